From an optimization exercise on the open Yosys and OpenROAD flow, aimed at small area, a short achievable clock period and few clock cycles per item; shortcuts taken in it are not production practice. RTL that was checked went through simulation tests only; none was proved equivalent to the original. Runs are listed by start time; runs that overlapped did not see each other's results, and the first one shown may already differ from the original design. Not every run is shown, and edits may drop behaviour that the tests do not exercise. For runs 3 to 8, 10, 13, 17 and 18, only the layout was checked, not whether the RTL still works.

File: design/flow/design.v
module multicycle_processor #(
    parameter int                DATA_W   = 32,
    parameter int                NUM_REGS = 16,
    parameter int                ADDR_W   = 32,
    parameter logic [ADDR_W-1:0] RESET_PC = '0
) (
    input  logic                   clk,
    input  logic                   reset,
    output logic                   imem_req,
    output logic [ADDR_W-1:0]      imem_addr,
    input  logic                   imem_ack,
    input  logic [31:0]            imem_rdata,
    output logic                   dmem_req,
    output logic                   dmem_we,
    output logic [ADDR_W-1:0]      dmem_addr,
    output logic [DATA_W-1:0]      dmem_wdata,
    input  logic                   dmem_ack,
    input  logic [DATA_W-1:0]      dmem_rdata,
    output logic                   retire,
    output logic                   halted
);
    localparam int RW = (NUM_REGS > 1) ? $clog2(NUM_REGS) : 1;
    typedef enum logic [1:0] {S_FETCH, S_EXEC, S_MEM, S_HALT} state_e;
    typedef logic [DATA_W-1:0] word_t;
    state_e            state_q, state_d;
    logic [ADDR_W-1:0] pc_q, pc_d;
    logic [31:0]       ir_q, ir_d;
    word_t             regs_q [NUM_REGS];
    logic              z_q, z_d;
    logic              n_q, n_d;
    logic              retire_q, retire_d;
    logic              halted_q, halted_d;
    logic              we_q, we_d;
    logic [ADDR_W-1:0] daddr_q, daddr_d;
    word_t             wdata_q, wdata_d;
    logic [1:0]        op, arg;
    logic [3:0]        sh;
    logic [RW-1:0]     fi, b2i, b3i, b4i;
    word_t             imm_w, rf, rb2, rb3, rb4, opnd, alu_res;
    logic [ADDR_W-1:0] imm_a, pc_inc;
    logic              taken;
    logic              wr_en;
    logic [RW-1:0]     wr_idx;
    word_t             wr_val;
    always_comb begin
        op     = ir_q[31:30];
        arg    = ir_q[29:28];
        sh     = ir_q[27:24];
        fi     = ir_q[24 +: RW];
        b2i    = ir_q[16 +: RW];
        b3i    = ir_q[8 +: RW];
        b4i    = ir_q[0 +: RW];
        imm_w  = DATA_W'(ir_q[23:0]);
        imm_a  = ADDR_W'(ir_q[23:0]);
        pc_inc = pc_q + ADDR_W'(1);
        rf     = '0;
        rb2    = '0;
        rb3    = '0;
        rb4    = '0;
        if (int'(fi)  < NUM_REGS) rf  = regs_q[fi];
        if (int'(b2i) < NUM_REGS) rb2 = regs_q[b2i];
        if (int'(b3i) < NUM_REGS) rb3 = regs_q[b3i];
        if (int'(b4i) < NUM_REGS) rb4 = regs_q[b4i];
    end
    always_comb begin
        opnd = rb4 << sh;
        unique case (arg)
            2'b00:   alu_res = rb3 + opnd;
            2'b01:   alu_res = rb3 - opnd;
            2'b10:   alu_res = rb3 & opnd;
            default: alu_res = rb3 | opnd;
        endcase
        unique case (arg)
            2'b00:   taken = 1'b1;
            2'b01:   taken = z_q;
            2'b10:   taken = ~z_q;
            default: taken = n_q;
        endcase
    end
    always_comb begin
        state_d  = state_q;
        pc_d     = pc_q;
        ir_d     = ir_q;
        z_d      = z_q;
        n_d      = n_q;
        retire_d = 1'b0;
        halted_d = halted_q;
        we_d     = we_q;
        daddr_d  = daddr_q;
        wdata_d  = wdata_q;
        wr_en    = 1'b0;
        wr_idx   = fi;
        wr_val   = rf;
        unique case (state_q)
            S_FETCH: begin
                if (imem_ack) begin
                    ir_d    = imem_rdata;
                    state_d = S_EXEC;
                end
            end
            S_EXEC: begin
                retire_d = 1'b1;
                state_d  = S_FETCH;
                pc_d     = pc_inc;
                unique case (op)
                    2'b00: begin
                        unique case (arg)
                            2'b00, 2'b10: begin
                                we_d     = arg[1];
                                daddr_d  = ADDR_W'(rb2);
                                wdata_d  = rf;
                                retire_d = 1'b0;
                                pc_d     = pc_q;
                                state_d  = S_MEM;
                            end
                            2'b01: begin
                                wr_en  = 1'b1;
                                wr_val = imm_w;
                            end
                            default: begin
                                wr_en  = 1'b1;
                                wr_val = rb2;
                            end
                        endcase
                    end
                    2'b01: begin
                        retire_d = 1'b0;
                        halted_d = 1'b1;
                        pc_d     = pc_q;
                        state_d  = S_HALT;
                    end
                    2'b10: begin
                        if (taken) pc_d = sh[0] ? imm_a : ADDR_W'(rb2);
                    end
                    default: begin
                        wr_en  = 1'b1;
                        wr_idx = b2i;
                        wr_val = alu_res;
                        z_d    = (alu_res == '0);
                        n_d    = alu_res[DATA_W-1];
                    end
                endcase
            end
            S_MEM: begin
                if (dmem_ack) begin
                    wr_en    = ~we_q;
                    wr_val   = dmem_rdata;
                    pc_d     = pc_inc;
                    retire_d = 1'b1;
                    state_d  = S_FETCH;
                end
            end
            default: ;
        endcase
    end
    always_ff @(posedge clk or negedge reset) begin
        if (!reset) begin
            state_q  <= S_FETCH;
            pc_q     <= RESET_PC;
            ir_q     <= '0;
            for (int i = 0; i < NUM_REGS; i++) regs_q[i] <= '0;
            z_q      <= 1'b0;
            n_q      <= 1'b0;
            retire_q <= 1'b0;
            halted_q <= 1'b0;
            we_q     <= 1'b0;
            daddr_q  <= '0;
            wdata_q  <= '0;
        end else begin
            state_q  <= state_d;
            pc_q     <= pc_d;
            ir_q     <= ir_d;
            if (wr_en && (int'(wr_idx) < NUM_REGS)) regs_q[wr_idx] <= wr_val;
            z_q      <= z_d;
            n_q      <= n_d;
            retire_q <= retire_d;
            halted_q <= halted_d;
            we_q     <= we_d;
            daddr_q  <= daddr_d;
            wdata_q  <= wdata_d;
        end
    end
    assign imem_req   = (state_q == S_FETCH) && reset;
    assign imem_addr  = pc_q;
    assign dmem_req   = (state_q == S_MEM);
    assign dmem_we    = we_q && (state_q == S_MEM);
    assign dmem_addr  = daddr_q;
    assign dmem_wdata = wdata_q;
    assign retire         = retire_q;
    assign halted         = halted_q;
endmodule
File: design/flow/constraint.sdc
create_clock -name core_clock -period 9.0 [get_ports {clk}]
set_input_delay 1.8000 -clock core_clock [delete_from_list [all_inputs] [get_ports {clk}]]
set_output_delay 1.8000 -clock core_clock [all_outputs]
set_load 0.01 [all_outputs]
File: design/flow/run.sh
#!/bin/bash
# synth_recipe.tcl (not shown) runs the flow's synth.tcl, then flattens the netlist and writes it again
# the make line also repeats each setting of config.mk as NAME=value (left out here)
make -C /OpenROAD-flow-scripts/flow DESIGN_CONFIG=/design/flow/config.mk WORK_HOME=/design/flow/orfs CLKGATE_MAP_FILE= SYNTH_SCRIPT=/design/flow/synth_recipe.tcl finish
File: design/flow/config.mk
export PLATFORM = sky130hd
export DESIGN_NAME = multicycle_processor
export DESIGN_NICKNAME = multicycle_processor
export VERILOG_FILES = /design/flow/design.v
export SDC_FILE = /design/flow/constraint.sdc
export NUM_CORES = 4
export LEC_CHECK = 0
export CAP_MARGIN = 20
export CORE_MARGIN = 2
export CORE_UTILIZATION = 25
export SLEW_MARGIN = 20
==> key figures, run 1 <==
Outcome
  • Status: timing/DRC/antenna clean

Setup path
  • Worst Path Max Fanout: 35
  • Critical path required time: 9550 ps
  • Most used cell along the critical path: o21ai_0
  • Slowest stage cell, crit path: nor3_1
  • Critical Path AT: 9210 ps
  • CP Class: reg -> reg
  • Crit path capture type: register
  • Setup crit start kind: register
  • Max stage delay on crit path: 840 ps

Synth
  • Seq cells post-synth: 647
  • Ranking of synthesized cells by area: dfrtp_1, a22oi_1, a21oi_1, mux2_2, nor2_1
  • Leading area contributor after synthesis: dfrtp_1
  • Cell variety after synth: 99
  • Avg Inst Size Synth: 8.53 µm²
  • Mapped Area: 0.0448 mm²
  • Seq/Total Area, Yosys: 36.2%
  • Prevailing post-synth register cell: dfrtp_1
  • Cells after Synth: 5250
  • Yosys top cell area share: 36.2%
  • Synthesized net count: 5369
  • Synth cell count leaders: dfrtp_1, a22oi_1, a21oi_1
  • Post-synth EDFFs: 0
  • Synth warn: 2
  • Async S/R FF share, synth: 100%
  • Most common cell in the netlist: dfrtp_1

Final layout
  • Layout cell share with drive strength beyond 1: 13.7%
  • # fillers: 18757
  • Post-Layout Cell Count: 7683
  • Fin nets: 5378
  • P&R area growth vs syn: 17.6%
  • Post-route design area: 0.0527 mm²

Detailed routing
  • Drt first pass iters: 14
  • Mean number of vias per cell: 6.76
  • Max Used Layer: met5
  • Remaining DRCs: 0
  • Routed Antenna Nets: 0
  • M1 wire length: 109 mm
  • Via Count: 51964
  • Metal3 WL: 41.3 mm
  • Detailed Route Iter0 Violations: 10910
  • DR WL met2: 120 mm
  • WL final: 301 mm
  • Wire per inst: 39.2 µm

STA
  • RSZ-0062 raised after global routing: false
  • Least-Margin Pin Slew: 1270 ps
  • Final worst-path cycle share: 96.2%
  • Max Fclk: 0.115 GHz
  • Max Clock Skew: 48.4 ps
  • Final WS setup: 339 ps
  • Post-Route Setup TNS: 0 ps
  • Post-route minimum period: 8660 ps
  • Setup violators final: 0
  • Final Hold Fails: 0
  • Relative slew margins: 15.4%
  • Slew Viols, Final: 0

Clock tree
  • CTS tree: built
  • Clock Tree Root: clkbuf_16
  • H-tree lvl count: 3
  • Clk sink count: 647
  • CTS Hold Bufs: 0
  • Clock Tree Buf Depth: 3
  • Clock slew at reported path FFs: 60 ps
  • CTS Buf Count: 76
  • Worst-Skew Late Latency: 740 ps

Floorplan
  • Core ar.: 0.178 mm²
  • Row cnt: 155
  • Width of the die: 427 µm
  • Die area: 0.182 mm²
  • Initial Util: 25.1%
  • Top Ports: 169
  • Die height: 427 µm

Global routing
  • Grt total ovfl: 0
  • Largest net degree at the start of global routing: 164
  • Antenna violations before repair: 26
  • Vias in the first global route: 48052
  • Total global-route track usage: 31.8%
  • First-pass GRT wire length: 407 mm

Placed design
  • Dpl cell area: 0.0500 mm²
  • Setup WS pre-CTS: 485 ps
  • Port Buf Inserts: 168
  • Placer Congestion: 1.13
  • Post-DP HPWL: 215 mm
  • Placed insts: 7532

Min path
  • Worst hold path class: reg -> reg

Flow run
  • Max Cap Viol: 0
[cells by family after synthesis]
logic type / after synthesis / share of synthesized area [%]
fa+ha+maj: 63 / 1.72
compound gates: 2184 / 33.0
flops: 647 / 36.2
buf+inv: 569 / 5.19
xor+xnor: 54 / 1.06
mux: 297 / 7.86
simple gates: 1436 / 15.1
[cell usage in the layout (no fill, tap or decap), drive strengths merged, types with 38 or more instances in the layout]
cell           synthesis  final
a21oi                560    560
a221oi               119    119
a22o                 106    106
a22oi                561    561
a31oi                 38     38
buf                  102    268
clkbuf               402    106
clkdlybuf4s50          0    167
dfrtp                647    647
ha                    50     50
inv                   64     72
mux2                 171    171
mux2i                100    100
nand2                402    402
nand3                137    137
nand4                106    106
nor2                 501    501
nor3                  49     49
o21ai                349    349
o22a                  72     72
o22ai                 68     68
[worst paths after layout]
path,startpoint,end,slack (ps),cells after the start
min reg2reg,daddr_q[28]$_DFFE_PN0P_,daddr_q[28]$_DFFE_PN0P_,480,2
min in group asynchronous,reset,state_q[0]$_DFFE_PN0P_,1030,1
max in group asynchronous,reset,regs_q[13][8]$_DFFE_PN0P_,5550,3
max,ir_q[1]$_DFFE_PN0P_,regs_q[11][27]$_DFFE_PN0P_,340,27
min,daddr_q[28]$_DFFE_PN0P_,daddr_q[28]$_DFFE_PN0P_,480,2
max reg2reg,ir_q[1]$_DFFE_PN0P_,regs_q[11][27]$_DFFE_PN0P_,340,27
[flip-flops by register name, indices dropped and copies added (netlist names)]
register and flops:
n_q 1, z_q 1, pc_q 32, daddr_q 32, wdata_q 32, we_q 1
halted_q 1, state_q 2, regs_q 512, retire_q 1, ir_q 32
[stage by stage]
step	hold slack [ps]	util (%)
floorplan	464	-
global route	504	29.5
finish	479	29.6
CTS	487	29.5
detailed placement	472	28.1
global placement	470	28.0
[layer usage]
metal / vias up / global-route usage, %
met2: 4905 / 44.4
met1: 25317 / 38.3
li1: 20164 / -
met4: 22 / 25.3
met3: 1556 / 12.9
met5: - / 0
[repair_timing]
action	in CTS	in global routing
gates resized for setup	0	4
hold endpoints to repair	0	0
setup endpoints to repair	0	33
setup buffers	0	1
[critical path: cells and delay by family (launching register included)]
family / cells / cell delay [ps]
XOR/XNOR: 2 / 250
buffers and inverters: 2 / 720
AND/OR/NAND/NOR: 7 / 1900
multiplexers: 2 / 850
adder cells (fa/ha/maj): 1 / 410
AO/OA/AOI/OAI: 13 / 3540
flip-flops: 1 / 740
[area by class of cell]
class,count,area (µm²),area share [%]
Timing Repair Buffer,435,3870,7.35
Sequential cell,647,16200,30.8
Tap cell,2355,2950,5.59
Clock buffer,106,2200,4.17
Inverter,65,244,0.463
Multi-Input combinational cell,4034,26800,50.9
Clock inverter,29,344,0.653
Antenna cell,12,30.0,0.0570
Testbench counts, summed over its fixed seeds: cycles 155,642, instructions 72,675.
Power of run 1 is not shown: the default activity estimate is doubtful for this run.
==> run 2: changes to the inputs <==
==> design/flow/design.v (replaced) <==
module multicycle_processor #(
    parameter int                DATA_W   = 32,
    parameter int                NUM_REGS = 16,
    parameter int                ADDR_W   = 32,
    parameter logic [ADDR_W-1:0] RESET_PC = '0
) (
    input  logic                   clk,
    input  logic                   reset,
    output logic                   imem_req,
    output logic [ADDR_W-1:0]      imem_addr,
    input  logic                   imem_ack,
    input  logic [31:0]            imem_rdata,
    output logic                   dmem_req,
    output logic                   dmem_we,
    output logic [ADDR_W-1:0]      dmem_addr,
    output logic [DATA_W-1:0]      dmem_wdata,
    input  logic                   dmem_ack,
    input  logic [DATA_W-1:0]      dmem_rdata,
    output logic                   retire,
    output logic                   halted
);
    typedef logic [DATA_W-1:0] word_t;
    logic [ADDR_W-1:0] pc_q, pc_d;
    logic              v_q, v_d;
    logic [31:0]       ir_q, ir_d;
    logic [3:0]        ra_q, ra_d;       
    logic [3:0]        rb_q, rb_d;       
    word_t             regs_q [16];
    logic [15:0]       rv_q;             
    logic              z_q, z_d;
    logic              n_q, n_d;
    logic              retire_q, retire_d;
    logic              halted_q, halted_d;
    logic [1:0]        op, arg;
    logic [3:0]        sh, fi, b2i;
    word_t             rA, rB, opnd, sum, alu_res, other_val, wr_val;
    logic              is_mem, is_alu, is_jmp, is_halt;
    logic              taken, fire, ex_free, accept;
    logic              wr_en;
    logic [3:0]        wr_idx;
    logic              z_alu;
    assign op   = ir_q[31:30];
    assign arg  = ir_q[29:28];
    assign sh   = ir_q[27:24];
    assign fi   = ir_q[27:24];
    assign b2i  = ir_q[19:16];
    assign is_mem  = v_q && (op == 2'b00) && !arg[0];
    assign is_alu  = (op == 2'b11);
    assign is_jmp  = (op == 2'b10);
    assign is_halt = (op == 2'b01);
    always_comb begin
        rA = '0;
        rB = '0;
        for (int i = 0; i < 16; i++) begin
            if (ra_q == 4'(i) && rv_q[i]) rA = rA | regs_q[i];
            if (rb_q == 4'(i) && rv_q[i]) rB = rB | regs_q[i];
        end
    end
    always_comb begin
        opnd = rB << sh;
        sum  = rA + (arg[0] ? ~opnd : opnd) + word_t'(arg[0]);
        unique case (arg)
            2'b00, 2'b01: alu_res = sum;
            2'b10:        alu_res = rA & opnd;
            default:      alu_res = rA | opnd;
        endcase
        unique case (arg)
            2'b00:   z_alu = ((rA ^ opnd) == {(rA[DATA_W-2:0] | opnd[DATA_W-2:0]), 1'b0});
            2'b01:   z_alu = (rA == opnd);
            2'b10:   z_alu = ((rA & opnd) == '0);
            default: z_alu = ((rA | opnd) == '0);
        endcase
        unique case (arg)
            2'b00:   taken = 1'b1;
            2'b01:   taken = z_q;
            2'b10:   taken = ~z_q;
            default: taken = n_q;
        endcase
    end
    always_comb begin
        if (!arg[0])      other_val = dmem_rdata;              
        else if (!arg[1]) other_val = DATA_W'(ir_q[23:0]);     
        else              other_val = rA;                      
        wr_val = is_alu ? alu_res : other_val;
    end
    always_comb begin
        if (!v_q)                         fire = 1'b0;
        else if (is_mem)                  fire = dmem_ack;
        else if (is_jmp || is_halt)       fire = imem_ack;    
        else                              fire = 1'b1;
        ex_free = !v_q || fire;
        accept  = imem_req && imem_ack;
        pc_d     = pc_q;
        v_d      = v_q;
        ir_d     = ir_q;
        ra_d     = ra_q;
        rb_d     = rb_q;
        z_d      = z_q;
        n_d      = n_q;
        halted_d = halted_q;
        retire_d = fire && !is_halt;
        wr_en    = 1'b0;
        wr_idx   = is_alu ? b2i : fi;
        if (fire) begin
            if (is_alu) begin
                wr_en = 1'b1;
                z_d   = z_alu;
                n_d   = alu_res[DATA_W-1];
            end else if (op == 2'b00) begin
                wr_en = (arg != 2'b10);
            end
        end
        if (fire && is_halt) begin
            halted_d = 1'b1;
            v_d      = 1'b0;
        end else if (fire && is_jmp && taken) begin
            pc_d = sh[0] ? ADDR_W'(ir_q[23:0]) : ADDR_W'(rA);
            v_d  = 1'b0;
        end else if (ex_free) begin
            v_d = accept;
            if (accept) begin
                ir_d = imem_rdata;
                ra_d = (imem_rdata[31:30] == 2'b11) ? imem_rdata[11:8] : imem_rdata[19:16];
                rb_d = (imem_rdata[31:30] == 2'b11) ? imem_rdata[3:0]  : imem_rdata[27:24];
                pc_d = pc_q + ADDR_W'(1);
            end
        end
    end
    always_ff @(posedge clk) begin
        for (int i = 0; i < 16; i++)
            if (wr_en && wr_idx == 4'(i)) regs_q[i] <= wr_val;
    end
    always_ff @(posedge clk or negedge reset) begin
        if (!reset) begin
            pc_q     <= RESET_PC;
            v_q      <= 1'b0;
            ir_q     <= '0;
            ra_q     <= '0;
            rb_q     <= '0;
            rv_q     <= '0;
            z_q      <= 1'b0;
            n_q      <= 1'b0;
            retire_q <= 1'b0;
            halted_q <= 1'b0;
        end else begin
            pc_q     <= pc_d;
            v_q      <= v_d;
            ir_q     <= ir_d;
            ra_q     <= ra_d;
            rb_q     <= rb_d;
            if (wr_en) rv_q[wr_idx] <= 1'b1;
            z_q      <= z_d;
            n_q      <= n_d;
            retire_q <= retire_d;
            halted_q <= halted_d;
        end
    end
    assign imem_req   = reset && !halted_q;
    assign imem_addr  = pc_q;
    assign dmem_req   = is_mem;
    assign dmem_we    = arg[1];
    assign dmem_addr  = ADDR_W'(rA);
    assign dmem_wdata = rB;
    assign retire     = retire_q;
    assign halted     = halted_q;
endmodule
==> run 2 against run 1 <==
  * Sequential share of layout area up 13 points
  * Core utilization rose by 0.51 points
  * Count of clock-buffer cells in the layout is 25 lower
  * Via count down 43%
  * Global-route usage down 11 points
  * Hold slack improved by 34 ps
  * Critical endpoint is now regs_q[7][24]$_DFFE_PP_
==> key figures, run 2 <==
Outcome
  • Status: timing/DRC/antenna clean

Floorplan
  • Initial Util: 25.2%
  • Top Ports: 169
  • Core ar.: 0.133 mm²
  • Die area: 0.137 mm²
  • Row cnt: 134
  • Width of the die: 371 µm
  • Die height: 371 µm

Setup path
  • Worst Path Max Fanout: 17
  • Critical path required time: 9250 ps
  • Crit path capture type: register
  • Setup crit start kind: register
  • CP Class: reg -> reg
  • Critical Path AT: 8200 ps

Synth
  • Prevailing post-synth register cell: edfxtp_1
  • Cell variety after synth: 87
  • Ranking of synthesized cells by area: edfxtp_1, dfrtp_1, a22oi_1, ha_1, and3_1
  • Most common cell in the netlist: edfxtp_1
  • Mapped Area: 0.0336 mm²
  • Synthesized net count: 3206
  • Seq/Total Area, Yosys: 52.7%
  • Leading area contributor after synthesis: edfxtp_1
  • Avg Inst Size Synth: 11.1 µm²
  • Seq cells post-synth: 605
  • Synth cell count leaders: edfxtp_1, a22oi_1, nand2_1
  • Cells after Synth: 3034
  • Post-synth EDFFs: 512
  • Yosys top cell area share: 45.8%
  • Async S/R FF share, synth: 15.4%
  • Synth warn: 2

Detailed routing
  • Routed Antenna Nets: 0
  • Remaining DRCs: 0
  • Detailed Route Iter0 Violations: 4898
  • Mean number of vias per cell: 5.88
  • Drt first pass iters: 6
  • Via Count: 29465
  • WL final: 149 mm
  • Wire per inst: 29.7 µm

Clock tree
  • Worst-Skew Late Latency: 640 ps
  • Post-CTS Repair Setup Buffers: 0
  • CTS tree: built
  • CTS-repair resized insts: 0
  • CTS Buf Count: 70
  • CTS Hold Bufs: 0
  • Clock slew at reported path FFs: 70 ps
  • Clock Tree Buf Depth: 3
  • Clk sink count: 605
  • Clock Tree Root: clkbuf_16
  • H-tree lvl count: 3

STA
  • Least-Margin Pin Slew: 1280 ps
  • Final worst-path cycle share: 88.4%
  • Relative slew margins: 14.2%
  • Post-route minimum period: 7950 ps
  • Slew Viols, Final: 0
  • Final Hold Fails: 0
  • Max Fclk: 0.126 GHz
  • Post-Route Setup TNS: 0 ps
  • Setup violators final: 0
  • RSZ-0062 raised after global routing: false
  • Max Clock Skew: 36.0 ps

Final layout
  • Layout cell share with drive strength beyond 1: 11.9%
  • Post-layout util: 30.1%
  • Most frequent cells in the layout: edfxtp_1, a22oi_1, nand2_1
  • P&R area growth vs syn: 19.5%
  • Fin nets: 3352
  • Max reg flops: 512
  • Top flop regs: regs_q (512), ir_q (32), pc_q (32)
  • # fillers: 13617
  • Largest Register: regs_q
  • Most common cell after layout, fill and taps aside: edfxtp_1

Global routing
  • Grt total ovfl: 0
  • GRT met1 Usage: 26.9%
  • Antenna violations before repair: 8
  • Vias in the first global route: 27860
  • Total global-route track usage: 20.8%
  • Largest net degree at the start of global routing: 61
  • Met3 usage: 6.77%
  • Met2 Use GR: 31.2%
  • First-pass GRT wire length: 207 mm
  • GRT busiest layer: met2

Placed design
  • Placer Congestion: 0.997
  • Port Buf Inserts: 168
  • Post-DP HPWL: 99.7 mm

Min path
  • Worst hold path class: reg -> reg

Flow run
  • Max Cap Viol: 0
==> run 2: layout make-up <==
cell class	instances	area, µm²	share of cell area (%)
clock inverters	47	495	1.23
flip-flops and latches	605	17700	44.1
multi-input cells	2085	14800	36.8
diodes	4	10.0	0.0249
repair buffers	292	2610	6.50
clock buffers	81	1860	4.62
well taps	1768	2210	5.51
inverters	126	473	1.18
==> run 2: metrics by stage <==
step	cells	hold WS (ps)	worst slack (ps)	cell area, µm²
detailed placement	4876	496	1390	37800
CTS	5004	511	1400	40100
finish	5008	513	1050	40100
global placement	4876	494	1320	37700
floorplan	3034	433	3300	33600
global route	5004	529	878	40100
==> run 2: path summary, 6_finish.rpt <==
path	startpoint	to	slack (ps)	cells past startpoint
max reg2reg	rb_q[1]$_DFFE_PN0P_	regs_q[7][24]$_DFFE_PP_	1050	22
min reg2reg	n_q$_DFFE_PN0P_	n_q$_DFFE_PN0P_	510	2
max in group asynchronous	reset	ir_q[28]$_DFFE_PN0P_	6640	2
min	n_q$_DFFE_PN0P_	n_q$_DFFE_PN0P_	510	2
min in group asynchronous	reset	ir_q[24]$_DFFE_PN0P_	1170	1
max	rb_q[1]$_DFFE_PN0P_	regs_q[7][24]$_DFFE_PP_	1050	22
==> run 2: per-layer routing <==
| metal | share of wire (%) | vias up |
|---|---|---|
| li1 | - | 12143 |
| met1 | 38 | 14206 |
| met2 | 43 | 2576 |
| met3 | 14 | 530 |
| met4 | 5.3 | 10 |
| met5 | 0.046 | - |
==> run 2: cell families (layout without fill, tap and decap cells) <==
| group | after synthesis | count (layout) | synth area share, % |
|---|---|---|---|
| multiplexers | 155 | 155 | 5.19 |
| XOR/XNOR | 88 | 88 | 2.32 |
| flip-flops | 605 | 605 | 52.7 |
| AO/OA/AOI/OAI | 855 | 855 | 18.3 |
| AND/OR/NAND/NOR | 883 | 883 | 13.6 |
| other | 0 | 4 | 0 |
| buffers and inverters | 344 | 546 | 4.05 |
| adder cells (fa/ha/maj) | 104 | 104 | 3.90 |
==> run 2: critical path: stages (launching register included) <==
cell and delay, ps:
dfrtp_1 550, and2_1 480, buf_4 320, and2_1 560
a22oi_1 410, nand4_1 110, nor3_1 850, mux2i_1 220
mux2i_1 270, mux2i_1 150, and2_1 270, xnor2_1 160
ha_1 400, a21o_1 250, a21o_1 220, o21ai_0 230
a21oi_1 210, a31oi_1 570, o21ai_0 270, a31o_2 310
a211oi_1 240, a31oi_1 60, o21a_1 460
Testbench counts for the RTL of run 2, summed over its fixed seeds: cycles 80,566, instructions 72,675.
Power of run 2 is not shown: the default activity estimate is doubtful for this run.
==> run 3: changes to the inputs <==
--- a/design/flow/design.v
+++ b/design/flow/design.v
@@ -20,7 +20,8 @@
     output logic                   halted
 );
     typedef logic [DATA_W-1:0] word_t;
-    logic [ADDR_W-1:0] pc_q, pc_d;
+    logic [ADDR_W-1:0] pc_q, pc_d;       
+    logic [ADDR_W-1:0] faddr;
     logic              v_q, v_d;
     logic [31:0]       ir_q, ir_d;
     logic [3:0]        ra_q, ra_d;       
@@ -86,7 +87,7 @@
     always_comb begin
         if (!v_q)                         fire = 1'b0;
         else if (is_mem)                  fire = dmem_ack;
-        else if (is_jmp || is_halt)       fire = imem_ack;    
+        else if (is_jmp)                  fire = imem_ack;    
         else                              fire = 1'b1;
         ex_free = !v_q || fire;
         accept  = imem_req && imem_ack;
@@ -113,16 +114,13 @@
         if (fire && is_halt) begin
             halted_d = 1'b1;
             v_d      = 1'b0;
-        end else if (fire && is_jmp && taken) begin
-            pc_d = sh[0] ? ADDR_W'(ir_q[23:0]) : ADDR_W'(rA);
-            v_d  = 1'b0;
         end else if (ex_free) begin
             v_d = accept;
             if (accept) begin
                 ir_d = imem_rdata;
                 ra_d = (imem_rdata[31:30] == 2'b11) ? imem_rdata[11:8] : imem_rdata[19:16];
                 rb_d = (imem_rdata[31:30] == 2'b11) ? imem_rdata[3:0]  : imem_rdata[27:24];
-                pc_d = pc_q + ADDR_W'(1);
+                pc_d = faddr + ADDR_W'(1);
             end
         end
     end
@@ -155,8 +153,9 @@
             halted_q <= halted_d;
         end
     end
-    assign imem_req   = reset && !halted_q;
-    assign imem_addr  = pc_q;
+    assign faddr      = (v_q && is_jmp && taken) ? (sh[0] ? ADDR_W'(ir_q[23:0]) : ADDR_W'(rA)) : pc_q;
+    assign imem_req   = reset && !halted_q && !(v_q && is_halt);
+    assign imem_addr  = faddr;
     assign dmem_req   = is_mem;
     assign dmem_we    = arg[1];
     assign dmem_addr  = ADDR_W'(rA);
--- a/design/flow/config.mk
+++ b/design/flow/config.mk
@@ -5,7 +5,8 @@
 export SDC_FILE = /design/flow/constraint.sdc
 export NUM_CORES = 4
 export LEC_CHECK = 0
+export ABC_CLOCK_PERIOD_IN_PS = 4000
 export CAP_MARGIN = 20
 export CORE_MARGIN = 2
-export CORE_UTILIZATION = 25
+export CORE_UTILIZATION = 50
 export SLEW_MARGIN = 20
==> run 3 against run 2 <==
  * Sequential share of layout area is 0.18 points lower
  * Via count up 14%
  * Critical endpoint is now regs_q[7][30]$_DFFE_PP_
  * Core utilization is 29 points higher
  * Cell count down 8.7%
  * Non-clock buffer count is 49 higher
  * First-iteration DRC count up 26%
  * Routed wire length rose by 15%
  * Count of clock-buffer cells in the layout rose by 3
  * Critical path depth increased by 2
  * Global-route usage rose by 26 points
  * Hold slack worse by 30 ps
==> key figures, run 3 <==
Outcome
  • Status: timing/DRC/antenna clean

Synth
  • Seq cells post-synth: 605
  • Cells after Synth: 3426
  • Avg Inst Size Synth: 10.1 µm²
  • Ranking of synthesized cells by area: edfxtp_1, dfrtp_1, nand2_1, o22ai_1, ha_1
  • Mapped Area: 0.0348 mm²
  • Most common cell in the netlist: nand2_1
  • Async S/R FF share, synth: 15.4%
  • Leading area contributor after synthesis: edfxtp_1
  • Cell variety after synth: 102
  • Seq/Total Area, Yosys: 50.9%
  • Synthesized net count: 3594
  • Prevailing post-synth register cell: edfxtp_1
  • Synth warn: 2
  • Synth cell count leaders: nand2_1, edfxtp_1, o22ai_1
  • Yosys top cell area share: 44.2%
  • Post-synth EDFFs: 512

STA
  • Post-route minimum period: 8030 ps
  • Least-Margin Pin Slew: 1260 ps
  • Slew Viols, Final: 0
  • Final Hold Fails: 0
  • Max Fclk: 0.124 GHz
  • RSZ-0062 raised after global routing: false
  • Max Clock Skew: 43.5 ps
  • Relative slew margins: 16.1%
  • Final worst-path cycle share: 89.3%
  • Setup violators final: 0
  • Post-Route Setup TNS: 0 ps

Detailed routing
  • WL final: 171 mm
  • Routed Antenna Nets: 0
  • Wire per inst: 37.4 µm
  • Drt first pass iters: 10
  • Detailed Route Iter0 Violations: 6185
  • Via Count: 33612
  • Remaining DRCs: 0
  • Mean number of vias per cell: 7.35

Clock tree
  • Clock slew at reported path FFs: 60 ps
  • CTS Buf Count: 67
  • Clock Tree Buf Depth: 3
  • CTS-repair resized insts: 0
  • Clock Tree Root: clkbuf_16
  • CTS Hold Bufs: 0
  • Post-CTS Repair Setup Buffers: 0
  • Worst-Skew Late Latency: 630 ps
  • Clk sink count: 605
  • CTS tree: built
  • H-tree lvl count: 3

Floorplan
  • Width of the die: 268 µm
  • Core ar.: 0.0687 mm²
  • Top Ports: 169
  • Row cnt: 96
  • Die area: 0.0717 mm²
  • Initial Util: 50.6%
  • Die height: 268 µm

Final layout
  • Max reg flops: 512
  • Most frequent cells in the layout: nand2_1, edfxtp_1, o22ai_1
  • Top flop regs: regs_q (512), ir_q (32), pc_q (32)
  • Layout cell share with drive strength beyond 1: 10.5%
  • Largest Register: regs_q
  • P&R area growth vs syn: 15.9%
  • Fin nets: 3749
  • Most common cell after layout, fill and taps aside: nand2_1

Global routing
  • Antenna violations before repair: 11
  • Vias in the first global route: 31738
  • First-pass GRT wire length: 235 mm
  • Grt total ovfl: 0
  • Total global-route track usage: 46.9%
  • Largest net degree at the start of global routing: 106

Flow run
  • Max Cap Viol: 0

Setup path
  • Max stage delay on crit path: 1100 ps
  • Worst Path Max Fanout: 27
  • Slowest stage cell, crit path: dfrtp_1
  • Worst Reg2Reg Path Length in Cells: 24
  • Setup crit start kind: register
  • Critical Path AT: 8490 ps
  • Crit path from: rb_q[0]$_DFFE_PN0P_
  • Cells along the critical path: or4b_1 -> buf_4 -> o22ai_1 -> a221o_1 -> nor3_1 -> a21oi_1 -> nand2_1 -> o21ai_1 -> o21ai_0 -> or2_2 -> xnor2_1 -> ha_1 -> o21a_1 -> o221a_2 -> o31ai_1 -> o31ai_1 -> buf_4 -> a41oi_1 -> nor2_1 -> a21oi_1 -> a21oi_1 -> xnor2_1 -> a221oi_1 -> buf_4
  • R2R Path End: regs_q[7][30]$_DFFE_PP_
  • CP Class: reg -> reg
  • Crit path capture type: register
  • Worst R2R Start: rb_q[0]$_DFFE_PN0P_
  • Top Family by Delay on Critical Path: compound AO/OA/AOI/OAI gates
  • Critical path required time: 9460 ps
  • R2R setup slack: 970 ps
  • Buf/Inv on CP: 3

Placed design
  • Placer Congestion: 1.06
  • Port Buf Inserts: 168
  • Post-DP HPWL: 114 mm

Min path
  • Hold path start: pc_q[13]$_DFFE_PN0P_
  • Min-Delay Endpoint: pc_q[13]$_DFFE_PN0P_
  • WHS Path Cells: 2
  • Worst hold path class: reg -> reg
[run 3: cell families (layout without fill, tap and decap cells)]
family,count (synthesis),in the layout,share of synthesized area [%]
compound gates,904,904,17.4
xor+xnor,119,119,3.00
fa+ha+maj,100,100,3.62
buf+inv,352,559,4.44
flops,605,605,50.9
mux,114,114,3.57
other cells,0,7,0
simple gates,1232,1232,17.1
[run 3: worst max-delay path by stage]
| stage | end | cells past startpoint |
|---|---|---|
| 6_report | regs_q[7][30]$_DFFE_PP_ | 24 |
| 5_1_grt | regs_q[7][30]$_DFFE_PP_ | 24 |
| 3_3_place_gp | regs_q[1][31]$_DFFE_PP_ | 22 |
| 3_5_place_dp | regs_q[1][31]$_DFFE_PP_ | 24 |
| 2_1_floorplan | regs_q[0][30]$_DFFE_PP_ | 27 |
| 4_1_cts | regs_q[14][31]$_DFFE_PP_ | 24 |
[run 3: layout make-up]
type                            count  area, µm²
Tap cell                          931       1160
Fill cell                        5844      28400
Antenna cell                        7       17.5
Multi-Input combinational cell   2469      15800
Sequential cell                   605      17700
Clock buffer                       84       1790
Clock inverter                     37        487
Inverter                           97        364
Timing Repair Buffer              341       2990
[run 3: tightest hold or removal path, cell delays in order (launching register included)]
cell	delay, ps
dfrtp_1	340
nand2_1	50
o21ai_0	60
[run 3: stage by stage]
stage / setup slack [ps] / std cells / area (µm²) / hold slack [ps] / util [%]
2_1_floorplan: 2790 / 3426 / 34800 / 450 / -
5_1_grt: 712 / 4564 / 40300 / 525 / 58.6
6_report: 965 / 4571 / 40300 / 483 / 58.6
3_3_place_gp: 1400 / 4442 / 38000 / 461 / 55.3
4_1_cts: 1190 / 4564 / 40300 / 488 / 58.6
3_5_place_dp: 1240 / 4443 / 38000 / 475 / 55.3
[run 3: per-layer routing]
| metal | up-vias | track usage [%] | part of all wire [%] |
|---|---|---|---|
| met5 | - | 1.28 | 0.037 |
| met4 | 8 | 34.5 | 9.2 |
| met3 | 942 | 19.8 | 16 |
| met2 | 3303 | 67.1 | 41 |
| met1 | 16038 | 56.3 | 34 |
| li1 | 13321 | - | - |
Power of run 3 is not shown: the default activity estimate is doubtful for this run.
==> run 4: changes to the inputs <==
==> design/flow/design.v (replaced) <==
module multicycle_processor #(
    parameter int                DATA_W   = 32,
    parameter int                NUM_REGS = 16,
    parameter int                ADDR_W   = 32,
    parameter logic [ADDR_W-1:0] RESET_PC = '0
) (
    input  logic                   clk,
    input  logic                   reset,
    output logic                   imem_req,
    output logic [ADDR_W-1:0]      imem_addr,
    input  logic                   imem_ack,
    input  logic [31:0]            imem_rdata,
    output logic                   dmem_req,
    output logic                   dmem_we,
    output logic [ADDR_W-1:0]      dmem_addr,
    output logic [DATA_W-1:0]      dmem_wdata,
    input  logic                   dmem_ack,
    input  logic [DATA_W-1:0]      dmem_rdata,
    output logic                   retire,
    output logic                   halted
);
    typedef logic [DATA_W-1:0] word_t;
    logic              run_q;                  
    logic [ADDR_W-1:0] fa_q, fa_d;             
    logic              retire_q, retire_d;
    logic              halted_q, halted_d;
    logic              z_q, z_d, n_q, n_d;
    logic              ev_q, ev_d;
    logic [31:0]       ir_q, ir_d;
    logic [3:0]        ra_q, ra_d;             
    logic [3:0]        rb_q, rb_d;             
    logic              pred_q, pred_d;         
    logic [ADDR_W-1:0] alt_q, alt_d;           
    logic              xv_q, xv_d;
    logic              xalu_q, xld_q, xst_q, xwen_q;
    logic [1:0]        xarg_q;
    logic [3:0]        xwi_q;
    word_t             xa_q, xa_d, xb_q, xb_d;
    word_t             regs_q [16];
    logic [15:0]       rv_q;
    word_t  sum, alu_res, x_val;
    logic   z_alu, n_alu, x_mem, x_done, x_free, x_wr;
    always_comb begin
        sum = xa_q + (xarg_q[0] ? ~xb_q : xb_q) + word_t'(xarg_q[0]);
        unique case (xarg_q)
            2'b00, 2'b01: alu_res = sum;
            2'b10:        alu_res = xa_q & xb_q;
            default:      alu_res = xa_q | xb_q;
        endcase
        unique case (xarg_q)
            2'b00:   z_alu = ((xa_q ^ xb_q) == {(xa_q[DATA_W-2:0] | xb_q[DATA_W-2:0]), 1'b0});
            2'b01:   z_alu = (xa_q == xb_q);
            2'b10:   z_alu = ((xa_q & xb_q) == '0);
            default: z_alu = ((xa_q | xb_q) == '0);
        endcase
        n_alu = alu_res[DATA_W-1];
        x_mem  = xld_q || xst_q;
        x_done = !x_mem || dmem_ack;
        x_free = !xv_q || x_done;
        x_wr   = xv_q && x_done && xwen_q;
        x_val  = xalu_q ? alu_res : (xld_q ? dmem_rdata : xa_q);
    end
    logic [1:0]  e_op, e_arg;
    logic [3:0]  e_f;
    logic        e_alu, e_jmp, e_halt, e_limm, e_ld, e_st;
    word_t       rA_raw, rB_raw, rA, rB_sh, imm_w;
    logic        fwdA, fwdB, stall_sh, zf, nf, taken, redirect, e_go, e_free;
    logic        fetch_free, accept, halt_go;
    logic [ADDR_W-1:0] target, raddr, fa_inc;
    assign e_op   = ir_q[31:30];
    assign e_arg  = ir_q[29:28];
    assign e_f    = ir_q[27:24];
    assign e_alu  = (e_op == 2'b11);
    assign e_jmp  = (e_op == 2'b10);
    assign e_halt = (e_op == 2'b01);
    assign e_limm = (e_op == 2'b00) && (e_arg == 2'b01);
    assign e_ld   = (e_op == 2'b00) && (e_arg == 2'b00);
    assign e_st   = (e_op == 2'b00) && (e_arg == 2'b10);
    assign imm_w  = DATA_W'(ir_q[23:0]);
    always_comb begin
        rA_raw = '0;
        rB_raw = '0;
        for (int i = 0; i < 16; i++) begin
            if (ra_q == 4'(i) && rv_q[i]) rA_raw = rA_raw | regs_q[i];
            if (rb_q == 4'(i) && rv_q[i]) rB_raw = rB_raw | regs_q[i];
        end
        fwdA     = xv_q && xwen_q && (xwi_q == ra_q);
        fwdB     = xv_q && xwen_q && (xwi_q == rb_q);
        rA       = fwdA ? x_val : rA_raw;
        rB_sh    = rB_raw << (e_alu ? e_f : 4'd0);
        stall_sh = fwdB && e_alu && (e_f != 4'd0);
        xa_d     = e_limm ? imm_w : rA;
        xb_d     = fwdB ? x_val : rB_sh;
        zf = (xv_q && xalu_q) ? z_alu : z_q;
        nf = (xv_q && xalu_q) ? n_alu : n_q;
        unique case (e_arg)
            2'b00:   taken = 1'b1;
            2'b01:   taken = zf;
            2'b10:   taken = ~zf;
            default: taken = nf;
        endcase
        target   = e_f[0] ? ADDR_W'(ir_q[23:0]) : ADDR_W'(rA);
        redirect = e_jmp && (taken != pred_q);
        raddr    = pred_q ? alt_q : target;
        fetch_free = !imem_req || imem_ack;
        e_go    = ev_q && !e_halt && x_free && !stall_sh && (!e_jmp || fetch_free);
        halt_go = ev_q && e_halt && x_free;
        e_free  = !ev_q || e_go;
        accept  = imem_req && imem_ack && e_free && !(e_go && redirect);
        fa_inc  = fa_q + ADDR_W'(1);
    end
    always_comb begin
        fa_d     = fa_q;
        ev_d     = ev_q;
        ir_d     = ir_q;
        ra_d     = ra_q;
        rb_d     = rb_q;
        pred_d   = pred_q;
        alt_d    = alt_q;
        xv_d     = xv_q;
        halted_d = halted_q || halt_go;
        retire_d = xv_q && x_done;
        z_d      = z_q;
        n_d      = n_q;
        if (xv_q && xalu_q) begin
            z_d = z_alu;
            n_d = n_alu;
        end
        if (e_go && redirect) begin
            fa_d = raddr;
            ev_d = 1'b0;
        end else if (accept) begin
            ev_d = 1'b1;
            if (imem_rdata[31:30] == 2'b10 && imem_rdata[24] && imem_rdata[29:28] != 2'b11) begin
                fa_d   = ADDR_W'(imem_rdata[23:0]);
                pred_d = 1'b1;
            end else begin
                fa_d   = fa_inc;
                pred_d = 1'b0;
            end
        end else if (e_go || halt_go) begin
            ev_d = 1'b0;
        end
        if (imem_ack && e_free) begin
            ir_d  = imem_rdata;
            ra_d  = (imem_rdata[31:30] == 2'b11) ? imem_rdata[11:8] : imem_rdata[19:16];
            rb_d  = (imem_rdata[31:30] == 2'b11) ? imem_rdata[3:0]  : imem_rdata[27:24];
            alt_d = fa_inc;
        end
        if (e_go)        xv_d = 1'b1;
        else if (x_done) xv_d = 1'b0;
    end
    always_ff @(posedge clk) begin
        if (e_go) begin
            xalu_q <= e_alu;
            xld_q  <= e_ld;
            xst_q  <= e_st;
            xwen_q <= e_alu || e_ld || e_limm || (e_op == 2'b00 && e_arg == 2'b11);
            xwi_q  <= e_alu ? ir_q[19:16] : e_f;
            xarg_q <= e_arg;
            xa_q   <= xa_d;
            xb_q   <= xb_d;
        end
        for (int i = 0; i < 16; i++)
            if (x_wr && xwi_q == 4'(i)) regs_q[i] <= x_val;
    end
    always_ff @(posedge clk or negedge reset) begin
        if (!reset) begin
            run_q    <= 1'b0;
            fa_q     <= RESET_PC;
            retire_q <= 1'b0;
            halted_q <= 1'b0;
            z_q      <= 1'b0;
            n_q      <= 1'b0;
            ev_q     <= 1'b0;
            ir_q     <= '0;
            ra_q     <= '0;
            rb_q     <= '0;
            pred_q   <= 1'b0;
            alt_q    <= '0;
            xv_q     <= 1'b0;
            rv_q     <= '0;
        end else begin
            run_q    <= 1'b1;
            fa_q     <= fa_d;
            retire_q <= retire_d;
            halted_q <= halted_d;
            z_q      <= z_d;
            n_q      <= n_d;
            ev_q     <= ev_d;
            ir_q     <= ir_d;
            ra_q     <= ra_d;
            rb_q     <= rb_d;
            pred_q   <= pred_d;
            alt_q    <= alt_d;
            xv_q     <= xv_d;
            if (x_wr) rv_q[xwi_q] <= 1'b1;
        end
    end
    assign imem_req   = run_q && !halted_q && !(ev_q && e_halt);
    assign imem_addr  = fa_q;
    assign dmem_req   = xv_q && x_mem;
    assign dmem_we    = xst_q;
    assign dmem_addr  = ADDR_W'(xa_q);
    assign dmem_wdata = xb_q;
    assign retire     = retire_q;
    assign halted     = halted_q;
endmodule
--- a/design/flow/config.mk
+++ b/design/flow/config.mk
@@ -5,8 +5,9 @@
 export SDC_FILE = /design/flow/constraint.sdc
 export NUM_CORES = 4
 export LEC_CHECK = 0
-export ABC_CLOCK_PERIOD_IN_PS = 4000
+export ABC_CLOCK_PERIOD_IN_PS = 3500
 export CAP_MARGIN = 20
 export CORE_MARGIN = 2
-export CORE_UTILIZATION = 50
+export CORE_UTILIZATION = 35
+export SETUP_SLACK_MARGIN = 5
 export SLEW_MARGIN = 20
==> run 4 against run 3 <==
  * Final area up 18%
  * Setup slack better by 3900 ps
  * Register-to-register slack better by 3900 ps
  * Synthesized area up 14%
  * Cell count up 21%
  * Highest routed layer unchanged
  * Maximum frequency up 93%
  * Synthesized cell count up 11%
  * Hold slack better by 41 ps
  * Non-clock buffer count up 42
  * Die area up 62%
  * Critical path type unchanged
  * Count of clock-buffer cells in the layout up 24
==> key figures, run 4 <==
Synth
  • Leading area contributor after synthesis: edfxtp_1
  • Post-synth EDFFs: 586
  • Seq/Total Area, Yosys: 52.4%
  • Synthesized net count: 3977
  • Most common cell in the netlist: edfxtp_1
  • Post-synthesis xor/xnor area fraction: 2.47%
  • Yosys top cell area share: 44.3%
  • Cell variety after synth: 91
  • Compound-Gate Fraction of Synth Area: 12.8%
  • Largest family of logic cells by synthesized area: simple AND/OR/NAND/NOR gates
  • Synth cell count leaders: edfxtp_1, nand3_1, nand2_1
  • Simple-gate share of the synthesized area: 19.6%
  • Avg Inst Size Synth: 10.4 µm²
  • Ranking of synthesized cells by area: edfxtp_1, dfrtp_1, nand3_1, a22oi_1, mux2i_1
  • Seq cells post-synth: 714
  • Prevailing post-synth register cell: edfxtp_1
  • Post-synthesis adder-cell area fraction: 3.20%
  • Mapped Area: 0.0397 mm²
  • Synth warn: 2
  • Async S/R FF share, synth: 17.9%
  • Multiplexer area fraction after synthesis: 5.42%
  • Cells after Synth: 3808

Setup path
  • Crit path capture type: register
  • Cells along the critical path: buf_4 -> and4_2 -> buf_4 -> a22oi_1 -> nand3_1 -> nor3_1 -> a221o_2 -> o21ai_0
  • Max stage delay on crit path: 720 ps
  • Worst Path Max Fanout: 34
  • Critical path required time: 9350 ps
  • CP Class: reg -> reg
  • Top Family by Delay on Critical Path: compound AO/OA/AOI/OAI gates
  • Setup crit start kind: register
  • Slowest stage cell, crit path: and4_2
  • Critical Path AT: 4510 ps
  • Buf/Inv on CP: 2
  • Most used cell along the critical path: buf_4

Floorplan
  • Top Ports: 169
  • Width of the die: 341 µm
  • Core ar.: 0.112 mm²
  • Initial Util: 35.3%
  • Die area: 0.116 mm²
  • Row cnt: 123
  • Die height: 341 µm

Global routing
  • Grt total ovfl: 0
  • Vias in the first global route: 34109
  • Total global-route track usage: 30.9%
  • Antenna violations before repair: 13
  • First-pass GRT wire length: 257 mm
  • Largest net degree at the start of global routing: 92

Final layout
  • Largest Register: regs_q
  • # fillers: 10580
  • Post-route design area: 0.0477 mm²
  • Most frequent cells in the layout: edfxtp_1, nand3_1, nand2_1
  • Layout cell share with drive strength beyond 1: 14.2%
  • Fin nets: 4136
  • P&R area growth vs syn: 20.0%
  • Most common cell after layout, fill and taps aside: edfxtp_1
  • Max reg flops: 512

STA
  • Post-Route Setup TNS: 0 ps
  • Max Fclk: 0.240 GHz
  • Least-Margin Pin Slew: 1090 ps
  • RSZ-0062 raised after global routing: true
  • Max Clock Skew: 47.8 ps
  • Post-route minimum period: 4160 ps
  • Slew Viols, Final: 0
  • Final Hold Fails: 0
  • Setup violators final: 0
  • Relative slew margins: 27.3%
  • Final worst-path cycle share: 46.3%

Clock tree
  • Clock Tree Root: clkbuf_16
  • CTS Hold Bufs: 0
  • Clock slew at reported path FFs: 60 ps
  • Worst-Skew Late Latency: 700 ps
  • H-tree lvl count: 3
  • Clock Tree Buf Depth: 3
  • CTS tree: built
  • Clk sink count: 714
  • CTS Buf Count: 79

Outcome
  • Status: timing/DRC/antenna clean

Placed design
  • Post-DP HPWL: 113 mm
  • Placer Congestion: 0.982
  • Dpl cell area: 0.0435 mm²
  • Port Buf Inserts: 168

Detailed routing
  • Drt first pass iters: 7
  • Mean number of vias per cell: 6.60
  • WL final: 188 mm
  • Routed Antenna Nets: 0
  • Remaining DRCs: 0
  • Detailed Route Iter0 Violations: 6479
  • Via Count: 36499
  • Wire per inst: 33.9 µm

Flow run
  • Max Cap Viol: 0

Min path
  • Worst hold path class: reg -> reg
[run 4: cell count changes after synthesis, moves of 35 or more]
| cell | change |
|---|---|
| nand3_1 | +445 |
| nand2_1 | -303 |
| o22ai_1 | -258 |
| a22oi_1 | +181 |
| nand4_1 | +109 |
| clkbuf_1 | +75 |
| edfxtp_1 | +74 |
| mux2i_1 | +54 |
| a21oi_1 | +43 |
| xnor2_1 | -42 |
| dfrtp_1 | +35 |
| xor2_1 | +35 |
[run 4: path summary, 6_finish.rpt]
kind / start / end / slack, ps / cells past startpoint
hold / removal: alt_q[0]$_DFFE_PN0P_ / alt_q[0]$_DFFE_PN0P_ / 520 / 2
max in group asynchronous: reset / ra_q[0]$_DFFE_PN0P_ / 6460 / 2
hold reg to reg: alt_q[0]$_DFFE_PN0P_ / alt_q[0]$_DFFE_PN0P_ / 520 / 2
min in group asynchronous: reset / fa_q[1]$_DFFE_PN0P_ / 1130 / 1
setup reg to reg: rv_q[12]$_DFFE_PN0P_ / xa_q[6]$_DFFE_PP_ / 4840 / 8
setup / recovery: rv_q[12]$_DFFE_PN0P_ / xa_q[6]$_DFFE_PP_ / 4840 / 8
[run 4: stage by stage]
stage	util [%]	setup slack, ps	hold WS [ps]	std cells
floorplan	-	4220	423	3808
global placement	38.6	3790	501	5298
detailed placement	38.6	3710	513	5298
CTS	41.5	4860	526	5480
global route	42.4	4870	541	5526
finish	42.4	4840	524	5529
[run 4: logic make-up after synthesis]
family | count (synthesis)
AO/OA/AOI/OAI | 746
other | 1
multiplexers | 204
XOR/XNOR | 112
AND/OR/NAND/NOR | 1514
flip-flops | 714
adder cells (fa/ha/maj) | 101
buffers and inverters | 416
[run 4: area by class of cell]
class                           instances  area [µm²]  share of cell area [%]
Sequential cell                       714       20800                    43.7
Inverter                              110         420                   0.882
Antenna cell                            3        7.51                  0.0158
Timing Repair Buffer                  383        3580                    7.52
Clock buffer                          108        2130                    4.46
Multi-Input combinational cell       2679       18500                    38.8
Tap cell                             1500        1880                    3.94
Clock inverter                         32         335                   0.704
[run 4: worst reg2reg max path: cells and delay by family (launching register included)]
kind	cells	cell delay [ps]
buffers and inverters	2	1220
AND/OR/NAND/NOR	3	930
flip-flops	1	320
AO/OA/AOI/OAI	3	1400
[run 4: metal layers]
| layer | wire length, µm | vias to the layer above | share of wire [%] | track usage [%] |
|---|---|---|---|---|
| li1 | - | 14893 | - | - |
| met1 | 66000 | 17602 | 35 | 38.4 |
| met2 | 80800 | 3168 | 43 | 46.5 |
| met3 | 26100 | 820 | 14 | 9.81 |
| met4 | 14500 | 16 | 7.7 | 20.0 |
| met5 | 140 | - | 0.075 | 0 |
[run 4: what timing repair did]
item | in CTS | in global routing
setup buffers | 40 | 40
pin swaps | 26 | 30
gates cloned | 2 | 6
resized for setup | 88 | 86
hold endpoints to repair | 0 | 0
setup endpoints to repair | 428 | 209
Power of run 4 is not shown: the default activity estimate is doubtful for this run.
==> run 5: changes to the inputs <==
--- a/design/flow/config.mk
+++ b/design/flow/config.mk
@@ -11,3 +11,4 @@
 export CORE_UTILIZATION = 35
 export SETUP_SLACK_MARGIN = 5
 export SLEW_MARGIN = 20
+export TNS_END_PERCENT = 10
==> run 5 against run 4 <==
  * Hold slack lost 29 ps
  * Maximum frequency fell by 5.6%
  * Still clean
  * Synthesized area unchanged
  * Critical path type unchanged
  * Cell count about the same
  * First-iteration DRC count shrank 5.5%
  * Highest routed layer unchanged
  * Largest cell class unchanged
  * Critical path depth increased by 1
==> key figures, run 5 <==
Synth
  • Seq/Total Area, Yosys: 52.4%
  • Post-synthesis adder-cell area fraction: 3.20%
  • Seq cells post-synth: 714
  • Synth cell count leaders: edfxtp_1, nand3_1, nand2_1
  • Cell variety after synth: 91
  • Simple-gate share of the synthesized area: 19.6%
  • Mapped Area: 0.0397 mm²
  • Synth warn: 2
  • Avg Inst Size Synth: 10.4 µm²
  • Synthesized net count: 3977
  • Largest family of logic cells by synthesized area: simple AND/OR/NAND/NOR gates
  • Async S/R FF share, synth: 17.9%
  • Leading area contributor after synthesis: edfxtp_1
  • Multiplexer area fraction after synthesis: 5.42%
  • Cells after Synth: 3808
  • Most common cell in the netlist: edfxtp_1
  • Post-synthesis xor/xnor area fraction: 2.47%
  • Yosys top cell area share: 44.3%
  • Compound-Gate Fraction of Synth Area: 12.8%
  • Ranking of synthesized cells by area: edfxtp_1, dfrtp_1, nand3_1, a22oi_1, mux2i_1
  • Post-synth EDFFs: 586
  • Prevailing post-synth register cell: edfxtp_1

Clock tree
  • Worst-Skew Late Latency: 710 ps
  • Clock Tree Buf Depth: 3
  • CTS tree: built
  • CTS Buf Count: 79
  • Clk sink count: 714
  • Clock slew at reported path FFs: 70 ps
  • Clock Tree Root: clkbuf_16
  • H-tree lvl count: 3
  • CTS Hold Bufs: 0

Final layout
  • Layout cell share with drive strength beyond 1: 14.0%
  • P&R area growth vs syn: 19.7%
  • Max reg flops: 512
  • # fillers: 10625
  • Fin nets: 4133
  • Most common cell after layout, fill and taps aside: edfxtp_1
  • Most frequent cells in the layout: edfxtp_1, nand3_1, nand2_1
  • Largest Register: regs_q

STA
  • Least-Margin Pin Slew: 1120 ps
  • Max Clock Skew: 78.6 ps
  • RSZ-0062 raised after global routing: true
  • Post-route minimum period: 4410 ps
  • Relative slew margins: 24.9%
  • Final worst-path cycle share: 49.0%
  • Final Hold Fails: 0
  • Setup violators final: 0
  • Max Fclk: 0.227 GHz
  • Post-Route Setup TNS: 0 ps
  • Slew Viols, Final: 0

Setup path
  • CP Class: reg -> reg
  • Max stage delay on crit path: 820 ps
  • Crit path capture type: register
  • Cells along the critical path: and4b_1 -> and2_1 -> buf_4 -> a22o_1 -> a221oi_1 -> and4_1 -> nand2_1 -> nand2_1 -> o21ai_1
  • Setup crit start kind: register
  • Worst R2R Start: ra_q[2]$_DFFE_PN0P_
  • Worst Path Max Fanout: 19
  • Crit path from: ra_q[2]$_DFFE_PN0P_
  • Critical path required time: 9440 ps
  • Slowest stage cell, crit path: dfrtp_1
  • Critical Path AT: 4850 ps
  • Most used cell along the critical path: nand2_1

Floorplan
  • Initial Util: 35.3%
  • Row cnt: 123
  • Width of the die: 341 µm
  • Die height: 341 µm
  • Core ar.: 0.112 mm²
  • Die area: 0.116 mm²
  • Top Ports: 169

Global routing
  • Antenna violations before repair: 11
  • Total global-route track usage: 31.3%
  • Grt total ovfl: 0
  • Largest net degree at the start of global routing: 107
  • Vias in the first global route: 34993
  • First-pass GRT wire length: 261 mm

Detailed routing
  • Remaining DRCs: 0
  • Drt first pass iters: 8
  • Via Count: 36411
  • Mean number of vias per cell: 6.58
  • Detailed Route Iter0 Violations: 6121
  • Wire per inst: 34.0 µm
  • Routed Antenna Nets: 0
  • WL final: 188 mm

Flow run
  • Max Cap Viol: 0

Min path
  • Hold path start: halted_q$_DFF_PN0_
  • Worst hold path class: reg -> reg

Placed design
  • Placer Congestion: 0.974
  • Port Buf Inserts: 168
  • Post-DP HPWL: 118 mm

Outcome
  • Status: timing/DRC/antenna clean
[run 5: cell counts after synthesis]
Identical to the previous run, type by type.
[run 5: worst max-delay path: cells and delay by family (launching register included)]
kind | cells | cell delay (ps)
AOI/OAI and AO/OA | 3 | 710
buffers and inverters | 1 | 580
DFF | 1 | 820
and+or+nand+nor | 5 | 2020
[run 5: metal layers]
layer  vias to the layer above  wire (µm)  track usage, %
met5                         -         53               0
met4                         8      15500            21.3
met3                       888      26100            10.6
met2                      3179      81100            47.5
met1                     17442      65300            37.5
li1                      14894          -               -
[run 5: cell type report]
cell class / count / area (µm²) / share of cell area, %
diodes: 4 / 10.0 / 0.0211
inverters: 110 / 415 / 0.874
multi-input cells: 2678 / 18200 / 38.3
repair buffers: 381 / 3580 / 7.54
well taps: 1500 / 1880 / 3.95
clock buffers: 85 / 2020 / 4.25
clock inverters: 60 / 581 / 1.22
flip-flops and latches: 714 / 20800 / 43.8
[run 5: repair_timing]
item / 4_1_cts / 5_1_grt
endpoints found under the setup margin: 325 / 179
resized for setup: 91 / 41
pin swaps: 29 / 10
gates cloned: 7 / 1
setup buffers: 45 / 9
[run 5: cell families after synthesis]
logic type	Yosys count
multiplexers	204
AO/OA/AOI/OAI	746
other	1
buffers and inverters	416
adder cells (fa/ha/maj)	101
XOR/XNOR	112
AND/OR/NAND/NOR	1514
flip-flops	714
[run 5: path summary, 6_finish.rpt]
check | end | slack (ps) | cells after the start
hold / removal | halted_q$_DFF_PN0_ | 500 | 1
min in group asynchronous | alt_q[2]$_DFFE_PN0P_ | 1150 | 1
hold reg to reg | halted_q$_DFF_PN0_ | 500 | 1
setup / recovery | xa_q[7]$_DFFE_PP_ | 4590 | 9
max in group asynchronous | ir_q[29]$_DFFE_PN0P_ | 6670 | 2
setup reg to reg | xa_q[7]$_DFFE_PP_ | 4590 | 9
[run 5: per-stage QoR]
stage / worst slack, ps / hold WS, ps / utilization [%] / instances / cell area, µm²
CTS: 4750 / 497 / 41.9 / 5516 / 47200
detailed placement: 3700 / 483 / 38.7 / 5319 / 43600
global placement: 3740 / 479 / 38.7 / 5318 / 43500
global route: 4720 / 516 / 42.2 / 5529 / 47500
floorplan: 4190 / 423 / - / 3808 / 39900
finish: 4590 / 495 / 42.2 / 5532 / 47500
Power of run 5 is not shown: the default activity estimate is doubtful for this run.
==> run 6: changes to the inputs <==
--- a/design/flow/design.v
+++ b/design/flow/design.v
@@ -65,7 +65,10 @@
     logic        e_alu, e_jmp, e_halt, e_limm, e_ld, e_st;
     word_t       rA_raw, rB_raw, rA, rB_sh, imm_w;
     logic        fwdA, fwdB, stall_sh, zf, nf, taken, redirect, e_go, e_free;
-    logic        fetch_free, accept, halt_go;
+    logic        fetch_free, accept, halt_go, zE, e_setf, zF_ok, zF, nF_ok;
+    logic        w_jmp, w_lfwd, w_known, w_taken;
+    word_t       zA, zB;
+    logic [ADDR_W-1:0] w_tgt;
     logic [ADDR_W-1:0] target, raddr, fa_inc;
     assign e_op   = ir_q[31:30];
     assign e_arg  = ir_q[29:28];
@@ -88,7 +91,8 @@
         fwdB     = xv_q && xwen_q && (xwi_q == rb_q);
         rA       = fwdA ? x_val : rA_raw;
         rB_sh    = rB_raw << (e_alu ? e_f : 4'd0);
-        stall_sh = fwdB && e_alu && (e_f != 4'd0);
+        stall_sh = (fwdB && e_alu && (e_f != 4'd0)) ||
+                   (fwdA && xalu_q && e_jmp && !e_f[0] && !pred_q);
         xa_d     = e_limm ? imm_w : rA;
         xb_d     = fwdB ? x_val : rB_sh;
         zf = (xv_q && xalu_q) ? z_alu : z_q;
@@ -99,9 +103,31 @@
             2'b10:   taken = ~zf;
             default: taken = nf;
         endcase
-        target   = e_f[0] ? ADDR_W'(ir_q[23:0]) : ADDR_W'(rA);
+        target   = e_f[0] ? ADDR_W'(ir_q[23:0]) :
+                   ADDR_W'(fwdA ? (xld_q ? dmem_rdata : xa_q) : rA_raw);
         redirect = e_jmp && (taken != pred_q);
         raddr    = pred_q ? alt_q : target;
+        zA = fwdA ? (xld_q ? dmem_rdata : xa_q) : rA_raw;
+        zB = fwdB ? (xld_q ? dmem_rdata : xa_q) : rB_raw;
+        unique case (e_arg)
+            2'b00:   zE = ((zA ^ zB) == {(zA[DATA_W-2:0] | zB[DATA_W-2:0]), 1'b0});
+            2'b01:   zE = (zA == zB);
+            2'b10:   zE = ((zA & zB) == '0);
+            default: zE = ((zA | zB) == '0);
+        endcase
+        e_setf = ev_q && e_alu;
+        zF_ok  = e_setf ? ((e_f == 4'd0) && !(xalu_q && (fwdA || fwdB))) : 1'b1;
+        zF     = e_setf ? zE : zf;
+        nF_ok  = !e_setf && !(xv_q && xalu_q);
+        w_jmp  = (imem_rdata[31:30] == 2'b10);
+        w_lfwd = ev_q && e_limm && (imem_rdata[19:16] == e_f);
+        w_tgt  = imem_rdata[24] ? ADDR_W'(imem_rdata[23:0]) : ADDR_W'(ir_q[23:0]);
+        unique case (imem_rdata[29:28])
+            2'b00:   begin w_known = 1'b1;  w_taken = 1'b1; end
+            2'b01:   begin w_known = zF_ok; w_taken = zF;   end
+            2'b10:   begin w_known = zF_ok; w_taken = ~zF;  end
+            default: begin w_known = nF_ok; w_taken = n_q;  end
+        endcase
         fetch_free = !imem_req || imem_ack;
         e_go    = ev_q && !e_halt && x_free && !stall_sh && (!e_jmp || fetch_free);
         halt_go = ev_q && e_halt && x_free;
@@ -131,8 +157,11 @@
             ev_d = 1'b0;
         end else if (accept) begin
             ev_d = 1'b1;
-            if (imem_rdata[31:30] == 2'b10 && imem_rdata[24] && imem_rdata[29:28] != 2'b11) begin
-                fa_d   = ADDR_W'(imem_rdata[23:0]);
+            if (w_jmp && (imem_rdata[24] || w_lfwd) && w_known) begin
+                fa_d   = w_taken ? w_tgt : fa_inc;
+                pred_d = w_taken;
+            end else if (w_jmp && (imem_rdata[24] || w_lfwd) && imem_rdata[29:28] != 2'b11) begin
+                fa_d   = w_tgt;
                 pred_d = 1'b1;
             end else begin
                 fa_d   = fa_inc;
@@ -149,6 +178,13 @@
         end
         if (e_go)        xv_d = 1'b1;
         else if (x_done) xv_d = 1'b0;
+    end
+    always_ff @(posedge clk) begin
+        ir_q   <= ir_d;
+        ra_q   <= ra_d;
+        rb_q   <= rb_d;
+        pred_q <= pred_d;
+        alt_q  <= alt_d;
     end
     always_ff @(posedge clk) begin
         if (e_go) begin
@@ -173,11 +209,6 @@
             z_q      <= 1'b0;
             n_q      <= 1'b0;
             ev_q     <= 1'b0;
-            ir_q     <= '0;
-            ra_q     <= '0;
-            rb_q     <= '0;
-            pred_q   <= 1'b0;
-            alt_q    <= '0;
             xv_q     <= 1'b0;
             rv_q     <= '0;
         end else begin
@@ -188,11 +219,6 @@
             z_q      <= z_d;
             n_q      <= n_d;
             ev_q     <= ev_d;
-            ir_q     <= ir_d;
-            ra_q     <= ra_d;
-            rb_q     <= rb_d;
-            pred_q   <= pred_d;
-            alt_q    <= alt_d;
             xv_q     <= xv_d;
             if (x_wr) rv_q[xwi_q] <= 1'b1;
         end
@@ -204,5 +230,5 @@
     assign dmem_addr  = ADDR_W'(xa_q);
     assign dmem_wdata = xb_q;
     assign retire     = retire_q;
-    assign halted     = halted_q;
+    assign halted     = halted_q || (ev_q && e_halt && !xv_q);
 endmodule
--- a/design/flow/config.mk
+++ b/design/flow/config.mk
@@ -9,6 +9,6 @@
 export CAP_MARGIN = 20
 export CORE_MARGIN = 2
 export CORE_UTILIZATION = 35
+export CTS_BUF_LIST = sky130_fd_sc_hd__clkbuf_4 sky130_fd_sc_hd__clkbuf_8
 export SETUP_SLACK_MARGIN = 5
 export SLEW_MARGIN = 20
-export TNS_END_PERCENT = 10
==> run 6 against run 5 <==
  * Count of clock-buffer cells in the layout is 74 higher
  * Register-to-register slack worse by 840 ps
  * Global-route usage is 0.43 points lower
  * First-iteration DRC count rose by 12%
  * Clock skew decreased by 14 ps
  * Hold slack better by 4.2 ps
==> key figures, run 6 <==
Synth
  • Avg Inst Size Synth: 10.9 µm²
  • Prevailing post-synth register cell: edfxtp_1
  • Cell variety after synth: 75
  • Post-synth EDFFs: 659
  • Most common cell in the netlist: edfxtp_1
  • Yosys top cell area share: 48.9%
  • Leading area contributor after synthesis: edfxtp_1
  • Cells after Synth: 3726
  • Ranking of synthesized cells by area: edfxtp_1, a22oi_1, ha_1, mux2i_1, nand2_1
  • Synth cell count leaders: edfxtp_1, a22oi_1, nand2_1
  • Mapped Area: 0.0405 mm²
  • Async S/R FF share, synth: 7.70%
  • Synthesized net count: 3961
  • Seq cells post-synth: 714
  • Seq/Total Area, Yosys: 52.3%
  • Synth warn: 2

Clock tree
  • Worst-Skew Late Latency: 830 ps
  • Clock Tree Root: clkbuf_8
  • CTS tree: built
  • Clock slew at reported path FFs: 70 ps
  • CTS Buf Count: 119
  • Clk sink count: 714
  • Clock Tree Buf Depth: 3
  • H-tree lvl count: 3

Setup path
  • R2R setup slack: 3750 ps
  • CP Class: reg -> reg
  • Worst Reg2Reg Path Length in Cells: 22
  • Critical path required time: 9670 ps
  • Worst Path Max Fanout: 10
  • Setup crit start kind: register
  • R2R Path End: fa_q[9]$_DFFE_PN0P_
  • Crit path from: rb_q[1]$_DFFE_PP_
  • Setup crit end: fa_q[9]$_DFFE_PN0P_
  • Worst R2R Start: rb_q[1]$_DFFE_PP_
  • Crit path capture type: register
  • Critical Path AT: 5920 ps

STA
  • Final Hold Fails: 0
  • Final worst-path cycle share: 58.3%
  • Slew Viols, Final: 0
  • Max Clock Skew: 64.7 ps
  • Least-Margin Pin Slew: 1300 ps
  • RSZ-0062 raised after global routing: true
  • Post-route minimum period: 5250 ps
  • Max Fclk: 0.190 GHz
  • Setup violators final: 0
  • Post-Route Setup TNS: 0 ps
  • Relative slew margins: 12.4%

Detailed routing
  • Drt first pass iters: 10
  • Mean number of vias per cell: 6.45
  • Routed Antenna Nets: 0
  • Remaining DRCs: 0
  • Wire per inst: 34.0 µm
  • Via Count: 37244
  • Detailed Route Iter0 Violations: 6845
  • WL final: 196 mm

Floorplan
  • Width of the die: 344 µm
  • Initial Util: 35.3%
  • Die area: 0.118 mm²
  • Die height: 344 µm
  • Top Ports: 169
  • Row cnt: 124
  • Core ar.: 0.115 mm²

Final layout
  • Post-route design area: 0.0528 mm²
  • Most common cell after layout, fill and taps aside: edfxtp_1
  • Fin nets: 4384
  • Area occupied by multi-input gates: 0.0205 mm²
  • Largest Register: regs_q
  • # fillers: 10393
  • P&R area growth vs syn: 30.6%
  • Register Area: 0.0212 mm²
  • Max reg flops: 512
  • Most frequent cells in the layout: edfxtp_1, a22oi_1, nand2_1
  • Layout cell share with drive strength beyond 1: 25.0%

Placed design
  • Post-DP HPWL: 123 mm
  • Port Buf Inserts: 168
  • Placer Congestion: 0.994
  • Dpl cell area: 0.0446 mm²

Global routing
  • First-pass GRT wire length: 260 mm
  • Antenna violations before repair: 7
  • Vias in the first global route: 34651
  • Total global-route track usage: 30.9%
  • Grt total ovfl: 0
  • Largest net degree at the start of global routing: 73

Min path
  • Worst hold path class: reg -> reg

Flow run
  • Max Cap Viol: 0

Outcome
  • Status: timing/DRC/antenna clean
==> run 6: cell types whose count changed after synthesis, moves of 30 or more <==
| cell | previous run | this run |
|---|---|---|
| clkbuf_1 | 231 | 187 |
| edfxtp_1 | 586 | 659 |
| inv_1 | 109 | 174 |
| a22oi_1 | 232 | 466 |
| nand4_1 | 163 | 106 |
| ha_1 | 100 | 166 |
| xor2_1 | 70 | 100 |
| nand2_1 | 301 | 417 |
| nor2_1 | 170 | 121 |
| dfrtp_1 | 128 | 55 |
| nand3_1 | 554 | 145 |
==> run 6: worst max-delay path: stages, from the launching register on <==
cell and delay [ps]:
edfxtp_1 510, buf_12 200, nor4bb_2 160, buf_4 170, and2_4 220, buf_12 170, a22oi_1 240, nand2_1 130
nor4_4 290, buf_4 200, nand2_1 120, o21ai_2 130, ha_1 290, or4_4 510, nor4_4 260, a211oi_2 70
a22oi_2 250, and3_4 240, o21a_4 190, clkbuf_16 190, o2111ai_1 140, and3_1 170, mux2_4 250
==> run 6: what timing repair did <==
| action | CTS | global route |
|---|---|---|
| gates resized for setup | 277 | 350 |
| gates cloned | 8 | 25 |
| hold buffers | 0 | 0 |
| endpoints found under the setup margin | 335 | 130 |
| pin swaps | 83 | 112 |
| setup buffers | 131 | 95 |
==> run 6: metal layers <==
metal / vias up / GRT usage (%) / share of wire, %
met5: - / 0 / 0
met4: 0 / 18.5 / 7.3
met3: 729 / 9.14 / 14
met2: 3288 / 43.8 / 41
met1: 18105 / 41.4 / 37
li1: 15122 / - / -
==> run 6: final cells by class <==
cell class	count	share of cell area [%]
timing repair inverter	1	0.00947
inverter	175	1.26
clock inverter	67	1.26
multi-input combinational	2586	38.8
tap	1512	3.58
antenna	4	0.0189
sequential	714	40.1
timing repair buffer	552	11.2
clock buffer	159	3.79
==> run 6: how the worst min path moves through the flow <==
stage                                   from                 end  cells past startpoint
after global placement    halted_q$_DFF_PN0_  halted_q$_DFF_PN0_                      1
after global routing      halted_q$_DFF_PN0_  halted_q$_DFF_PN0_                      1
after CTS                 halted_q$_DFF_PN0_  halted_q$_DFF_PN0_                      1
after floorplan           halted_q$_DFF_PN0_  halted_q$_DFF_PN0_                      1
after detailed placement  halted_q$_DFF_PN0_  halted_q$_DFF_PN0_                      1
final                     halted_q$_DFF_PN0_  halted_q$_DFF_PN0_                      1
==> run 6: cells by family (layout without fill, tap and decap cells) <==
family / count (synthesis) / in the layout / synth area share [%]
other: 1 / 5 / 0.00927
adders and majority gates: 167 / 167 / 5.18
AOI/OAI and AO/OA: 967 / 969 / 16.6
muxes: 202 / 202 / 5.14
xor gates and xnor gates: 156 / 156 / 3.38
and+or+nand+nor: 1088 / 1091 / 13.2
buffers and inverters: 431 / 954 / 4.24
DFF: 714 / 714 / 52.3
==> run 6: through the flow <==
| step | hold WS (ps) | setup WS, ps | instances | util, % |
|---|---|---|---|---|
| floorplan | 451 | 4170 | 3726 | - |
| detailed placement | 482 | 2120 | 5280 | 39.0 |
| finish | 499 | 3750 | 5770 | 46.2 |
| global placement | 481 | 2120 | 5280 | 39.0 |
| global route | 524 | 3630 | 5768 | 46.1 |
| CTS | 493 | 3810 | 5645 | 43.5 |
Power of run 6 is not shown: the default activity estimate is doubtful for this run.
==> run 7: changes to the inputs <==
--- a/design/flow/config.mk
+++ b/design/flow/config.mk
@@ -9,6 +9,5 @@
 export CAP_MARGIN = 20
 export CORE_MARGIN = 2
 export CORE_UTILIZATION = 35
-export CTS_BUF_LIST = sky130_fd_sc_hd__clkbuf_4 sky130_fd_sc_hd__clkbuf_8
 export SETUP_SLACK_MARGIN = 5
 export SLEW_MARGIN = 20
==> run 7 against run 6 <==
  * Still clean on timing, DRC and antenna
  * Register-to-register slack is essentially flat
  * First-iteration DRC count grew 1.6%
  * Die area is the same
  * Via count shrank 0.48%
  * Critical endpoint is now fa_q[11]$_DFFE_PN0P_
==> key figures, run 7 <==
Setup path
  • Top Family by Delay on Critical Path: simple AND/OR/NAND/NOR gates
  • Critical path required time: 9520 ps
  • Slowest stage cell, crit path: nor4_4
  • Worst R2R Start: rb_q[1]$_DFFE_PP_
  • Buf/Inv on CP: 7
  • Setup crit start kind: register
  • R2R Path End: fa_q[11]$_DFFE_PN0P_
  • CP Class: reg -> reg
  • Critical Path AT: 5780 ps
  • Max stage delay on crit path: 700 ps
  • Worst Path Max Fanout: 8
  • Worst Reg2Reg Path Length in Cells: 24
  • Cells along the critical path: buf_12 -> nor4bb_1 -> buf_4 -> buf_4 -> nand3_1 -> nand4_1 -> nor4_4 -> nand2_1 -> o21ai_0 -> ha_1 -> xor2_1 -> nand4_1 -> nor4_4 -> a211oi_2 -> a22oi_2 -> and3_4 -> buf_8 -> o21ai_4 -> buf_12 -> buf_12 -> buf_4 -> a21oi_2 -> o31a_1 -> mux2i_1
  • R2R setup slack: 3740 ps
  • Crit path capture type: register

Global routing
  • First-pass GRT wire length: 265 mm
  • Largest net degree at the start of global routing: 73
  • Vias in the first global route: 34695
  • Total global-route track usage: 31.6%
  • Met2 Use GR: 44.6%
  • Antenna violations before repair: 6
  • Grt total ovfl: 0
  • Met3 usage: 9.76%
  • GRT busiest layer: met2
  • GRT met1 Usage: 42.4%

Final layout
  • Max reg flops: 512
  • Largest Register: regs_q
  • Most frequent cells in the layout: edfxtp_1, a22oi_1, nand2_1
  • Layout cell share with drive strength beyond 1: 23.9%
  • P&R area growth vs syn: 31.1%
  • # fillers: 10359
  • Fin nets: 4363
  • Register Area: 0.0212 mm²
  • Most common cell after layout, fill and taps aside: edfxtp_1
  • Area occupied by multi-input gates: 0.0205 mm²

Synth
  • Prevailing post-synth register cell: edfxtp_1
  • Seq cells post-synth: 714
  • Leading area contributor after synthesis: edfxtp_1
  • Most common cell in the netlist: edfxtp_1
  • Cells after Synth: 3726
  • Async S/R FF share, synth: 7.70%
  • Yosys top cell area share: 48.9%
  • Ranking of synthesized cells by area: edfxtp_1, a22oi_1, ha_1, mux2i_1, nand2_1
  • Avg Inst Size Synth: 10.9 µm²
  • Synthesized net count: 3961
  • Seq/Total Area, Yosys: 52.3%
  • Cell variety after synth: 75
  • Synth warn: 2
  • Mapped Area: 0.0405 mm²
  • Post-synth EDFFs: 659
  • Synth cell count leaders: edfxtp_1, a22oi_1, nand2_1

STA
  • Final worst-path cycle share: 58.4%
  • Setup violators final: 0
  • Post-Route Setup TNS: 0 ps
  • Slew Viols, Final: 0
  • WHS: 490 ps
  • Relative slew margins: 26.5%
  • Least-Margin Pin Slew: 1100 ps
  • Max Clock Skew: 42.5 ps
  • Final Hold Fails: 0
  • Post-route minimum period: 5260 ps
  • RSZ-0062 raised after global routing: true
  • Max Fclk: 0.190 GHz

Clock tree
  • CTS Buf Count: 80
  • H-tree lvl count: 3
  • CTS tree: built
  • CTS Hold Bufs: 0
  • Clock slew at reported path FFs: 60 ps
  • Clock Tree Buf Depth: 3
  • Worst-Skew Late Latency: 690 ps
  • Clk sink count: 714
  • Clock Tree Root: clkbuf_16

Detailed routing
  • Routed Antenna Nets: 0
  • WL final: 196 mm
  • Detailed Route Iter0 Violations: 6954
  • Wire per inst: 34.3 µm
  • Mean number of vias per cell: 6.50
  • Via Count: 37064
  • Remaining DRCs: 0
  • Drt first pass iters: 8

Floorplan
  • Core ar.: 0.115 mm²
  • Die height: 344 µm
  • Top Ports: 169
  • Row cnt: 124
  • Die area: 0.118 mm²
  • Initial Util: 35.3%
  • Width of the die: 344 µm

Min path
  • Hold path start: halted_q$_DFF_PN0_
  • WHS Path Cells: 1
  • Min-Delay Endpoint: halted_q$_DFF_PN0_
  • Worst hold path class: reg -> reg

Placed design
  • Post-DP HPWL: 123 mm
  • Port Buf Inserts: 168
  • Placer Congestion: 0.994

Flow run
  • Max Cap Viol: 0

Outcome
  • Status: timing/DRC/antenna clean
[run 7: cell types whose count changed in the layout (fill, tap and decap cells not counted), sizes merged, moves of 2 or more]
cell,before,now
bufbuf,1,3
clkinv,51,25
clkinvlp,4,8
diode,4,2
clkdlybuf4s50,163,165
clkbuf,177,110
buf,367,389
[run 7: area by class of cell]
type,instances,share of cell area [%]
repair buffers,568,11.4
clock buffers,100,4.09
well taps,1512,3.56
flip-flops and latches,714,39.9
inverters,175,1.25
diodes,2,0.00943
repair inverters,1,0.0118
clock inverters,45,1.15
multi-input cells,2588,38.6
[run 7: how the worst max path moves through the flow]
stage | startpoint | endpoint | slack (ps) | cells after the start
floorplan | dmem_ack | regs_q[4][0]$_DFFE_PP_ | 4170 | 4
global placement | dmem_rdata[8] | fa_q[9]$_DFFE_PN0P_ | 2120 | 14
detailed placement | rb_q[2]$_DFFE_PP_ | fa_q[0]$_DFFE_PN0P_ | 2120 | 20
CTS | rb_q[2]$_DFFE_PP_ | fa_q[0]$_DFFE_PN0P_ | 3990 | 26
global route | rb_q[1]$_DFFE_PP_ | fa_q[19]$_DFFE_PN0P_ | 3670 | 26
finish | rb_q[1]$_DFFE_PP_ | fa_q[11]$_DFFE_PN0P_ | 3740 | 24
[run 7: cell families (layout without fill, tap and decap cells)]
group           after synthesis  in the layout  share of synthesized area (%)
xor+xnor                    156            156                           3.38
other cells                   1              3                        0.00927
flops                       714            714                           52.3
simple gates               1088           1092                           13.2
compound gates              967            970                           16.6
fa+ha+maj                   167            167                           5.18
mux                         202            202                           5.14
buf+inv                     431            889                           4.24
[run 7: per-stage QoR]
stage	setup slack, ps	cell area, µm²	cells	util [%]
3_5_place_dp	2120	44600	5280	39.0
2_1_floorplan	4170	41000	3726	-
6_report	3740	53100	5705	46.4
4_1_cts	3990	51200	5627	44.7
5_1_grt	3670	53100	5703	46.4
3_3_place_gp	2120	44600	5280	39.0
[run 7: timing repair]
action / CTS / global route
setup buffers: 182 / 61
setup endpoints to repair: 328 / 185
cloned: 20 / 13
pin swaps: 119 / 90
gates resized for setup: 413 / 208
[run 7: layer usage]
layer  vias to the layer above  routed length (µm)
met3                       714               27900
met2                      3236               80200
met5                         -                  42
met1                     18074               73400
li1                      15034                   -
met4                         6               14000
Power of run 7 is not shown: the default activity estimate is doubtful for this run.
==> run 8: changes to the inputs <==
--- a/design/flow/design.v
+++ b/design/flow/design.v
@@ -29,6 +29,8 @@
     logic [31:0]       ir_q, ir_d;
     logic [3:0]        ra_q, ra_d;             
     logic [3:0]        rb_q, rb_d;             
+    logic [15:0]       sa_q, sb_q;             
+    logic [15:0]       rv_n;
     logic              pred_q, pred_d;         
     logic [ADDR_W-1:0] alt_q, alt_d;           
     logic              xv_q, xv_d;
@@ -65,9 +67,8 @@
     logic        e_alu, e_jmp, e_halt, e_limm, e_ld, e_st;
     word_t       rA_raw, rB_raw, rA, rB_sh, imm_w;
     logic        fwdA, fwdB, stall_sh, zf, nf, taken, redirect, e_go, e_free;
-    logic        fetch_free, accept, halt_go, zE, e_setf, zF_ok, zF, nF_ok;
+    logic        fetch_free, accept, halt_go, e_setf, zF_ok, zF, nF_ok;
     logic        w_jmp, w_lfwd, w_known, w_taken;
-    word_t       zA, zB;
     logic [ADDR_W-1:0] w_tgt;
     logic [ADDR_W-1:0] target, raddr, fa_inc;
     assign e_op   = ir_q[31:30];
@@ -84,8 +85,8 @@
         rA_raw = '0;
         rB_raw = '0;
         for (int i = 0; i < 16; i++) begin
-            if (ra_q == 4'(i) && rv_q[i]) rA_raw = rA_raw | regs_q[i];
-            if (rb_q == 4'(i) && rv_q[i]) rB_raw = rB_raw | regs_q[i];
+            if (sa_q[i]) rA_raw = rA_raw | regs_q[i];
+            if (sb_q[i]) rB_raw = rB_raw | regs_q[i];
         end
         fwdA     = xv_q && xwen_q && (xwi_q == ra_q);
         fwdB     = xv_q && xwen_q && (xwi_q == rb_q);
@@ -107,17 +108,9 @@
                    ADDR_W'(fwdA ? (xld_q ? dmem_rdata : xa_q) : rA_raw);
         redirect = e_jmp && (taken != pred_q);
         raddr    = pred_q ? alt_q : target;
-        zA = fwdA ? (xld_q ? dmem_rdata : xa_q) : rA_raw;
-        zB = fwdB ? (xld_q ? dmem_rdata : xa_q) : rB_raw;
-        unique case (e_arg)
-            2'b00:   zE = ((zA ^ zB) == {(zA[DATA_W-2:0] | zB[DATA_W-2:0]), 1'b0});
-            2'b01:   zE = (zA == zB);
-            2'b10:   zE = ((zA & zB) == '0);
-            default: zE = ((zA | zB) == '0);
-        endcase
         e_setf = ev_q && e_alu;
-        zF_ok  = e_setf ? ((e_f == 4'd0) && !(xalu_q && (fwdA || fwdB))) : 1'b1;
-        zF     = e_setf ? zE : zf;
+        zF_ok  = !e_setf;
+        zF     = zf;
         nF_ok  = !e_setf && !(xv_q && xalu_q);
         w_jmp  = (imem_rdata[31:30] == 2'b10);
         w_lfwd = ev_q && e_limm && (imem_rdata[19:16] == e_f);
@@ -176,6 +169,8 @@
             rb_d  = (imem_rdata[31:30] == 2'b11) ? imem_rdata[3:0]  : imem_rdata[27:24];
             alt_d = fa_inc;
         end
+        rv_n = rv_q;
+        if (x_wr) rv_n[xwi_q] = 1'b1;
         if (e_go)        xv_d = 1'b1;
         else if (x_done) xv_d = 1'b0;
     end
@@ -185,6 +180,10 @@
         rb_q   <= rb_d;
         pred_q <= pred_d;
         alt_q  <= alt_d;
+        for (int i = 0; i < 16; i++) begin
+            sa_q[i] <= (ra_d == 4'(i)) && rv_n[i];
+            sb_q[i] <= (rb_d == 4'(i)) && rv_n[i];
+        end
     end
     always_ff @(posedge clk) begin
         if (e_go) begin
@@ -230,5 +229,5 @@
     assign dmem_addr  = ADDR_W'(xa_q);
     assign dmem_wdata = xb_q;
     assign retire     = retire_q;
-    assign halted     = halted_q || (ev_q && e_halt && !xv_q);
+    assign halted     = halted_q;
 endmodule
==> run 8 against run 7 <==
  * Still clean
  * Non-clock buffer count shrank 260
  * Synthesized area shrank 4.7%
  * Cell count shrank 11%
  * Critical endpoint is now fa_q[0]$_DFFE_PN0P_
  * Largest cell class unchanged
==> key figures, run 8 <==
STA
  • Slew Viols, Final: 0
  • Post-route minimum period: 4120 ps
  • Setup violators final: 0
  • Final worst-path cycle share: 45.8%
  • WHS: 471 ps
  • Least-Margin Pin Slew: 1090 ps
  • RSZ-0062 raised after global routing: true
  • Final Hold Fails: 0
  • Post-Route Setup TNS: 0 ps
  • Relative slew margins: 27.0%
  • Max Clock Skew: 42.8 ps
  • Max Fclk: 0.243 GHz

Detailed routing
  • WL final: 159 mm
  • Mean number of vias per cell: 6.34
  • Wire per inst: 31.4 µm
  • Via Count: 32063
  • Remaining DRCs: 0
  • Detailed Route Iter0 Violations: 5087
  • Routed Antenna Nets: 0
  • Drt first pass iters: 7

Synth
  • Post-synth EDFFs: 651
  • Cell variety after synth: 82
  • Async S/R FF share, synth: 7.37%
  • Synth cell count leaders: edfxtp_1, a22oi_1, nand2_1
  • Cells after Synth: 3341
  • Synth warn: 2
  • Yosys top cell area share: 50.7%
  • Ranking of synthesized cells by area: edfxtp_1, a22oi_1, mux2i_1, dfrtp_1, ha_1
  • Most common cell in the netlist: edfxtp_1
  • Synthesized net count: 3512
  • Prevailing post-synth register cell: edfxtp_1
  • Avg Inst Size Synth: 11.5 µm²
  • Leading area contributor after synthesis: edfxtp_1
  • Seq/Total Area, Yosys: 56.3%
  • Seq cells post-synth: 746
  • Mapped Area: 0.0386 mm²

Global routing
  • Grt total ovfl: 0
  • Met2 Use GR: 40.6%
  • First-pass GRT wire length: 221 mm
  • Antenna violations before repair: 2
  • GRT met1 Usage: 36.6%
  • Vias in the first global route: 30031
  • GRT busiest layer: met2
  • Met3 usage: 6.26%
  • Total global-route track usage: 27.2%
  • Largest net degree at the start of global routing: 70

Placed design
  • Placed insts: 4848
  • Port Buf Inserts: 168
  • Placer Congestion: 1.01
  • Post-DP HPWL: 97.4 mm

Floorplan
  • Core ar.: 0.109 mm²
  • Die area: 0.113 mm²
  • Initial Util: 35.3%
  • Row cnt: 121
  • Top Ports: 169
  • Width of the die: 336 µm
  • Die height: 336 µm

Setup path
  • Critical Path AT: 4690 ps
  • CP Class: reg -> reg
  • Most used cell along the critical path: o21ai_0
  • Setup crit start kind: register
  • Slowest stage cell, crit path: buf_4
  • Crit path capture type: register
  • Worst Path Max Fanout: 43
  • Cells along the critical path: xor2_1 -> nor3_1 -> and2_2 -> buf_4 -> or3_1 -> o21ai_0 -> o21ai_0 -> nand2_1 -> a311o_1 -> o311a_1 -> o31ai_1
  • Critical path required time: 9570 ps
  • Max stage delay on crit path: 710 ps

Final layout
  • Post-Layout Cell Count: 5060
  • Fin nets: 3684
  • Most common cell after layout, fill and taps aside: edfxtp_1
  • Layout cell share with drive strength beyond 1: 12.4%
  • P&R area growth vs syn: 19.4%
  • Most frequent cells in the layout: edfxtp_1, a22oi_1, nand2_1
  • Max reg flops: 512
  • Largest Register: regs_q

Clock tree
  • CTS Hold Bufs: 0
  • CTS Buf Count: 83
  • Worst-Skew Late Latency: 670 ps
  • Clk sink count: 746
  • CTS tree: built
  • H-tree lvl count: 3
  • Clock Tree Root: clkbuf_16
  • Clock Tree Buf Depth: 3
  • Clock slew at reported path FFs: 60 ps

Min path
  • Worst hold path class: reg -> reg

Outcome
  • Status: timing/DRC/antenna clean

Flow run
  • Max Cap Viol: 0
==> run 8: timing repair <==
action / CTS / global route
gates cloned: 3 / 5
pin swaps: 11 / 31
setup buffers: 22 / 26
resized for setup: 41 / 56
endpoints found under the hold margin: 0 / 0
setup endpoints to repair: 340 / 259
==> run 8: cells by family after synthesis <==
| family | after synthesis | share of synthesized area [%] |
|---|---|---|
| and+or+nand+nor | 847 | 10.9 |
| DFF | 746 | 56.3 |
| xor gates and xnor gates | 120 | 2.72 |
| AOI/OAI and AO/OA | 1027 | 19.5 |
| adders and majority gates | 103 | 3.36 |
| muxes | 140 | 3.65 |
| buffers and inverters | 357 | 3.60 |
| other | 1 | 0.00972 |
==> run 8: worst max-delay path: cells and delay by family (launching register included) <==
kind,cells,cell delay (ps)
AND/OR/NAND/NOR,4,1170
XOR/XNOR,1,240
flip-flops,1,580
buffers and inverters,1,710
AO/OA/AOI/OAI,5,1260
==> run 8: area by class of cell <==
cell class / instances / area [µm²]
fill: 10198 / 63100
antenna: 1 / 2.50
timing repair inverter: 1 / 7.51
timing repair buffer: 308 / 2980
tap: 1476 / 1850
clock inverter: 53 / 609
clock buffer: 102 / 2180
multi-input combinational: 2241 / 16200
sequential: 746 / 21800
inverter: 132 / 499
==> run 8: worst paths after layout <==
path	cells after the start	endpoint	slack (ps)	startpoint
max	11	fa_q[0]$_DFFE_PN0P_	4880	xwi_q[2]$_DFFE_PP_
min	2	rv_q[7]$_DFF_PN0_	470	rv_q[7]$_DFF_PN0_
max reg2reg	11	fa_q[0]$_DFFE_PN0P_	4880	xwi_q[2]$_DFFE_PP_
min reg2reg	2	rv_q[7]$_DFF_PN0_	470	rv_q[7]$_DFF_PN0_
max in group asynchronous	2	rv_q[12]$_DFF_PN0_	7150	reset
min in group asynchronous	2	fa_q[6]$_DFFE_PN0P_	1300	reset
==> run 8: per-layer routing <==
| metal | wire (µm) | vias to the layer above |
|---|---|---|
| met5 | 0 | - |
| met3 | 18900 | 503 |
| met2 | 68300 | 2358 |
| met1 | 61600 | 15735 |
| met4 | 10100 | 0 |
| li1 | - | 13467 |
==> run 8: through the flow <==
stage               utilization (%)  setup WS [ps]  instance area (µm²)
floorplan                         -           4820                38900
global placement               38.6           3680                42200
detailed placement             38.6           3670                42200
CTS                            41.6           4940                45400
global route                   42.2           4850                46000
finish                         42.2           4880                46000
Power of run 8 is not shown: the default activity estimate is doubtful for this run.
==> run 9: changes to the inputs <==
--- a/design/flow/design.v
+++ b/design/flow/design.v
@@ -67,9 +67,7 @@
     logic        e_alu, e_jmp, e_halt, e_limm, e_ld, e_st;
     word_t       rA_raw, rB_raw, rA, rB_sh, imm_w;
     logic        fwdA, fwdB, stall_sh, zf, nf, taken, redirect, e_go, e_free;
-    logic        fetch_free, accept, halt_go, e_setf, zF_ok, zF, nF_ok;
-    logic        w_jmp, w_lfwd, w_known, w_taken;
-    logic [ADDR_W-1:0] w_tgt;
+    logic        fetch_free, accept, halt_go;
     logic [ADDR_W-1:0] target, raddr, fa_inc;
     assign e_op   = ir_q[31:30];
     assign e_arg  = ir_q[29:28];
@@ -108,19 +106,6 @@
                    ADDR_W'(fwdA ? (xld_q ? dmem_rdata : xa_q) : rA_raw);
         redirect = e_jmp && (taken != pred_q);
         raddr    = pred_q ? alt_q : target;
-        e_setf = ev_q && e_alu;
-        zF_ok  = !e_setf;
-        zF     = zf;
-        nF_ok  = !e_setf && !(xv_q && xalu_q);
-        w_jmp  = (imem_rdata[31:30] == 2'b10);
-        w_lfwd = ev_q && e_limm && (imem_rdata[19:16] == e_f);
-        w_tgt  = imem_rdata[24] ? ADDR_W'(imem_rdata[23:0]) : ADDR_W'(ir_q[23:0]);
-        unique case (imem_rdata[29:28])
-            2'b00:   begin w_known = 1'b1;  w_taken = 1'b1; end
-            2'b01:   begin w_known = zF_ok; w_taken = zF;   end
-            2'b10:   begin w_known = zF_ok; w_taken = ~zF;  end
-            default: begin w_known = nF_ok; w_taken = n_q;  end
-        endcase
         fetch_free = !imem_req || imem_ack;
         e_go    = ev_q && !e_halt && x_free && !stall_sh && (!e_jmp || fetch_free);
         halt_go = ev_q && e_halt && x_free;
@@ -150,11 +135,12 @@
             ev_d = 1'b0;
         end else if (accept) begin
             ev_d = 1'b1;
-            if (w_jmp && (imem_rdata[24] || w_lfwd) && w_known) begin
-                fa_d   = w_taken ? w_tgt : fa_inc;
-                pred_d = w_taken;
-            end else if (w_jmp && (imem_rdata[24] || w_lfwd) && imem_rdata[29:28] != 2'b11) begin
-                fa_d   = w_tgt;
+            if (imem_rdata[31:30] == 2'b10 && imem_rdata[24] && imem_rdata[29:28] != 2'b11) begin
+                fa_d   = ADDR_W'(imem_rdata[23:0]);
+                pred_d = 1'b1;
+            end else if (imem_rdata[31:30] == 2'b10 && imem_rdata[29:28] != 2'b11 &&
+                         ev_q && e_limm && imem_rdata[19:16] == e_f) begin
+                fa_d   = ADDR_W'(ir_q[23:0]);
                 pred_d = 1'b1;
             end else begin
                 fa_d   = fa_inc;
==> run 9 against run 8 <==
  * Still clean
  * Routed wire length rose by 0.80%
  * Final area is 1.3% lower
  * Hold slack got worse by 6.7 ps
  * Clock skew grew 22 ps
  * Maximum frequency grew 1.8%
  * Sequential share of layout area is 0.61 points higher
  * Synthesized cell count grew 1.3%
  * Critical path type unchanged
==> key figures, run 9 <==
Global routing
  • Met3 usage: 6.67%
  • GRT met1 Usage: 34.2%
  • Antenna violations before repair: 2
  • Grt total ovfl: 0
  • Total global-route track usage: 27.4%
  • Largest net degree at the start of global routing: 69
  • Vias in the first global route: 30717
  • Met2 Use GR: 43.5%
  • First-pass GRT wire length: 223 mm
  • GRT busiest layer: met2

Synth
  • Cells after Synth: 3383
  • Synth cell count leaders: edfxtp_1, nand2_1, a22oi_1
  • Avg Inst Size Synth: 11.4 µm²
  • Most common cell in the netlist: edfxtp_1
  • Leading area contributor after synthesis: edfxtp_1
  • Seq/Total Area, Yosys: 56.5%
  • Seq cells post-synth: 746
  • Synth warn: 2
  • Yosys top cell area share: 50.8%
  • Cell variety after synth: 74
  • Synthesized net count: 3552
  • Prevailing post-synth register cell: edfxtp_1
  • Ranking of synthesized cells by area: edfxtp_1, a22oi_1, dfrtp_1, ha_1, mux2i_1
  • Async S/R FF share, synth: 7.37%
  • Post-synth EDFFs: 651
  • Mapped Area: 0.0385 mm²

Clock tree
  • CTS Buf Count: 79
  • Clock Tree Buf Depth: 3
  • H-tree lvl count: 3
  • Worst-Skew Late Latency: 670 ps
  • Clk sink count: 746
  • CTS Hold Bufs: 0
  • CTS tree: built
  • Clock Tree Root: clkbuf_16
  • Clock slew at reported path FFs: 60 ps

Placed design
  • Dpl cell area: 0.0419 mm²
  • Post-DP HPWL: 95.7 mm
  • Port Buf Inserts: 168
  • Placer Congestion: 1.01

STA
  • Post-route minimum period: 4050 ps
  • Slew Viols, Final: 0
  • WHS: 464 ps
  • Least-Margin Pin Slew: 1160 ps
  • Final worst-path cycle share: 45.0%
  • Max Clock Skew: 64.7 ps
  • Relative slew margins: 21.5%
  • Max Fclk: 0.247 GHz
  • RSZ-0062 raised after global routing: true
  • Setup violators final: 0
  • Final Hold Fails: 0
  • Post-Route Setup TNS: 0 ps

Final layout
  • Layout cell share with drive strength beyond 1: 10.8%
  • P&R area growth vs syn: 18.1%
  • Most common cell after layout, fill and taps aside: edfxtp_1
  • Fin nets: 3718
  • Largest Register: regs_q
  • Max reg flops: 512
  • Post-route design area: 0.0455 mm²
  • Most frequent cells in the layout: edfxtp_1, nand2_1, a22oi_1

Detailed routing
  • Detailed Route Iter0 Violations: 4786
  • Routed Antenna Nets: 0
  • Mean number of vias per cell: 6.40
  • Wire per inst: 31.9 µm
  • Drt first pass iters: 6
  • Via Count: 32186
  • WL final: 160 mm
  • Remaining DRCs: 0

Setup path
  • Crit path capture type: register
  • Critical path required time: 9360 ps
  • Critical Path AT: 4410 ps
  • Setup crit start kind: register
  • Worst Path Max Fanout: 23
  • CP Class: reg -> reg

Floorplan
  • Width of the die: 336 µm
  • Row cnt: 121
  • Die area: 0.113 mm²
  • Initial Util: 35.3%
  • Core ar.: 0.109 mm²
  • Die height: 336 µm
  • Top Ports: 169

Outcome
  • Status: timing/DRC/antenna clean

Flow run
  • Max Cap Viol: 0

Min path
  • Worst hold path class: reg -> reg
[run 9: cell count changes in the layout (fill, tap and decap cells not counted), sizes merged, moves of 11 or more]
cell,change
o21ai,+79
nand3,-74
nand2,+67
nor2,+34
xnor2,+23
o211ai,-20
xor2,-18
and3,+17
or3,-16
mux2i,-14
nor3,-13
buf,-11
[run 9: worst max-delay path, stage by stage, from the launching register on]
cell and delay (ps):
edfxtp_1 460, buf_12 200, buf_16 180, xor2_2 200, ha_4 340, and4_1 200
a211o_1 190, a2111oi_4 100, o32a_2 390, o21a_2 150, o211ai_4 340, a21oi_4 110
a31oi_4 310, buf_12 170, mux2_4 310, nor2_1 110
[run 9: path summary, 6_finish.rpt]
check                      slack (ps)                    to                start  depth (start not counted)
max                              4950  pred_q$_SDFFCE_PP1P_  xarg_q[0]$_DFFE_PP_                         15
min                               460    rv_q[13]$_DFF_PN0_   rv_q[13]$_DFF_PN0_                          2
max reg2reg                      4950  pred_q$_SDFFCE_PP1P_  xarg_q[0]$_DFFE_PP_                         15
min reg2reg                       460    rv_q[13]$_DFF_PN0_   rv_q[13]$_DFF_PN0_                          2
max in group asynchronous        7080    rv_q[10]$_DFF_PN0_                reset                          2
min in group asynchronous        1300  fa_q[13]$_DFFE_PN0P_                reset                          2
[run 9: routing by layer]
metal  part of all wire (%)  up-vias
met5                      0        -
met4                    6.7        0
met3                     12      558
met2                     45     2365
met1                     37    15765
li1                       -    13498
[run 9: timing repair]
action / in CTS / in global routing
setup buffers: 10 / 23
gates cloned: 4 / 5
pin swaps: 6 / 14
resized for setup: 45 / 46
endpoints found under the setup margin: 344 / 237
[run 9: cell type report]
class | count | area [µm²]
Fill cell | 10226 | 63600
Sequential cell | 746 | 21800
Multi-Input combinational cell | 2294 | 15900
Timing Repair Buffer | 299 | 2900
Clock buffer | 100 | 2160
Tap cell | 1414 | 1770
Clock inverter | 45 | 493
Inverter | 128 | 488
Timing Repair inverter | 1 | 7.51
Antenna cell | 1 | 2.50
[run 9: stage by stage]
step	instances	setup slack, ps	util, %
global placement	4840	3500	38.4
detailed placement	4840	3470	38.4
CTS	4999	4830	41.2
finish	5028	4950	41.7
global route	5027	4890	41.7
floorplan	3383	4990	-
[run 9: cells by family after synthesis]
group,Yosys count,synth area share [%]
fa+ha+maj,101,3.30
flops,746,56.5
xor+xnor,125,2.85
simple gates,856,10.6
compound gates,1072,19.6
mux,138,3.75
other cells,1,0.00975
buf+inv,344,3.50
Testbench counts for the RTL of run 9, summed over its fixed seeds: cycles 77,176, instructions 72,675.
Power of run 9 is not shown: the default activity estimate is doubtful for this run.
==> run 10: changes to the inputs <==
--- a/design/flow/design.v
+++ b/design/flow/design.v
@@ -32,7 +32,6 @@
     logic [15:0]       sa_q, sb_q;             
     logic [15:0]       rv_n;
     logic              pred_q, pred_d;         
-    logic [ADDR_W-1:0] alt_q, alt_d;           
     logic              xv_q, xv_d;
     logic              xalu_q, xld_q, xst_q, xwen_q;
     logic [1:0]        xarg_q;
@@ -68,7 +67,8 @@
     word_t       rA_raw, rB_raw, rA, rB_sh, imm_w;
     logic        fwdA, fwdB, stall_sh, zf, nf, taken, redirect, e_go, e_free;
     logic        fetch_free, accept, halt_go;
-    logic [ADDR_W-1:0] target, raddr, fa_inc;
+    logic [ADDR_W-1:0] target, raddr, fa_inc, faddr;
+    logic        w_pred, w_lfwd;
     assign e_op   = ir_q[31:30];
     assign e_arg  = ir_q[29:28];
     assign e_f    = ir_q[27:24];
@@ -105,13 +105,18 @@
         target   = e_f[0] ? ADDR_W'(ir_q[23:0]) :
                    ADDR_W'(fwdA ? (xld_q ? dmem_rdata : xa_q) : rA_raw);
         redirect = e_jmp && (taken != pred_q);
-        raddr    = pred_q ? alt_q : target;
+        raddr    = pred_q ? fa_q : target;
         fetch_free = !imem_req || imem_ack;
         e_go    = ev_q && !e_halt && x_free && !stall_sh && (!e_jmp || fetch_free);
         halt_go = ev_q && e_halt && x_free;
         e_free  = !ev_q || e_go;
         accept  = imem_req && imem_ack && e_free && !(e_go && redirect);
-        fa_inc  = fa_q + ADDR_W'(1);
+        faddr   = (ev_q && e_jmp && pred_q) ? ADDR_W'(ir_q[23:0]) : fa_q;
+        fa_inc  = faddr + ADDR_W'(1);
+        w_lfwd  = (imem_rdata[31:30] == 2'b10) && !imem_rdata[24] &&
+                  ev_q && e_limm && (imem_rdata[19:16] == e_f);
+        w_pred  = (imem_rdata[31:30] == 2'b10) && (imem_rdata[24] || w_lfwd) &&
+                  (imem_rdata[29:28] != 2'b11);
     end
     always_comb begin
         fa_d     = fa_q;
@@ -120,7 +125,6 @@
         ra_d     = ra_q;
         rb_d     = rb_q;
         pred_d   = pred_q;
-        alt_d    = alt_q;
         xv_d     = xv_q;
         halted_d = halted_q || halt_go;
         retire_d = xv_q && x_done;
@@ -134,26 +138,16 @@
             fa_d = raddr;
             ev_d = 1'b0;
         end else if (accept) begin
-            ev_d = 1'b1;
-            if (imem_rdata[31:30] == 2'b10 && imem_rdata[24] && imem_rdata[29:28] != 2'b11) begin
-                fa_d   = ADDR_W'(imem_rdata[23:0]);
-                pred_d = 1'b1;
-            end else if (imem_rdata[31:30] == 2'b10 && imem_rdata[29:28] != 2'b11 &&
-                         ev_q && e_limm && imem_rdata[19:16] == e_f) begin
-                fa_d   = ADDR_W'(ir_q[23:0]);
-                pred_d = 1'b1;
-            end else begin
-                fa_d   = fa_inc;
-                pred_d = 1'b0;
-            end
+            ev_d   = 1'b1;
+            fa_d   = fa_inc;
+            pred_d = w_pred;
         end else if (e_go || halt_go) begin
             ev_d = 1'b0;
         end
         if (imem_ack && e_free) begin
-            ir_d  = imem_rdata;
+            ir_d  = w_lfwd ? {imem_rdata[31:25], 1'b1, ir_q[23:0]} : imem_rdata;
             ra_d  = (imem_rdata[31:30] == 2'b11) ? imem_rdata[11:8] : imem_rdata[19:16];
             rb_d  = (imem_rdata[31:30] == 2'b11) ? imem_rdata[3:0]  : imem_rdata[27:24];
-            alt_d = fa_inc;
         end
         rv_n = rv_q;
         if (x_wr) rv_n[xwi_q] = 1'b1;
@@ -165,7 +159,6 @@
         ra_q   <= ra_d;
         rb_q   <= rb_d;
         pred_q <= pred_d;
-        alt_q  <= alt_d;
         for (int i = 0; i < 16; i++) begin
             sa_q[i] <= (ra_d == 4'(i)) && rv_n[i];
             sb_q[i] <= (rb_d == 4'(i)) && rv_n[i];
@@ -209,7 +202,7 @@
         end
     end
     assign imem_req   = run_q && !halted_q && !(ev_q && e_halt);
-    assign imem_addr  = fa_q;
+    assign imem_addr  = faddr;
     assign dmem_req   = xv_q && x_mem;
     assign dmem_we    = xst_q;
     assign dmem_addr  = ADDR_W'(xa_q);
==> run 10 against run 9 <==
  * Highest routed layer unchanged
  * First-iteration DRC count fell by 4.5%
  * Synthesized cell count fell by 3.5%
  * Count of clock-buffer cells in the layout fell by 9
  * Cell count fell by 1.4%
  * Setup slack got worse by 130 ps
  * Critical path type unchanged
  * Still clean on timing, DRC and antenna
  * Final area fell by 0.73%
  * Critical path depth rose by 3
  * Synthesized area fell by 4.1%
==> key figures, run 10 <==
STA
  • Least-Margin Pin Slew: 1050 ps
  • Slew Viols, Final: 0
  • Post-Route Setup TNS: 0 ps
  • Setup violators final: 0
  • Max Fclk: 0.239 GHz
  • RSZ-0062 raised after global routing: true
  • Final WS setup: 4820 ps
  • Final worst-path cycle share: 46.4%
  • Max Clock Skew: 56.0 ps
  • Post-route minimum period: 4180 ps
  • Relative slew margins: 29.3%
  • Final Hold Fails: 0

Global routing
  • Largest net degree at the start of global routing: 69
  • Total global-route track usage: 27.8%
  • First-pass GRT wire length: 216 mm
  • Antenna violations before repair: 1
  • Vias in the first global route: 30068
  • Grt total ovfl: 0

Synth
  • Leading area contributor after synthesis: edfxtp_1
  • Avg Inst Size Synth: 11.3 µm²
  • Synthesized net count: 3435
  • Seq cells post-synth: 714
  • Mapped Area: 0.0369 mm²
  • Ranking of synthesized cells by area: edfxtp_1, a22oi_1, dfrtp_1, mux2i_1, ha_1
  • Most common cell in the netlist: edfxtp_1
  • Synth warn: 2
  • Prevailing post-synth register cell: edfxtp_1
  • Post-synthesis adder-cell area fraction: 3.45%
  • Yosys top cell area share: 50.4%
  • Seq/Total Area, Yosys: 56.3%
  • Multiplexer area fraction after synthesis: 3.90%
  • Synth cell count leaders: edfxtp_1, a22oi_1, nand2_1
  • Simple-gate share of the synthesized area: 11.4%
  • Largest family of logic cells by synthesized area: compound AO/OA/AOI/OAI gates
  • Compound-Gate Fraction of Synth Area: 18.3%
  • Cell variety after synth: 85
  • Async S/R FF share, synth: 7.70%
  • Post-synthesis xor/xnor area fraction: 3.04%
  • Post-synth EDFFs: 619
  • Cells after Synth: 3266

Min path
  • Worst hold path class: reg -> reg
  • WHS Path Cells: 2
  • Min-Delay Endpoint: rv_q[0]$_DFF_PN0_
  • Hold path start: rv_q[0]$_DFF_PN0_

Placed design
  • Port Buf Inserts: 168
  • Placer Congestion: 0.969
  • Setup WS pre-CTS: 3720 ps
  • Post-DP HPWL: 92.2 mm

Clock tree
  • Clock Tree Buf Depth: 3
  • CTS tree: built
  • CTS Hold Bufs: 0
  • Clock slew at reported path FFs: 60 ps
  • Clk sink count: 714
  • H-tree lvl count: 3
  • Clock Tree Root: clkbuf_16
  • Worst-Skew Late Latency: 680 ps
  • CTS Buf Count: 80

Floorplan
  • Die height: 329 µm
  • Initial Util: 35.1%
  • Die area: 0.108 mm²
  • Core ar.: 0.105 mm²
  • Top Ports: 169
  • Width of the die: 329 µm
  • Row cnt: 119

Final layout
  • Layout cell share with drive strength beyond 1: 15.3%
  • Most common cell after layout, fill and taps aside: edfxtp_1
  • P&R area growth vs syn: 22.3%
  • Max reg flops: 512
  • # fillers: 9707
  • Fin nets: 3666
  • Most frequent cells in the layout: edfxtp_1, a22oi_1, nand2_1
  • Largest Register: regs_q

Setup path
  • Setup crit start kind: register
  • Crit path capture type: register
  • Critical Path AT: 4760 ps
  • Worst Path Max Fanout: 8
  • CP Class: reg -> reg
  • Worst R2R Start: xarg_q[0]$_DFFE_PP_
  • Worst Reg2Reg Path Length in Cells: 18
  • R2R setup slack: 4820 ps
  • Critical path required time: 9580 ps
  • R2R Path End: fa_q[19]$_DFFE_PN0P_

Detailed routing
  • Remaining DRCs: 0
  • WL final: 157 mm
  • Drt first pass iters: 6
  • Wire per inst: 31.7 µm
  • Mean number of vias per cell: 6.37
  • Detailed Route Iter0 Violations: 4570
  • Via Count: 31581
  • Routed Antenna Nets: 0

Flow run
  • Max Cap Viol: 0

Outcome
  • Status: timing/DRC/antenna clean
[run 10: cell count changes after synthesis, sizes merged, moves of 20 or more]
| cell | change |
|---|---|
| and3 | -23 |
| o21ai | -69 |
| a22oi | +57 |
| a22o | -34 |
| inv | +20 |
| a221oi | -29 |
| nand3 | +42 |
| edfxtp | -32 |
[run 10: worst max path at each step]
stage | endpoint | slack (ps) | start | cells past startpoint
2_1_floorplan | ev_q$_DFFE_PN0P_ | 4950 | dmem_ack | 5
3_3_place_gp | fa_q[7]$_DFFE_PN0P_ | 3780 | xarg_q[0]$_DFFE_PP_ | 15
3_5_place_dp | fa_q[7]$_DFFE_PN0P_ | 3720 | xarg_q[0]$_DFFE_PP_ | 15
4_1_cts | imem_addr[12] | 4770 | ir_q[30]$_DFFE_PP_ | 5
5_1_grt | imem_req | 4720 | ir_q[31]$_DFFE_PP_ | 6
6_report | fa_q[19]$_DFFE_PN0P_ | 4820 | xarg_q[0]$_DFFE_PP_ | 18
[run 10: cell families after synthesis]
kind of cell    count (synthesis)
simple gates                  882
flops                         714
compound gates                952
mux                           141
xor+xnor                      128
buf+inv                       347
fa+ha+maj                     101
other cells                     1
[run 10: metrics by stage]
| step | cells | hold slack [ps] | cell area, µm² | util [%] |
|---|---|---|---|---|
| floorplan | 3266 | 425 | 37000 | - |
| global placement | 4701 | 452 | 40300 | 38.4 |
| CTS | 4900 | 474 | 44000 | 41.9 |
| finish | 4956 | 477 | 45100 | 43.0 |
| global route | 4955 | 488 | 45100 | 43.0 |
| detailed placement | 4701 | 458 | 40300 | 38.4 |
[run 10: area by class of cell]
class,instances,area [µm²],area share [%]
Clock buffer,91,2140,4.74
Tap cell,1391,1740,3.86
Multi-Input combinational cell,2215,15800,35.1
Sequential cell,714,20800,46.1
Antenna cell,1,2.50,0.00555
Timing Repair Buffer,337,3300,7.32
Clock inverter,58,741,1.64
Timing Repair inverter,1,7.51,0.0166
Inverter,148,566,1.25
[run 10: repair_timing]
item	CTS	global route
gates cloned	9	8
endpoints found under the setup margin	355	203
pin swaps	15	68
setup buffers	41	47
resized for setup	87	173
[run 10: layer usage]
layer,GRT usage (%),share of wire [%],vias up
met2,44.2,45,2442
met5,0,0,-
met1,34.3,36,15501
li1,-,-,13105
met4,15.7,6.6,0
met3,7.12,12,533
[run 10: critical path, cell delays in order, from the launching register on]
cell	delay (ps)
edfxtp_1	490
buf_12	200
buf_12	130
buf_16	140
xor2_2	170
ha_1	360
a211o_1	310
a221o_1	290
a41oi_2	240
a21o_1	160
o21ai_2	60
or4_4	510
mux2i_4	280
buf_6	150
nand2_8	70
buf_12	180
nor2_4	150
a21oi_2	50
a21oi_1	170
Power of run 10 is not shown: the default activity estimate is doubtful for this run.
==> run 11: changes to the inputs <==
==> design/flow/design.v: back to that of run 9 <==
--- a/design/flow/config.mk
+++ b/design/flow/config.mk
@@ -9,5 +9,7 @@
 export CAP_MARGIN = 20
 export CORE_MARGIN = 2
 export CORE_UTILIZATION = 35
+export CTS_CLUSTER_DIAMETER = 60
+export CTS_CLUSTER_SIZE = 24
 export SETUP_SLACK_MARGIN = 5
 export SLEW_MARGIN = 20
==> run 11 against run 10 <==
  * Routed wire length increased by 2.3%
  * Flip-flop and latch count increased by 32
  * Critical path type unchanged
  * First-iteration DRC count increased by 4.4%
  * Still clean on timing, DRC and antenna
  * Register-to-register slack improved by 80 ps
  * Critical path depth decreased by 3
  * Synthesized cell count increased by 3.6%
==> key figures, run 11 <==
Synth
  • Leading area contributor after synthesis: edfxtp_1
  • Yosys top cell area share: 50.8%
  • Synth cell count leaders: edfxtp_1, nand2_1, a22oi_1
  • Ranking of synthesized cells by area: edfxtp_1, a22oi_1, dfrtp_1, ha_1, mux2i_1
  • Seq cells post-synth: 746
  • Most common cell in the netlist: edfxtp_1
  • Prevailing post-synth register cell: edfxtp_1
  • Async S/R FF share, synth: 7.37%
  • Cells after Synth: 3383
  • Post-synth EDFFs: 651
  • Cell variety after synth: 74
  • Mapped Area: 0.0385 mm²
  • Seq/Total Area, Yosys: 56.5%
  • Avg Inst Size Synth: 11.4 µm²
  • Synthesized net count: 3552
  • Synth warn: 2

Detailed routing
  • Routed Antenna Nets: 0
  • Drt first pass iters: 9
  • Wire per inst: 32.0 µm
  • Detailed Route Iter0 Violations: 4772
  • Mean number of vias per cell: 6.38
  • Remaining DRCs: 0
  • Via Count: 31986
  • WL final: 160 mm

STA
  • Final Hold Fails: 0
  • Max Fclk: 0.244 GHz
  • Least-Margin Pin Slew: 1200 ps
  • Relative slew margins: 19.5%
  • Post-Route Setup TNS: 0 ps
  • Slew Viols, Final: 0
  • Post-route minimum period: 4100 ps
  • Max Clock Skew: 55.2 ps
  • Setup violators final: 0
  • RSZ-0062 raised after global routing: true
  • Final worst-path cycle share: 45.5%

Global routing
  • Antenna violations before repair: 3
  • Grt total ovfl: 0
  • Total global-route track usage: 27.3%
  • Vias in the first global route: 30543
  • First-pass GRT wire length: 222 mm
  • Largest net degree at the start of global routing: 69

Final layout
  • Layout cell share with drive strength beyond 1: 11.3%
  • P&R area growth vs syn: 17.7%
  • Largest Register: regs_q
  • Most common cell after layout, fill and taps aside: edfxtp_1
  • Fin nets: 3721
  • Most frequent cells in the layout: edfxtp_1, nand2_1, a22oi_1
  • Max reg flops: 512

Clock tree
  • Clock Tree Buf Depth: 3
  • Clock Tree Root: clkbuf_16
  • CTS tree: built
  • Worst-Skew Late Latency: 690 ps
  • H-tree lvl count: 2
  • CTS Buf Count: 59
  • Clk sink count: 746
  • Clock slew at reported path FFs: 90 ps

Setup path
  • R2R setup slack: 4900 ps
  • Worst Path Max Fanout: 8
  • Worst R2R Start: xarg_q[0]$_DFFE_PP_
  • Setup crit start kind: register
  • Crit path capture type: register
  • Crit path from: xarg_q[0]$_DFFE_PP_
  • R2R Path End: pred_q$_SDFFCE_PP1P_
  • Worst Reg2Reg Path Length in Cells: 15
  • Setup crit end: pred_q$_SDFFCE_PP1P_
  • Critical path required time: 9390 ps
  • Critical Path AT: 4480 ps
  • CP Class: reg -> reg

Floorplan
  • Core ar.: 0.109 mm²
  • Die height: 336 µm
  • Top Ports: 169
  • Width of the die: 336 µm
  • Die area: 0.113 mm²
  • Row cnt: 121
  • Initial Util: 35.3%

Min path
  • Worst hold path class: reg -> reg
  • Hold path start: rv_q[13]$_DFF_PN0_

Placed design
  • Port Buf Inserts: 168
  • Post-DP HPWL: 95.7 mm
  • Placer Congestion: 1.01

Outcome
  • Status: timing/DRC/antenna clean

Flow run
  • Max Cap Viol: 0
==> run 11: cell types whose count changed after synthesis, moves of 11 or more <==
cell,before,now
a22oi_1,302,245
o21ai_0,137,205
xor2_1,81,68
mux2_4,1,12
and3_1,9,32
a221oi_1,107,136
a22o_1,105,139
a21oi_1,147,161
nand3_1,145,104
a211oi_1,13,32
nor3_1,66,52
edfxtp_1,619,651
inv_1,147,128
clkbuf_1,147,166
==> run 11: stage by stage <==
step / util (%) / worst slack [ps] / hold WS, ps / cells / area [µm²]
floorplan: - / 4990 / 421 / 3383 / 38500
global placement: 38.4 / 3500 / 446 / 4840 / 41900
detailed placement: 38.4 / 3470 / 450 / 4840 / 41900
CTS: 40.8 / 4850 / 472 / 4963 / 44500
global route: 41.5 / 4880 / 515 / 5012 / 45300
finish: 41.5 / 4900 / 472 / 5014 / 45300
==> run 11: repair_timing <==
action / in CTS / in global routing
gates resized for setup: 43 / 72
pin swaps: 6 / 28
cloned: 6 / 7
setup endpoints to repair: 317 / 271
setup buffers: 10 / 41
hold buffers: 0 / 0
==> run 11: cells by family (layout without fill, tap and decap cells) <==
family                   Yosys count  count (layout)  synth area share, %
buffers and inverters            344             558                 3.50
flip-flops                       746             746                 56.5
XOR/XNOR                         125             125                 2.85
multiplexers                     138             138                 3.75
adder cells (fa/ha/maj)          101             101                 3.30
AND/OR/NAND/NOR                  856             856                 10.6
other                              1               3              0.00975
AO/OA/AOI/OAI                   1072            1073                 19.6
==> run 11: worst min-delay path by stage <==
| stage | end | slack [ps] | cells after the start |
|---|---|---|---|
| after floorplan | xarg_q[0]$_DFFE_PP_ | 420 | 0 |
| after global placement | rv_q[13]$_DFF_PN0_ | 450 | 2 |
| after detailed placement | rv_q[13]$_DFF_PN0_ | 450 | 2 |
| after CTS | rv_q[13]$_DFF_PN0_ | 470 | 2 |
| after global routing | rv_q[15]$_DFF_PN0_ | 510 | 2 |
| final | rv_q[13]$_DFF_PN0_ | 470 | 2 |
==> run 11: final cells by class <==
type / count / area [µm²]
Antenna cell: 2 / 5.00
Clock buffer: 65 / 1540
Clock inverter: 42 / 586
Fill cell: 10231 / 63700
Inverter: 128 / 488
Multi-Input combinational cell: 2294 / 16000
Sequential cell: 746 / 21800
Tap cell: 1414 / 1770
Timing Repair Buffer: 322 / 3160
Timing Repair inverter: 1 / 7.51
==> run 11: worst max-delay path, stage by stage, from the launching register on <==
cell and delay [ps]:
edfxtp_1 490, buf_6 180, clkbuf_16 150, xor2_1 160
ha_1 360, nand2_1 80, o211ai_1 320, a41o_1 350
o21ai_4 120, o21a_4 240, o211ai_4 350, a21oi_4 110
a31oi_4 310, buf_12 170, mux2_4 300, nor2_1 100
==> run 11: metal layers <==
metal | part of all wire (%) | global-route usage [%] | up-vias
met5 | 0.0075 | 0 | -
met2 | 45 | 43.3 | 2390
met3 | 12 | 6.55 | 516
met1 | 36 | 34.2 | 15580
li1 | - | - | 13498
met4 | 6.5 | 15.2 | 2
Testbench counts for the RTL of run 11, summed over its fixed seeds: cycles 77,176, instructions 72,675.
Power of run 11 is not shown: the default activity estimate is doubtful for this run.
==> run 12: changes to the inputs <==
--- a/design/flow/config.mk
+++ b/design/flow/config.mk
@@ -9,7 +9,6 @@
 export CAP_MARGIN = 20
 export CORE_MARGIN = 2
 export CORE_UTILIZATION = 35
-export CTS_CLUSTER_DIAMETER = 60
-export CTS_CLUSTER_SIZE = 24
+export CTS_BUF_LIST = sky130_fd_sc_hd__clkbuf_8
 export SETUP_SLACK_MARGIN = 5
 export SLEW_MARGIN = 20
==> run 12 against run 11 <==
  * Critical endpoint unchanged
  * Cell count grew 1.8%
  * Critical path depth shrank 2
  * Hold slack is essentially flat
  * Synthesized area is the same
  * Routed wire length grew 0.12%
  * Final area shrank 0.36%
  * Non-clock buffer count shrank 23
  * Synthesized cell count is the same
==> key figures, run 12 <==
Clock tree
  • CTS Buf Count: 117
  • CTS tree: built
  • Clock Tree Root: clkbuf_8
  • Worst-Skew Late Latency: 800 ps
  • Clk sink count: 746
  • H-tree lvl count: 3
  • Clock Tree Buf Depth: 3
  • Clock slew at reported path FFs: 70 ps
  • CTS Hold Bufs: 0

Synth
  • Cell variety after synth: 74
  • Async S/R FF share, synth: 7.37%
  • Post-synth EDFFs: 651
  • Avg Inst Size Synth: 11.4 µm²
  • Ranking of synthesized cells by area: edfxtp_1, a22oi_1, dfrtp_1, ha_1, mux2i_1
  • Seq cells post-synth: 746
  • Synth cell count leaders: edfxtp_1, nand2_1, a22oi_1
  • Prevailing post-synth register cell: edfxtp_1
  • Yosys top cell area share: 50.8%
  • Seq/Total Area, Yosys: 56.5%
  • Synthesized net count: 3552
  • Most common cell in the netlist: edfxtp_1
  • Leading area contributor after synthesis: edfxtp_1
  • Cells after Synth: 3383
  • Synth warn: 2
  • Mapped Area: 0.0385 mm²

Global routing
  • First-pass GRT wire length: 224 mm
  • Grt total ovfl: 0
  • Antenna violations before repair: 6
  • Total global-route track usage: 27.5%
  • Vias in the first global route: 31084
  • Largest net degree at the start of global routing: 69

Detailed routing
  • Via Count: 32329
  • Remaining DRCs: 0
  • Wire per inst: 31.5 µm
  • Mean number of vias per cell: 6.33
  • Routed Antenna Nets: 0
  • Detailed Route Iter0 Violations: 4748
  • WL final: 161 mm
  • Drt first pass iters: 8

Setup path
  • R2R Path End: pred_q$_SDFFCE_PP1P_
  • Worst Path Max Fanout: 9
  • Worst Reg2Reg Path Length in Cells: 13
  • Critical path required time: 9500 ps
  • Critical Path AT: 4520 ps
  • Crit path capture type: register
  • R2R setup slack: 4980 ps
  • CP Class: reg -> reg
  • Setup crit start kind: register
  • Worst R2R Start: xa_q[26]$_SDFFCE_PP0P_

Placed design
  • Placer Congestion: 1.01
  • Port Buf Inserts: 168
  • Post-DP HPWL: 95.7 mm

Final layout
  • Area occupied by multi-input gates: 0.0158 mm²
  • Register Area: 0.0218 mm²
  • Largest Register: regs_q
  • Max reg flops: 512
  • Fin nets: 3756
  • P&R area growth vs syn: 17.3%
  • Most frequent cells in the layout: edfxtp_1, nand2_1, a22oi_1
  • Layout cell share with drive strength beyond 1: 11.6%
  • Most common cell after layout, fill and taps aside: edfxtp_1
  • # fillers: 10302

Min path
  • Min-Delay Endpoint: rv_q[13]$_DFF_PN0_
  • Worst hold path class: reg -> reg
  • WHS Path Cells: 2
  • Hold path start: rv_q[13]$_DFF_PN0_

STA
  • Max Clock Skew: 90.5 ps
  • Max Fclk: 0.248 GHz
  • Final Hold Fails: 0
  • Final worst-path cycle share: 44.7%
  • RSZ-0062 raised after global routing: true
  • Least-Margin Pin Slew: 1210 ps
  • Slew Viols, Final: 0
  • Post-route minimum period: 4020 ps
  • Post-Route Setup TNS: 0 ps
  • Relative slew margins: 18.6%
  • Setup violators final: 0

Flow run
  • Max Cap Viol: 0

Floorplan
  • Die area: 0.113 mm²
  • Core ar.: 0.109 mm²
  • Top Ports: 169
  • Initial Util: 35.3%
  • Row cnt: 121
  • Die height: 336 µm
  • Width of the die: 336 µm

Outcome
  • Status: timing/DRC/antenna clean
==> run 12: cell counts after synthesis <==
Identical to the previous run, type by type.
==> run 12: timing repair <==
item / 4_1_cts / 5_1_grt
cloned: 5 / 5
setup endpoints to repair: 309 / 265
pin swaps: 4 / 9
resized for setup: 43 / 32
setup buffers: 9 / 23
==> run 12: logic make-up (layout without fill, tap and decap cells) <==
logic type,count (synthesis),in the layout,synth area share [%]
AOI/OAI and AO/OA,1072,1073,19.6
and+or+nand+nor,856,856,10.6
DFF,746,746,56.5
buffers and inverters,344,647,3.50
muxes,138,138,3.75
xor gates and xnor gates,125,125,2.85
adders and majority gates,101,101,3.30
other,1,5,0.00975
==> run 12: cell type report <==
type	count	share of cell area, %
diodes	4	0.0222
clock buffers	123	3.75
clock inverters	96	1.53
inverters	128	1.08
multi-input cells	2294	35.0
flip-flops and latches	746	48.2
well taps	1414	3.92
repair buffers	299	6.45
repair inverters	1	0.0166
==> run 12: critical path: stages, from the launching register on <==
cell and delay [ps]:
edfxtp_1 480, inv_1 80, ha_1 340, nor4b_1 620, nand4_1 170, nor4_1 270
nand4_1 120, nand4_1 130, o221ai_1 270, mux2i_2 520, a31oi_4 120, buf_12 210
mux2_4 300, nor2_1 100
==> run 12: through the flow <==
stage	cells	worst slack, ps	cell area (µm²)	utilization (%)	hold WS [ps]
after floorplan	3383	4990	38500	-	421
after global placement	4840	3500	41900	38.4	446
after detailed placement	4840	3470	41900	38.4	450
after CTS	5073	4810	44700	41.0	472
after global routing	5103	4900	45100	41.4	508
final	5105	4980	45100	41.4	473
==> run 12: worst max path at each step <==
| stage | start | end | slack [ps] | depth (start not counted) |
|---|---|---|---|---|
| after floorplan | dmem_ack | sb_q[0]$_DFF_P_ | 4990 | 11 |
| after global placement | xarg_q[0]$_DFFE_PP_ | pred_q$_SDFFCE_PP1P_ | 3500 | 15 |
| after detailed placement | xarg_q[0]$_DFFE_PP_ | pred_q$_SDFFCE_PP1P_ | 3470 | 15 |
| after CTS | xa_q[26]$_SDFFCE_PP0P_ | pred_q$_SDFFCE_PP1P_ | 4810 | 13 |
| after global routing | xarg_q[0]$_DFFE_PP_ | pred_q$_SDFFCE_PP1P_ | 4900 | 15 |
| final | xa_q[26]$_SDFFCE_PP0P_ | pred_q$_SDFFCE_PP1P_ | 4980 | 13 |
==> run 12: routing by layer <==
metal  routed length (µm)  GRT usage (%)  vias to the layer above
met4                10300           16.1                        2
li1                     -              -                    13603
met3                18400           6.92                      549
met1                59100           34.1                    15862
met2                72800           43.5                     2313
met5                   12              0                        -
Power of run 12 is not shown: the default activity estimate is doubtful for this run.
==> run 13: changes to the inputs <==
--- a/design/flow/design.v
+++ b/design/flow/design.v
@@ -20,7 +20,7 @@
     output logic                   halted
 );
     typedef logic [DATA_W-1:0] word_t;
-    logic              run_q;                  
+    logic              ireq_q, ireq_d;         
     logic [ADDR_W-1:0] fa_q, fa_d;             
     logic              retire_q, retire_d;
     logic              halted_q, halted_d;
@@ -32,7 +32,6 @@
     logic [15:0]       sa_q, sb_q;             
     logic [15:0]       rv_n;
     logic              pred_q, pred_d;         
-    logic [ADDR_W-1:0] alt_q, alt_d;           
     logic              xv_q, xv_d;
     logic              xalu_q, xld_q, xst_q, xwen_q;
     logic [1:0]        xarg_q;
@@ -68,7 +67,9 @@
     word_t       rA_raw, rB_raw, rA, rB_sh, imm_w;
     logic        fwdA, fwdB, stall_sh, zf, nf, taken, redirect, e_go, e_free;
     logic        fetch_free, accept, halt_go;
-    logic [ADDR_W-1:0] target, raddr, fa_inc;
+    logic [ADDR_W-1:0] target, raddr, fa_inc, faddr;
+    logic        w_pred, w_lfwd, zE, zE_ok;
+    word_t       zA, zB;
     assign e_op   = ir_q[31:30];
     assign e_arg  = ir_q[29:28];
     assign e_f    = ir_q[27:24];
@@ -105,13 +106,28 @@
         target   = e_f[0] ? ADDR_W'(ir_q[23:0]) :
                    ADDR_W'(fwdA ? (xld_q ? dmem_rdata : xa_q) : rA_raw);
         redirect = e_jmp && (taken != pred_q);
-        raddr    = pred_q ? alt_q : target;
+        raddr    = pred_q ? fa_q : target;
         fetch_free = !imem_req || imem_ack;
         e_go    = ev_q && !e_halt && x_free && !stall_sh && (!e_jmp || fetch_free);
         halt_go = ev_q && e_halt && x_free;
         e_free  = !ev_q || e_go;
         accept  = imem_req && imem_ack && e_free && !(e_go && redirect);
-        fa_inc  = fa_q + ADDR_W'(1);
+        faddr   = (ev_q && e_jmp && pred_q) ? ADDR_W'(ir_q[23:0]) : fa_q;
+        fa_inc  = faddr + ADDR_W'(1);
+        w_lfwd  = (imem_rdata[31:30] == 2'b10) && !imem_rdata[24] &&
+                  ev_q && e_limm && (imem_rdata[19:16] == e_f);
+        zA = fwdA ? (xld_q ? dmem_rdata : xa_q) : rA_raw;
+        zB = fwdB ? (xld_q ? dmem_rdata : xa_q) : rB_raw;
+        unique case (e_arg)
+            2'b00:   zE = ((zA ^ zB) == {(zA[DATA_W-2:0] | zB[DATA_W-2:0]), 1'b0});
+            2'b01:   zE = (zA == zB);
+            2'b10:   zE = ((zA & zB) == '0);
+            default: zE = ((zA | zB) == '0);
+        endcase
+        zE_ok   = ev_q && e_alu && (e_f == 4'd0) && !(xalu_q && (fwdA || fwdB));
+        w_pred  = (imem_rdata[31:30] == 2'b10) && (imem_rdata[24] || w_lfwd) &&
+                  ((zE_ok && imem_rdata[29] != imem_rdata[28]) ? (zE ^ imem_rdata[29]) :
+                   (imem_rdata[29:28] != 2'b11));
     end
     always_comb begin
         fa_d     = fa_q;
@@ -120,7 +136,6 @@
         ra_d     = ra_q;
         rb_d     = rb_q;
         pred_d   = pred_q;
-        alt_d    = alt_q;
         xv_d     = xv_q;
         halted_d = halted_q || halt_go;
         retire_d = xv_q && x_done;
@@ -134,27 +149,18 @@
             fa_d = raddr;
             ev_d = 1'b0;
         end else if (accept) begin
-            ev_d = 1'b1;
-            if (imem_rdata[31:30] == 2'b10 && imem_rdata[24] && imem_rdata[29:28] != 2'b11) begin
-                fa_d   = ADDR_W'(imem_rdata[23:0]);
-                pred_d = 1'b1;
-            end else if (imem_rdata[31:30] == 2'b10 && imem_rdata[29:28] != 2'b11 &&
-                         ev_q && e_limm && imem_rdata[19:16] == e_f) begin
-                fa_d   = ADDR_W'(ir_q[23:0]);
-                pred_d = 1'b1;
-            end else begin
-                fa_d   = fa_inc;
-                pred_d = 1'b0;
-            end
+            ev_d   = 1'b1;
+            fa_d   = fa_inc;
+            pred_d = w_pred;
         end else if (e_go || halt_go) begin
             ev_d = 1'b0;
         end
         if (imem_ack && e_free) begin
-            ir_d  = imem_rdata;
+            ir_d  = w_lfwd ? {imem_rdata[31:25], 1'b1, ir_q[23:0]} : imem_rdata;
             ra_d  = (imem_rdata[31:30] == 2'b11) ? imem_rdata[11:8] : imem_rdata[19:16];
             rb_d  = (imem_rdata[31:30] == 2'b11) ? imem_rdata[3:0]  : imem_rdata[27:24];
-            alt_d = fa_inc;
-        end
+        end
+        ireq_d = !halted_d && !(ev_d && ir_d[31:30] == 2'b01);
         rv_n = rv_q;
         if (x_wr) rv_n[xwi_q] = 1'b1;
         if (e_go)        xv_d = 1'b1;
@@ -165,7 +171,6 @@
         ra_q   <= ra_d;
         rb_q   <= rb_d;
         pred_q <= pred_d;
-        alt_q  <= alt_d;
         for (int i = 0; i < 16; i++) begin
             sa_q[i] <= (ra_d == 4'(i)) && rv_n[i];
             sb_q[i] <= (rb_d == 4'(i)) && rv_n[i];
@@ -187,7 +192,7 @@
     end
     always_ff @(posedge clk or negedge reset) begin
         if (!reset) begin
-            run_q    <= 1'b0;
+            ireq_q   <= 1'b0;
             fa_q     <= RESET_PC;
             retire_q <= 1'b0;
             halted_q <= 1'b0;
@@ -197,7 +202,7 @@
             xv_q     <= 1'b0;
             rv_q     <= '0;
         end else begin
-            run_q    <= 1'b1;
+            ireq_q   <= ireq_d;
             fa_q     <= fa_d;
             retire_q <= retire_d;
             halted_q <= halted_d;
@@ -208,8 +213,8 @@
             if (x_wr) rv_q[xwi_q] <= 1'b1;
         end
     end
-    assign imem_req   = run_q && !halted_q && !(ev_q && e_halt);
-    assign imem_addr  = fa_q;
+    assign imem_req   = ireq_q;
+    assign imem_addr  = faddr;
     assign dmem_req   = xv_q && x_mem;
     assign dmem_we    = xst_q;
     assign dmem_addr  = ADDR_W'(xa_q);
--- a/design/flow/config.mk
+++ b/design/flow/config.mk
@@ -9,6 +9,5 @@
 export CAP_MARGIN = 20
 export CORE_MARGIN = 2
 export CORE_UTILIZATION = 35
-export CTS_BUF_LIST = sky130_fd_sc_hd__clkbuf_8
 export SETUP_SLACK_MARGIN = 5
 export SLEW_MARGIN = 20
==> run 13 against run 12 <==
  * Cell count grew 5.3%
  * Critical path depth grew 8
  * Setup slack worse by 210 ps
  * Still clean on timing, DRC and antenna
  * Final area increased by 8.1%
  * Synthesized area rose by 0.76%
  * Global-route usage is 1.2 points higher
  * Register-to-register slack got worse by 210 ps
==> key figures, run 13 <==
STA
  • Relative slew margins: 24.6%
  • Max Fclk: 0.236 GHz
  • Final worst-path cycle share: 47.1%
  • Post-route minimum period: 4240 ps
  • Least-Margin Pin Slew: 1130 ps
  • Final Hold Fails: 0
  • RSZ-0062 raised after global routing: true
  • Slew Viols, Final: 0
  • Setup violators final: 0
  • Final WS setup: 4760 ps
  • Post-Route Setup TNS: 0 ps
  • Max Clock Skew: 45.5 ps

Placed design
  • Placer Congestion: 1.03
  • Placed insts: 5053
  • Post-DP HPWL: 102 mm
  • Setup WS pre-CTS: 3100 ps
  • Port Buf Inserts: 168

Setup path
  • Worst Reg2Reg Path Length in Cells: 21
  • Top Family by Delay on Critical Path: buffers and inverters
  • Critical path required time: 9600 ps
  • Max stage delay on crit path: 430 ps
  • Critical Path AT: 4840 ps
  • Crit path from: xarg_q[0]$_DFFE_PP_
  • Setup crit start kind: register
  • Worst Path Max Fanout: 8
  • Most used cell along the critical path: buf_6
  • CP Class: reg -> reg
  • Crit path capture type: register
  • Cells along the critical path: buf_6 -> buf_12 -> xor2_1 -> ha_2 -> nand3_2 -> o211ai_1 -> buf_4 -> a211oi_4 -> a21oi_4 -> buf_6 -> mux2i_1 -> nand3_2 -> buf_12 -> a21oi_4 -> buf_6 -> mux2i_4 -> buf_6 -> buf_12 -> nand3_4 -> a21oi_2 -> a311o_1
  • Worst R2R Start: xarg_q[0]$_DFFE_PP_
  • Critical Path Stages: 21
  • Buf/Inv on CP: 8
  • Slowest stage cell, crit path: edfxtp_1

Detailed routing
  • Mean number of vias per cell: 6.31
  • WL final: 171 mm
  • Via Count: 33925
  • Drt first pass iters: 6
  • Detailed Route Iter0 Violations: 5115
  • Routed Antenna Nets: 0
  • Remaining DRCs: 0
  • Wire per inst: 31.7 µm

Clock tree
  • Clk sink count: 714
  • Clock Tree Buf Depth: 3
  • Clock slew at reported path FFs: 70 ps
  • Worst-Skew Late Latency: 660 ps
  • CTS Hold Bufs: 0
  • H-tree lvl count: 3
  • CTS tree: built
  • Clock Tree Root: clkbuf_16
  • CTS Buf Count: 75

Floorplan
  • Row cnt: 122
  • Die height: 337 µm
  • Initial Util: 35.2%
  • Core ar.: 0.110 mm²
  • Die area: 0.113 mm²
  • Top Ports: 169
  • Width of the die: 337 µm

Synth
  • Avg Inst Size Synth: 11.0 µm²
  • Async S/R FF share, synth: 7.70%
  • Prevailing post-synth register cell: edfxtp_1
  • Ranking of synthesized cells by area: edfxtp_1, a22oi_1, ha_1, dfrtp_1, mux2i_1
  • Synth cell count leaders: edfxtp_1, a22oi_1, nand2_1
  • Yosys top cell area share: 47.8%
  • Most common cell in the netlist: edfxtp_1
  • Synth warn: 2
  • Cell variety after synth: 86
  • Leading area contributor after synthesis: edfxtp_1
  • Synthesized net count: 3759
  • Seq/Total Area, Yosys: 53.5%
  • Cells after Synth: 3525
  • Mapped Area: 0.0388 mm²
  • Seq cells post-synth: 714
  • Post-synth EDFFs: 617

Final layout
  • Max reg flops: 512
  • # fillers: 10180
  • Most frequent cells in the layout: edfxtp_1, a22oi_1, nand2_1
  • Layout cell share with drive strength beyond 1: 20.7%
  • Largest Register: regs_q
  • Post-Layout Cell Count: 5374
  • Fin nets: 4060
  • P&R area growth vs syn: 25.8%
  • Most common cell after layout, fill and taps aside: edfxtp_1

Global routing
  • Total global-route track usage: 28.8%
  • Largest net degree at the start of global routing: 69
  • Antenna violations before repair: 4
  • First-pass GRT wire length: 234 mm
  • Vias in the first global route: 32567
  • Grt total ovfl: 0

Min path
  • Worst hold path class: reg -> reg
  • Hold path start: rv_q[9]$_DFF_PN0_
  • WHS Path Cells: 2

Outcome
  • Status: timing/DRC/antenna clean

Flow run
  • Max Cap Viol: 0
==> run 13: cell count changes after synthesis, moves of 35 or more <==
cell	delta
ha_1	+65
a22o_1	-44
a22oi_1	+77
a221oi_1	-35
o21ai_0	-58
inv_1	+80
a21oi_1	-42
==> run 13: worst paths after layout <==
check,end,slack (ps)
max,fa_q[31]$_DFFE_PN0P_,4760
max reg2reg,fa_q[31]$_DFFE_PN0P_,4760
max in group asynchronous,ev_q$_DFF_PN0_,7050
min,rv_q[9]$_DFF_PN0_,460
min in group asynchronous,fa_q[24]$_DFFE_PN0P_,1300
min reg2reg,rv_q[9]$_DFF_PN0_,460
==> run 13: repair_timing <==
action                     CTS  global route
resized for setup          420           190
gates cloned                15             8
setup buffers              107            54
setup endpoints to repair  321           276
pin swaps                   91            62
==> run 13: routing by layer <==
layer  track usage, %  up-vias  share of wire (%)
met5                0        -                  0
met4             17.4        0                6.9
met3             6.88      593                 12
met2             44.4     2554                 44
met1             36.6    16613                 37
li1                 -    14165                  -
==> run 13: logic make-up after synthesis <==
group | count (synthesis) | synth area share, %
multiplexers | 120 | 3.21
buffers and inverters | 424 | 4.20
adder cells (fa/ha/maj) | 166 | 5.38
AO/OA/AOI/OAI | 1008 | 18.6
flip-flops | 714 | 53.5
AND/OR/NAND/NOR | 941 | 11.7
XOR/XNOR | 152 | 3.43
==> run 13: cell type report <==
class | instances | area [µm²] | share of cell area [%]
flip-flops and latches | 714 | 20800 | 42.6
clock inverters | 48 | 490 | 1.01
repair buffers | 425 | 4180 | 8.57
multi-input cells | 2395 | 18700 | 38.3
inverters | 213 | 820 | 1.68
repair inverters | 2 | 8.76 | 0.0180
clock buffers | 88 | 1960 | 4.01
well taps | 1488 | 1860 | 3.82
diodes | 1 | 2.50 | 0.00513
==> run 13: worst register-to-register path, cell delays in order, from the launching register on <==
cell and delay (ps):
edfxtp_1 430, buf_6 170, buf_12 150, xor2_1 150, ha_2 400, nand3_2 90
o211ai_1 300, buf_4 190, a211oi_4 60, a21oi_4 280, buf_6 150, mux2i_1 210
nand3_2 120, buf_12 160, a21oi_4 190, buf_6 140, mux2i_4 300, buf_6 150
buf_12 150, nand3_4 120, a21oi_2 190, a311o_1 120
==> run 13: metrics by stage <==
stage	util, %	area [µm²]	hold slack (ps)
finish	44.3	48800	460
global route	44.3	48800	477
CTS	43.1	47500	458
detailed placement	38.4	42300	444
global placement	38.4	42300	442
floorplan	-	38900	424
Power of run 13 is not shown: the default activity estimate is doubtful for this run.
==> run 14: changes to the inputs <==
==> design/flow/design.v: back to that of run 9 <==
--- a/design/flow/config.mk
+++ b/design/flow/config.mk
@@ -5,6 +5,7 @@
 export SDC_FILE = /design/flow/constraint.sdc
 export NUM_CORES = 4
 export LEC_CHECK = 0
+export ABC_AREA = 1
 export ABC_CLOCK_PERIOD_IN_PS = 3500
 export CAP_MARGIN = 20
 export CORE_MARGIN = 2
==> run 14 against run 13 <==
  * Still clean on timing, DRC and antenna
  * Global-route usage down 1.1 points
  * Register-to-register slack better by 200 ps
  * Die area up 1.9%
  * Routed wire length down 2.6%
  * Final area down 4.8%
  * Via count up 4.1%
  * Sequential share of layout area up 4.2 points
==> key figures, run 14 <==
Synth
  • Simple-gate share of the synthesized area: 21.1%
  • Compound-Gate Fraction of Synth Area: 12.7%
  • Async S/R FF share, synth: 7.37%
  • Seq/Total Area, Yosys: 55.0%
  • Cell variety after synth: 61
  • Prevailing post-synth register cell: edfxtp_1
  • Ranking of synthesized cells by area: edfxtp_1, nand2_1, nand3_1, inv_1, o21ai_0
  • Synth cell count leaders: nand2_1, edfxtp_1, inv_1
  • Largest family of logic cells by synthesized area: simple AND/OR/NAND/NOR gates
  • Seq cells post-synth: 746
  • Avg Inst Size Synth: 9.19 µm²
  • Yosys top cell area share: 49.5%
  • Post-synthesis xor/xnor area fraction: 1.88%
  • Multiplexer area fraction after synthesis: 0.0285%
  • Most common cell in the netlist: nand2_1
  • Post-synthesis adder-cell area fraction: 3.22%
  • Leading area contributor after synthesis: edfxtp_1
  • Post-synth EDFFs: 651
  • Synthesized net count: 4465
  • Synth warn: 2
  • Cells after Synth: 4296
  • Mapped Area: 0.0395 mm²

Detailed routing
  • Routed Antenna Nets: 0
  • WL final: 166 mm
  • Wire per inst: 27.5 µm
  • Drt first pass iters: 8
  • Mean number of vias per cell: 5.85
  • Via Count: 35300
  • Detailed Route Iter0 Violations: 5029
  • Remaining DRCs: 0

STA
  • Post-Route Setup TNS: 0 ps
  • Final worst-path cycle share: 44.8%
  • Relative slew margins: 13.9%
  • Slew Viols, Final: 0
  • RSZ-0062 raised after global routing: true
  • Least-Margin Pin Slew: 1280 ps
  • Max Fclk: 0.248 GHz
  • Post-route minimum period: 4040 ps
  • Max Clock Skew: 54.0 ps
  • Final Hold Fails: 0
  • Setup violators final: 0

Clock tree
  • H-tree lvl count: 3
  • CTS tree: built
  • Clock slew at reported path FFs: 60 ps
  • Worst-Skew Late Latency: 680 ps
  • CTS Buf Count: 83
  • Clk sink count: 746
  • Clock Tree Buf Depth: 3
  • Clock Tree Root: clkbuf_16

Outcome
  • Status: timing/DRC/antenna clean

Floorplan
  • Die area: 0.116 mm²
  • Top Ports: 169
  • Core ar.: 0.112 mm²
  • Die height: 340 µm
  • Row cnt: 123
  • Width of the die: 340 µm
  • Initial Util: 35.2%

Global routing
  • Antenna violations before repair: 7
  • Vias in the first global route: 33075
  • Grt total ovfl: 0
  • Total global-route track usage: 27.6%
  • First-pass GRT wire length: 233 mm
  • Largest net degree at the start of global routing: 75

Setup path
  • Worst Path Max Fanout: 18
  • Critical path required time: 9550 ps
  • R2R Path End: fa_q[18]$_DFFE_PN0P_
  • CP Class: reg -> reg
  • Crit path from: sa_q[13]$_DFF_P_
  • R2R setup slack: 4960 ps
  • Crit path capture type: register
  • Critical Path AT: 4580 ps
  • Setup crit end: fa_q[18]$_DFFE_PN0P_
  • Worst Reg2Reg Path Length in Cells: 11
  • Worst R2R Start: sa_q[13]$_DFF_P_
  • Setup crit start kind: register

Final layout
  • Max reg flops: 512
  • Layout cell share with drive strength beyond 1: 7.85%
  • Area occupied by multi-input gates: 0.0156 mm²
  • P&R area growth vs syn: 17.6%
  • Register Area: 0.0217 mm²
  • Most frequent cells in the layout: nand2_1, edfxtp_1, inv_1
  • Post-route design area: 0.0464 mm²
  • Fin nets: 4635
  • # fillers: 10892
  • Largest Register: regs_q
  • Most common cell after layout, fill and taps aside: nand2_1

Placed design
  • Post-DP HPWL: 109 mm
  • Dpl cell area: 0.0431 mm²
  • Port Buf Inserts: 168
  • Placer Congestion: 0.965

Flow run
  • Max Cap Viol: 0

Min path
  • Worst hold path class: reg -> reg
run 14: per-stage QoR:
| stage | hold WS, ps | utilization [%] | setup WS, ps | cells |
|---|---|---|---|---|
| after detailed placement | 444 | 38.4 | 4160 | 5864 |
| after floorplan | 426 | - | 4140 | 4296 |
| after global routing | 490 | 41.4 | 4920 | 6037 |
| final | 460 | 41.4 | 4960 | 6038 |
| after global placement | 440 | 38.4 | 3960 | 5864 |
| after CTS | 459 | 41.1 | 4870 | 6023 |
run 14: critical path: stages, from the launching register on:
cell	delay, ps
dfxtp_1	300
buf_4	260
inv_1	760
o21ai_0	220
a221oi_1	230
o21ai_0	150
o31ai_1	930
nand3_1	470
o21ai_0	290
o21ai_0	130
nand2_1	100
nand3_1	70
run 14: worst min path at each step:
stage	from	cells after the start	slack [ps]	end
5_1_grt	rv_q[2]$_DFF_PN0_	2	490	rv_q[2]$_DFF_PN0_
2_1_floorplan	rv_q[0]$_DFF_PN0_	2	430	rv_q[0]$_DFF_PN0_
3_5_place_dp	rv_q[1]$_DFF_PN0_	2	440	rv_q[1]$_DFF_PN0_
3_3_place_gp	rv_q[1]$_DFF_PN0_	2	440	rv_q[1]$_DFF_PN0_
4_1_cts	rv_q[1]$_DFF_PN0_	2	460	rv_q[1]$_DFF_PN0_
6_report	rv_q[1]$_DFF_PN0_	2	460	rv_q[1]$_DFF_PN0_
run 14: metal layers:
| metal | vias to the layer above | global-route usage [%] | routed length, µm | part of all wire [%] |
|---|---|---|---|---|
| li1 | 15429 | - | - | - |
| met1 | 17078 | 36.1 | 63500 | 38 |
| met2 | 2327 | 43.8 | 74900 | 45 |
| met3 | 464 | 5.64 | 18700 | 11 |
| met4 | 2 | 13.4 | 9030 | 5.4 |
| met5 | - | 0 | 12 | 0.0072 |
run 14: timing repair:
item | in CTS | in global routing
gates resized for setup | 15 | 23
cloned | 0 | 4
pin swaps | 2 | 3
setup buffers | 3 | 10
setup endpoints to repair | 209 | 191
hold buffers | 0 | 0
run 14: kinds of logic after synthesis:
group	count (synthesis)
flip-flops	746
AND/OR/NAND/NOR	1959
buffers and inverters	615
other	1
XOR/XNOR	85
AO/OA/AOI/OAI	788
multiplexers	1
adder cells (fa/ha/maj)	101
run 14: area by class of cell:
class	count	share of cell area (%)
tap	1500	4.04
clock inverter	50	1.43
multi-input combinational	2936	33.6
timing repair buffer	280	5.73
sequential	746	46.8
antenna	1	0.00539
inverter	419	3.44
clock buffer	106	4.97
Testbench counts for the RTL of run 14, summed over its fixed seeds: cycles 77,176, instructions 72,675.
Power of run 14 is not shown: the default activity estimate is doubtful for this run.
==> run 15: changes to the inputs <==
==> design/flow/flow/run.sh (new file) <==
#!/bin/bash
# The standard layout (standard.sh, all steps, the standard synthesis
# unchanged), except: the ports are buffered with the smallest buffer instead
# of the one buffer_ports picks by itself (timing repair resizes them where a
# path needs it), and timing repair aims at a setup slack of 5.5 ns.
set -euo pipefail
bash standard.sh "BUFFER_PORTS_ARGS=-buffer_cell sky130_fd_sc_hd__buf_1" SETUP_SLACK_MARGIN=5.5 finish > standard_flow.log 2>&1
==> design/flow/standard.sh (new file) <==
#!/bin/bash
# synth_recipe.tcl (not shown) runs the flow's synth.tcl, then flattens the netlist and writes it again
# the make line also repeats each setting of config.mk as NAME=value (left out here)
make -C /OpenROAD-flow-scripts/flow DESIGN_CONFIG=/design/flow/config.mk WORK_HOME=/design/flow/orfs CLKGATE_MAP_FILE= SYNTH_SCRIPT=/design/flow/synth_recipe.tcl "${@:-finish}"
--- a/design/flow/config.mk
+++ b/design/flow/config.mk
@@ -5,10 +5,8 @@
 export SDC_FILE = /design/flow/constraint.sdc
 export NUM_CORES = 4
 export LEC_CHECK = 0
-export ABC_AREA = 1
 export ABC_CLOCK_PERIOD_IN_PS = 3500
 export CAP_MARGIN = 20
 export CORE_MARGIN = 2
 export CORE_UTILIZATION = 35
-export SETUP_SLACK_MARGIN = 5
 export SLEW_MARGIN = 20
removed: design/flow/run.sh
==> run 15 against run 14 <==
  * Still clean on timing, DRC and antenna
  * Final area is 0.27% higher
  * Setup slack better by 92 ps
  * Register-to-register slack better by 90 ps
  * Hold slack worse by 8.1 ps
  * Clock skew is 8.7 ps lower
  * Synthesized cell count is 21% lower
  * Core utilization is 1.3 points higher
  * Flip-flop and latch count stayed put
  * First-iteration DRC count is 0.64% lower
  * Critical endpoint is now pred_q$_SDFFCE_PP1P_
  * Highest routed layer unchanged
==> key figures, run 15 <==
Outcome
  • Status: timing/DRC/antenna clean

Setup path
  • Worst R2R Start: xb_q[26]$_DFFE_PP_
  • Setup crit start kind: register
  • R2R setup slack: 5060 ps
  • Crit path capture type: register
  • Critical path required time: 9390 ps
  • Critical Path AT: 4330 ps
  • Worst Reg2Reg Path Length in Cells: 13
  • Worst Path Max Fanout: 4
  • CP Class: reg -> reg
  • R2R Path End: pred_q$_SDFFCE_PP1P_

Floorplan
  • Die area: 0.113 mm²
  • Core ar.: 0.109 mm²
  • Die height: 336 µm
  • Top Ports: 169
  • Width of the die: 336 µm
  • Initial Util: 35.3%
  • Row cnt: 121

Global routing
  • Largest net degree at the start of global routing: 68
  • Vias in the first global route: 31509
  • Antenna violations before repair: 3
  • Grt total ovfl: 0
  • Total global-route track usage: 27.7%
  • First-pass GRT wire length: 225 mm

Placed design
  • Placer Congestion: 0.986
  • Port Buf Inserts: 168
  • Post-DP HPWL: 94.2 mm

Detailed routing
  • Remaining DRCs: 0
  • Detailed Route Iter0 Violations: 4997
  • WL final: 163 mm
  • Wire per inst: 31.9 µm
  • Routed Antenna Nets: 0
  • Via Count: 32845
  • Mean number of vias per cell: 6.44
  • Drt first pass iters: 6

Synth
  • Synthesized net count: 3552
  • Cell variety after synth: 74
  • Post-synth EDFFs: 651
  • Most common cell in the netlist: edfxtp_1
  • Ranking of synthesized cells by area: edfxtp_1, a22oi_1, dfrtp_1, ha_1, mux2i_1
  • Leading area contributor after synthesis: edfxtp_1
  • Yosys top cell area share: 50.8%
  • Cells after Synth: 3383
  • Seq cells post-synth: 746
  • Synth cell count leaders: edfxtp_1, nand2_1, a22oi_1
  • Synth warn: 2
  • Avg Inst Size Synth: 11.4 µm²
  • Seq/Total Area, Yosys: 56.5%
  • Async S/R FF share, synth: 7.37%
  • Prevailing post-synth register cell: edfxtp_1
  • Mapped Area: 0.0385 mm²

STA
  • Max Clock Skew: 45.3 ps
  • Post-route minimum period: 3940 ps
  • Slew Viols, Final: 0
  • Final worst-path cycle share: 43.8%
  • Relative slew margins: 31.8%
  • Setup violators final: 0
  • Post-Route Setup TNS: 0 ps
  • Least-Margin Pin Slew: 1020 ps
  • RSZ-0062 raised after global routing: true
  • Max Fclk: 0.254 GHz
  • Final Hold Fails: 0

Clock tree
  • H-tree lvl count: 3
  • Clock Tree Buf Depth: 3
  • CTS Hold Bufs: 0
  • Clk sink count: 746
  • CTS Buf Count: 81
  • Clock slew at reported path FFs: 70 ps
  • Clock Tree Root: clkbuf_16
  • CTS tree: built
  • Worst-Skew Late Latency: 680 ps

Final layout
  • Register Area: 0.0218 mm²
  • Most common cell after layout, fill and taps aside: edfxtp_1
  • Fin nets: 3786
  • Most frequent cells in the layout: edfxtp_1, nand2_1, a22oi_1
  • Largest Register: regs_q
  • Area occupied by multi-input gates: 0.0169 mm²
  • Max reg flops: 512
  • P&R area growth vs syn: 21.0%
  • Layout cell share with drive strength beyond 1: 16.1%
  • # fillers: 10126

Min path
  • Min-Delay Endpoint: rv_q[3]$_DFF_PN0_
  • WHS Path Cells: 2
  • Worst hold path class: reg -> reg
  • Hold path start: rv_q[3]$_DFF_PN0_

Flow run
  • Max Cap Viol: 0
[run 15: final cells by class]
type / count / share of cell area (%)
well taps: 1414 / 3.80
clock buffers: 98 / 4.67
flip-flops and latches: 746 / 46.8
repair buffers: 360 / 6.07
diodes: 3 / 0.0161
multi-input cells: 2297 / 36.3
inverters: 128 / 1.06
clock inverters: 50 / 1.31
repair inverters: 3 / 0.0457
[run 15: worst max path at each step]
stage,startpoint,endpoint,slack [ps]
2_1_floorplan,xarg_q[0]$_DFFE_PP_,pred_q$_SDFFCE_PP1P_,5180
3_3_place_gp,xarg_q[0]$_DFFE_PP_,pred_q$_SDFFCE_PP1P_,3640
3_5_place_dp,xarg_q[0]$_DFFE_PP_,pred_q$_SDFFCE_PP1P_,3630
4_1_cts,xarg_q[0]$_DFFE_PP_,pred_q$_SDFFCE_PP1P_,5160
5_1_grt,xarg_q[0]$_DFFE_PP_,pred_q$_SDFFCE_PP1P_,5000
6_report,xb_q[26]$_DFFE_PP_,pred_q$_SDFFCE_PP1P_,5060
[run 15: logic make-up after synthesis]
logic type,share of synthesized area [%]
compound gates,19.6
simple gates,10.6
flops,56.5
buf+inv,3.50
mux,3.75
xor+xnor,2.85
fa+ha+maj,3.30
other cells,0.00975
[run 15: what timing repair did]
| action | CTS | global route |
|---|---|---|
| gates cloned | 15 | 4 |
| endpoints found under the setup margin | 455 | 540 |
| pin swaps | 44 | 61 |
| setup buffers | 66 | 33 |
| gates resized for setup | 149 | 142 |
[run 15: metal layers]
layer / wire (µm) / global-route usage [%] / up-vias / part of all wire, %
li1: - / - / 13658 / -
met1: 57700 / 33.6 / 16067 / 36
met2: 73500 / 44.1 / 2531 / 45
met3: 20000 / 7.43 / 587 / 12
met4: 11300 / 16.9 / 2 / 7.0
met5: 17 / 0 / - / 0.010
[run 15: per-stage QoR]
step	hold WS [ps]	instances	setup WS [ps]	area, µm²	util, %
after floorplan	421	3383	5180	39100	-
after global placement	437	4830	3640	41100	37.7
after detailed placement	441	4830	3630	41200	37.8
after CTS	455	5059	5160	45600	41.8
after global routing	462	5099	5000	46600	42.7
final	452	5099	5060	46600	42.7
[run 15: critical path: stages, from the launching register on]
cell and delay (ps):
edfxtp_1 540, inv_1 80, ha_1 400, nor4b_1 380, nand4_1 140, nor4_1 310
nand4_1 130, nand4_1 130, o221ai_1 340, mux2i_4 360, a31oi_4 290, buf_12 150
mux2_4 300, nor2_2 90
Power of run 15 is not shown: the default activity estimate is doubtful for this run.
==> run 16: changes to the inputs <==
==> design/flow/flow/run.sh (replaced) <==
#!/bin/bash
# The standard layout (standard.sh, all steps, the standard synthesis
# unchanged), except that the ports are buffered with the smallest buffer
# instead of the one buffer_ports picks by itself; timing repair resizes them
# where a path needs it.
set -euo pipefail
bash standard.sh "BUFFER_PORTS_ARGS=-buffer_cell sky130_fd_sc_hd__buf_1" finish > standard_flow.log 2>&1
--- a/design/flow/config.mk
+++ b/design/flow/config.mk
@@ -9,4 +9,5 @@
 export CAP_MARGIN = 20
 export CORE_MARGIN = 2
 export CORE_UTILIZATION = 35
+export SETUP_SLACK_MARGIN = 5
 export SLEW_MARGIN = 20
==> run 16 against run 15 <==
  * Non-clock buffer count down 84
  * Critical path depth unchanged
  * Cell count down 1.7%
  * Synthesized cell count unchanged
  * Hold slack better by 5.3 ps
  * Global-route usage down 0.53 points
  * Final area down 5.5%
  * Setup slack worse by 37 ps
  * Maximum frequency down 0.93%
  * Sequential share of layout area up 2.7 points
  * Flip-flop and latch count unchanged
  * Largest cell class unchanged
  * Highest routed layer unchanged
==> key figures, run 16 <==
Global routing
  • Antenna violations before repair: 4
  • Largest net degree at the start of global routing: 69
  • First-pass GRT wire length: 221 mm
  • Vias in the first global route: 30420
  • Grt total ovfl: 0
  • Total global-route track usage: 27.2%

STA
  • Final worst-path cycle share: 44.2%
  • Post-route minimum period: 3980 ps
  • RSZ-0062 raised after global routing: true
  • Max Clock Skew: 57.1 ps
  • Slew Viols, Final: 0
  • Max Fclk: 0.251 GHz
  • Final Hold Fails: 0
  • Setup violators final: 0
  • Relative slew margins: 21.9%
  • Post-Route Setup TNS: 0 ps
  • Least-Margin Pin Slew: 1170 ps

Detailed routing
  • Wire per inst: 31.6 µm
  • DR WL met2: 72.7 mm
  • Routed Antenna Nets: 0
  • Remaining DRCs: 0
  • Detailed Route Iter0 Violations: 4943
  • M1 wire length: 57.7 mm
  • Metal3 WL: 18.9 mm
  • Max Used Layer: met5
  • Via Count: 31980
  • Drt first pass iters: 6
  • Mean number of vias per cell: 6.38
  • WL final: 158 mm

Setup path
  • Worst Path Max Fanout: 6
  • Setup crit start kind: register
  • Crit path from: xa_q[27]$_SDFFCE_PP0P_
  • Critical Path AT: 4360 ps
  • Critical path required time: 9370 ps
  • Slowest stage cell, crit path: nor4b_1
  • Buf/Inv on CP: 2
  • Most used cell along the critical path: nand4_1
  • CP Class: reg -> reg
  • Worst R2R Start: xa_q[27]$_SDFFCE_PP0P_
  • Crit path capture type: register
  • Top Family by Delay on Critical Path: simple AND/OR/NAND/NOR gates
  • Worst Reg2Reg Path Length in Cells: 13
  • Critical Path Stages: 13
  • R2R setup slack: 5020 ps
  • Cells along the critical path: inv_1 -> ha_1 -> nor4b_1 -> nand4_1 -> nor4_1 -> nand4_1 -> nand4_1 -> o221ai_1 -> mux2i_2 -> a31oi_4 -> buf_12 -> mux2_4 -> nor2_1
  • Max stage delay on crit path: 590 ps
  • Setup crit end: pred_q$_SDFFCE_PP1P_
  • R2R Path End: pred_q$_SDFFCE_PP1P_

Final layout
  • Layout cell share with drive strength beyond 1: 9.74%
  • Largest Register: regs_q
  • Max reg flops: 512
  • Most common cell after layout, fill and taps aside: edfxtp_1
  • Fin nets: 3696
  • Most frequent cells in the layout: edfxtp_1, nand2_1, a22oi_1
  • P&R area growth vs syn: 14.4%

Synth
  • Async S/R FF share, synth: 7.37%
  • Synth warn: 2
  • Ranking of synthesized cells by area: edfxtp_1, a22oi_1, dfrtp_1, ha_1, mux2i_1
  • Avg Inst Size Synth: 11.4 µm²
  • Prevailing post-synth register cell: edfxtp_1
  • Seq cells post-synth: 746
  • Most common cell in the netlist: edfxtp_1
  • Mapped Area: 0.0385 mm²
  • Synthesized net count: 3552
  • Synth cell count leaders: edfxtp_1, nand2_1, a22oi_1
  • Cells after Synth: 3383
  • Cell variety after synth: 74
  • Seq/Total Area, Yosys: 56.5%
  • Post-synth EDFFs: 651
  • Leading area contributor after synthesis: edfxtp_1
  • Yosys top cell area share: 50.8%

Clock tree
  • CTS tree: built
  • CTS Hold Bufs: 0
  • Clock slew at reported path FFs: 60 ps
  • CTS Buf Count: 80
  • Clock Tree Root: clkbuf_16
  • Worst-Skew Late Latency: 680 ps
  • Clock Tree Buf Depth: 3
  • H-tree lvl count: 3
  • Clk sink count: 746

Floorplan
  • Die height: 336 µm
  • Die area: 0.113 mm²
  • Core ar.: 0.109 mm²
  • Row cnt: 121
  • Initial Util: 35.3%
  • Top Ports: 169
  • Width of the die: 336 µm

Outcome
  • Status: timing/DRC/antenna clean

Placed design
  • Post-DP HPWL: 96.5 mm
  • Port Buf Inserts: 168
  • Placer Congestion: 0.952

Min path
  • WHS Path Cells: 2
  • Worst hold path class: reg -> reg

Flow run
  • Max Cap Viol: 0
## run 16: cell counts after synthesis
Identical to the previous run, type by type.
## run 16: repair_timing
action                                  CTS  global route
pin swaps                                 4            11
gates resized for setup                  33            32
endpoints found under the hold margin     0             0
cloned                                    3             1
setup buffers                             7             5
endpoints found under the setup margin  413           156
## run 16: cells by family (layout without fill, tap and decap cells)
| group | count (synthesis) | after routing | synth area share [%] |
|---|---|---|---|
| simple gates | 856 | 857 | 10.6 |
| fa+ha+maj | 101 | 101 | 3.30 |
| compound gates | 1072 | 1073 | 19.6 |
| mux | 138 | 138 | 3.75 |
| flops | 746 | 746 | 56.5 |
| other cells | 1 | 6 | 0.00975 |
| buf+inv | 344 | 551 | 3.50 |
| xor+xnor | 125 | 125 | 2.85 |
## run 16: routing by layer
| metal | up-vias | GRT usage (%) |
|---|---|---|
| met5 | - | 0 |
| met4 | 4 | 14.1 |
| met3 | 483 | 6.96 |
| met2 | 2328 | 43.8 |
| met1 | 15696 | 33.6 |
| li1 | 13469 | - |
## run 16: per-stage QoR
stage                     setup slack, ps  area [µm²]  hold WS (ps)  instances  util (%)
after detailed placement             3600       40900           440       4843      37.5
after floorplan                      4990       38500           421       3383         -
after global placement               3700       40900           435       4843      37.5
final                                5020       44000           457       5011      40.4
after CTS                            4990       43800           455       5000      40.1
after global routing                 4950       44000           472       5007      40.4
## run 16: layout make-up
class | instances | area [µm²]
tap | 1414 | 1770
clock inverter | 41 | 433
timing repair buffer | 276 | 1610
clock buffer | 106 | 2160
inverter | 128 | 484
antenna | 5 | 12.5
sequential | 746 | 21800
fill | 10442 | 65000
multi-input combinational | 2295 | 15800
## run 16: tightest hold or removal path, cell delays in order (launching register included)
cell and delay [ps]:
dfrtp_1 320, a21oi_1 60, inv_1 50
## run 16: how the worst min path moves through the flow
| stage | to | start |
|---|---|---|
| after CTS | rv_q[11]$_DFF_PN0_ | rv_q[11]$_DFF_PN0_ |
| after global placement | rv_q[9]$_DFF_PN0_ | rv_q[9]$_DFF_PN0_ |
| after global routing | rv_q[12]$_DFF_PN0_ | rv_q[12]$_DFF_PN0_ |
| after detailed placement | rv_q[11]$_DFF_PN0_ | rv_q[11]$_DFF_PN0_ |
| final | rv_q[12]$_DFF_PN0_ | rv_q[12]$_DFF_PN0_ |
| after floorplan | xarg_q[0]$_DFFE_PP_ | ir_q[28]$_DFFE_PP_ |
Power of run 16 is not shown: the default activity estimate is doubtful for this run.
==> run 17: changes to the inputs <==
--- a/design/flow/design.v
+++ b/design/flow/design.v
@@ -20,7 +20,7 @@
     output logic                   halted
 );
     typedef logic [DATA_W-1:0] word_t;
-    logic              run_q;                  
+    logic              ireq_q, ireq_d;         
     logic [ADDR_W-1:0] fa_q, fa_d;             
     logic              retire_q, retire_d;
     logic              halted_q, halted_d;
@@ -31,8 +31,9 @@
     logic [3:0]        rb_q, rb_d;             
     logic [15:0]       sa_q, sb_q;             
     logic [15:0]       rv_n;
+    logic              pz_q, pz_d;             
+    logic              ze_q, ze_d;             
     logic              pred_q, pred_d;         
-    logic [ADDR_W-1:0] alt_q, alt_d;           
     logic              xv_q, xv_d;
     logic              xalu_q, xld_q, xst_q, xwen_q;
     logic [1:0]        xarg_q;
@@ -68,7 +69,9 @@
     word_t       rA_raw, rB_raw, rA, rB_sh, imm_w;
     logic        fwdA, fwdB, stall_sh, zf, nf, taken, redirect, e_go, e_free;
     logic        fetch_free, accept, halt_go;
-    logic [ADDR_W-1:0] target, raddr, fa_inc;
+    logic [ADDR_W-1:0] target, raddr, fa_inc, faddr;
+    logic        w_pred, w_lfwd, zF_ok, zF, nF_ok, w_taken, zE, zE_ok, pred_e;
+    word_t       zA, zB;
     assign e_op   = ir_q[31:30];
     assign e_arg  = ir_q[29:28];
     assign e_f    = ir_q[27:24];
@@ -104,14 +107,37 @@
         endcase
         target   = e_f[0] ? ADDR_W'(ir_q[23:0]) :
                    ADDR_W'(fwdA ? (xld_q ? dmem_rdata : xa_q) : rA_raw);
-        redirect = e_jmp && (taken != pred_q);
-        raddr    = pred_q ? alt_q : target;
+        pred_e   = pz_q ? (ze_q ^ ir_q[29]) : pred_q;
+        redirect = e_jmp && (taken != pred_e);
+        raddr    = pred_e ? fa_q : target;
         fetch_free = !imem_req || imem_ack;
         e_go    = ev_q && !e_halt && x_free && !stall_sh && (!e_jmp || fetch_free);
         halt_go = ev_q && e_halt && x_free;
         e_free  = !ev_q || e_go;
         accept  = imem_req && imem_ack && e_free && !(e_go && redirect);
-        fa_inc  = fa_q + ADDR_W'(1);
+        faddr   = (ev_q && e_jmp && pred_e) ? ADDR_W'(ir_q[23:0]) : fa_q;
+        fa_inc  = faddr + ADDR_W'(1);
+        w_lfwd  = (imem_rdata[31:30] == 2'b10) && !imem_rdata[24] &&
+                  ev_q && e_limm && (imem_rdata[19:16] == e_f);
+        zA = fwdA ? (xld_q ? dmem_rdata : xa_q) : rA_raw;
+        zB = fwdB ? (xld_q ? dmem_rdata : xa_q) : rB_raw;
+        unique case (e_arg)
+            2'b00:   zE = ((zA ^ zB) == {(zA[DATA_W-2:0] | zB[DATA_W-2:0]), 1'b0});
+            2'b01:   zE = (zA == zB);
+            2'b10:   zE = ((zA & zB) == '0);
+            default: zE = ((zA | zB) == '0);
+        endcase
+        zE_ok = ev_q && e_alu && (e_f == 4'd0) && !(xalu_q && (fwdA || fwdB));
+        zF_ok = !(ev_q && e_alu);
+        zF    = zf;
+        nF_ok = !(ev_q && e_alu) && !(xv_q && xalu_q);
+        unique case (imem_rdata[29:28])
+            2'b00:   w_taken = 1'b1;
+            2'b01:   w_taken = zF_ok ? zF : 1'b1;
+            2'b10:   w_taken = zF_ok ? ~zF : 1'b1;
+            default: w_taken = nF_ok ? n_q : 1'b0;
+        endcase
+        w_pred  = (imem_rdata[31:30] == 2'b10) && (imem_rdata[24] || w_lfwd) && w_taken;
     end
     always_comb begin
         fa_d     = fa_q;
@@ -120,7 +146,8 @@
         ra_d     = ra_q;
         rb_d     = rb_q;
         pred_d   = pred_q;
-        alt_d    = alt_q;
+        pz_d     = pz_q;
+        ze_d     = ze_q;
         xv_d     = xv_q;
         halted_d = halted_q || halt_go;
         retire_d = xv_q && x_done;
@@ -134,27 +161,21 @@
             fa_d = raddr;
             ev_d = 1'b0;
         end else if (accept) begin
-            ev_d = 1'b1;
-            if (imem_rdata[31:30] == 2'b10 && imem_rdata[24] && imem_rdata[29:28] != 2'b11) begin
-                fa_d   = ADDR_W'(imem_rdata[23:0]);
-                pred_d = 1'b1;
-            end else if (imem_rdata[31:30] == 2'b10 && imem_rdata[29:28] != 2'b11 &&
-                         ev_q && e_limm && imem_rdata[19:16] == e_f) begin
-                fa_d   = ADDR_W'(ir_q[23:0]);
-                pred_d = 1'b1;
-            end else begin
-                fa_d   = fa_inc;
-                pred_d = 1'b0;
-            end
+            ev_d   = 1'b1;
+            fa_d   = fa_inc;
+            pred_d = w_pred;
+            pz_d   = (imem_rdata[31:30] == 2'b10) && (imem_rdata[24] || w_lfwd) &&
+                     (imem_rdata[29] != imem_rdata[28]) && zE_ok;
+            ze_d   = zE;
         end else if (e_go || halt_go) begin
             ev_d = 1'b0;
         end
         if (imem_ack && e_free) begin
-            ir_d  = imem_rdata;
+            ir_d  = w_lfwd ? {imem_rdata[31:25], 1'b1, ir_q[23:0]} : imem_rdata;
             ra_d  = (imem_rdata[31:30] == 2'b11) ? imem_rdata[11:8] : imem_rdata[19:16];
             rb_d  = (imem_rdata[31:30] == 2'b11) ? imem_rdata[3:0]  : imem_rdata[27:24];
-            alt_d = fa_inc;
-        end
+        end
+        ireq_d = !halted_d && !(ev_d && ir_d[31:30] == 2'b01);
         rv_n = rv_q;
         if (x_wr) rv_n[xwi_q] = 1'b1;
         if (e_go)        xv_d = 1'b1;
@@ -165,7 +186,8 @@
         ra_q   <= ra_d;
         rb_q   <= rb_d;
         pred_q <= pred_d;
-        alt_q  <= alt_d;
+        pz_q   <= pz_d;
+        ze_q   <= ze_d;
         for (int i = 0; i < 16; i++) begin
             sa_q[i] <= (ra_d == 4'(i)) && rv_n[i];
             sb_q[i] <= (rb_d == 4'(i)) && rv_n[i];
@@ -187,7 +209,7 @@
     end
     always_ff @(posedge clk or negedge reset) begin
         if (!reset) begin
-            run_q    <= 1'b0;
+            ireq_q   <= 1'b0;
             fa_q     <= RESET_PC;
             retire_q <= 1'b0;
             halted_q <= 1'b0;
@@ -197,7 +219,7 @@
             xv_q     <= 1'b0;
             rv_q     <= '0;
         end else begin
-            run_q    <= 1'b1;
+            ireq_q   <= ireq_d;
             fa_q     <= fa_d;
             retire_q <= retire_d;
             halted_q <= halted_d;
@@ -208,8 +230,8 @@
             if (x_wr) rv_q[xwi_q] <= 1'b1;
         end
     end
-    assign imem_req   = run_q && !halted_q && !(ev_q && e_halt);
-    assign imem_addr  = fa_q;
+    assign imem_req   = ireq_q;
+    assign imem_addr  = faddr;
     assign dmem_req   = xv_q && x_mem;
     assign dmem_we    = xst_q;
     assign dmem_addr  = ADDR_W'(xa_q);
==> run 17 against run 16 <==
  * Register-to-register slack got worse by 120 ps
  * Count of clock-buffer cells in the layout fell by 20
  * Sequential share of layout area fell by 4.5 points
  * Critical endpoint is now imem_addr[2]
  * Maximum frequency fell by 5.8%
  * Core utilization rose by 1.6 points
  * First-iteration DRC count rose by 7.0%
  * Setup slack got worse by 240 ps
  * Routed wire length rose by 6.4%
  * Clock skew rose by 5.9 ps
  * Synthesized cell count rose by 5.5%
  * Final area rose by 5.3%
==> key figures, run 17 <==
Outcome
  • Status: timing/DRC/antenna clean

Synth
  • Post-synth EDFFs: 619
  • Cell variety after synth: 82
  • Most common cell in the netlist: edfxtp_1
  • Synth cell count leaders: edfxtp_1, a22oi_1, nand2_1
  • Cells after Synth: 3570
  • Leading area contributor after synthesis: edfxtp_1
  • Seq/Total Area, Yosys: 53.6%
  • Mapped Area: 0.0388 mm²
  • Avg Inst Size Synth: 10.9 µm²
  • Yosys top cell area share: 47.9%
  • Async S/R FF share, synth: 7.68%
  • Seq cells post-synth: 716
  • Synthesized net count: 3806
  • Prevailing post-synth register cell: edfxtp_1
  • Ranking of synthesized cells by area: edfxtp_1, a22oi_1, ha_1, dfrtp_1, nand2_1
  • Synth warn: 2

Detailed routing
  • Routed Antenna Nets: 0
  • Remaining DRCs: 0
  • Via Count: 33805
  • WL final: 169 mm
  • Detailed Route Iter0 Violations: 5287
  • Drt first pass iters: 9
  • Wire per inst: 31.6 µm
  • Mean number of vias per cell: 6.33

Setup path
  • Critical Path AT: 2430 ps
  • Worst Reg2Reg Path Length in Cells: 17
  • CP Class: reg -> out
  • Setup crit start kind: register
  • Critical path required time: 7200 ps
  • Worst Path Max Fanout: 7
  • Crit path capture type: primary output

Clock tree
  • Clock Tree Buf Depth: 3
  • Worst-Skew Late Latency: 680 ps
  • H-tree lvl count: 3
  • CTS Buf Count: 77
  • Clk sink count: 716
  • Clock Tree Root: clkbuf_16
  • CTS tree: built
  • Clock slew at reported path FFs: 60 ps

Min path
  • WHS Path Cells: 2
  • Worst hold path class: reg -> reg

Placed design
  • Post-DP HPWL: 106 mm
  • Setup WS pre-CTS: 3880 ps
  • Port Buf Inserts: 168
  • Placer Congestion: 1.02

Final layout
  • Most common cell after layout, fill and taps aside: edfxtp_1
  • Post-layout util: 42.0%
  • Layout cell share with drive strength beyond 1: 14.8%
  • Max reg flops: 512
  • Fin nets: 4028
  • Most frequent cells in the layout: edfxtp_1, a22oi_1, nand2_1
  • Largest Register: regs_q
  • P&R area growth vs syn: 19.3%

STA
  • Max Clock Skew: 63.0 ps
  • Final Hold Fails: 0
  • Final worst-path cycle share: 46.9%
  • WHS: 460 ps
  • Setup violators final: 0
  • Post-route minimum period: 4230 ps
  • Slew Viols, Final: 0
  • Max Fclk: 0.237 GHz
  • Relative slew margins: 15.8%
  • Final WS setup: 4770 ps
  • Least-Margin Pin Slew: 1260 ps
  • Post-Route Setup TNS: 0 ps
  • RSZ-0062 raised after global routing: true

Floorplan
  • Top Ports: 169
  • Die area: 0.114 mm²
  • Die height: 337 µm
  • Width of the die: 337 µm
  • Row cnt: 122
  • Core ar.: 0.110 mm²
  • Initial Util: 35.2%

Global routing
  • Largest net degree at the start of global routing: 96
  • Vias in the first global route: 32093
  • Total global-route track usage: 28.6%
  • First-pass GRT wire length: 233 mm
  • Antenna violations before repair: 6
  • Grt total ovfl: 0

Flow run
  • Max Cap Viol: 0
-- run 17: changes by cell type in the layout (fill, tap and decap cells not counted), sizes merged, moves of 38 or more --
| cell | previous run | this run |
|---|---|---|
| a221oi | 136 | 89 |
| a22o | 139 | 89 |
| a22oi | 245 | 347 |
| buf | 274 | 344 |
| ha | 100 | 167 |
| inv | 129 | 194 |
| mux2i | 124 | 86 |
| nand2 | 265 | 318 |
| o21ai | 209 | 169 |
-- run 17: metrics by stage --
| step | instance area (µm²) | instances |
|---|---|---|
| CTS | 45100 | 5279 |
| global route | 46300 | 5342 |
| detailed placement | 41300 | 5100 |
| finish | 46300 | 5342 |
| floorplan | 38900 | 3570 |
| global placement | 41300 | 5100 |
-- run 17: repair_timing --
item                       CTS  global route
cloned                       8             6
pin swaps                   15            45
setup buffers               31            56
hold buffers                 0             0
hold endpoints to repair     0             0
setup endpoints to repair  484           244
gates resized for setup    158           139
-- run 17: worst max-delay path, cell delays in order, from the launching register on --
cell and delay, ps:
edfxtp_1 440, xnor2_2 220, a211oi_4 290, buf_6 150, buf_12 170, mux2i_4 290, inv_2 70, buf_6 120
-- run 17: final cells by class --
cell class	count	area (µm²)
Clock buffer	86	1990
Antenna cell	1	2.50
Sequential cell	716	20800
Tap cell	1488	1860
Timing Repair Buffer	357	2690
Clock inverter	54	764
Multi-Input combinational cell	2448	17400
Inverter	191	733
Timing Repair inverter	1	11.3
Fill cell	10465	64000
-- run 17: cell families (layout without fill, tap and decap cells) --
| group | after synthesis | after routing | share of synthesized area [%] |
|---|---|---|---|
| xor gates and xnor gates | 155 | 155 | 3.50 |
| buffers and inverters | 406 | 689 | 4.03 |
| adders and majority gates | 168 | 168 | 5.43 |
| DFF | 716 | 716 | 53.6 |
| AOI/OAI and AO/OA | 1039 | 1039 | 18.9 |
| muxes | 89 | 89 | 2.31 |
| other | 0 | 1 | 0 |
| and+or+nand+nor | 997 | 997 | 12.3 |
-- run 17: routing by layer --
layer / global-route usage (%) / wire, µm / up-vias
li1: - / - / 14144
met1: 34.7 / 60400 / 16573
met5: 0 / 30 / -
met2: 46.2 / 77200 / 2486
met3: 6.83 / 19100 / 598
met4: 17.3 / 11800 / 4
-- run 17: path summary, 6_finish.rpt --
kind / from / end / slack [ps]
setup / recovery: ir_q[29]$_DFFE_PP_ / imem_addr[2] / 4770
hold / removal: rv_q[7]$_DFF_PN0_ / rv_q[7]$_DFF_PN0_ / 460
max in group asynchronous: reset / n_q$_DFF_PN0_ / 7050
setup reg to reg: xarg_q[0]$_DFFE_PP_ / fa_q[29]$_DFFE_PN0P_ / 4900
hold reg to reg: rv_q[7]$_DFF_PN0_ / rv_q[7]$_DFF_PN0_ / 460
min in group asynchronous: reset / fa_q[26]$_DFFE_PN0P_ / 1360
Power of run 17 is not shown: the default activity estimate is doubtful for this run.
==> run 18: changes to the inputs <==
--- a/design/flow/design.v
+++ b/design/flow/design.v
@@ -32,7 +32,9 @@
     logic [15:0]       sa_q, sb_q;             
     logic [15:0]       rv_n;
     logic              pz_q, pz_d;             
-    logic              ze_q, ze_d;             
+    logic              zt_q, zt_d;             
+    logic              sa_j_q, sa_j_d;         
+    logic              sb_j_q, sb_j_d;         
     logic              pred_q, pred_d;         
     logic              xv_q, xv_d;
     logic              xalu_q, xld_q, xst_q, xwen_q;
@@ -107,7 +109,7 @@
         endcase
         target   = e_f[0] ? ADDR_W'(ir_q[23:0]) :
                    ADDR_W'(fwdA ? (xld_q ? dmem_rdata : xa_q) : rA_raw);
-        pred_e   = pz_q ? (ze_q ^ ir_q[29]) : pred_q;
+        pred_e   = pz_q ? zt_q : pred_q;
         redirect = e_jmp && (taken != pred_e);
         raddr    = pred_e ? fa_q : target;
         fetch_free = !imem_req || imem_ack;
@@ -115,19 +117,14 @@
         halt_go = ev_q && e_halt && x_free;
         e_free  = !ev_q || e_go;
         accept  = imem_req && imem_ack && e_free && !(e_go && redirect);
-        faddr   = (ev_q && e_jmp && pred_e) ? ADDR_W'(ir_q[23:0]) : fa_q;
+        faddr   = (sa_j_q || (sb_j_q && zt_q)) ? ADDR_W'(ir_q[23:0]) : fa_q;
         fa_inc  = faddr + ADDR_W'(1);
         w_lfwd  = (imem_rdata[31:30] == 2'b10) && !imem_rdata[24] &&
                   ev_q && e_limm && (imem_rdata[19:16] == e_f);
         zA = fwdA ? (xld_q ? dmem_rdata : xa_q) : rA_raw;
         zB = fwdB ? (xld_q ? dmem_rdata : xa_q) : rB_raw;
-        unique case (e_arg)
-            2'b00:   zE = ((zA ^ zB) == {(zA[DATA_W-2:0] | zB[DATA_W-2:0]), 1'b0});
-            2'b01:   zE = (zA == zB);
-            2'b10:   zE = ((zA & zB) == '0);
-            default: zE = ((zA | zB) == '0);
-        endcase
-        zE_ok = ev_q && e_alu && (e_f == 4'd0) && !(xalu_q && (fwdA || fwdB));
+        zE    = (zA == zB);
+        zE_ok = ev_q && e_alu && (e_arg == 2'b01) && (e_f == 4'd0) && !(xalu_q && (fwdA || fwdB));
         zF_ok = !(ev_q && e_alu);
         zF    = zf;
         nF_ok = !(ev_q && e_alu) && !(xv_q && xalu_q);
@@ -147,7 +144,9 @@
         rb_d     = rb_q;
         pred_d   = pred_q;
         pz_d     = pz_q;
-        ze_d     = ze_q;
+        zt_d     = zt_q;
+        sa_j_d   = sa_j_q;
+        sb_j_d   = sb_j_q;
         xv_d     = xv_q;
         halted_d = halted_q || halt_go;
         retire_d = xv_q && x_done;
@@ -158,17 +157,23 @@
             n_d = n_alu;
         end
         if (e_go && redirect) begin
-            fa_d = raddr;
-            ev_d = 1'b0;
+            fa_d   = raddr;
+            ev_d   = 1'b0;
+            sa_j_d = 1'b0;
+            sb_j_d = 1'b0;
         end else if (accept) begin
             ev_d   = 1'b1;
             fa_d   = fa_inc;
             pred_d = w_pred;
             pz_d   = (imem_rdata[31:30] == 2'b10) && (imem_rdata[24] || w_lfwd) &&
                      (imem_rdata[29] != imem_rdata[28]) && zE_ok;
-            ze_d   = zE;
+            zt_d   = zE ^ imem_rdata[29];
+            sa_j_d = w_pred && !pz_d;
+            sb_j_d = pz_d;
         end else if (e_go || halt_go) begin
-            ev_d = 1'b0;
+            ev_d   = 1'b0;
+            sa_j_d = 1'b0;
+            sb_j_d = 1'b0;
         end
         if (imem_ack && e_free) begin
             ir_d  = w_lfwd ? {imem_rdata[31:25], 1'b1, ir_q[23:0]} : imem_rdata;
@@ -187,7 +192,7 @@
         rb_q   <= rb_d;
         pred_q <= pred_d;
         pz_q   <= pz_d;
-        ze_q   <= ze_d;
+        zt_q   <= zt_d;
         for (int i = 0; i < 16; i++) begin
             sa_q[i] <= (ra_d == 4'(i)) && rv_n[i];
             sb_q[i] <= (rb_d == 4'(i)) && rv_n[i];
@@ -216,6 +221,8 @@
             z_q      <= 1'b0;
             n_q      <= 1'b0;
             ev_q     <= 1'b0;
+            sa_j_q   <= 1'b0;
+            sb_j_q   <= 1'b0;
             xv_q     <= 1'b0;
             rv_q     <= '0;
         end else begin
@@ -226,6 +233,8 @@
             z_q      <= z_d;
             n_q      <= n_d;
             ev_q     <= ev_d;
+            sa_j_q   <= sa_j_d;
+            sb_j_q   <= sb_j_d;
             xv_q     <= xv_d;
             if (x_wr) rv_q[xwi_q] <= 1'b1;
         end
==> run 18 against run 17 <==
  * Setup slack better by 29 ps
  * Cell count down 5.9%
  * Flip-flop and latch count up 2
  * Still clean on timing, DRC and antenna
  * Global-route usage down 0.88 points
  * Non-clock buffer count down 21
==> key figures, run 18 <==
Outcome
  • Status: timing/DRC/antenna clean

Synth
  • Post-synthesis xor/xnor area fraction: 3.65%
  • Cell variety after synth: 79
  • Synth warn: 2
  • Post-synthesis adder-cell area fraction: 3.47%
  • Ranking of synthesized cells by area: edfxtp_1, a22oi_1, dfrtp_1, mux2i_1, ha_1
  • Seq cells post-synth: 718
  • Synthesized net count: 3510
  • Synth cell count leaders: edfxtp_1, a22oi_1, nand2_1
  • Leading area contributor after synthesis: edfxtp_1
  • Async S/R FF share, synth: 7.94%
  • Compound-Gate Fraction of Synth Area: 18.9%
  • Yosys top cell area share: 49.3%
  • Largest family of logic cells by synthesized area: compound AO/OA/AOI/OAI gates
  • Simple-gate share of the synthesized area: 11.4%
  • Multiplexer area fraction after synthesis: 3.66%
  • Mapped Area: 0.0377 mm²
  • Seq/Total Area, Yosys: 55.3%
  • Avg Inst Size Synth: 11.3 µm²
  • Prevailing post-synth register cell: edfxtp_1
  • Post-synth EDFFs: 619
  • Cells after Synth: 3338
  • Most common cell in the netlist: edfxtp_1

Detailed routing
  • Via Count: 32738
  • WL final: 161 mm
  • Routed Antenna Nets: 0
  • Detailed Route Iter0 Violations: 5686
  • Drt first pass iters: 9
  • Remaining DRCs: 0
  • Wire per inst: 32.0 µm
  • Mean number of vias per cell: 6.51

Global routing
  • Antenna violations before repair: 4
  • Vias in the first global route: 30784
  • Largest net degree at the start of global routing: 77
  • Total global-route track usage: 27.7%
  • First-pass GRT wire length: 223 mm
  • Grt total ovfl: 0

STA
  • RSZ-0062 raised after global routing: true
  • Post-route minimum period: 4200 ps
  • Post-Route Setup TNS: 0 ps
  • Final Hold Fails: 0
  • Relative slew margins: 17.3%
  • Max Fclk: 0.238 GHz
  • Setup violators final: 0
  • Least-Margin Pin Slew: 1240 ps
  • Slew Viols, Final: 0
  • Final worst-path cycle share: 46.6%
  • Max Clock Skew: 57.4 ps

Setup path
  • CP Class: reg -> reg
  • Critical Path AT: 4580 ps
  • Worst R2R Start: xwi_q[0]$_DFFE_PP_
  • Critical path required time: 9380 ps
  • Worst Path Max Fanout: 50
  • Setup crit start kind: register
  • Crit path from: xwi_q[0]$_DFFE_PP_
  • Crit path capture type: register

Clock tree
  • CTS Hold Bufs: 0
  • Clock slew at reported path FFs: 60 ps
  • CTS Buf Count: 79
  • Clock Tree Root: clkbuf_16
  • Clock Tree Buf Depth: 3
  • Clk sink count: 718
  • H-tree lvl count: 3
  • CTS tree: built
  • Worst-Skew Late Latency: 660 ps

Floorplan
  • Width of the die: 332 µm
  • Die area: 0.110 mm²
  • Die height: 332 µm
  • Initial Util: 35.3%
  • Top Ports: 169
  • Row cnt: 120
  • Core ar.: 0.107 mm²

Placed design
  • Port Buf Inserts: 168
  • Placer Congestion: 1.02
  • Post-DP HPWL: 98.1 mm

Final layout
  • Layout cell share with drive strength beyond 1: 13.5%
  • Register Area: 0.0209 mm²
  • Fin nets: 3724
  • Area occupied by multi-input gates: 0.0167 mm²
  • Max reg flops: 512
  • P&R area growth vs syn: 18.7%
  • Most frequent cells in the layout: edfxtp_1, a22oi_1, nand2_1
  • # fillers: 10041
  • Largest Register: regs_q
  • Most common cell after layout, fill and taps aside: edfxtp_1

Min path
  • Hold path start: rv_q[11]$_DFF_PN0_
  • Worst hold path class: reg -> reg

Flow run
  • Max Cap Viol: 0
## run 18: changes by cell type after synthesis, moves of 17 or more
cell / previous run / this run
a211oi_1: 54 / 17
a221oi_1: 89 / 116
a22o_1: 89 / 119
a22oi_1: 347 / 290
a311oi_1: 1 / 18
clkbuf_1: 177 / 159
ha_1: 167 / 103
inv_1: 190 / 143
mux2i_1: 86 / 134
nand2_1: 317 / 236
nand3_1: 123 / 100
o21ai_0: 162 / 116
## run 18: what timing repair did
item                       CTS  global route
setup endpoints to repair  233           143
resized for setup          113           101
pin swaps                   15            46
setup buffers               23            35
gates cloned                 8             6
## run 18: metal layers
layer	wire, µm	up-vias	share of wire, %	GRT usage (%)
li1	-	13481	-	-
met1	58700	15964	36	34.7
met2	71700	2718	45	44.0
met3	20700	575	13	7.74
met4	9960	0	6.2	14.0
met5	0	-	0	0
## run 18: area by class of cell
class | count | area share, %
sequential | 718 | 46.7
multi-input combinational | 2273 | 37.4
timing repair buffer | 336 | 4.81
clock buffer | 101 | 4.65
tap | 1403 | 3.93
clock inverter | 47 | 1.27
inverter | 144 | 1.22
antenna | 7 | 0.0392
## run 18: path summary, 6_finish.rpt
path,cells after the start,to,slack (ps)
worst max register to register,12,zt_q$_DFFE_PP_,4800
worst min-delay path,2,rv_q[11]$_DFF_PN0_,460
worst min register to register,2,rv_q[11]$_DFF_PN0_,460
worst max-delay path,12,zt_q$_DFFE_PP_,4800
min in group asynchronous,2,fa_q[12]$_DFFE_PN0P_,1320
max in group asynchronous,2,rv_q[3]$_DFF_PN0_,7070
## run 18: critical path, cell delays in order, from the launching register on
cell      delay (ps)
edfxtp_1         570
xor2_1           230
nor2_1           120
nand2_2           80
buf_4            350
buf_6            460
nand4_1          540
a21boi_1         400
xor2_1           240
nor4_1           230
nand4_1          130
nor2_1           420
xnor2_1          110
## run 18: cells by family (layout without fill, tap and decap cells)
group	after synthesis	count (layout)
multiplexers	137	144
AND/OR/NAND/NOR	890	890
adder cells (fa/ha/maj)	104	104
other	0	7
AO/OA/AOI/OAI	978	978
XOR/XNOR	157	157
buffers and inverters	354	628
flip-flops	718	718
## run 18: stage by stage
step	worst slack, ps	instances	util, %	cell area [µm²]	hold slack (ps)
global placement	3670	4802	37.6	40200	445
detailed placement	3550	4802	37.6	40200	452
global route	4720	5025	41.8	44700	470
finish	4800	5029	41.8	44700	460
floorplan	4720	3338	-	37800	425
CTS	4920	4981	40.8	43700	466
Power of run 18 is not shown: the default activity estimate is doubtful for this run.
==> run 19: changes to the inputs <==
--- a/design/flow/design.v
+++ b/design/flow/design.v
@@ -31,10 +31,6 @@
     logic [3:0]        rb_q, rb_d;             
     logic [15:0]       sa_q, sb_q;             
     logic [15:0]       rv_n;
-    logic              pz_q, pz_d;             
-    logic              zt_q, zt_d;             
-    logic              sa_j_q, sa_j_d;         
-    logic              sb_j_q, sb_j_d;         
     logic              pred_q, pred_d;         
     logic              xv_q, xv_d;
     logic              xalu_q, xld_q, xst_q, xwen_q;
@@ -72,8 +68,7 @@
     logic        fwdA, fwdB, stall_sh, zf, nf, taken, redirect, e_go, e_free;
     logic        fetch_free, accept, halt_go;
     logic [ADDR_W-1:0] target, raddr, fa_inc, faddr;
-    logic        w_pred, w_lfwd, zF_ok, zF, nF_ok, w_taken, zE, zE_ok, pred_e;
-    word_t       zA, zB;
+    logic        w_pred, w_lfwd, zF_ok, zF, nF_ok, w_taken;
     assign e_op   = ir_q[31:30];
     assign e_arg  = ir_q[29:28];
     assign e_f    = ir_q[27:24];
@@ -109,22 +104,17 @@
         endcase
         target   = e_f[0] ? ADDR_W'(ir_q[23:0]) :
                    ADDR_W'(fwdA ? (xld_q ? dmem_rdata : xa_q) : rA_raw);
-        pred_e   = pz_q ? zt_q : pred_q;
-        redirect = e_jmp && (taken != pred_e);
-        raddr    = pred_e ? fa_q : target;
+        redirect = e_jmp && (taken != pred_q);
+        raddr    = pred_q ? fa_q : target;
         fetch_free = !imem_req || imem_ack;
         e_go    = ev_q && !e_halt && x_free && !stall_sh && (!e_jmp || fetch_free);
         halt_go = ev_q && e_halt && x_free;
         e_free  = !ev_q || e_go;
         accept  = imem_req && imem_ack && e_free && !(e_go && redirect);
-        faddr   = (sa_j_q || (sb_j_q && zt_q)) ? ADDR_W'(ir_q[23:0]) : fa_q;
+        faddr   = (ev_q && e_jmp && pred_q) ? ADDR_W'(ir_q[23:0]) : fa_q;
         fa_inc  = faddr + ADDR_W'(1);
         w_lfwd  = (imem_rdata[31:30] == 2'b10) && !imem_rdata[24] &&
                   ev_q && e_limm && (imem_rdata[19:16] == e_f);
-        zA = fwdA ? (xld_q ? dmem_rdata : xa_q) : rA_raw;
-        zB = fwdB ? (xld_q ? dmem_rdata : xa_q) : rB_raw;
-        zE    = (zA == zB);
-        zE_ok = ev_q && e_alu && (e_arg == 2'b01) && (e_f == 4'd0) && !(xalu_q && (fwdA || fwdB));
         zF_ok = !(ev_q && e_alu);
         zF    = zf;
         nF_ok = !(ev_q && e_alu) && !(xv_q && xalu_q);
@@ -143,10 +133,6 @@
         ra_d     = ra_q;
         rb_d     = rb_q;
         pred_d   = pred_q;
-        pz_d     = pz_q;
-        zt_d     = zt_q;
-        sa_j_d   = sa_j_q;
-        sb_j_d   = sb_j_q;
         xv_d     = xv_q;
         halted_d = halted_q || halt_go;
         retire_d = xv_q && x_done;
@@ -157,23 +143,14 @@
             n_d = n_alu;
         end
         if (e_go && redirect) begin
-            fa_d   = raddr;
-            ev_d   = 1'b0;
-            sa_j_d = 1'b0;
-            sb_j_d = 1'b0;
+            fa_d = raddr;
+            ev_d = 1'b0;
         end else if (accept) begin
             ev_d   = 1'b1;
             fa_d   = fa_inc;
             pred_d = w_pred;
-            pz_d   = (imem_rdata[31:30] == 2'b10) && (imem_rdata[24] || w_lfwd) &&
-                     (imem_rdata[29] != imem_rdata[28]) && zE_ok;
-            zt_d   = zE ^ imem_rdata[29];
-            sa_j_d = w_pred && !pz_d;
-            sb_j_d = pz_d;
         end else if (e_go || halt_go) begin
-            ev_d   = 1'b0;
-            sa_j_d = 1'b0;
-            sb_j_d = 1'b0;
+            ev_d = 1'b0;
         end
         if (imem_ack && e_free) begin
             ir_d  = w_lfwd ? {imem_rdata[31:25], 1'b1, ir_q[23:0]} : imem_rdata;
@@ -191,8 +168,6 @@
         ra_q   <= ra_d;
         rb_q   <= rb_d;
         pred_q <= pred_d;
-        pz_q   <= pz_d;
-        zt_q   <= zt_d;
         for (int i = 0; i < 16; i++) begin
             sa_q[i] <= (ra_d == 4'(i)) && rv_n[i];
             sb_q[i] <= (rb_d == 4'(i)) && rv_n[i];
@@ -221,8 +196,6 @@
             z_q      <= 1'b0;
             n_q      <= 1'b0;
             ev_q     <= 1'b0;
-            sa_j_q   <= 1'b0;
-            sb_j_q   <= 1'b0;
             xv_q     <= 1'b0;
             rv_q     <= '0;
         end else begin
@@ -233,8 +206,6 @@
             z_q      <= z_d;
             n_q      <= n_d;
             ev_q     <= ev_d;
-            sa_j_q   <= sa_j_d;
-            sb_j_q   <= sb_j_d;
             xv_q     <= xv_d;
             if (x_wr) rv_q[xwi_q] <= 1'b1;
         end
==> run 19 against run 18 <==
  * Register-to-register slack better by 200 ps
  * Still clean on timing, DRC and antenna
  * Die area down 1.4%
  * Hold slack gained 0.76 ps
  * Final area down 2.9%
  * Clock skew fell by 6.6 ps
  * First-iteration DRC count fell by 11%
  * Routed wire length is 2.5% lower
  * Flip-flop and latch count decreased by 4
  * Core utilization fell by 0.58 points
  * Count of clock-buffer cells in the layout shrank 9
  * Via count shrank 2.9%
  * Cell count down 2.8%
==> key figures, run 19 <==
Min path
  • Worst hold path class: reg -> reg

STA
  • Max Clock Skew: 50.9 ps
  • RSZ-0062 raised after global routing: true
  • Relative slew margins: 29.4%
  • Final worst-path cycle share: 44.7%
  • Least-Margin Pin Slew: 1050 ps
  • WHS: 461 ps
  • Post-Route Setup TNS: 0 ps
  • Final Hold Fails: 0
  • Post-route minimum period: 4020 ps
  • Max Fclk: 0.249 GHz
  • Setup violators final: 0
  • Slew Viols, Final: 0

Placed design
  • Post-DP HPWL: 94.9 mm
  • Placer Congestion: 1.02
  • Port Buf Inserts: 168

Detailed routing
  • Wire per inst: 32.2 µm
  • WL final: 157 mm
  • Remaining DRCs: 0
  • Routed Antenna Nets: 0
  • Detailed Route Iter0 Violations: 5038
  • Mean number of vias per cell: 6.51
  • Via Count: 31791
  • Drt first pass iters: 6

Final layout
  • Most common cell after layout, fill and taps aside: edfxtp_1
  • P&R area growth vs syn: 16.9%
  • Max reg flops: 512
  • # fillers: 9900
  • Layout cell share with drive strength beyond 1: 12.4%
  • Area occupied by multi-input gates: 0.0157 mm²
  • Most frequent cells in the layout: edfxtp_1, nand2_1, a22oi_1
  • Largest Register: regs_q
  • Register Area: 0.0208 mm²
  • Post-layout util: 41.3%
  • Fin nets: 3597

Clock tree
  • Clock Tree Root: clkbuf_16
  • Clock Tree Buf Depth: 3
  • Clock slew at reported path FFs: 60 ps
  • CTS tree: built
  • CTS Buf Count: 79
  • Clk sink count: 714
  • Worst-Skew Late Latency: 680 ps
  • H-tree lvl count: 3

Flow run
  • Max Cap Viol: 0

Outcome
  • Status: timing/DRC/antenna clean

Synth
  • Post-synthesis adder-cell area fraction: 3.52%
  • Simple-gate share of the synthesized area: 11.0%
  • Multiplexer area fraction after synthesis: 3.37%
  • Ranking of synthesized cells by area: edfxtp_1, a221oi_1, a22o_1, a22oi_1, dfrtp_1
  • Synth warn: 2
  • Mapped Area: 0.0372 mm²
  • Largest family of logic cells by synthesized area: compound AO/OA/AOI/OAI gates
  • Synthesized net count: 3417
  • Seq cells post-synth: 714
  • Cell variety after synth: 77
  • Seq/Total Area, Yosys: 55.8%
  • Post-synth EDFFs: 617
  • Avg Inst Size Synth: 11.4 µm²
  • Synth cell count leaders: edfxtp_1, nand2_1, a22oi_1
  • Compound-Gate Fraction of Synth Area: 19.8%
  • Async S/R FF share, synth: 7.70%
  • Yosys top cell area share: 49.9%
  • Cells after Synth: 3245
  • Prevailing post-synth register cell: edfxtp_1
  • Leading area contributor after synthesis: edfxtp_1
  • Post-synthesis xor/xnor area fraction: 2.88%
  • Most common cell in the netlist: edfxtp_1

Setup path
  • Worst Path Max Fanout: 7
  • Setup crit start kind: register
  • Crit path capture type: primary output
  • Critical path required time: 7200 ps
  • CP Class: reg -> out
  • Critical Path AT: 2220 ps

Global routing
  • Total global-route track usage: 27.8%
  • Vias in the first global route: 30361
  • First-pass GRT wire length: 218 mm
  • Grt total ovfl: 0
  • Largest net degree at the start of global routing: 59
  • Antenna violations before repair: 3

Floorplan
  • Die area: 0.109 mm²
  • Die height: 330 µm
  • Initial Util: 35.3%
  • Core ar.: 0.105 mm²
  • Top Ports: 169
  • Row cnt: 119
  • Width of the die: 330 µm
## run 19: repair_timing
item	CTS	global route
setup endpoints to repair	306	195
resized for setup	66	93
pin swaps	10	23
cloned	4	7
hold buffers	0	0
setup buffers	11	27
## run 19: layout make-up
type                       count  share of cell area [%]
clock buffer                  92                    4.73
clock inverter                52                    1.28
antenna                        7                  0.0403
sequential                   714                    47.9
timing repair buffer         305                    4.66
inverter                     143                    1.26
multi-input combinational   2180                    36.1
tap                         1391                    4.01
timing repair inverter         2                  0.0346
## run 19: worst max-delay path: stages (launching register included)
cell,delay [ps]
edfxtp_1,440
buf_12,160
nand4b_1,190
buf_4,180
clkbuf_16,150
mux2i_1,220
inv_1,90
buf_1,150
## run 19: metal layers
layer | global-route usage (%) | vias to the layer above | part of all wire [%]
met2 | 43.5 | 2530 | 45
met5 | 0 | - | 0
met4 | 16.0 | 0 | 6.6
li1 | - | 13130 | -
met1 | 35.0 | 15581 | 36
met3 | 7.10 | 550 | 13
## run 19: worst paths after layout
| kind | end | slack, ps | start | depth (start not counted) |
|---|---|---|---|---|
| hold reg to reg | rv_q[5]$_DFF_PN0_ | 460 | rv_q[5]$_DFF_PN0_ | 2 |
| hold / removal | rv_q[5]$_DFF_PN0_ | 460 | rv_q[5]$_DFF_PN0_ | 2 |
| setup reg to reg | fa_q[26]$_DFFE_PN0P_ | 5000 | xarg_q[0]$_DFFE_PP_ | 15 |
| max in group asynchronous | rv_q[11]$_DFF_PN0_ | 7000 | reset | 2 |
| setup / recovery | imem_addr[13] | 4980 | pred_q$_DFFE_PP_ | 7 |
| min in group asynchronous | fa_q[27]$_DFFE_PN0P_ | 1360 | reset | 2 |
## run 19: through the flow
step / worst slack (ps) / cell area [µm²] / std cells
floorplan: 4980 / 37300 / 3245
global placement: 3730 / 39600 / 4685
detailed placement: 3630 / 39600 / 4686
CTS: 4970 / 42700 / 4845
global route: 4900 / 43400 / 4879
finish: 4980 / 43400 / 4886
## run 19: cells by family after synthesis
kind of cell	count (synthesis)
compound gates	991
xor+xnor	122
fa+ha+maj	104
buf+inv	352
flops	714
mux	125
simple gates	837
Testbench counts for the RTL of run 19, summed over its fixed seeds: cycles 76,259, instructions 72,675.
Power of run 19 is not shown: the default activity estimate is doubtful for this run.
==> run 20: changes to the inputs <==
--- a/design/flow/config.mk
+++ b/design/flow/config.mk
@@ -8,6 +8,6 @@
 export ABC_CLOCK_PERIOD_IN_PS = 3500
 export CAP_MARGIN = 20
 export CORE_MARGIN = 2
-export CORE_UTILIZATION = 35
+export CORE_UTILIZATION = 45
 export SETUP_SLACK_MARGIN = 5
 export SLEW_MARGIN = 20
==> run 20 against run 19 <==
  * Register-to-register slack worse by 60 ps
  * Hold slack better by 4.9 ps
  * Sequential share of layout area up 0.67 points
  * Global-route usage up 7.6 points
  * Count of clock-buffer cells in the layout up 7
  * Die area down 22%
  * Routed wire length down 0.81%
  * Highest routed layer is now met5
  * Synthesized cell count unchanged
  * Setup slack worse by 40 ps
  * Cell count down 6.9%
  * Critical path depth up 7
  * Still clean on timing, DRC and antenna
==> key figures, run 20 <==
Detailed routing
  • Detailed Route Iter0 Violations: 5137
  • WL final: 156 mm
  • Wire per inst: 34.3 µm
  • Routed Antenna Nets: 0
  • Via Count: 31650
  • Drt first pass iters: 6
  • Mean number of vias per cell: 6.96
  • Remaining DRCs: 0

Min path
  • WHS Path Cells: 2
  • Worst hold path class: reg -> reg

Setup path
  • Max stage delay on crit path: 440 ps
  • Worst Path Max Fanout: 24
  • Setup crit start kind: register
  • Cells along the critical path: buf_12 -> xor2_1 -> ha_2 -> nand4_1 -> or3_1 -> a21o_1 -> a21oi_2 -> o21ai_1 -> a21oi_1 -> nor4b_1 -> o32ai_1 -> buf_4 -> buf_4 -> clkinvlp_4
  • Crit path capture type: register
  • Critical path required time: 9380 ps
  • Most used cell along the critical path: buf_4
  • Slowest stage cell, crit path: edfxtp_1
  • Worst Reg2Reg Path Length in Cells: 14
  • CP Class: reg -> reg
  • Critical Path AT: 4440 ps

Synth
  • Yosys top cell area share: 49.9%
  • Leading area contributor after synthesis: edfxtp_1
  • Cells after Synth: 3245
  • Prevailing post-synth register cell: edfxtp_1
  • Synthesized net count: 3417
  • Mapped Area: 0.0372 mm²
  • Synth cell count leaders: edfxtp_1, nand2_1, a22oi_1
  • Most common cell in the netlist: edfxtp_1
  • Ranking of synthesized cells by area: edfxtp_1, a221oi_1, a22o_1, a22oi_1, dfrtp_1
  • Seq cells post-synth: 714
  • Seq/Total Area, Yosys: 55.8%
  • Cell variety after synth: 77
  • Avg Inst Size Synth: 11.4 µm²
  • Post-synth EDFFs: 617
  • Synth warn: 2
  • Async S/R FF share, synth: 7.70%

Final layout
  • Most common cell after layout, fill and taps aside: edfxtp_1
  • Ant. Diodes: 0
  • P&R area growth vs syn: 15.1%
  • Largest Register: regs_q
  • Area occupied by multi-input gates: 0.0155 mm²
  • Register Area: 0.0208 mm²
  • Fin nets: 3584
  • # fillers: 7159
  • Most frequent cells in the layout: edfxtp_1, nand2_1, a22oi_1
  • Max reg flops: 512
  • Layout cell share with drive strength beyond 1: 10.6%

STA
  • Setup violators final: 0
  • RSZ-0062 raised after global routing: true
  • Max Fclk: 0.246 GHz
  • Final worst-path cycle share: 45.1%
  • Slew Viols, Final: 0
  • Post-route minimum period: 4060 ps
  • Relative slew margins: 17.8%
  • Max Clock Skew: 58.6 ps
  • Least-Margin Pin Slew: 1220 ps
  • Post-Route Setup TNS: 0 ps
  • Final Hold Fails: 0

Clock tree
  • Worst-Skew Late Latency: 680 ps
  • Clock slew at reported path FFs: 60 ps
  • CTS Hold Bufs: 0
  • Clk sink count: 714
  • CTS tree: built
  • CTS Buf Count: 78
  • Clock Tree Buf Depth: 3
  • H-tree lvl count: 3
  • Clock Tree Root: clkbuf_16

Global routing
  • Antenna violations before repair: 0
  • Met3 usage: 10.0%
  • Vias in the first global route: 30821
  • Grt total ovfl: 0
  • Total global-route track usage: 35.4%
  • GRT busiest layer: met2
  • Met2 Use GR: 55.3%
  • GRT met1 Usage: 43.9%
  • First-pass GRT wire length: 217 mm
  • Largest net degree at the start of global routing: 71

Floorplan
  • Width of the die: 291 µm
  • Die area: 0.0849 mm²
  • Row cnt: 105
  • Top Ports: 169
  • Initial Util: 45.4%
  • Core ar.: 0.0818 mm²
  • Die height: 291 µm

Placed design
  • Placer Congestion: 1.06
  • Post-DP HPWL: 92.9 mm
  • Port Buf Inserts: 168

Flow run
  • Max Cap Viol: 0

Outcome
  • Status: timing/DRC/antenna clean
-- run 20: cell counts after synthesis --
Identical to the previous run, type by type.
-- run 20: kinds of logic after synthesis --
logic type	Yosys count	synth area share [%]
buffers and inverters	352	3.60
XOR/XNOR	122	2.88
adder cells (fa/ha/maj)	104	3.52
AO/OA/AOI/OAI	991	19.8
AND/OR/NAND/NOR	837	11.0
multiplexers	125	3.37
flip-flops	714	55.8
-- run 20: worst paths after layout --
path / from / end / slack, ps
max in group asynchronous: reset / fa_q[22]$_DFFE_PN0P_ / 7140
max: xarg_q[0]$_DFFE_PP_ / regs_q[7][27]$_DFFE_PP_ / 4940
min: rv_q[13]$_DFF_PN0_ / rv_q[13]$_DFF_PN0_ / 470
min reg2reg: rv_q[13]$_DFF_PN0_ / rv_q[13]$_DFF_PN0_ / 470
max reg2reg: xarg_q[0]$_DFFE_PP_ / regs_q[7][27]$_DFFE_PP_ / 4940
min in group asynchronous: reset / fa_q[25]$_DFFE_PN0P_ / 1340
-- run 20: through the flow --
step | setup WS [ps] | instance area (µm²) | util (%) | std cells | hold WS (ps)
6_report | 4940 | 42700 | 52.2 | 4548 | 466
5_1_grt | 4830 | 42700 | 52.2 | 4548 | 491
4_1_cts | 4920 | 42300 | 51.7 | 4525 | 468
3_5_place_dp | 3410 | 39100 | 47.8 | 4361 | 455
3_3_place_gp | 3140 | 39100 | 47.8 | 4361 | 446
2_1_floorplan | 4980 | 37300 | - | 3245 | 425
-- run 20: cell type report --
type | instances | area share, %
Inverter | 143 | 1.27
Multi-Input combinational cell | 2180 | 36.3
Timing Repair Buffer | 293 | 4.46
Timing Repair inverter | 2 | 0.0351
Sequential cell | 714 | 48.5
Clock buffer | 99 | 4.90
Clock inverter | 47 | 1.36
Tap cell | 1070 | 3.13
-- run 20: worst max-delay path, delay by kind of cell, from the launching register on --
family,cells,cell delay [ps]
AO/OA/AOI/OAI,5,1220
buffers and inverters,4,790
AND/OR/NAND/NOR,3,720
flip-flops,1,440
adder cells (fa/ha/maj),1,420
XOR/XNOR,1,190
-- run 20: layer usage --
| layer | part of all wire [%] | routed length [µm] |
|---|---|---|
| met5 | 0.021 | 33 |
| met4 | 6.8 | 10600 |
| met3 | 13 | 20100 |
| met2 | 45 | 69500 |
| met1 | 36 | 55600 |
-- run 20: timing repair --
item	4_1_cts	5_1_grt
pin swaps	12	11
setup buffers	14	15
cloned	4	8
resized for setup	66	51
endpoints found under the hold margin	0	0
endpoints found under the setup margin	320	220
Power of run 20 is not shown: the default activity estimate is doubtful for this run.
==> run 21: changes to the inputs <==
--- a/design/flow/design.v
+++ b/design/flow/design.v
@@ -31,6 +31,10 @@
     logic [3:0]        rb_q, rb_d;             
     logic [15:0]       sa_q, sb_q;             
     logic [15:0]       rv_n;
+    logic              pz_q, pz_d;             
+    logic              zt_q, zt_d;             
+    logic              sa_j_q, sa_j_d;         
+    logic              sb_j_q, sb_j_d;         
     logic              pred_q, pred_d;         
     logic              xv_q, xv_d;
     logic              xalu_q, xld_q, xst_q, xwen_q;
@@ -68,7 +72,7 @@
     logic        fwdA, fwdB, stall_sh, zf, nf, taken, redirect, e_go, e_free;
     logic        fetch_free, accept, halt_go;
     logic [ADDR_W-1:0] target, raddr, fa_inc, faddr;
-    logic        w_pred, w_lfwd, zF_ok, zF, nF_ok, w_taken;
+    logic        w_pred, w_lfwd, zF_ok, zF, nF_ok, w_taken, zE, zE_ok, pred_e;
     assign e_op   = ir_q[31:30];
     assign e_arg  = ir_q[29:28];
     assign e_f    = ir_q[27:24];
@@ -104,17 +108,21 @@
         endcase
         target   = e_f[0] ? ADDR_W'(ir_q[23:0]) :
                    ADDR_W'(fwdA ? (xld_q ? dmem_rdata : xa_q) : rA_raw);
-        redirect = e_jmp && (taken != pred_q);
-        raddr    = pred_q ? fa_q : target;
+        pred_e   = pz_q ? zt_q : pred_q;
+        redirect = e_jmp && (taken != pred_e);
+        raddr    = pred_e ? fa_q : target;
         fetch_free = !imem_req || imem_ack;
         e_go    = ev_q && !e_halt && x_free && !stall_sh && (!e_jmp || fetch_free);
         halt_go = ev_q && e_halt && x_free;
         e_free  = !ev_q || e_go;
         accept  = imem_req && imem_ack && e_free && !(e_go && redirect);
-        faddr   = (ev_q && e_jmp && pred_q) ? ADDR_W'(ir_q[23:0]) : fa_q;
+        faddr   = (sa_j_q || (sb_j_q && zt_q)) ? ADDR_W'(ir_q[23:0]) : fa_q;
         fa_inc  = faddr + ADDR_W'(1);
         w_lfwd  = (imem_rdata[31:30] == 2'b10) && !imem_rdata[24] &&
                   ev_q && e_limm && (imem_rdata[19:16] == e_f);
+        zE    = fwdB ? (rA_raw == xa_q) : (rA_raw == rB_raw);
+        zE_ok = ev_q && e_alu && (e_arg == 2'b01) && (e_f == 4'd0) && !fwdA &&
+                !(fwdB && (xalu_q || xld_q));
         zF_ok = !(ev_q && e_alu);
         zF    = zf;
         nF_ok = !(ev_q && e_alu) && !(xv_q && xalu_q);
@@ -133,6 +141,10 @@
         ra_d     = ra_q;
         rb_d     = rb_q;
         pred_d   = pred_q;
+        pz_d     = pz_q;
+        zt_d     = zt_q;
+        sa_j_d   = sa_j_q;
+        sb_j_d   = sb_j_q;
         xv_d     = xv_q;
         halted_d = halted_q || halt_go;
         retire_d = xv_q && x_done;
@@ -143,14 +155,23 @@
             n_d = n_alu;
         end
         if (e_go && redirect) begin
-            fa_d = raddr;
-            ev_d = 1'b0;
+            fa_d   = raddr;
+            ev_d   = 1'b0;
+            sa_j_d = 1'b0;
+            sb_j_d = 1'b0;
         end else if (accept) begin
             ev_d   = 1'b1;
             fa_d   = fa_inc;
             pred_d = w_pred;
+            pz_d   = (imem_rdata[31:30] == 2'b10) && (imem_rdata[24] || w_lfwd) &&
+                     (imem_rdata[29] != imem_rdata[28]) && zE_ok;
+            zt_d   = zE ^ imem_rdata[29];
+            sa_j_d = w_pred && !pz_d;
+            sb_j_d = pz_d;
         end else if (e_go || halt_go) begin
-            ev_d = 1'b0;
+            ev_d   = 1'b0;
+            sa_j_d = 1'b0;
+            sb_j_d = 1'b0;
         end
         if (imem_ack && e_free) begin
             ir_d  = w_lfwd ? {imem_rdata[31:25], 1'b1, ir_q[23:0]} : imem_rdata;
@@ -168,6 +189,8 @@
         ra_q   <= ra_d;
         rb_q   <= rb_d;
         pred_q <= pred_d;
+        pz_q   <= pz_d;
+        zt_q   <= zt_d;
         for (int i = 0; i < 16; i++) begin
             sa_q[i] <= (ra_d == 4'(i)) && rv_n[i];
             sb_q[i] <= (rb_d == 4'(i)) && rv_n[i];
@@ -196,6 +219,8 @@
             z_q      <= 1'b0;
             n_q      <= 1'b0;
             ev_q     <= 1'b0;
+            sa_j_q   <= 1'b0;
+            sb_j_q   <= 1'b0;
             xv_q     <= 1'b0;
             rv_q     <= '0;
         end else begin
@@ -206,6 +231,8 @@
             z_q      <= z_d;
             n_q      <= n_d;
             ev_q     <= ev_d;
+            sa_j_q   <= sa_j_d;
+            sb_j_q   <= sb_j_d;
             xv_q     <= xv_d;
             if (x_wr) rv_q[xwi_q] <= 1'b1;
         end
--- a/design/flow/config.mk
+++ b/design/flow/config.mk
@@ -8,6 +8,6 @@
 export ABC_CLOCK_PERIOD_IN_PS = 3500
 export CAP_MARGIN = 20
 export CORE_MARGIN = 2
-export CORE_UTILIZATION = 45
+export CORE_UTILIZATION = 35
 export SETUP_SLACK_MARGIN = 5
 export SLEW_MARGIN = 20
==> run 21 against run 20 <==
  * Still clean on timing, DRC and antenna
  * Flip-flop and latch count is 4 higher
  * Critical path depth did not move
  * Cell count is 11% higher
  * Sequential share of layout area fell by 0.92 points
  * Largest cell class unchanged
  * Highest routed layer unchanged
==> key figures, run 21 <==
Final layout
  • # fillers: 10411
  • Largest Register: regs_q
  • P&R area growth vs syn: 15.1%
  • Most common cell after layout, fill and taps aside: edfxtp_1
  • Area occupied by multi-input gates: 0.0164 mm²
  • Layout cell share with drive strength beyond 1: 11.0%
  • Register Area: 0.0209 mm²
  • Fin nets: 3744
  • Max reg flops: 512
  • Most frequent cells in the layout: edfxtp_1, nand2_1, a22oi_1

Min path
  • Worst hold path class: reg -> reg

Global routing
  • Largest net degree at the start of global routing: 80
  • Grt total ovfl: 0
  • First-pass GRT wire length: 222 mm
  • Vias in the first global route: 30756
  • Antenna violations before repair: 2
  • Total global-route track usage: 27.4%

Floorplan
  • Core ar.: 0.108 mm²
  • Width of the die: 334 µm
  • Row cnt: 121
  • Initial Util: 35.2%
  • Top Ports: 169
  • Die area: 0.112 mm²
  • Die height: 334 µm

Synth
  • Prevailing post-synth register cell: edfxtp_1
  • Avg Inst Size Synth: 11.2 µm²
  • Yosys top cell area share: 48.8%
  • Synth cell count leaders: edfxtp_1, nand2_1, a22oi_1
  • Post-synth EDFFs: 619
  • Synthesized net count: 3588
  • Mapped Area: 0.0381 mm²
  • Leading area contributor after synthesis: edfxtp_1
  • Seq cells post-synth: 718
  • Cells after Synth: 3416
  • Async S/R FF share, synth: 7.94%
  • Most common cell in the netlist: edfxtp_1
  • Synth warn: 2
  • Cell variety after synth: 94
  • Ranking of synthesized cells by area: edfxtp_1, a22oi_1, dfrtp_1, ha_1, a221oi_1
  • Seq/Total Area, Yosys: 54.7%

Clock tree
  • CTS Hold Bufs: 0
  • H-tree lvl count: 3
  • Clock slew at reported path FFs: 60 ps
  • Worst-Skew Late Latency: 670 ps
  • Clock Tree Root: clkbuf_16
  • Clk sink count: 718
  • CTS Buf Count: 79
  • Clock Tree Buf Depth: 3
  • CTS tree: built

STA
  • Final worst-path cycle share: 45.2%
  • Post-Route Setup TNS: 0 ps
  • Final Hold Fails: 0
  • Relative slew margins: 21.4%
  • Max Fclk: 0.246 GHz
  • Setup violators final: 0
  • Slew Viols, Final: 0
  • Max Clock Skew: 51.6 ps
  • Least-Margin Pin Slew: 1180 ps
  • Post-route minimum period: 4060 ps
  • RSZ-0062 raised after global routing: true

Detailed routing
  • Drt first pass iters: 6
  • Detailed Route Iter0 Violations: 4999
  • Via Count: 32242
  • Wire per inst: 31.3 µm
  • Mean number of vias per cell: 6.38
  • WL final: 158 mm
  • Routed Antenna Nets: 0
  • Remaining DRCs: 0

Placed design
  • Placer Congestion: 1.06
  • Post-DP HPWL: 97.8 mm
  • Port Buf Inserts: 168

Setup path
  • Setup crit start kind: register
  • Critical Path AT: 4440 ps
  • Worst Path Max Fanout: 16
  • Critical path required time: 9380 ps
  • Crit path capture type: register
  • CP Class: reg -> reg

Flow run
  • Max Cap Viol: 0

Outcome
  • Status: timing/DRC/antenna clean
==> run 21: kinds of logic (layout without fill, tap and decap cells) <==
kind of cell,after synthesis,after routing,share of synthesized area (%)
buffers and inverters,370,587,3.78
AOI/OAI and AO/OA,1015,1016,19.4
DFF,718,718,54.7
other,0,2,0
xor gates and xnor gates,152,152,3.49
muxes,127,127,3.35
adders and majority gates,104,104,3.43
and+or+nand+nor,930,931,11.8
==> run 21: metrics by stage <==
step	util [%]	hold slack, ps	cells	area [µm²]	setup WS [ps]
global placement	37.2	443	4860	40400	3390
CTS	40.0	459	5026	43300	4990
global route	40.5	479	5050	43900	4860
detailed placement	37.2	444	4860	40400	3300
finish	40.5	460	5051	43900	4940
floorplan	-	425	3416	38200	4970
==> run 21: cell type report <==
type                       instances  area share, %
sequential                       718           47.6
multi-input combinational       2330           37.4
clock buffer                     100           4.85
tap                             1414           4.03
timing repair buffer             289           3.88
inverter                         153           1.35
clock inverter                    44          0.853
timing repair inverter             1         0.0171
antenna                            2         0.0114
==> run 21: per-layer routing <==
layer	part of all wire, %	global-route usage (%)	vias up
met5	0.010	0	-
met4	6.5	16.0	2
met3	13	7.46	522
met2	44	42.3	2444
met1	37	34.3	15716
li1	-	-	13558
==> run 21: final timing paths <==
kind / endpoint / cells after the start / slack [ps] / start
worst max-delay path: regs_q[12][25]$_DFFE_PP_ / 14 / 4940 / xarg_q[0]$_DFFE_PP_
worst min-delay path: rv_q[7]$_DFF_PN0_ / 2 / 460 / rv_q[7]$_DFF_PN0_
worst max register to register: regs_q[12][25]$_DFFE_PP_ / 14 / 4940 / xarg_q[0]$_DFFE_PP_
worst min register to register: rv_q[7]$_DFF_PN0_ / 2 / 460 / rv_q[7]$_DFF_PN0_
max in group asynchronous: rv_q[11]$_DFF_PN0_ / 2 / 7100 / reset
min in group asynchronous: fa_q[13]$_DFFE_PN0P_ / 2 / 1310 / reset
==> run 21: worst max-delay path: stages, from the launching register on <==
cell and delay, ps:
edfxtp_1 430, buf_12 180, xor2_1 160, ha_1 450, nand3_2 170, or3_1 370, a31o_1 230, nand3_4 120
o21ai_1 130, a31oi_2 370, or3_1 170, a21oi_1 80, o22ai_2 530, clkinvlp_4 180, buf_4 220
==> run 21: what timing repair did <==
action / CTS / global route
resized for setup: 47 / 70
endpoints found under the setup margin: 314 / 214
setup buffers: 20 / 20
gates cloned: 2 / 3
pin swaps: 10 / 15
hold endpoints to repair: 0 / 0
Testbench counts for the RTL of run 21, summed over its fixed seeds: cycles 73,517, instructions 72,675.
Power of run 21 is not shown: the default activity estimate is doubtful for this run.
==> run 22: changes to the inputs <==
--- a/design/flow/config.mk
+++ b/design/flow/config.mk
@@ -5,7 +5,6 @@
 export SDC_FILE = /design/flow/constraint.sdc
 export NUM_CORES = 4
 export LEC_CHECK = 0
-export ABC_CLOCK_PERIOD_IN_PS = 3500
 export CAP_MARGIN = 20
 export CORE_MARGIN = 2
 export CORE_UTILIZATION = 35
==> run 22 against run 21 <==
  * Count of clock-buffer cells in the layout is the same
  * Non-clock buffer count did not move
  * Final area is the same
  * Cell count stayed put
  * Critical endpoint unchanged
==> key figures, run 22 <==
Outcome
  • Status: timing/DRC/antenna clean

Synth
  • Seq cells post-synth: 718
  • Synth warn: 2
  • Synthesized net count: 3588
  • Prevailing post-synth register cell: edfxtp_1
  • Yosys top cell area share: 48.8%
  • Async S/R FF share, synth: 7.94%
  • Mapped Area: 0.0381 mm²
  • Ranking of synthesized cells by area: edfxtp_1, a22oi_1, dfrtp_1, ha_1, a221oi_1
  • Cells after Synth: 3416
  • Leading area contributor after synthesis: edfxtp_1
  • Seq/Total Area, Yosys: 54.7%
  • Synth cell count leaders: edfxtp_1, nand2_1, a22oi_1
  • Most common cell in the netlist: edfxtp_1
  • Avg Inst Size Synth: 11.2 µm²
  • Post-synth EDFFs: 619
  • Cell variety after synth: 94

Detailed routing
  • Wire per inst: 31.3 µm
  • Remaining DRCs: 0
  • Detailed Route Iter0 Violations: 4999
  • Via Count: 32242
  • Routed Antenna Nets: 0
  • Drt first pass iters: 6
  • WL final: 158 mm
  • Mean number of vias per cell: 6.38

Global routing
  • First-pass GRT wire length: 222 mm
  • Antenna violations before repair: 2
  • Largest net degree at the start of global routing: 80
  • Total global-route track usage: 27.4%
  • Grt total ovfl: 0
  • Vias in the first global route: 30756

Setup path
  • Slowest stage cell, crit path: o22ai_2
  • R2R setup slack: 4940 ps
  • Buf/Inv on CP: 3
  • Worst Path Max Fanout: 16
  • Top Family by Delay on Critical Path: compound AO/OA/AOI/OAI gates
  • Worst Reg2Reg Path Length in Cells: 14
  • Worst R2R Start: xarg_q[0]$_DFFE_PP_
  • CP Class: reg -> reg
  • Critical path required time: 9380 ps
  • Max stage delay on crit path: 530 ps
  • R2R Path End: regs_q[12][25]$_DFFE_PP_
  • Setup crit start kind: register
  • Critical Path AT: 4440 ps
  • Crit path capture type: register
  • Cells along the critical path: buf_12 -> xor2_1 -> ha_1 -> nand3_2 -> or3_1 -> a31o_1 -> nand3_4 -> o21ai_1 -> a31oi_2 -> or3_1 -> a21oi_1 -> o22ai_2 -> clkinvlp_4 -> buf_4
  • Most used cell along the critical path: or3_1

Placed design
  • Post-DP HPWL: 97.8 mm
  • Port Buf Inserts: 168
  • Placer Congestion: 1.06

Clock tree
  • Worst-Skew Late Latency: 670 ps
  • Clock slew at reported path FFs: 60 ps
  • Clock Tree Root: clkbuf_16
  • Clock Tree Buf Depth: 3
  • Clk sink count: 718
  • CTS Buf Count: 79
  • H-tree lvl count: 3
  • CTS tree: built

Final layout
  • # fillers: 10411
  • Largest Register: regs_q
  • P&R area growth vs syn: 15.1%
  • Layout cell share with drive strength beyond 1: 11.0%
  • Max reg flops: 512
  • Register Area: 0.0209 mm²
  • Most frequent cells in the layout: edfxtp_1, nand2_1, a22oi_1
  • Area occupied by multi-input gates: 0.0164 mm²
  • Post-layout util: 40.5%
  • Fin nets: 3744
  • Most common cell after layout, fill and taps aside: edfxtp_1

STA
  • Max Clock Skew: 51.6 ps
  • Least-Margin Pin Slew: 1180 ps
  • Relative slew margins: 21.4%
  • Slew Viols, Final: 0
  • Post-Route Setup TNS: 0 ps
  • Post-route minimum period: 4060 ps
  • Setup violators final: 0
  • Max Fclk: 0.246 GHz
  • RSZ-0062 raised after global routing: true
  • Final Hold Fails: 0
  • Final worst-path cycle share: 45.2%

Floorplan
  • Initial Util: 35.2%
  • Core ar.: 0.108 mm²
  • Row cnt: 121
  • Die height: 334 µm
  • Die area: 0.112 mm²
  • Width of the die: 334 µm
  • Top Ports: 169

Min path
  • Worst hold path class: reg -> reg
  • WHS Path Cells: 2
  • Min-Delay Endpoint: rv_q[7]$_DFF_PN0_
  • Hold path start: rv_q[7]$_DFF_PN0_

Flow run
  • Max Cap Viol: 0
==> run 22: cell counts in the layout (fill, tap and decap cells not counted) <==
Identical to the previous run, type by type.
==> run 22: final cells by class <==
cell class	instances	share of cell area (%)
diodes	2	0.0114
clock buffers	100	4.85
multi-input cells	2330	37.4
repair buffers	289	3.88
inverters	153	1.35
well taps	1414	4.03
flip-flops and latches	718	47.6
repair inverters	1	0.0171
clock inverters	44	0.853
==> run 22: stage by stage <==
stage | area, µm² | worst slack (ps) | hold slack [ps] | std cells
3_3_place_gp | 40400 | 3390 | 443 | 4860
2_1_floorplan | 38200 | 4970 | 425 | 3416
6_report | 43900 | 4940 | 460 | 5051
4_1_cts | 43300 | 4990 | 459 | 5026
3_5_place_dp | 40400 | 3300 | 444 | 4860
5_1_grt | 43900 | 4860 | 479 | 5050
==> run 22: kinds of logic after synthesis <==
| family | synth area share (%) |
|---|---|
| AO/OA/AOI/OAI | 19.4 |
| adder cells (fa/ha/maj) | 3.43 |
| AND/OR/NAND/NOR | 11.8 |
| multiplexers | 3.35 |
| XOR/XNOR | 3.49 |
| flip-flops | 54.7 |
| buffers and inverters | 3.78 |
==> run 22: routing by layer <==
layer | vias to the layer above | wire length (µm) | part of all wire [%] | global-route usage, %
met5 | - | 16 | 0.010 | 0
met1 | 15716 | 58000 | 37 | 34.3
met3 | 522 | 20200 | 13 | 7.46
met4 | 2 | 10300 | 6.5 | 16.0
met2 | 2444 | 69900 | 44 | 42.3
li1 | 13558 | - | - | -
==> run 22: repair_timing <==
action,in CTS,in global routing
cloned,2,3
pin swaps,10,15
setup endpoints to repair,314,214
resized for setup,47,70
setup buffers,20,20
hold endpoints to repair,0,0
hold buffers,0,0
==> run 22: worst reg2reg max path, cell delays in order, from the launching register on <==
cell and delay [ps]:
edfxtp_1 430, buf_12 180, xor2_1 170, ha_1 450, nand3_2 170, or3_1 380, a31o_1 230, nand3_4 120
o21ai_1 130, a31oi_2 370, or3_1 170, a21oi_1 80, o22ai_2 530, clkinvlp_4 190, buf_4 220
==> run 22: how the worst max path moves through the flow <==
stage | start | cells past startpoint | to
2_1_floorplan | dmem_ack | 12 | fa_q[8]$_DFFE_PN0P_
3_3_place_gp | xarg_q[0]$_DFFE_PP_ | 13 | fa_q[15]$_DFFE_PN0P_
3_5_place_dp | xarg_q[0]$_DFFE_PP_ | 13 | fa_q[15]$_DFFE_PN0P_
4_1_cts | xarg_q[0]$_DFFE_PP_ | 14 | regs_q[4][29]$_DFFE_PP_
5_1_grt | xarg_q[0]$_DFFE_PP_ | 15 | regs_q[9][26]$_DFFE_PP_
6_report | xarg_q[0]$_DFFE_PP_ | 14 | regs_q[12][25]$_DFFE_PP_
Power of run 22 is not shown: the default activity estimate is doubtful for this run.
==> run 23: changes to the inputs <==
--- a/design/flow/config.mk
+++ b/design/flow/config.mk
@@ -5,8 +5,10 @@
 export SDC_FILE = /design/flow/constraint.sdc
 export NUM_CORES = 4
 export LEC_CHECK = 0
+export ABC_CLOCK_PERIOD_IN_PS = 3500
 export CAP_MARGIN = 20
 export CORE_MARGIN = 2
 export CORE_UTILIZATION = 35
+export CTS_BUF_LIST = sky130_fd_sc_hd__clkbuf_4
 export SETUP_SLACK_MARGIN = 5
 export SLEW_MARGIN = 20
==> run 23 against run 22 <==
  * Critical endpoint is now imem_addr[6]
  * Routed wire length increased by 1.8%
  * Count of clock-buffer cells in the layout increased by 145
  * Critical path depth decreased by 10
  * Flip-flop and latch count unchanged
  * Largest cell class unchanged
  * Global-route usage increased by 0.41 points
  * First-iteration DRC count increased by 0.24%
  * Die area unchanged
  * Still clean
  * Critical path type is now reg -> out
  * Maximum frequency decreased by 5.8%
  * Hold slack got worse by 0.76 ps
==> key figures, run 23 <==
Outcome
  • Status: timing/DRC/antenna clean

Synth
  • Multiplexer area fraction after synthesis: 3.35%
  • Async S/R FF share, synth: 7.94%
  • Leading area contributor after synthesis: edfxtp_1
  • Simple-gate share of the synthesized area: 11.8%
  • Seq cells post-synth: 718
  • Mapped Area: 0.0381 mm²
  • Most common cell in the netlist: edfxtp_1
  • Cells after Synth: 3416
  • Post-synthesis adder-cell area fraction: 3.43%
  • Ranking of synthesized cells by area: edfxtp_1, a22oi_1, dfrtp_1, ha_1, a221oi_1
  • Synth warn: 2
  • Avg Inst Size Synth: 11.2 µm²
  • Post-synthesis xor/xnor area fraction: 3.49%
  • Synth cell count leaders: edfxtp_1, nand2_1, a22oi_1
  • Seq/Total Area, Yosys: 54.7%
  • Yosys top cell area share: 48.8%
  • Synthesized net count: 3588
  • Compound-Gate Fraction of Synth Area: 19.4%
  • Prevailing post-synth register cell: edfxtp_1
  • Largest family of logic cells by synthesized area: compound AO/OA/AOI/OAI gates
  • Cell variety after synth: 94
  • Post-synth EDFFs: 619

Clock tree
  • H-tree lvl count: 4
  • Clk sink count: 718
  • CTS tree: built
  • CTS Buf Count: 181
  • Clock Tree Buf Depth: 3
  • Clock slew at reported path FFs: 60 ps
  • Worst-Skew Late Latency: 1090 ps
  • Clock Tree Root: clkbuf_4

Placed design
  • Post-DP HPWL: 97.8 mm
  • Port Buf Inserts: 168
  • Placer Congestion: 1.06

STA
  • Post-route minimum period: 4310 ps
  • Max Fclk: 0.232 GHz
  • Final worst-path cycle share: 47.9%
  • Relative slew margins: 22.6%
  • Post-Route Setup TNS: 0 ps
  • RSZ-0062 raised after global routing: true
  • Final Hold Fails: 0
  • Slew Viols, Final: 0
  • Least-Margin Pin Slew: 1160 ps
  • Max Clock Skew: 93.0 ps
  • Setup violators final: 0

Final layout
  • Most common cell after layout, fill and taps aside: edfxtp_1
  • # fillers: 10447
  • Max reg flops: 512
  • P&R area growth vs syn: 16.6%
  • Layout cell share with drive strength beyond 1: 17.5%
  • Most frequent cells in the layout: edfxtp_1, nand2_1, clkbuf_4
  • Largest Register: regs_q
  • Fin nets: 3884

Min path
  • WHS Path Cells: 2
  • Worst hold path class: reg -> reg

Detailed routing
  • WL final: 161 mm
  • Mean number of vias per cell: 6.29
  • Routed Antenna Nets: 0
  • Detailed Route Iter0 Violations: 5011
  • Remaining DRCs: 0
  • Drt first pass iters: 8
  • Via Count: 33149
  • Wire per inst: 30.6 µm

Flow run
  • Max Cap Viol: 0

Floorplan
  • Die area: 0.112 mm²
  • Initial Util: 35.2%
  • Core ar.: 0.108 mm²
  • Width of the die: 334 µm
  • Top Ports: 169
  • Row cnt: 121
  • Die height: 334 µm

Global routing
  • Antenna violations before repair: 2
  • Largest net degree at the start of global routing: 80
  • Vias in the first global route: 31848
  • Total global-route track usage: 27.8%
  • Grt total ovfl: 0
  • First-pass GRT wire length: 224 mm

Setup path
  • CP Class: reg -> out
  • Crit path capture type: primary output
  • Critical path required time: 7200 ps
  • Worst Path Max Fanout: 9
  • Setup crit start kind: register
  • Critical Path AT: 2510 ps
  • Worst Reg2Reg Path Length in Cells: 18
[run 23: changes by cell type in the layout (fill, tap and decap cells not counted), sizes merged, moves of 5 or more]
cell    delta
inv        +5
clkinv    +29
buf       +30
clkbuf   +150
[run 23: final cells by class]
class	instances	area [µm²]	share of cell area, %
Sequential cell	718	20900	47.0
Multi-Input combinational cell	2332	16800	37.7
Timing Repair Buffer	325	2240	5.04
Clock buffer	245	1840	4.14
Tap cell	1414	1770	3.98
Inverter	153	596	1.34
Clock inverter	74	338	0.760
Antenna cell	4	10.0	0.0225
Timing Repair inverter	1	7.51	0.0169
[run 23: timing repair]
action,CTS,global route
cloned,7,7
resized for setup,119,116
setup buffers,35,34
setup endpoints to repair,323,241
pin swaps,18,28
hold buffers,0,0
[run 23: per-stage QoR]
stage	hold WS (ps)	cells	worst slack [ps]	cell area [µm²]	util [%]
finish	460	5266	4690	44500	41.0
global route	480	5264	4620	44400	41.0
CTS	460	5221	4650	43500	40.1
detailed placement	444	4860	3300	40400	37.2
global placement	443	4860	3390	40400	37.2
floorplan	425	3416	4970	38200	-
[run 23: per-layer routing]
metal / vias to the layer above / track usage, % / routed length (µm)
li1: 13943 / - / -
met1: 16086 / 34.1 / 58900
met2: 2525 / 42.6 / 70500
met3: 595 / 8.47 / 20200
met4: 0 / 17.5 / 11600
met5: - / 0 / 0
[run 23: cell families (layout without fill, tap and decap cells)]
| kind of cell | Yosys count | after routing |
|---|---|---|
| xor gates and xnor gates | 152 | 152 |
| muxes | 127 | 127 |
| and+or+nand+nor | 930 | 932 |
| buffers and inverters | 370 | 798 |
| AOI/OAI and AO/OA | 1015 | 1017 |
| DFF | 718 | 718 |
| adders and majority gates | 104 | 104 |
| other | 0 | 4 |
[run 23: worst paths after layout]
kind                                           from                    to  slack, ps
worst min-delay path              rv_q[7]$_DFF_PN0_     rv_q[7]$_DFF_PN0_        460
worst min register to register    rv_q[7]$_DFF_PN0_     rv_q[7]$_DFF_PN0_        460
worst max-delay path                 zt_q$_DFFE_PP_          imem_addr[6]       4690
max in group asynchronous                     reset     rv_q[0]$_DFF_PN0_       7480
worst max register to register  xarg_q[0]$_DFFE_PP_   fa_q[9]$_DFFE_PN0P_       4930
min in group asynchronous                     reset  fa_q[28]$_DFFE_PN0P_        900
[run 23: critical path: stages, from the launching register on]
cell and delay, ps:
edfxtp_1 440, a21oi_4 240, buf_12 210, mux2_2 400
buf_1 160
Power of run 23 is not shown: the default activity estimate is doubtful for this run.
==> run 24: changes to the inputs <==
--- a/design/flow/design.v
+++ b/design/flow/design.v
@@ -46,7 +46,7 @@
     word_t  sum, alu_res, x_val;
     logic   z_alu, n_alu, x_mem, x_done, x_free, x_wr;
     always_comb begin
-        sum = xa_q + (xarg_q[0] ? ~xb_q : xb_q) + word_t'(xarg_q[0]);
+        sum = xa_q + xb_q + word_t'(xarg_q[0]);
         unique case (xarg_q)
             2'b00, 2'b01: alu_res = sum;
             2'b10:        alu_res = xa_q & xb_q;
@@ -54,7 +54,7 @@
         endcase
         unique case (xarg_q)
             2'b00:   z_alu = ((xa_q ^ xb_q) == {(xa_q[DATA_W-2:0] | xb_q[DATA_W-2:0]), 1'b0});
-            2'b01:   z_alu = (xa_q == xb_q);
+            2'b01:   z_alu = ((xa_q ^ xb_q) == '1);
             2'b10:   z_alu = ((xa_q & xb_q) == '0);
             default: z_alu = ((xa_q | xb_q) == '0);
         endcase
@@ -97,7 +97,7 @@
         stall_sh = (fwdB && e_alu && (e_f != 4'd0)) ||
                    (fwdA && xalu_q && e_jmp && !e_f[0] && !pred_q);
         xa_d     = e_limm ? imm_w : rA;
-        xb_d     = fwdB ? x_val : rB_sh;
+        xb_d     = (fwdB ? x_val : rB_sh) ^ {DATA_W{e_alu && (e_arg == 2'b01)}};
         zf = (xv_q && xalu_q) ? z_alu : z_q;
         nf = (xv_q && xalu_q) ? n_alu : n_q;
         unique case (e_arg)
--- a/design/flow/config.mk
+++ b/design/flow/config.mk
@@ -9,6 +9,5 @@
 export CAP_MARGIN = 20
 export CORE_MARGIN = 2
 export CORE_UTILIZATION = 35
-export CTS_BUF_LIST = sky130_fd_sc_hd__clkbuf_4
 export SETUP_SLACK_MARGIN = 5
 export SLEW_MARGIN = 20
==> run 24 against run 23 <==
  * Global-route usage grew 1.8 points
  * Critical path depth is 11 higher
  * Via count down 1.4%
  * Still clean
  * Clock skew decreased by 48 ps
  * Non-clock buffer count shrank 22
  * Critical endpoint is now xb_q[24]$_DFFE_PP_
  * Die area is 0.94% lower
  * Setup slack better by 300 ps
  * Maximum frequency increased by 7.5%
  * Core utilization shrank 0.20 points
==> key figures, run 24 <==
Outcome
  • Status: timing/DRC/antenna clean

Synth
  • Leading area contributor after synthesis: edfxtp_1
  • Cells after Synth: 3341
  • Synth warn: 2
  • Async S/R FF share, synth: 7.94%
  • Synth cell count leaders: edfxtp_1, nand2_1, nor2_1
  • Seq/Total Area, Yosys: 55.2%
  • Post-synth EDFFs: 619
  • Most common cell in the netlist: edfxtp_1
  • Mapped Area: 0.0378 mm²
  • Cell variety after synth: 92
  • Prevailing post-synth register cell: edfxtp_1
  • Seq cells post-synth: 718
  • Synthesized net count: 3484
  • Avg Inst Size Synth: 11.3 µm²
  • Yosys top cell area share: 49.2%
  • Ranking of synthesized cells by area: edfxtp_1, a22o_1, a221oi_1, a22oi_1, dfrtp_1

STA
  • Final worst-path cycle share: 44.6%
  • Final WS setup: 4990 ps
  • Relative slew margins: 20.3%
  • Post-Route Setup TNS: 0 ps
  • Post-route minimum period: 4010 ps
  • Least-Margin Pin Slew: 1200 ps
  • Setup violators final: 0
  • RSZ-0062 raised after global routing: true
  • Slew Viols, Final: 0
  • Final Hold Fails: 0
  • Max Fclk: 0.249 GHz
  • Max Clock Skew: 45.1 ps

Flow run
  • Max Cap Viol: 0

Clock tree
  • Clock slew at reported path FFs: 70 ps
  • Clk sink count: 718
  • CTS Buf Count: 81
  • Worst-Skew Late Latency: 670 ps
  • Clock Tree Root: clkbuf_16
  • Clock Tree Buf Depth: 3
  • CTS tree: built
  • H-tree lvl count: 3
  • CTS Hold Bufs: 0

Placed design
  • Placer Congestion: 1.03
  • Post-DP HPWL: 107 mm
  • Dpl cell area: 0.0402 mm²
  • Setup WS pre-CTS: 3710 ps
  • Port Buf Inserts: 168

Floorplan
  • Width of the die: 332 µm
  • Row cnt: 120
  • Die area: 0.111 mm²
  • Die height: 332 µm
  • Top Ports: 169
  • Core ar.: 0.107 mm²
  • Initial Util: 35.3%

Final layout
  • Most frequent cells in the layout: edfxtp_1, nand2_1, a22oi_1
  • P&R area growth vs syn: 15.7%
  • Post-route design area: 0.0437 mm²
  • Most common cell after layout, fill and taps aside: edfxtp_1
  • Layout cell share with drive strength beyond 1: 11.9%
  • Post-layout util: 40.8%
  • Fin nets: 3637
  • Largest Register: regs_q
  • Max reg flops: 512

Detailed routing
  • Routed Antenna Nets: 0
  • Remaining DRCs: 0
  • Detailed Route Iter0 Violations: 5422
  • Via Count: 32700
  • Wire per inst: 34.3 µm
  • WL final: 170 mm
  • Mean number of vias per cell: 6.59
  • Drt first pass iters: 8

Global routing
  • Largest net degree at the start of global routing: 87
  • First-pass GRT wire length: 236 mm
  • Antenna violations before repair: 2
  • Grt total ovfl: 0
  • Total global-route track usage: 29.6%
  • Vias in the first global route: 31095

Setup path
  • Crit path capture type: register
  • Critical Path AT: 4340 ps
  • Worst Path Max Fanout: 4
  • Critical path required time: 9330 ps
  • Setup crit start kind: register
  • CP Class: reg -> reg

Min path
  • Worst hold path class: reg -> reg
run 24: cell count changes in the layout (fill, tap and decap cells not counted), moves of 25 or more:
cell       before  now
nor3_1         71   99
ha_1           89   64
clkinv_1       49   16
clkbuf_4      245    0
a22o_1        140  167
a22oi_1       239  192
nand2_1       283  244
xor2_1         76   36
clkbuf_16       4   86
run 24: metrics by stage:
stage	cells	hold WS, ps
after floorplan	3341	425
after global placement	4773	447
after detailed placement	4774	457
after CTS	4937	472
after global routing	4962	489
final	4965	465
run 24: cells by family after synthesis:
logic type | Yosys count | share of synthesized area (%)
mux | 124 | 3.41
simple gates | 897 | 11.6
fa+ha+maj | 75 | 2.52
compound gates | 1035 | 20.4
buf+inv | 360 | 3.77
xor+xnor | 132 | 3.06
flops | 718 | 55.2
run 24: critical path: stages, from the launching register on:
cell      delay, ps
edfxtp_1        450
buf_12          170
fa_2            390
inv_1            90
fa_1            210
nor2b_2          70
o31a_1          320
buf_4           170
o211ai_1        150
buf_4           160
a21oi_2          90
or3_1           350
xor2_1          170
o221ai_2        500
mux2i_1         180
xnor2_1         210
run 24: final cells by class:
type / count / area, µm²
Clock buffer: 108 / 2270
Timing Repair Buffer: 303 / 1730
Tap cell: 1403 / 1760
Fill cell: 10225 / 63400
Inverter: 127 / 484
Antenna cell: 3 / 7.51
Clock inverter: 40 / 504
Multi-Input combinational cell: 2263 / 16000
Sequential cell: 718 / 20900
run 24: worst paths after layout:
path	cells past startpoint	endpoint	from	slack [ps]
setup / recovery	15	xb_q[24]$_DFFE_PP_	xarg_q[0]$_DFFE_PP_	4990
hold / removal	2	rv_q[13]$_DFF_PN0_	rv_q[13]$_DFF_PN0_	460
setup reg to reg	15	xb_q[24]$_DFFE_PP_	xarg_q[0]$_DFFE_PP_	4990
hold reg to reg	2	rv_q[13]$_DFF_PN0_	rv_q[13]$_DFF_PN0_	460
max in group asynchronous	2	rv_q[11]$_DFF_PN0_	reset	7150
min in group asynchronous	2	retire_q$_DFF_PN0_	reset	1320
run 24: layer usage:
layer | global-route usage [%] | share of wire [%]
met2 | 44.4 | 43
met4 | 17.9 | 7.1
met3 | 8.65 | 13
met5 | 0 | 0.0047
met1 | 37.7 | 37
run 24: what timing repair did:
| item | in CTS | in global routing |
|---|---|---|
| gates cloned | 0 | 1 |
| pin swaps | 9 | 12 |
| resized for setup | 48 | 49 |
| endpoints found under the setup margin | 230 | 139 |
| setup buffers | 15 | 24 |
Testbench counts for the RTL of run 24, summed over its fixed seeds: cycles 73,517, instructions 72,675.
Power of run 24 is not shown: the default activity estimate is doubtful for this run.

port drivers added, routing unchanged:
How much do the figures lean on ideal ports? The routed layouts below were timed once more, with nothing changed but the port constraints.
Step 1, drivers: a clkbuf_16 drives clk and a buf_2 each remaining input, both assumed.
Step 2 times the ports against the registers' clock, not the clock port: input delays grow and output delays shrink by t, the midpoint of the rising clock arrivals with the driver on.
Three values: ideal ports, drivers, drivers and shift; two values: the first two.
run	t (ns)	setup slack, ns	hold slack, ns	worst slew at a driven data input, ns
run 1	0.778	0.339 / 0.339 / 0.339	0.479 / 0.479 / 0.479	0.11
run 2	0.691	1.046 / 1.046 / 1.046	0.513 / 0.513 / 0.513	0.11
run 3	0.686	0.965 / 0.965 / 0.965	0.483 / 0.483 / 0.483	0.11
run 4	0.742	4.835 / 4.835 / 4.338	0.524 / 0.524 / 0.524	0.07
run 5	0.740	4.590 / 4.590 / 4.295	0.495 / 0.495 / 0.495	0.07
run 6	0.873	3.750 / 3.750 / 2.962	0.499 / 0.499 / 0.499	0.06
run 7	0.740	3.741 / 3.741 / 3.094	0.490 / 0.490 / 0.490	0.06
run 8	0.722	4.877 / 4.877 / 4.413	0.471 / 0.471 / 0.471	0.06
run 9	0.713	4.951 / 4.951 / 4.408	0.464 / 0.464 / 0.464	0.12
run 10	0.718	4.822 / 4.793 / 4.451	0.477 / 0.477 / 0.477	0.05
run 11	0.740	4.905 / 4.905 / 4.461	0.472 / 0.472 / 0.472	0.12
run 12	0.822	4.975 / 4.975 / 4.301	0.473 / 0.473 / 0.473	0.11
run 13	0.712	4.761 / 4.761 / 4.144	0.460 / 0.460 / 0.460	0.07
run 14	0.726	4.964 / 4.964 / 4.357	0.460 / 0.460 / 0.460	0.05
run 15	0.742	5.056 / 5.056 / 4.562	0.452 / 0.452 / 0.452	0.06
run 16	0.720	5.019 / 5.019 / 4.474	0.457 / 0.457 / 0.457	0.13
run 17	0.718	4.775 / 4.707 / 4.377	0.460 / 0.460 / 0.460	0.06
run 18	0.704	4.803 / 4.803 / 4.303	0.460 / 0.460 / 0.460	0.10
run 19	0.717	4.978 / 4.909 / 4.590	0.461 / 0.461 / 0.461	0.07
run 20	0.718	4.938 / 4.938 / 4.431	0.466 / 0.466 / 0.466	0.10
run 21	0.713	4.936 / 4.936 / 4.557	0.460 / 0.460 / 0.460	0.10
run 22	0.713	4.936 / 4.936 / 4.557	0.460 / 0.460 / 0.460	0.10
run 23	1.115	4.688 / 4.626 / 4.449	0.460 / 0.460 / 0.460	0.10
run 24	0.714	4.987 / 4.983 / 4.482	0.465 / 0.465 / 0.465	0.06
After both steps setup and hold are still met in every run listed. The setup slack of run 6, which loses most, moves by 0.000 ns with the drivers and by -0.788 ns with both steps.
